From an optimization exercise on the open Yosys and OpenROAD flow, aimed at small area, a short achievable clock period and few clock cycles per item; shortcuts taken in it are not production practice.
Where RTL was checked, it was by simulation tests only, not by an equivalence proof against the original.
Runs are listed by start time; runs that overlapped did not see each other's results, and the first one shown may already differ from the original design.
Some runs may be left out. An edit can pass the tests and still lose a function that they never use.
No functional check of the RTL was part of runs 3, 4, 6 to 8 and 15.

`design.v`:
```
`timescale 1ns/1ps
`default_nettype none
module ldl_solve_top (
    input  logic        clk,
    input  logic        rst,
    input  logic [7:0]  paddr,
    input  logic        psel,
    input  logic        penable,
    input  logic        pwrite,
    input  logic [31:0] pwdata,
    output logic [31:0] prdata,
    output logic        pready,
    output logic        pslverr,
    output logic        done
);
    logic [15:0] lw [0:15];
    logic [15:0] dw [0:3];
    logic [15:0] ww [0:3];
    logic [4:0] word;
    logic       host_wr;
    assign word    = paddr[6:2];
    assign host_wr = psel && penable && pwrite && !paddr[7];
    for (genvar k = 0; k < 16; k++) begin : g_l
        always_ff @(posedge clk) begin
            if (host_wr && word == 5'(k)) lw[k] <= pwdata[15:0];
        end
    end
    for (genvar k = 0; k < 4; k++) begin : g_d
        always_ff @(posedge clk) begin
            if (host_wr && word == 5'(16 + k)) dw[k] <= pwdata[15:0];
        end
    end
    logic        busy;
    logic [15:0] rdata_q;
    logic        status_q;
    logic        err_q;
    logic [15:0] rd_word;
    always_comb begin
        rd_word = '0;
        if (!paddr[7]) begin
            if (word < 5'd16)      rd_word = lw[word[3:0]];
            else if (word < 5'd20) rd_word = dw[word[1:0]];
            else if (word < 5'd24) rd_word = ww[word[1:0]];
        end
    end
    always_ff @(posedge clk) begin
        rdata_q  <= rd_word;
        status_q <= (paddr == 8'h84);
        err_q    <= (paddr > 8'h84);
    end
    assign pready  = 1'b1;
    assign pslverr = err_q;
    assign prdata  = {16'h0, rdata_q[15:2],
                      status_q ? {done, busy} : rdata_q[1:0]};
    logic       ctrl_go;
    logic       go;
    logic       accept;
    logic       run;
    logic [3:0] step;
    logic [3:0] nxt;
    logic       v2;
    logic       last2;
    assign ctrl_go = pwrite && paddr == 8'h80 && pwdata[0] && !busy;
    assign go      = psel && ctrl_go && !run;
    assign accept  = psel && penable && ctrl_go;
    assign nxt     = run ? step + 4'd1 : {3'b000, go};
    always_ff @(posedge clk) begin
        if (rst) begin
            run   <= 1'b0;
            step  <= '0;
            v2    <= 1'b0;
            last2 <= 1'b0;
            busy  <= 1'b0;
            done  <= 1'b0;
        end else begin
            v2    <= go || run;
            last2 <= run && step == 4'd15;
            step  <= nxt;
            run   <= go || (run && step != 4'd15);
            if (accept) begin
                busy <= 1'b1;
                done <= 1'b0;
            end else if (last2) begin
                busy <= 1'b0;
                done <= 1'b1;
            end
        end
    end
    logic [15:0] a_op;
    logic [1:0]  src;
    logic [1:0]  dst;
    logic        acc;
    always_comb begin
        a_op = lw[4];
        src  = 2'd0;
        dst  = 2'd1;
        acc  = 1'b1;
        case (nxt)
            4'd0:  begin a_op = lw[4];  src = 2'd0; dst = 2'd1; acc = 1'b1; end
            4'd1:  begin a_op = lw[8];  src = 2'd0; dst = 2'd2; acc = 1'b1; end
            4'd2:  begin a_op = lw[9];  src = 2'd1; dst = 2'd2; acc = 1'b1; end
            4'd3:  begin a_op = lw[12]; src = 2'd0; dst = 2'd3; acc = 1'b1; end
            4'd4:  begin a_op = lw[14]; src = 2'd2; dst = 2'd3; acc = 1'b1; end
            4'd5:  begin a_op = lw[13]; src = 2'd1; dst = 2'd3; acc = 1'b1; end
            4'd6:  begin a_op = dw[0];  src = 2'd0; dst = 2'd0; acc = 1'b0; end
            4'd7:  begin a_op = dw[3];  src = 2'd3; dst = 2'd3; acc = 1'b0; end
            4'd8:  begin a_op = dw[2];  src = 2'd2; dst = 2'd2; acc = 1'b0; end
            4'd9:  begin a_op = lw[14]; src = 2'd3; dst = 2'd2; acc = 1'b1; end
            4'd10: begin a_op = dw[1];  src = 2'd1; dst = 2'd1; acc = 1'b0; end
            4'd11: begin a_op = lw[13]; src = 2'd3; dst = 2'd1; acc = 1'b1; end
            4'd12: begin a_op = lw[12]; src = 2'd3; dst = 2'd0; acc = 1'b1; end
            4'd13: begin a_op = lw[9];  src = 2'd2; dst = 2'd1; acc = 1'b1; end
            4'd14: begin a_op = lw[8];  src = 2'd2; dst = 2'd0; acc = 1'b1; end
            4'd15: begin a_op = lw[4];  src = 2'd1; dst = 2'd0; acc = 1'b1; end
            default: ;
        endcase
    end
    logic [7:0]  bneg_q;
    logic [7:0]  bone_q;
    logic [7:0]  btwo_q;
    logic [3:0]  src_q;
    logic [1:0]  dst_q;
    logic        acc_q;
    logic [16:0] ax;
    assign ax = {a_op, 1'b0};
    always_ff @(posedge clk) begin
        for (int k = 0; k < 8; k++) begin
            bneg_q[k] <= ax[2*k+2] && !(ax[2*k+1] && ax[2*k]);
            bone_q[k] <= ax[2*k+1] ^ ax[2*k];
            btwo_q[k] <= (ax[2*k+2] && !ax[2*k+1] && !ax[2*k]) ||
                         (!ax[2*k+2] && ax[2*k+1] && ax[2*k]);
        end
        src_q <= 4'b0001 << src;
        dst_q <= dst;
        acc_q <= acc;
    end
    logic [15:0] b_op;
    logic [15:0] pp [0:8];
    logic [15:0] sum_q;
    logic [15:0] cry_q;
    logic [15:0] sum_d;
    logic [15:0] cry_d;
    logic [3:0]  dsel2;
    logic [1:0]  dst2;
    assign b_op = ({16{src_q[0]}} & ww[0]) | ({16{src_q[1]}} & ww[1]) |
                  ({16{src_q[2]}} & ww[2]) | ({16{src_q[3]}} & ww[3]);
    for (genvar k = 0; k < 8; k++) begin : g_pp
        logic [15:0] b1;
        logic [15:0] b2;
        logic [15:0] m;
        assign b1 = b_op << (2 * k);
        assign b2 = b_op << (2 * k + 1);
        assign m  = ({16{bone_q[k]}} & b1) | ({16{btwo_q[k]}} & b2);
        assign pp[k] = (m ^ {16{bneg_q[k]}}) & (16'hffff << (2 * k));
    end
    assign pp[8] = {1'b0, bneg_q[7], 1'b0, bneg_q[6], 1'b0, bneg_q[5], 1'b0, bneg_q[4],
                    1'b0, bneg_q[3], 1'b0, bneg_q[2], 1'b0, bneg_q[1], 1'b0, bneg_q[0]};
    csa_tree9 tree_i (
        .pp0 (pp[0]), .pp1 (pp[1]), .pp2 (pp[2]), .pp3 (pp[3]),
        .pp4 (pp[4]), .pp5 (pp[5]), .pp6 (pp[6]), .pp7 (pp[7]),
        .pp8 (pp[8]),
        .s   (sum_d),
        .c   (cry_d)
    );
    always_ff @(posedge clk) begin
        sum_q <= sum_d;
        cry_q <= cry_d;
        dst2  <= dst_q;
        dsel2 <= acc_q ? (4'b0001 << dst_q) : 4'b0000;
    end
    logic        acc2;
    logic [15:0] base;
    logic [15:0] xs;
    logic [15:0] xc;
    logic [15:0] t_s;
    logic [15:0] t_c;
    logic [15:0] result;
    assign acc2 = |dsel2;
    assign base = ({16{dsel2[0]}} & ww[0]) | ({16{dsel2[1]}} & ww[1]) |
                  ({16{dsel2[2]}} & ww[2]) | ({16{dsel2[3]}} & ww[3]);
    assign xs   = sum_q ^ {16{acc2}};
    assign xc   = cry_q ^ {16{acc2}};
    assign t_s  = base ^ xs ^ xc;
    assign t_c  = {(base[14:0] & xs[14:0]) | (base[14:0] & xc[14:0]) | (xs[14:0] & xc[14:0]), acc2};
    assign result = t_s + t_c + {15'h0, acc2};
    for (genvar k = 0; k < 4; k++) begin : g_w
        always_ff @(posedge clk) begin
            if (v2 && dst2 == 2'(k)) begin
                ww[k] <= result;
            end else if (host_wr && word == 5'(20 + k)) begin
                ww[k] <= pwdata[15:0];
            end
        end
    end
endmodule
module csa_tree9 (
    input  logic [15:0] pp0, pp1, pp2, pp3, pp4, pp5, pp6, pp7, pp8,
    output logic [15:0] s,
    output logic [15:0] c
);
    logic [15:0] a0s, a0c, a1s, a1c, a2s, a2c;
    csa16 l1a (.x(pp0), .y(pp1), .z(pp8), .s(a0s), .c(a0c));
    csa16 l1b (.x(pp2), .y(pp3), .z(pp4), .s(a1s), .c(a1c));
    csa16 l1c (.x(pp5), .y(pp6), .z(pp7), .s(a2s), .c(a2c));
    logic [15:0] b0s, b0c, b1s, b1c;
    csa16 l2a (.x(a0s), .y(a0c), .z(a1s), .s(b0s), .c(b0c));
    csa16 l2b (.x(a1c), .y(a2s), .z(a2c), .s(b1s), .c(b1c));
    logic [15:0] c0s, c0c;
    csa16 l3a (.x(b0s), .y(b0c), .z(b1s), .s(c0s), .c(c0c));
    csa16 l4a (.x(c0s), .y(c0c), .z(b1c), .s(s), .c(c));
endmodule
module csa16 (
    input  logic [15:0] x,
    input  logic [15:0] y,
    input  logic [15:0] z,
    output logic [15:0] s,
    output logic [15:0] c
);
    logic [15:0] m;
    assign s = x ^ y ^ z;
    assign m = (x & y) | (x & z) | (y & z);
    assign c = {m[14:0], 1'b0};
endmodule
`default_nettype wire
```
`run.sh`:
```
#!/bin/bash
# synth_recipe.tcl (not shown) runs the flow's synth.tcl, then flattens the netlist and writes it again
# the make line also repeats each setting of config.mk as NAME=value (left out here)
make -C /OpenROAD-flow-scripts/flow DESIGN_CONFIG=/design/flow/config.mk WORK_HOME=/design/flow/orfs CLKGATE_MAP_FILE= SYNTH_SCRIPT=/design/flow/synth_recipe.tcl finish
```
`config.mk`:
```
export PLATFORM = sky130hd
export DESIGN_NAME = ldl_solve_top
export DESIGN_NICKNAME = ldl_solve_top
export VERILOG_FILES = /design/flow/design.v
export SDC_FILE = /design/flow/constraint.sdc
export NUM_CORES = 4
export LEC_CHECK = 0
export CAP_MARGIN = 20
export CORE_MARGIN = 2
export CORE_UTILIZATION = 40
export SLEW_MARGIN = 20
```
`constraint.sdc`:
```
create_clock -name core_clock -period 7.0 [get_ports {clk}]
set_input_delay 1.4000 -clock core_clock [delete_from_list [all_inputs] [get_ports {clk}]]
set_output_delay 1.4000 -clock core_clock [all_outputs]
set_load 0.01 [all_outputs]
```
==> summary.txt, run 1 <==
RSZ-0062 raised after global routing - no
Detail Route Antenna Nets - 0
Post-CTS Setup Inserts - 0
WP buf/inv - 2
crit path kind - in -> reg
Worst Tran Pin Value - 1.22 ns
Seq/Total Area, Yosys - 0.562
Final Hold Fails - 0
full die area - 61300 sq um
Worst Path Max Fanout - 38
H-tree levels - 2
Slew Limit Headroom - 0.184
Final GP Congestion - 0.867
worst min-delay path class - reg -> reg
Max Cap Viol - 0
input/output buffers - 46
Post-Syn Area - 23700 sq um
CP arrival - 5.19 ns
syn_area_per_cell - 12.0 sq um
Mapped Cells - 1979
Die Y - 248 microns
cts hold-fix bufs - 0
row count - 89
crit-path cells - clkdlybuf4s50_1 > buf_4 > nand2_1 > nor2_2 > a22oi_1 > nand4_1 > o221ai_1 > a31oi_1
fin. max-slew vios - 0
pin count of the biggest net entering global routing - 62
sum of negative setup slack - 0 ns
Unique masters post-synth - 83
core box area - 58900 sq um
Critical Path RT - 7.44 ns
CTS max path bufs - 3
GRT overflow - 0
slowest stage delay, CP - 1.03 ns
clock skew - 0.0225 ns
Layout Utilization - 0.457
outcome - no timing/DRC/antenna violations
synthesis-to-layout area growth - 13.3%
minimum clock period - 4.76 ns
slowest library cell on the worst path - nor2_2
Vias - 17272
Routed WL - 74300 microns
Yosys reg bits - 475
share of layout cells above drive strength 1 - 0.106
initial antenna violation count - 3
clk sinks - 475
post-DP HPWL - 48400 microns
Post-synth EDFFs - 384
Die Wd - 248 microns
DR vias/cell - 6.13
NumNets Final - 2138
critical path launch point type - input pin
Pre-antenna DRT Iters - 7
DR iter-0 viols - 2184
fin crit share - 0.680
DP Area - 25000 sq um
fin area - 26900 sq um
initial core utilization - 0.403
IO Count - 80
Total Routing Usage GR - 0.243
FFs w/ async S/R, synth - 0
setup violators final - 0
Avg WL per Cell - 26.3 microns
# resized after CTS - 0
fmax - 210 MHz
drc violations - 0
worst skew pair latency - 0.61 ns
Synth Warn # - 9
Top FF cell, synth - edfxtp_1
number of global-route vias before repair - 16915
CP endpoint kind - flop
CTS tree - built
clock slew at reported path FFs - 0.06 ns
CTS root buf - clkbuf_16
total CTS buffers - 51
cell family contributing the most delay on the critical path - simple AND/OR/NAND/NOR gates
first-pass GRT wire length - 110000 microns
-- final timing paths --
check	from	to	slack, ns	cells past startpoint
setup / recovery	paddr[4]	rdata_q[4]$_SDFF_PP0_	2.24	8
hold / removal	dst_q[1]$_SDFF_PN1_	dst2[1]$_DFF_P_	0.40	0
setup reg to reg	src_q[0]$_SDFF_PP0_	sum_q[15]$_DFF_P_	2.44	14
hold reg to reg	dst_q[1]$_SDFF_PN1_	dst2[1]$_DFF_P_	0.40	0
-- synth_stat cells, types with 4 or more instances --
library cell | n | area share
a22o_1 | 42 | 0.015
nand2b_1 | 22 | 0.0058
a21oi_1 | 22 | 0.0046
buf_2 | 12 | 0.0025
xor2_1 | 27 | 0.010
nand3_1 | 25 | 0.0053
fa_1 | 49 | 0.041
or2_2 | 8 | 0.0021
edfxtp_1 | 384 | 0.49
mux2i_1 | 36 | 0.015
o21ai_0 | 103 | 0.022
o221ai_1 | 17 | 0.0063
o22ai_2 | 6 | 0.0032
o21ba_1 | 5 | 0.0021
o211ai_1 | 17 | 0.0054
nor3_1 | 22 | 0.0046
buf_4 | 37 | 0.012
a31oi_1 | 18 | 0.0047
dfxtp_1 | 91 | 0.077
xnor2_1 | 109 | 0.040
a221oi_1 | 36 | 0.013
and4_1 | 4 | 0.0015
a21o_1 | 10 | 0.0032
ha_1 | 43 | 0.023
nand3b_1 | 4 | 0.0013
a22oi_1 | 200 | 0.063
nor2b_1 | 9 | 0.0024
inv_1 | 59 | 0.0093
a222oi_1 | 16 | 0.0067
and2_1 | 10 | 0.0026
buf_1 | 13 | 0.0021
a211oi_1 | 4 | 0.0013
nand4_1 | 37 | 0.0097
nand2_1 | 226 | 0.036
o32ai_2 | 6 | 0.0041
o21ai_1 | 26 | 0.0055
nor2_1 | 59 | 0.0093
and3_1 | 6 | 0.0016
clkbuf_1 | 90 | 0.014
-- layout make-up --
class / instances / area [sq um]
multi-input cells: 1302 / 9590
clock inverters: 16 / 208
clock buffers: 80 / 1620
flip-flops and latches: 475 / 13400
fillers: 5302 / 32000
repair buffers: 110 / 938
inverters: 61 / 229
well taps: 773 / 967
diodes: 2 / 5.00
-- cells in the final DEF (no fill, tap or decap), types with 11 or more instances in the layout --
master and count:
edfxtp_1 384, nand2_1 226, a22oi_1 200, xnor2_1 109
o21ai_0 99, dfxtp_1 91, buf_4 62, inv_1 59
clkbuf_16 56, fa_1 49, nor2_1 47, clkdlybuf4s50_1 44
ha_1 43, a22o_1 42, nand4_1 37, a221oi_1 36
mux2i_1 36, o21ai_1 30, xor2_1 27, nand3_1 25
a21oi_1 22, nand2b_1 21, a31oi_1 18, o211ai_1 17
o221ai_1 17, conb_1 17, a222oi_1 16, nor2_2 13
clkbuf_8 12, clkbuf_1 11
-- kinds of logic after synthesis --
| group | after synthesis | share of synthesized area |
|---|---|---|
| fa+ha+maj | 92 | 0.0640 |
| other cells | 2 | 0.000316 |
| mux | 40 | 0.0172 |
| flops | 475 | 0.562 |
| simple gates | 462 | 0.0925 |
| buf+inv | 217 | 0.0418 |
| compound gates | 554 | 0.171 |
| xor+xnor | 137 | 0.0508 |
-- state kept, by name, summed over array words and instances, names as in the netlist --
register	count
lw	256
dw	64
ww	64
rdata_q	16
sum_q	16
cry_q	11
bneg_q	8
bone_q	8
btwo_q	8
dsel2	4
src_q	4
step	4
dst2	2
dst_q	2
acc_q	1
busy	1
done	1
err_q	1
last2	1
run	1
status_q	1
v2	1
-- worst register-to-register path, stage by stage, from the launching register on --
cell     delay [ns]
dfxtp_1        0.88
a22oi_1        0.21
nand2_1        0.56
a22oi_1        0.18
xor2_1         0.20
fa_1           0.50
fa_1           0.51
inv_1          0.05
fa_1           0.43
xnor2_1        0.20
xnor2_1        0.16
xnor2_1        0.16
xnor2_1        0.16
xnor2_1        0.16
xnor2_1        0.14
-- layer usage --
metal  share of wire  global-route usage
met1            0.40               0.331
met2            0.46               0.383
met3            0.11              0.0523
met4           0.032              0.0854
met5               0                   0
-- through the flow --
step / instances / hold WS, ns / setup slack (ns)
global route: 2819 / 0.420 / 2.12
detailed placement: 2719 / 0.394 / 1.80
CTS: 2815 / 0.403 / 2.42
floorplan: 1994 / 0.369 / 2.91
finish: 2819 / 0.404 / 2.24
global placement: 2719 / 0.382 / 1.84
Testbench counts, summed over its fixed seeds: cycles 2,856, solves 72.
Power of run 1 is not shown: the default activity estimate is doubtful for this run.
==> inputs of run 2 (changes only) <==
--- a/config.mk
+++ b/config.mk
@@ -9,3 +9,4 @@
 export CORE_MARGIN = 2
-export CORE_UTILIZATION = 40
+export CORE_UTILIZATION = 60
+export SETUP_SLACK_MARGIN = 3.6
 export SLEW_MARGIN = 20
==> summary.txt, run 2 <==
Detail Route Antenna Nets - 0
Critical Path RT - 7.47 ns
drc violations - 0
CP endpoint kind - flop
CTS root buf - clkbuf_16
Avg WL per Cell - 30.0 microns
simple-gate share of the synthesized area - 0.0925
worst min-delay path class - reg -> reg
met3 Use GR - 0.0860
IO Count - 80
Die Wd - 203 microns
Vias - 18428
GR Util met2 - 0.596
NumNets Final - 2272
xor/xnor share of the synthesized area - 0.0508
initial core utilization - 0.612
CTS max path bufs - 3
fmax - 259 MHz
cts hold-fix bufs - 0
largest reg by FF count - lw
minimum clock period - 3.86 ns
share of layout cells above drive strength 1 - 0.244
post-synthesis compound-gate area fraction - 0.171
most common cell after layout, fill and taps aside - edfxtp_1
Synth Warn # - 9
slowest stage delay, CP - 0.54 ns
Top FF cell, synth - edfxtp_1
clk sinks - 475
slowest library cell on the worst path - fa_1
clock slew at reported path FFs - 0.07 ns
Post-Syn Area - 23700 sq um
largest family of logic cells by synthesized area - compound AO/OA/AOI/OAI gates
critical path launch point type - flop
Unique masters post-synth - 83
Seq/Total Area, Yosys - 0.562
DR vias/cell - 6.84
initial antenna violation count - 0
top cells by count, synth - 384 x edfxtp_1, 226 x nand2_1, 200 x a22oi_1
Worst Path Max Fanout - 8
pin count of the biggest net entering global routing - 70
biggest regs - lw (256), dw (64), ww (64)
met1 usage - 0.551
outcome - no timing/DRC/antenna violations
Mapped Cells - 1979
setup violators final - 0
fin crit share - 0.552
fin. max-slew vios - 0
Slew Limit Headroom - 0.229
Routed WL - 80900 microns
mux cell area share after synthesis - 0.0172
critical path's most frequent cell - fa_1
worst skew pair latency - 0.60 ns
Max Cap Viol - 0
largest area contributor in the synthesized netlist - edfxtp_1
row count - 72
RSZ-0062 raised after global routing - yes
Pre-antenna DRT Iters - 6
Total Routing Usage GR - 0.393
first-pass GRT wire length - 117000 microns
area share of fa/ha/maj cells after synthesis - 0.0640
H-tree levels - 2
CP arrival - 4.33 ns
DR iter-0 viols - 2756
core box area - 38800 sq um
GRT busiest layer - met2
FFs w/ async S/R, synth - 0
most common cell in the netlist - edfxtp_1
Die Y - 203 microns
Final Hold Fails - 0
crit path kind - reg -> reg
Area contributors post-synth - edfxtp_1 49%, dfxtp_1 7.7%, a22oi_1 6.3%, fa_1 4.1%, xnor2_1 4.0%
input/output buffers - 46
Yosys reg bits - 475
Yosys top cell area share - 0.486
number of flip-flops in the largest register - 256
Final GP Congestion - 0.909
full die area - 41200 sq um
sum of negative setup slack - 0 ns
post-DP HPWL - 48600 microns
crit-path cells - buf_8 > buf_6 > a22oi_2 > nand2_4 > buf_4 > buf_6 > a22oi_2 > xnor2_2 > fa_1 > inv_1 > fa_1 > inv_1 > fa_1 > fa_2
clock skew - 0.0265 ns
number of global-route vias before repair - 17877
syn_area_per_cell - 12.0 sq um
Post-synth EDFFs - 384
Worst Tran Pin Value - 1.15 ns
total CTS buffers - 49
most frequent cells in the layout - 384 x edfxtp_1, 212 x nand2_1, 163 x a22oi_1
GRT overflow - 0
CTS tree - built
synthesis-to-layout area growth - 22.4%
## run 2: cells by family after synthesis
| logic type | after synthesis |
|---|---|
| fa+ha+maj | 92 |
| flops | 475 |
| compound gates | 554 |
| other cells | 2 |
| simple gates | 462 |
| xor+xnor | 137 |
| mux | 40 |
| buf+inv | 217 |
## run 2: final timing paths
check                                    startpoint                 to  slack (ns)  depth (start not counted)
worst max-delay path            src_q[2]$_SDFF_PN0_  sum_q[11]$_DFF_P_        3.14                         14
worst min-delay path            dst_q[1]$_SDFF_PN1_    dst2[1]$_DFF_P_        0.40                          0
worst max register to register  src_q[2]$_SDFF_PN0_  sum_q[11]$_DFF_P_        3.14                         14
worst min register to register  dst_q[1]$_SDFF_PN1_    dst2[1]$_DFF_P_        0.40                          0
## run 2: metrics by stage
| step | util | hold slack [ns] | cells | area (sq um) | worst slack [ns] |
|---|---|---|---|---|---|
| after floorplan | - | 0.369 | 1994 | 24200 | 3.29 |
| after global placement | 0.643 | 0.397 | 2468 | 25000 | 1.96 |
| after detailed placement | 0.644 | 0.393 | 2468 | 25000 | 1.96 |
| after CTS | 0.732 | 0.402 | 2666 | 28400 | 3.21 |
| after global routing | 0.748 | 0.412 | 2694 | 29100 | 3.06 |
| final | 0.748 | 0.396 | 2695 | 29100 | 3.14 |
## run 2: repair_timing
action / CTS / global route
cloned: 7 / 1
endpoints found under the setup margin: 457 / 133
hold endpoints to repair: 0 / 0
pin swaps: 92 / 72
resized for setup: 192 / 96
setup buffers: 99 / 27
## run 2: layer usage
| metal | part of all wire | vias up | wire [microns] |
|---|---|---|---|
| met1 | 0.38 | 9067 | 30600 |
| li1 | - | 7793 | - |
| met4 | 0.049 | 0 | 3930 |
| met2 | 0.44 | 1325 | 35900 |
| met5 | 0 | - | 0 |
| met3 | 0.13 | 243 | 10500 |
## run 2: critical path: cells and delay by family (launching register included)
kind	cells	cell delay [ns]
adder cells (fa/ha/maj)	4	1.98
buffers and inverters	6	0.64
AO/OA/AOI/OAI	2	0.46
AND/OR/NAND/NOR	1	0.16
flip-flops	1	0.41
XOR/XNOR	1	0.10
## run 2: area by class of cell
| class | count | area, sq um |
|---|---|---|
| clock inverter | 30 | 209 |
| tap | 518 | 648 |
| sequential | 475 | 13400 |
| multi-input combinational | 1304 | 10800 |
| inverter | 61 | 234 |
| fill | 2520 | 9770 |
| antenna | 1 | 2.50 |
| timing repair buffer | 244 | 2440 |
| clock buffer | 62 | 1340 |
Power of run 2 is not shown: the default activity estimate is doubtful for this run.
==> inputs of run 3 (changes only) <==
--- a/design.v
+++ b/design.v
@@ -19,8 +19,16 @@
     logic [4:0] word;
-    logic       host_wr;
-    assign word    = paddr[6:2];
-    assign host_wr = psel && penable && pwrite && !paddr[7];
+    logic [4:0] wword_q;
+    logic       wr_q;
+    assign word = paddr[6:2];
+    always_ff @(posedge clk) begin
+        if (rst) begin
+            wr_q <= 1'b0;
+        end else begin
+            wr_q <= psel && !penable && pwrite && !paddr[7];
+        end
+        wword_q <= word;
+    end
     for (genvar k = 0; k < 16; k++) begin : g_l
         always_ff @(posedge clk) begin
-            if (host_wr && word == 5'(k)) lw[k] <= pwdata[15:0];
+            if (wr_q && wword_q == 5'(k)) lw[k] <= pwdata[15:0];
         end
@@ -29,3 +37,3 @@
         always_ff @(posedge clk) begin
-            if (host_wr && word == 5'(16 + k)) dw[k] <= pwdata[15:0];
+            if (wr_q && wword_q == 5'(16 + k)) dw[k] <= pwdata[15:0];
         end
@@ -33,2 +41,5 @@
     logic        busy;
+    logic        v2;
+    logic [1:0]  dst2;
+    logic [15:0] result;
     logic [15:0] rdata_q;
@@ -45,4 +56,6 @@
     end
-    always_ff @(posedge clk) begin
-        rdata_q  <= rd_word;
+    logic rd_fwd;
+    assign rd_fwd = v2 && paddr[7:4] == 4'b0101 && paddr[3:2] == dst2;
+    always_ff @(posedge clk) begin
+        rdata_q  <= rd_fwd ? result : rd_word;
         status_q <= (paddr == 8'h84);
@@ -60,3 +73,2 @@
     logic [3:0] nxt;
-    logic       v2;
     logic       last2;
@@ -88,2 +100,3 @@
     end
+    logic [3:0]  nrun;
     logic [15:0] a_op;
@@ -92,2 +105,3 @@
     logic        acc;
+    assign nrun = step + 4'd1;
     always_comb begin
@@ -97,3 +111,3 @@
         acc  = 1'b1;
-        case (nxt)
+        case (nrun)
             4'd0:  begin a_op = lw[4];  src = 2'd0; dst = 2'd1; acc = 1'b1; end
@@ -117,2 +131,18 @@
     end
+    logic [23:0] bd_run;
+    logic [23:0] bd_op0;
+    logic [23:0] bd_op1;
+    logic [15:0] l10_in;
+    assign l10_in = (wr_q && wword_q == 5'd4) ? pwdata[15:0] : lw[4];
+    booth_enc enc_run (.a(a_op),   .sub(acc),  .d(bd_run));
+    booth_enc enc_op0 (.a(l10_in), .sub(1'b1), .d(bd_op0));
+    booth_enc enc_op1 (.a(lw[8]),  .sub(1'b1), .d(bd_op1));
+    logic [15:0] b_in;
+    logic [1:0]  src_n;
+    assign src_n = run ? src : 2'd0;
+    always_comb begin
+        b_in = ww[src_n];
+        if (!run && wr_q && wword_q == 5'd20) b_in = pwdata[15:0];
+        if (v2 && dst2 == src_n) b_in = result;
+    end
     logic [7:0]  bneg_q;
@@ -120,19 +150,11 @@
     logic [7:0]  btwo_q;
-    logic [3:0]  src_q;
+    logic [15:0] b_q;
     logic [1:0]  dst_q;
     logic        acc_q;
-    logic [16:0] ax;
-    assign ax = {a_op, 1'b0};
-    always_ff @(posedge clk) begin
-        for (int k = 0; k < 8; k++) begin
-            bneg_q[k] <= ax[2*k+2] && !(ax[2*k+1] && ax[2*k]);
-            bone_q[k] <= ax[2*k+1] ^ ax[2*k];
-            btwo_q[k] <= (ax[2*k+2] && !ax[2*k+1] && !ax[2*k]) ||
-                         (!ax[2*k+2] && ax[2*k+1] && ax[2*k]);
-        end
-        src_q <= 4'b0001 << src;
-        dst_q <= dst;
-        acc_q <= acc;
-    end
-    logic [15:0] b_op;
+    always_ff @(posedge clk) begin
+        {bneg_q, bone_q, btwo_q} <= run ? bd_run : go ? bd_op1 : bd_op0;
+        b_q   <= b_in;
+        dst_q <= run ? dst : go ? 2'd2 : 2'd1;
+        acc_q <= run ? acc : 1'b1;
+    end
     logic [15:0] pp [0:8];
@@ -143,5 +165,2 @@
     logic [3:0]  dsel2;
-    logic [1:0]  dst2;
-    assign b_op = ({16{src_q[0]}} & ww[0]) | ({16{src_q[1]}} & ww[1]) |
-                  ({16{src_q[2]}} & ww[2]) | ({16{src_q[3]}} & ww[3]);
     for (genvar k = 0; k < 8; k++) begin : g_pp
@@ -150,4 +169,4 @@
         logic [15:0] m;
-        assign b1 = b_op << (2 * k);
-        assign b2 = b_op << (2 * k + 1);
+        assign b1 = b_q << (2 * k);
+        assign b2 = b_q << (2 * k + 1);
         assign m  = ({16{bone_q[k]}} & b1) | ({16{btwo_q[k]}} & b2);
@@ -170,17 +189,11 @@
     end
-    logic        acc2;
     logic [15:0] base;
-    logic [15:0] xs;
-    logic [15:0] xc;
     logic [15:0] t_s;
     logic [15:0] t_c;
-    logic [15:0] result;
-    assign acc2 = |dsel2;
     assign base = ({16{dsel2[0]}} & ww[0]) | ({16{dsel2[1]}} & ww[1]) |
                   ({16{dsel2[2]}} & ww[2]) | ({16{dsel2[3]}} & ww[3]);
-    assign xs   = sum_q ^ {16{acc2}};
-    assign xc   = cry_q ^ {16{acc2}};
-    assign t_s  = base ^ xs ^ xc;
-    assign t_c  = {(base[14:0] & xs[14:0]) | (base[14:0] & xc[14:0]) | (xs[14:0] & xc[14:0]), acc2};
-    assign result = t_s + t_c + {15'h0, acc2};
+    assign t_s  = base ^ sum_q ^ cry_q;
+    assign t_c  = {(base[14:0] & sum_q[14:0]) | (base[14:0] & cry_q[14:0]) |
+                   (sum_q[14:0] & cry_q[14:0]), 1'b0};
+    assign result = t_s + t_c;
     for (genvar k = 0; k < 4; k++) begin : g_w
@@ -189,3 +202,3 @@
                 ww[k] <= result;
-            end else if (host_wr && word == 5'(20 + k)) begin
+            end else if (wr_q && wword_q == 5'(20 + k)) begin
                 ww[k] <= pwdata[15:0];
@@ -194,2 +207,22 @@
     end
+endmodule
+module booth_enc (
+    input  logic [15:0] a,
+    input  logic        sub,
+    output logic [23:0] d
+);
+    logic [16:0] ax;
+    logic [7:0]  dn;
+    logic [7:0]  d1;
+    logic [7:0]  d2;
+    assign ax = {a, 1'b0};
+    always_comb begin
+        for (int k = 0; k < 8; k++) begin
+            dn[k] = (ax[2*k+2] && !(ax[2*k+1] && ax[2*k])) ^ sub;
+            d1[k] = ax[2*k+1] ^ ax[2*k];
+            d2[k] = (ax[2*k+2] && !ax[2*k+1] && !ax[2*k]) ||
+                    (!ax[2*k+2] && ax[2*k+1] && ax[2*k]);
+        end
+    end
+    assign d = {dn, d1, d2};
 endmodule
--- a/config.mk
+++ b/config.mk
@@ -10,3 +10,3 @@
 export CORE_UTILIZATION = 60
-export SETUP_SLACK_MARGIN = 3.6
+export SETUP_SLACK_MARGIN = 3.8
 export SLEW_MARGIN = 20
==> summary.txt, run 3 <==
IO Count - 80
syn_area_per_cell - 11.9 sq um
cts hold-fix bufs - 0
Die Y - 210 microns
post-DP HPWL - 53800 microns
Mapped Cells - 2138
most common cell after layout, fill and taps aside - edfxtp_1
Max Cap Viol - 0
crit path kind - reg -> reg
Seq/Total Area, Yosys - 0.534
number of global-route vias before repair - 19404
share of layout cells above drive strength 1 - 0.230
total CTS buffers - 53
initial antenna violation count - 1
setup violators final - 0
H-tree levels - 2
biggest regs - lw (256), dw (64), ww (64)
clk sinks - 493
Yosys reg bits - 493
slowest stage delay, CP - 0.48 ns
input/output buffers - 46
GRT overflow - 0
slowest library cell on the worst path - fa_1
CP arrival - 3.78 ns
Yosys top cell area share - 0.436
first-pass GRT wire length - 124000 microns
CTS tree - built
Post-Syn Area - 25400 sq um
clock skew - 0.0174 ns
drc violations - 0
Avg WL per Cell - 29.9 microns
Final GP Congestion - 0.909
sum of negative setup slack - 0 ns
fmax - 292 MHz
minimum clock period - 3.43 ns
Post-synth EDFFs - 368
top cells by count, synth - 368 x edfxtp_1, 172 x nand2_1, 147 x a22oi_1
Synth Warn # - 10
critical path launch point type - flop
Vias - 19996
Final Hold Fails - 0
clock slew at reported path FFs - 0.06 ns
FFs w/ async S/R, synth - 0
CTS root buf - clkbuf_16
Total Routing Usage GR - 0.385
CTS max path bufs - 3
fin crit share - 0.490
outcome - no timing/DRC/antenna violations
core box area - 41900 sq um
Die Wd - 210 microns
pin count of the biggest net entering global routing - 80
final worst setup slack - 3.57 ns
RSZ-0062 raised after global routing - yes
synthesis-to-layout area growth - 21.0%
fin. max-slew vios - 0
largest area contributor in the synthesized netlist - edfxtp_1
most common cell in the netlist - edfxtp_1
Worst Path Max Fanout - 6
Slew Limit Headroom - 0.240
crit-path cells - a22o_1 > a221oi_2 > fa_1 > inv_2 > ha_4 > a211o_1 > or2_4 > a31oi_4 > o21ai_4 > o41ai_4 > xor2_2 > buf_6 > o21ai_1
Worst Tran Pin Value - 1.14 ns
DR vias/cell - 6.97
most frequent cells in the layout - 368 x edfxtp_1, 168 x nand2_1, 154 x buf_4
Area contributors post-synth - edfxtp_1 44%, dfxtp_1 9.9%, a22oi_1 4.3%, fa_1 3.9%, ha_1 3.6%
Routed WL - 85700 microns
worst min-delay path class - reg -> reg
Detail Route Antenna Nets - 0
DR iter-0 viols - 2865
CP endpoint kind - flop
full die area - 43900 sq um
largest reg by FF count - lw
worst skew pair latency - 0.62 ns
number of flip-flops in the largest register - 256
initial core utilization - 0.606
row count - 75
Top FF cell, synth - edfxtp_1
Pre-antenna DRT Iters - 6
pre-CTS WS - 2.27 ns
Critical Path RT - 7.35 ns
Unique masters post-synth - 68
NumNets Final - 2455
-- run 3: cell count changes in the layout (fill, tap and decap cells not counted), moves of 26 or more --
cell | previous run | this run
a22oi_1 | 163 | 135
mux4_2 | 0 | 32
nand2_1 | 212 | 168
ha_1 | 29 | 55
xnor2_1 | 91 | 64
inv_1 | 48 | 104
nor2_1 | 36 | 77
-- run 3: what timing repair did --
item,4_1_cts,5_1_grt
cloned,1,2
pin swaps,56,52
endpoints found under the setup margin,116,94
endpoints found under the hold margin,0,0
resized for setup,206,127
setup buffers,71,46
-- run 3: area by class of cell --
| cell class | count | area [sq um] |
|---|---|---|
| Sequential cell | 493 | 13600 |
| Multi-Input combinational cell | 1377 | 12000 |
| Fill cell | 2823 | 11200 |
| Timing Repair Buffer | 247 | 2270 |
| Clock buffer | 68 | 1410 |
| Tap cell | 539 | 674 |
| Inverter | 116 | 438 |
| Clock inverter | 29 | 278 |
| Antenna cell | 1 | 2.50 |
-- run 3: layer usage --
| metal | global-route usage | part of all wire | vias to the layer above |
|---|---|---|---|
| met1 | 0.503 | 0.36 | 9865 |
| met4 | 0.201 | 0.060 | 2 |
| li1 | - | - | 8441 |
| met3 | 0.0799 | 0.11 | 285 |
| met2 | 0.611 | 0.47 | 1403 |
| met5 | 0 | 0.00015 | - |
-- run 3: path summary, 6_finish.rpt --
check	slack, ns	to	cells past startpoint	from
worst max-delay path	3.57	ww[2][14]$_DFFE_PP_	13	dsel2[0]$_SDFF_PP0_
worst min-delay path	0.40	dst2[0]$_DFF_P_	0	dst_q[0]$_DFF_P_
worst max register to register	3.57	ww[2][14]$_DFFE_PP_	13	dsel2[0]$_SDFF_PP0_
worst min register to register	0.40	dst2[0]$_DFF_P_	0	dst_q[0]$_DFF_P_
-- run 3: cells by family after synthesis --
kind of cell	after synthesis	synth area share
AND/OR/NAND/NOR	440	0.0824
XOR/XNOR	108	0.0380
buffers and inverters	284	0.0472
AO/OA/AOI/OAI	596	0.170
flip-flops	493	0.534
multiplexers	93	0.0530
adder cells (fa/ha/maj)	122	0.0750
other	2	0.000296
-- run 3: critical path, delay by kind of cell (launching register included) --
| kind | cells | cell delay [ns] |
|---|---|---|
| compound gates | 7 | 1.40 |
| xor+xnor | 1 | 0.17 |
| fa+ha+maj | 2 | 0.68 |
| buf+inv | 2 | 0.22 |
| flops | 1 | 0.40 |
| simple gates | 1 | 0.27 |
-- run 3: stage by stage --
| step | instances | cell area (sq um) | hold WS (ns) | util |
|---|---|---|---|---|
| floorplan | 2153 | 25500 | 0.372 | - |
| global placement | 2652 | 26600 | 0.389 | 0.636 |
| detailed placement | 2652 | 26600 | 0.392 | 0.636 |
| CTS | 2821 | 29800 | 0.401 | 0.712 |
| global route | 2869 | 30700 | 0.411 | 0.733 |
| finish | 2870 | 30700 | 0.400 | 0.733 |
Power of run 3 is not shown: the default activity estimate is doubtful for this run.
==> inputs of run 4 (changes only) <==
--- a/config.mk
+++ b/config.mk
@@ -10,3 +10,3 @@
 export CORE_UTILIZATION = 60
-export SETUP_SLACK_MARGIN = 3.8
+export SETUP_SLACK_MARGIN = 4.3
 export SLEW_MARGIN = 20
==> summary.txt, run 4 <==
diodes inserted - 0
number of flip-flops in the largest register - 256
Worst Tran Pin Value - 1.06 ns
FFs w/ async S/R, synth - 0
Final Hold Fails - 0
Fillers - 2280
most frequent cells in the layout - 368 x edfxtp_1, 235 x buf_4, 156 x nand2_1
Final GP Congestion - 0.924
GRT overflow - 0
initial antenna violation count - 2
crit path kind - reg -> reg
clk sinks - 493
number of global-route vias before repair - 20340
initial core utilization - 0.606
crit path capture - ww[3][12]$_DFFE_PP_
CP startpoint - dsel2[0]$_SDFF_PP0_
most common cell in the netlist - edfxtp_1
RR Startpoint - dsel2[0]$_SDFF_PP0_
top cells by count, synth - 368 x edfxtp_1, 172 x nand2_1, 147 x a22oi_1
input/output buffers - 46
Die Wd - 210 microns
NumNets Final - 2614
hold path startpoint - dst_q[1]$_DFF_P_
drc violations - 0
largest reg by FF count - lw
RSZ-0062 raised after global routing - yes
synthesis-to-layout area growth - 34.0%
setup violators final - 0
CTS max path bufs - 3
clock skew - 0.0179 ns
Routed WL - 96200 microns
biggest regs - lw (256), dw (64), ww (64)
Avg WL per Cell - 31.8 microns
worst skew pair latency - 0.63 ns
Top FF cell, synth - edfxtp_1
Unique masters post-synth - 68
most common cell after layout, fill and taps aside - edfxtp_1
pin count of the biggest net entering global routing - 68
Max Cap Viol - 0
largest area contributor in the synthesized netlist - edfxtp_1
Seq/Total Area, Yosys - 0.534
total CTS buffers - 51
H-tree levels - 2
minimum clock period - 3.61 ns
CTS tree - built
sum of negative setup slack - 0 ns
core box area - 41900 sq um
Yosys reg bits - 493
row count - 75
Critical Path RT - 7.35 ns
DR vias/cell - 7.18
Reg2Reg Depth - 15
Post-Syn Area - 25400 sq um
clock slew at reported path FFs - 0.06 ns
fmax - 277 MHz
R2R Path End - ww[3][12]$_DFFE_PP_
Total Routing Usage GR - 0.409
Post-synth EDFFs - 368
Synth Warn # - 10
Worst Path Max Fanout - 7
CP arrival - 3.96 ns
Pre-antenna DRT Iters - 7
full die area - 43900 sq um
first-pass GRT wire length - 131000 microns
Yosys top cell area share - 0.436
worst min-delay path class - reg -> reg
R2R Setup Slk - 3.39 ns
Vias - 21721
Slew Limit Headroom - 0.293
Die Y - 210 microns
Detail Route Antenna Nets - 0
DR iter-0 viols - 3817
post-DP HPWL - 53300 microns
share of layout cells above drive strength 1 - 0.364
syn_area_per_cell - 11.9 sq um
CP endpoint kind - flop
Mapped Cells - 2138
CTS root buf - clkbuf_16
fin crit share - 0.515
Area contributors post-synth - edfxtp_1 44%, dfxtp_1 9.9%, a22oi_1 4.3%, fa_1 3.9%, ha_1 3.6%
critical path launch point type - flop
IO Count - 80
outcome - no timing/DRC/antenna violations
fin. max-slew vios - 0
-- run 4: changes by cell type in the layout (fill, tap and decap cells not counted), sizes merged, moves of 3 or more --
cell | previous run | this run
dlymetal6s2s | 3 | 0
buf | 202 | 354
clkdlybuf4s50 | 37 | 16
bufbuf | 0 | 6
bufinv | 4 | 10
clkdlybuf4s15 | 1 | 5
dlygate4sd2 | 2 | 17
clkinv | 19 | 14
or4 | 3 | 6
-- run 4: critical path: stages, from the launching register on --
cell	delay [ns]
dfxtp_2	0.33
buf_12	0.14
a22o_1	0.26
a221oi_4	0.25
fa_1	0.50
inv_2	0.09
ha_4	0.21
nand3_2	0.07
o211ai_1	0.15
or2_4	0.29
a31oi_4	0.25
o21ai_4	0.10
or2_4	0.28
xnor2_4	0.18
buf_12	0.15
o21ai_1	0.06
-- run 4: through the flow --
step                      setup slack (ns)  instances  hold slack (ns)  utilization  cell area [sq um]
after floorplan                       3.62       2153            0.372            -              26300
after detailed placement              2.65       2646            0.390        0.643              26900
after global placement                2.64       2646            0.386        0.643              26900
after global routing                  3.32       3027            0.416        0.812              34000
final                                 3.39       3027            0.400        0.812              34000
after CTS                             3.52       2912            0.403        0.761              31800
-- run 4: worst min-delay path by stage --
stage,cells after the start,endpoint,slack [ns]
after global placement,0,dst2[1]$_DFF_P_,0.39
final,0,dst2[1]$_DFF_P_,0.40
after global routing,0,dst2[1]$_DFF_P_,0.42
after floorplan,0,dst2[0]$_DFF_P_,0.37
after detailed placement,0,dst2[1]$_DFF_P_,0.39
after CTS,0,dst2[1]$_DFF_P_,0.40
-- run 4: cells by family (layout without fill, tap and decap cells) --
kind of cell | Yosys count | count (layout) | share of synthesized area
compound gates | 596 | 596 | 0.170
xor+xnor | 108 | 110 | 0.0380
fa+ha+maj | 122 | 122 | 0.0750
buf+inv | 284 | 612 | 0.0472
flops | 493 | 493 | 0.534
mux | 93 | 93 | 0.0530
other cells | 2 | 17 | 0.000296
simple gates | 440 | 445 | 0.0824
-- run 4: routing by layer --
layer / global-route usage / part of all wire / vias to the layer above / routed length [microns]
li1: - / - / 8767 / -
met1: 0.524 / 0.34 / 10515 / 32900
met2: 0.645 / 0.45 / 1865 / 43100
met3: 0.0802 / 0.12 / 574 / 11400
met4: 0.262 / 0.091 / 0 / 8730
met5: 0 / 0 / - / 0
-- run 4: layout make-up --
cell class | count | area [sq um] | area share
Sequential cell | 493 | 13700 | 0.402
Multi-Input combinational cell | 1383 | 13300 | 0.390
Timing Repair Buffer | 402 | 4070 | 0.120
Clock buffer | 66 | 1430 | 0.0419
Tap cell | 539 | 674 | 0.0198
Inverter | 116 | 447 | 0.0131
Clock inverter | 28 | 442 | 0.0130
-- run 4: timing repair --
action | in CTS | in global routing
pin swaps | 104 | 136
cloned | 14 | 4
resized for setup | 400 | 255
setup buffers | 158 | 111
setup endpoints to repair | 154 | 128
hold buffers | 0 | 0
Power of run 4 is not shown: the default activity estimate is doubtful for this run.
==> inputs of run 5 (changes only) <==
--- a/design.v
+++ b/design.v
@@ -131,10 +131,16 @@
     end
-    logic [23:0] bd_run;
-    logic [23:0] bd_op0;
-    logic [23:0] bd_op1;
-    logic [15:0] l10_in;
-    assign l10_in = (wr_q && wword_q == 5'd4) ? pwdata[15:0] : lw[4];
-    booth_enc enc_run (.a(a_op),   .sub(acc),  .d(bd_run));
-    booth_enc enc_op0 (.a(l10_in), .sub(1'b1), .d(bd_op0));
-    booth_enc enc_op1 (.a(lw[8]),  .sub(1'b1), .d(bd_op1));
+    logic [15:0] a_in;
+    logic        sub_in;
+    logic [23:0] bd;
+    always_comb begin
+        a_in   = a_op;
+        sub_in = acc;
+        if (!run) begin
+            sub_in = 1'b1;
+            if (go)                             a_in = lw[8];
+            else if (wr_q && wword_q == 5'd4)   a_in = pwdata[15:0];
+            else                                a_in = lw[4];
+        end
+    end
+    booth_enc enc_i (.a(a_in), .sub(sub_in), .d(bd));
     logic [15:0] b_in;
@@ -154,3 +160,3 @@
     always_ff @(posedge clk) begin
-        {bneg_q, bone_q, btwo_q} <= run ? bd_run : go ? bd_op1 : bd_op0;
+        {bneg_q, bone_q, btwo_q} <= bd;
         b_q   <= b_in;
@@ -198,8 +204,8 @@
     assign result = t_s + t_c;
+    logic [15:0] w_wdata;
+    assign w_wdata = v2 ? result : pwdata[15:0];
     for (genvar k = 0; k < 4; k++) begin : g_w
         always_ff @(posedge clk) begin
-            if (v2 && dst2 == 2'(k)) begin
-                ww[k] <= result;
-            end else if (wr_q && wword_q == 5'(20 + k)) begin
-                ww[k] <= pwdata[15:0];
+            if ((v2 && dst2 == 2'(k)) || (wr_q && wword_q == 5'(20 + k))) begin
+                ww[k] <= w_wdata;
             end
--- a/config.mk
+++ b/config.mk
@@ -10,3 +10,3 @@
 export CORE_UTILIZATION = 60
-export SETUP_SLACK_MARGIN = 4.3
+export SETUP_SLACK_MARGIN = 3.8
 export SLEW_MARGIN = 20
==> summary.txt, run 5 <==
outcome - no timing/DRC/antenna violations
diodes inserted - 0
syn_area_per_cell - 12.7 sq um
clock skew - 0.0441 ns
CTS max path bufs - 3
number of global-route vias before repair - 17189
Die Wd - 207 microns
Slew Limit Headroom - 0.334
Mapped Cells - 1935
input/output buffers - 46
met1 usage - 0.474
GRT overflow - 0
critical path launch point type - flop
CTS root buf - clkbuf_16
worst min-delay path class - reg -> reg
top cells by count, synth - 368 x edfxtp_1, 150 x a22oi_1, 126 x nand2_1
fin. max-slew vios - 0
FFs w/ async S/R, synth - 0
most common cell after layout, fill and taps aside - edfxtp_1
number of flip-flops in the largest register - 256
WHS Endpoint - dst2[1]$_DFF_P_
Worst Tran Pin Value - 0.996 ns
R2R Setup Slk - 3.32 ns
H-tree levels - 2
Die Y - 207 microns
crit path kind - reg -> reg
Post-Syn Area - 24600 sq um
NumNets Final - 2218
Critical Path RT - 7.39 ns
Pre-antenna DRT Iters - 8
biggest regs - lw (256), dw (64), ww (64)
post-DP HPWL - 50800 microns
full die area - 42700 sq um
initial core utilization - 0.605
DR iter-0 viols - 2585
GRT busiest layer - met2
Routed WL - 78900 microns
initial antenna violation count - 1
largest reg by FF count - lw
drc violations - 0
pin count of the biggest net entering global routing - 39
first-pass GRT wire length - 113000 microns
row count - 74
Avg WL per Cell - 29.9 microns
GR Util met2 - 0.602
Reg2Reg Depth - 14
sum of negative setup slack - 0 ns
Yosys top cell area share - 0.449
Final Hold Fails - 0
Yosys reg bits - 493
CP arrival - 4.06 ns
Area contributors post-synth - edfxtp_1 45%, dfxtp_1 10%, a22oi_1 4.6%, fa_1 4.1%, ha_1 2.9%
Detail Route Antenna Nets - 0
total CTS buffers - 50
RSZ-0062 raised after global routing - yes
CP endpoint kind - flop
Post-synth EDFFs - 368
core box area - 40600 sq um
Vias - 18157
clk sinks - 493
Seq/Total Area, Yosys - 0.551
Final GP Congestion - 0.898
fmax - 272 MHz
R2R Path End - ww[3][15]$_DFFE_PP_
synthesis-to-layout area growth - 19.9%
fin crit share - 0.525
hold path startpoint - dst_q[1]$_DFF_P_
Top FF cell, synth - edfxtp_1
minimum clock period - 3.68 ns
Worst Path Max Fanout - 10
most common cell in the netlist - edfxtp_1
share of layout cells above drive strength 1 - 0.243
Total Routing Usage GR - 0.366
Max Cap Viol - 0
RR Startpoint - dsel2[0]$_SDFF_PP0_
clock slew at reported path FFs - 0.06 ns
worst hold path cell count - 0
Unique masters post-synth - 93
IO Count - 80
cts hold-fix bufs - 0
setup violators final - 0
largest area contributor in the synthesized netlist - edfxtp_1
DR vias/cell - 6.88
worst skew pair latency - 0.62 ns
CTS tree - built
most frequent cells in the layout - 368 x edfxtp_1, 138 x a22oi_1, 126 x buf_4
met3 Use GR - 0.0656
Synth Warn # - 10
## run 5: logic make-up (layout without fill, tap and decap cells)
group / count (synthesis) / count (layout) / synth area share
other cells: 2 / 17 / 0.000305
simple gates: 364 / 365 / 0.0726
mux: 113 / 113 / 0.0642
fa+ha+maj: 108 / 108 / 0.0702
compound gates: 483 / 484 / 0.156
flops: 493 / 493 / 0.551
xor+xnor: 111 / 111 / 0.0395
buf+inv: 261 / 416 / 0.0470
## run 5: per-layer routing
metal  up-vias  wire length, microns
met1      8980                 28900
met4         0                  4330
met3       279                  7800
met5         -                     0
met2      1244                 37900
li1       7654                     -
## run 5: cell type report
type / count / area (sq um)
clock inverters: 21 / 236
clock buffers: 73 / 1470
multi-input cells: 1198 / 11000
flip-flops and latches: 493 / 13700
repair buffers: 215 / 2100
fillers: 2767 / 11100
well taps: 532 / 666
inverters: 107 / 409
## run 5: how the worst max path moves through the flow
stage,startpoint,end,cells after the start
finish,dsel2[0]$_SDFF_PP0_,ww[3][15]$_DFFE_PP_,14
global route,ww[0][7]$_DFFE_PP_,ww[2][14]$_DFFE_PP_,12
CTS,ww[0][4]$_DFFE_PP_,ww[0][12]$_DFFE_PP_,13
detailed placement,paddr[7],bneg_q[7]$_DFF_P_,11
global placement,paddr[4],rdata_q[2]$_DFF_P_,10
floorplan,paddr[6],bneg_q[4]$_DFF_P_,10
## run 5: metrics by stage
stage | cell area [sq um] | setup slack [ns] | instances | hold WS [ns] | util
after global placement | 25700 | 2.59 | 2441 | 0.443 | 0.633
after global routing | 29500 | 3.22 | 2639 | 0.430 | 0.726
after detailed placement | 25700 | 2.55 | 2441 | 0.448 | 0.633
final | 29500 | 3.32 | 2639 | 0.418 | 0.726
after CTS | 28600 | 3.41 | 2586 | 0.428 | 0.703
after floorplan | 24800 | 3.78 | 1950 | 0.369 | -
## run 5: worst max-delay path: stages, from the launching register on
cell     delay (ns)
dfxtp_4        0.40
buf_4          0.19
a22oi_1        0.19
nand2_1        0.18
ha_1           0.32
ha_1           0.35
nor2b_1        0.16
o31a_1         0.32
o21ai_2        0.20
a21oi_2        0.11
o41ai_2        0.25
buf_4          0.20
mux2i_2        0.23
o21ai_0        0.15
o21ai_1        0.22
## run 5: what timing repair did
| action | CTS | global route |
|---|---|---|
| setup buffers | 46 | 51 |
| setup endpoints to repair | 113 | 83 |
| cloned | 5 | 2 |
| pin swaps | 36 | 46 |
| resized for setup | 169 | 112 |
Testbench counts for the RTL of run 5, summed over its fixed seeds: cycles 2,856, solves 72.
Power of run 5 is not shown: the default activity estimate is doubtful for this run.
==> inputs of run 6 (changes only) <==
--- a/design.v
+++ b/design.v
@@ -170,3 +170,2 @@
     logic [15:0] cry_d;
-    logic [3:0]  dsel2;
     for (genvar k = 0; k < 8; k++) begin : g_pp
@@ -189,15 +188,19 @@
     );
-    always_ff @(posedge clk) begin
-        sum_q <= sum_d;
-        cry_q <= cry_d;
-        dst2  <= dst_q;
-        dsel2 <= acc_q ? (4'b0001 << dst_q) : 4'b0000;
-    end
-    logic [15:0] base;
+    logic [15:0] base_q;
+    logic [15:0] base_d;
+    always_comb begin
+        base_d = ww[dst_q];
+        if (v2 && dst2 == dst_q) base_d = result;
+        if (!acc_q) base_d = '0;
+    end
+    always_ff @(posedge clk) begin
+        sum_q  <= sum_d;
+        cry_q  <= cry_d;
+        base_q <= base_d;
+        dst2   <= dst_q;
+    end
     logic [15:0] t_s;
     logic [15:0] t_c;
-    assign base = ({16{dsel2[0]}} & ww[0]) | ({16{dsel2[1]}} & ww[1]) |
-                  ({16{dsel2[2]}} & ww[2]) | ({16{dsel2[3]}} & ww[3]);
-    assign t_s  = base ^ sum_q ^ cry_q;
-    assign t_c  = {(base[14:0] & sum_q[14:0]) | (base[14:0] & cry_q[14:0]) |
+    assign t_s  = base_q ^ sum_q ^ cry_q;
+    assign t_c  = {(base_q[14:0] & sum_q[14:0]) | (base_q[14:0] & cry_q[14:0]) |
                    (sum_q[14:0] & cry_q[14:0]), 1'b0};
==> summary.txt, run 6 <==
worst skew pair latency - 0.62 ns
IO Count - 80
hold path startpoint - last2$_SDFF_PP0_
largest family of logic cells by synthesized area - compound AO/OA/AOI/OAI gates
critical path launch point type - input pin
initial core utilization - 0.605
Worst Path Max Fanout - 18
Area contributors post-synth - edfxtp_1 43%, dfxtp_1 11%, mux4_2 4.4%, fa_1 3.9%, a22oi_1 3.6%
setup violators final - 0
DR vias/cell - 6.85
full die area - 44900 sq um
Final GP Congestion - 0.959
biggest regs - lw (256), dw (64), ww (64)
Slew Limit Headroom - 0.384
Unique masters post-synth - 86
R2R Setup Slk - 3.80 ns
WHS - 0.524 ns
Top FF cell, synth - edfxtp_1
Routed WL - 85800 microns
Seq/Total Area, Yosys - 0.532
Worst Tran Pin Value - 0.921 ns
initial antenna violation count - 5
WHS Endpoint - done$_SDFFE_PP0P_
DR iter-0 viols - 2474
drc violations - 0
number of flip-flops in the largest register - 256
GRT overflow - 0
post-synthesis compound-gate area fraction - 0.146
WP buf/inv - 4
pin count of the biggest net entering global routing - 57
Die Wd - 212 microns
post-DP HPWL - 57700 microns
critical path's most frequent cell - buf_12
Vias - 19116
Max Cap Viol - 0
cell family contributing the most delay on the critical path - simple AND/OR/NAND/NOR gates
diodes inserted - 0
Yosys top cell area share - 0.426
simple-gate share of the synthesized area - 0.0730
Yosys reg bits - 505
Reg2Reg Depth - 11
worst hold path cell count - 2
clock slew at reported path FFs - 0.06 ns
H-tree levels - 2
syn_area_per_cell - 12.5 sq um
cts hold-fix bufs - 0
Post-Syn Area - 25900 sq um
Multi-input gate area - 11800 sq um
largest reg by FF count - lw
sum of negative setup slack - 0 ns
Total Routing Usage GR - 0.380
outcome - no timing/DRC/antenna violations
core box area - 42900 sq um
Register Area - 13900 sq um
RR Startpoint - step[0]$_SDFF_PP0_
most common cell in the netlist - edfxtp_1
fmax - 311 MHz
Synth Warn # - 10
Mapped Cells - 2079
R2R Path End - bneg_q[7]$_DFF_P_
most common cell after layout, fill and taps aside - edfxtp_1
share of layout cells above drive strength 1 - 0.239
worst min-delay path class - reg -> reg
most frequent cells in the layout - 368 x edfxtp_1, 142 x nand2_1, 122 x buf_4
pre-CTS WS - 2.14 ns
Critical Path RT - 7.49 ns
input/output buffers - 46
RSZ-0062 raised after global routing - yes
Pre-antenna DRT Iters - 6
Avg WL per Cell - 30.7 microns
fin. max-slew vios - 0
xor/xnor share of the synthesized area - 0.0399
minimum clock period - 3.22 ns
total CTS buffers - 53
clock skew - 0.0234 ns
CP arrival - 3.71 ns
slowest stage delay, CP - 0.48 ns
synthesis-to-layout area growth - 17.0%
fin area - 30300 sq um
Die Y - 212 microns
fin crit share - 0.459
number of global-route vias before repair - 18417
Fillers - 3042
top cells by count, synth - 368 x edfxtp_1, 145 x nand2_1, 137 x dfxtp_1
area share of fa/ha/maj cells after synthesis - 0.0666
FFs w/ async S/R, synth - 0
largest area contributor in the synthesized netlist - edfxtp_1
row count - 76
Final Hold Fails - 0
NumNets Final - 2315
final worst setup slack - 3.78 ns
crit-path cells - buf_6 > buf_12 > nor4_4 > nand3_4 > buf_12 > buf_4 > mux2i_1 > a22oi_1 > ha_1 > nor2b_1 > xnor2_1
crit path kind - in -> reg
slowest library cell on the worst path - nor4_4
Crit. path cell count - 11
first-pass GRT wire length - 122000 microns
mux cell area share after synthesis - 0.0978
CTS tree - built
CP endpoint kind - flop
DP Area - 27000 sq um
Detail Route Antenna Nets - 0
CTS max path bufs - 3
clk sinks - 505
Post-synth EDFFs - 368
CTS root buf - clkbuf_16
==> run 6: changes by cell type after synthesis, sizes merged, moves of 12 or more <==
cell	delta
o21ai	+49
mux2	+37
inv	-33
a22oi	-26
a22o	-21
buf	+20
mux4	+19
nand2	+19
a21oi	+18
nand4	-16
o21a	-14
o211ai	+13
and2	+12
dfxtp	+12
==> run 6: logic make-up (layout without fill, tap and decap cells) <==
group	count (synthesis)	in the layout
compound gates	519	519
xor+xnor	118	118
fa+ha+maj	108	108
buf+inv	254	367
flops	505	505
mux	180	180
other cells	2	17
simple gates	393	393
==> run 6: what timing repair did <==
item,in CTS,in global routing
setup endpoints to repair,88,70
pin swaps,20,40
gates resized for setup,139,114
gates cloned,1,3
endpoints found under the hold margin,0,0
setup buffers,14,53
==> run 6: metrics by stage <==
stage,instances,util
2_1_floorplan,2094,-
3_3_place_gp,2620,0.628
3_5_place_dp,2621,0.629
4_1_cts,2736,0.686
5_1_grt,2792,0.707
6_report,2792,0.707
==> run 6: worst max path at each step <==
stage / startpoint / endpoint / slack, ns
final: paddr[5] / bneg_q[7]$_DFF_P_ / 3.78
after global placement: step[0]$_SDFF_PP0_ / b_q[0]$_DFF_P_ / 2.24
after CTS: paddr[5] / rdata_q[7]$_DFF_P_ / 3.74
after global routing: b_q[6]$_DFF_P_ / sum_q[15]$_DFF_P_ / 3.74
after detailed placement: step[0]$_SDFF_PP0_ / bneg_q[2]$_DFF_P_ / 2.14
after floorplan: paddr[4] / bneg_q[1]$_DFF_P_ / 3.78
==> run 6: final cells by class <==
| class | count | area share |
|---|---|---|
| clock buffer | 75 | 0.0519 |
| sequential | 505 | 0.458 |
| timing repair buffer | 193 | 0.0593 |
| inverter | 74 | 0.00940 |
| multi-input combinational | 1335 | 0.388 |
| tap | 585 | 0.0241 |
| clock inverter | 25 | 0.00866 |
==> run 6: tightest hold or removal path, stage by stage (launching register included) <==
cell and delay (ns):
dfxtp_1 0.32, nor2_1 0.09, a211oi_1 0.06
==> run 6: routing by layer <==
metal	track usage	vias up	share of wire
met5	0	-	0.00035
met4	0.227	4	0.069
met3	0.0736	278	0.11
met2	0.600	1274	0.46
met1	0.492	9480	0.36
li1	-	8080	-
Power of run 6 is not shown: the default activity estimate is doubtful for this run.
==> inputs of run 7 (changes only) <==
--- a/design.v
+++ b/design.v
@@ -69,2 +69,4 @@
     logic       go;
+    logic       launch;
+    logic       pend;
     logic       accept;
@@ -73,7 +75,7 @@
     logic [3:0] nxt;
-    logic       last2;
     assign ctrl_go = pwrite && paddr == 8'h80 && pwdata[0] && !busy;
-    assign go      = psel && ctrl_go && !run;
+    assign go      = psel && ctrl_go && !run && !v2;
+    assign launch  = go || pend;
     assign accept  = psel && penable && ctrl_go;
-    assign nxt     = run ? step + 4'd1 : {3'b000, go};
+    assign nxt     = run ? step + 4'd1 : {3'b000, launch};
     always_ff @(posedge clk) begin
@@ -81,5 +83,5 @@
             run   <= 1'b0;
+            pend  <= 1'b0;
             step  <= '0;
             v2    <= 1'b0;
-            last2 <= 1'b0;
             busy  <= 1'b0;
@@ -87,6 +89,6 @@
         end else begin
-            v2    <= go || run;
-            last2 <= run && step == 4'd15;
+            v2    <= launch || run;
+            pend  <= accept && !launch && !run;
             step  <= nxt;
-            run   <= go || (run && step != 4'd15);
+            run   <= launch || (run && step != 4'd15);
             if (accept) begin
@@ -94,3 +96,3 @@
                 done <= 1'b0;
-            end else if (last2) begin
+            end else if (run && step == 4'd15) begin
                 busy <= 1'b0;
@@ -139,3 +141,3 @@
             sub_in = 1'b1;
-            if (go)                             a_in = lw[8];
+            if (launch)                         a_in = lw[8];
             else if (wr_q && wword_q == 5'd4)   a_in = pwdata[15:0];
@@ -162,3 +164,3 @@
         b_q   <= b_in;
-        dst_q <= run ? dst : go ? 2'd2 : 2'd1;
+        dst_q <= run ? dst : launch ? 2'd2 : 2'd1;
         acc_q <= run ? acc : 1'b1;
--- a/config.mk
+++ b/config.mk
@@ -10,3 +10,3 @@
 export CORE_UTILIZATION = 60
-export SETUP_SLACK_MARGIN = 3.8
+export SETUP_SLACK_MARGIN = 4.0
 export SLEW_MARGIN = 20
==> summary.txt, run 7 <==
CTS max path bufs - 3
CP arrival - 3.75 ns
Die Wd - 211 microns
GRT overflow - 0
total CTS buffers - 52
Slew Limit Headroom - 0.341
Synth Warn # - 10
IO Count - 80
DR iter-0 viols - 2794
sum of negative setup slack - 0 ns
core box area - 42100 sq um
Final Hold Fails - 0
Yosys reg bits - 505
setup violators final - 0
DP Area - 26800 sq um
Post-Syn Area - 25800 sq um
clk sinks - 505
critical path launch point type - input pin
Final GP Congestion - 0.925
crit-path cells - buf_16 > nor4_4 > nand2_2 > buf_4 > o41a_1 > buf_12 > buf_4 > nand2_1 > and3_4 > a31oi_4 > buf_12 > ha_4 > nor2_2 > xnor2_1
RSZ-0062 raised after global routing - yes
synthesis-to-layout area growth - 19.2%
fin area - 30700 sq um
Critical Path RT - 7.52 ns
worst min-delay path class - reg -> reg
Vias - 19109
biggest regs - lw (256), dw (64), ww (64)
H-tree levels - 2
clock skew - 0.0464 ns
FFs w/ async S/R, synth - 0
CTS root buf - clkbuf_16
Worst Tran Pin Value - 0.986 ns
Area contributors post-synth - edfxtp_1 43%, dfxtp_1 11%, mux4_2 4.4%, fa_1 3.9%, a22oi_1 3.5%
Post-synth EDFFs - 368
Multi-input gate area - 11900 sq um
CP endpoint kind - flop
Seq/Total Area, Yosys - 0.536
WHS - 0.506 ns
most frequent cells in the layout - 368 x edfxtp_1, 134 x nand2_1, 120 x buf_4
slowest library cell on the worst path - o41a_1
slowest stage delay, CP - 0.35 ns
NumNets Final - 2316
Die Y - 211 microns
drc violations - 0
crit path kind - in -> reg
post-DP HPWL - 56100 microns
initial antenna violation count - 1
top cells by count, synth - 368 x edfxtp_1, 142 x nand2_1, 137 x dfxtp_1
syn_area_per_cell - 12.5 sq um
first-pass GRT wire length - 123000 microns
Detail Route Antenna Nets - 0
cell family contributing the most delay on the critical path - buffers and inverters
Mapped Cells - 2062
Register Area - 13900 sq um
Unique masters post-synth - 93
Total Routing Usage GR - 0.380
share of layout cells above drive strength 1 - 0.253
fin crit share - 0.460
WP buf/inv - 5
Top FF cell, synth - edfxtp_1
Avg WL per Cell - 31.0 microns
minimum clock period - 3.22 ns
Fillers - 2806
Worst Path Max Fanout - 24
number of global-route vias before repair - 18672
outcome - no timing/DRC/antenna violations
full die area - 44600 sq um
DR vias/cell - 6.96
largest reg by FF count - lw
number of flip-flops in the largest register - 256
most common cell in the netlist - edfxtp_1
largest area contributor in the synthesized netlist - edfxtp_1
fin. max-slew vios - 0
input/output buffers - 46
fmax - 310 MHz
CTS tree - built
Pre-antenna DRT Iters - 9
initial core utilization - 0.611
pin count of the biggest net entering global routing - 47
row count - 75
Max Cap Viol - 0
cts hold-fix bufs - 0
Yosys top cell area share - 0.429
clock slew at reported path FFs - 0.06 ns
Routed WL - 85200 microns
worst skew pair latency - 0.64 ns
most common cell after layout, fill and taps aside - edfxtp_1
## run 7: cell count changes after synthesis, sizes merged, moves of 13 or more
cell    change
o21ai      -21
mux2i      +15
mux2       -14
a222oi     +15
and3       +13
nor2       +19
a221oi     -21
## run 7: logic make-up (layout without fill, tap and decap cells)
group / after synthesis / in the layout / share of synthesized area
AND/OR/NAND/NOR: 408 / 408 / 0.0746
AO/OA/AOI/OAI: 493 / 494 / 0.141
buffers and inverters: 252 / 381 / 0.0446
adder cells (fa/ha/maj): 108 / 108 / 0.0671
other: 2 / 18 / 0.000292
flip-flops: 505 / 505 / 0.536
XOR/XNOR: 114 / 114 / 0.0391
multiplexers: 180 / 180 / 0.0976
## run 7: repair_timing
item / CTS / global route
resized for setup: 230 / 88
pin swaps: 39 / 27
endpoints found under the hold margin: 0 / 0
endpoints found under the setup margin: 111 / 84
gates cloned: 5 / 3
setup buffers: 53 / 27
## run 7: worst register-to-register path: stages, from the launching register on
cell and delay (ns):
dfxtp_4 0.40, buf_4 0.16, ha_4 0.23, and2_1 0.21, a32o_2 0.30, a311o_2 0.46, a222oi_1 0.67, a31oi_4 0.17
buf_12 0.18, ha_4 0.15, nor2_2 0.09, xnor2_1 0.11
## run 7: worst paths after layout
check,start,to,slack (ns),cells after the start
max reg2reg,step[0]$_SDFF_PP0_,bneg_q[4]$_DFF_P_,3.79,11
min,busy$_SDFFE_PP0P_,busy$_SDFFE_PP0P_,0.51,2
min reg2reg,busy$_SDFFE_PP0P_,busy$_SDFFE_PP0P_,0.51,2
max,paddr[3],bneg_q[4]$_DFF_P_,3.78,14
## run 7: cell type report
type                            count  share of cell area
Tap cell                          539              0.0220
Multi-Input combinational cell   1321               0.388
Inverter                           82              0.0105
Clock buffer                       71              0.0477
Sequential cell                   505               0.452
Antenna cell                        1           0.0000815
Timing Repair Buffer              201              0.0669
Clock inverter                     27              0.0122
## run 7: metal layers
metal	vias up	wire length, microns	global-route usage	part of all wire
li1	8034	-	-	-
met1	9456	30400	0.489	0.36
met5	-	0	0	0
met2	1350	41200	0.638	0.48
met3	269	9100	0.0607	0.11
met4	0	4400	0.173	0.052
## run 7: metrics by stage
stage / instances / util / setup slack [ns]
2_1_floorplan: 2077 / - / 3.43
3_3_place_gp: 2560 / 0.636 / 2.04
3_5_place_dp: 2560 / 0.636 / 1.97
4_1_cts: 2716 / 0.712 / 3.85
5_1_grt: 2747 / 0.728 / 3.70
6_report: 2747 / 0.728 / 3.78
Power of run 7 is not shown: the default activity estimate is doubtful for this run.
==> inputs of run 8 (changes only) <==
--- a/config.mk
+++ b/config.mk
@@ -10,2 +10,3 @@
 export CORE_UTILIZATION = 60
+export CTS_BUF_LIST = sky130_fd_sc_hd__clkbuf_8
 export SETUP_SLACK_MARGIN = 4.0
==> summary.txt, run 8 <==
outcome - no timing/DRC/antenna violations
cell family contributing the most delay on the critical path - simple AND/OR/NAND/NOR gates
pin count of the biggest net entering global routing - 47
R2R Path End - btwo_q[2]$_DFF_P_
drc violations - 0
NumNets Final - 2380
Post-Syn Area - 25800 sq um
Multi-input gate area - 12000 sq um
Vias - 19497
RR Startpoint - step[0]$_SDFF_PP0_
most frequent cells in the layout - 368 x edfxtp_1, 160 x buf_4, 135 x nand2_1
Yosys reg bits - 505
worst min-delay path class - reg -> reg
Unique masters post-synth - 93
Final Hold Fails - 0
Max Cap Viol - 0
number of global-route vias before repair - 18970
Yosys top cell area share - 0.429
fmax - 314 MHz
Worst Path Max Fanout - 4
Crit. path cell count - 14
GRT busiest layer - met2
biggest regs - lw (256), dw (64), ww (64)
slowest stage delay, CP - 0.39 ns
WP buf/inv - 5
CP arrival - 3.75 ns
first-pass GRT wire length - 125000 microns
mux cell area share after synthesis - 0.0976
RSZ-0062 raised after global routing - yes
GRT overflow - 0
area share of fa/ha/maj cells after synthesis - 0.0671
crit path kind - in -> reg
setup violators final - 0
critical path launch point type - input pin
Post-synth EDFFs - 368
Final GP Congestion - 0.925
DR iter-0 viols - 2575
H-tree levels - 3
most common cell in the netlist - edfxtp_1
IO Count - 80
top cells by count, synth - 368 x edfxtp_1, 142 x nand2_1, 137 x dfxtp_1
Top FF cell, synth - edfxtp_1
clock slew at reported path FFs - 0.06 ns
Slew Limit Headroom - 0.348
number of flip-flops in the largest register - 256
synthesis-to-layout area growth - 19.7%
largest reg by FF count - lw
share of layout cells above drive strength 1 - 0.281
CP startpoint - paddr[1]
initial antenna violation count - 5
crit path capture - bneg_q[4]$_DFF_P_
Die Wd - 211 microns
crit-path cells - buf_6 > nor4b_4 > nand2_2 > o41ai_4 > buf_6 > buf_8 > buf_4 > buf_12 > nand2_2 > and3_4 > a31oi_4 > ha_4 > nor2_2 > xnor2_1
clock skew - 0.0368 ns
Fillers - 2856
Reg2Reg Depth - 11
CTS max path bufs - 3
most common cell after layout, fill and taps aside - edfxtp_1
fin crit share - 0.455
Avg WL per Cell - 30.5 microns
simple-gate share of the synthesized area - 0.0746
Total Routing Usage GR - 0.388
Seq/Total Area, Yosys - 0.536
full die area - 44600 sq um
Routed WL - 86300 microns
largest area contributor in the synthesized netlist - edfxtp_1
xor/xnor share of the synthesized area - 0.0391
Synth Warn # - 10
post-DP HPWL - 56100 microns
CP endpoint kind - flop
Detail Route Antenna Nets - 0
post-synthesis compound-gate area fraction - 0.141
CTS root buf - clkbuf_8
Die Y - 211 microns
row count - 75
input/output buffers - 46
sum of negative setup slack - 0 ns
GR Util met2 - 0.635
FFs w/ async S/R, synth - 0
Critical Path RT - 7.56 ns
fin. max-slew vios - 0
Register Area - 13900 sq um
cts hold-fix bufs - 0
Area contributors post-synth - edfxtp_1 43%, dfxtp_1 11%, mux4_2 4.4%, fa_1 3.9%, a22oi_1 3.5%
initial core utilization - 0.611
Mapped Cells - 2062
Worst Tran Pin Value - 0.975 ns
total CTS buffers - 82
Pre-antenna DRT Iters - 12
core box area - 42100 sq um
met3 Use GR - 0.0827
largest family of logic cells by synthesized area - compound AO/OA/AOI/OAI gates
slowest library cell on the worst path - nor4b_4
clk sinks - 505
R2R Setup Slk - 3.92 ns
CTS tree - built
minimum clock period - 3.19 ns
worst skew pair latency - 0.69 ns
DR vias/cell - 6.88
syn_area_per_cell - 12.5 sq um
met1 usage - 0.489
[run 8: cell counts after synthesis]
No cell type changed its count.
[run 8: per-layer routing]
metal | vias to the layer above | share of wire | wire length, microns
met5 | - | 0.00030 | 26
met4 | 4 | 0.059 | 5070
met3 | 302 | 0.10 | 8900
met2 | 1382 | 0.48 | 41400
met1 | 9624 | 0.36 | 30900
li1 | 8185 | - | -
[run 8: final cells by class]
type,instances,area share
multi-input combinational,1322,0.391
sequential,505,0.451
clock inverter,57,0.0114
antenna,2,0.000162
tap,539,0.0219
timing repair buffer,234,0.0729
inverter,82,0.0103
clock buffer,93,0.0415
[run 8: logic make-up (layout without fill, tap and decap cells)]
family / count (synthesis) / after routing
flops: 505 / 505
compound gates: 493 / 495
simple gates: 408 / 408
buf+inv: 252 / 466
mux: 180 / 180
xor+xnor: 114 / 114
fa+ha+maj: 108 / 108
other cells: 2 / 19
[run 8: what timing repair did]
action                                  in CTS  in global routing
gates resized for setup                    243                 95
setup buffers                               71                 43
endpoints found under the setup margin     112                 75
cloned                                       6                  2
pin swaps                                   49                 42
[run 8: metrics by stage]
step,utilization,setup WS (ns),hold slack [ns],instances,cell area [sq um]
2_1_floorplan,-,3.43,0.329,2077,26100
3_3_place_gp,0.636,2.04,0.486,2560,26800
3_5_place_dp,0.636,1.97,0.494,2560,26800
4_1_cts,0.711,3.93,0.503,2787,30000
5_1_grt,0.732,3.75,0.525,2834,30800
6_report,0.732,3.81,0.507,2834,30800
[run 8: worst min-delay path by stage]
stage                                 start                 to  slack, ns  cells past startpoint
after floorplan            dst_q[0]$_DFF_P_    dst2[0]$_DFF_P_       0.33                      0
after global placement    busy$_SDFFE_PP0P_  busy$_SDFFE_PP0P_       0.49                      2
after detailed placement  busy$_SDFFE_PP0P_  busy$_SDFFE_PP0P_       0.49                      2
after CTS                 busy$_SDFFE_PP0P_  busy$_SDFFE_PP0P_       0.50                      2
after global routing      busy$_SDFFE_PP0P_  busy$_SDFFE_PP0P_       0.53                      2
final                     busy$_SDFFE_PP0P_  busy$_SDFFE_PP0P_       0.51                      2
[run 8: worst register-to-register path, delay by kind of cell, from the launching register on]
family,cells,cell delay (ns)
buf+inv,3,0.50
fa+ha+maj,1,0.21
simple gates,3,0.59
flops,1,0.40
compound gates,4,1.32
Power of run 8 is not shown: the default activity estimate is doubtful for this run.
==> inputs of run 9 (changes only) <==
--- a/design.v
+++ b/design.v
@@ -44,18 +44,22 @@
     logic [15:0] result;
-    logic [15:0] rdata_q;
+    logic [15:0] lo_q;
+    logic [15:0] hi_q;
+    logic [15:0] hi_word;
+    logic        hisel_q;
     logic        status_q;
     logic        err_q;
-    logic [15:0] rd_word;
-    always_comb begin
-        rd_word = '0;
-        if (!paddr[7]) begin
-            if (word < 5'd16)      rd_word = lw[word[3:0]];
-            else if (word < 5'd20) rd_word = dw[word[1:0]];
-            else if (word < 5'd24) rd_word = ww[word[1:0]];
-        end
-    end
-    logic rd_fwd;
-    assign rd_fwd = v2 && paddr[7:4] == 4'b0101 && paddr[3:2] == dst2;
-    always_ff @(posedge clk) begin
-        rdata_q  <= rd_fwd ? result : rd_word;
+    logic        rd_fwd;
+    assign rd_fwd = v2 && paddr[3:2] == dst2;
+    always_comb begin
+        hi_word = '0;
+        if (!paddr[7] && !paddr[5]) begin
+            if (!paddr[4])    hi_word = dw[paddr[3:2]];
+            else if (rd_fwd)  hi_word = result;
+            else              hi_word = ww[paddr[3:2]];
+        end
+    end
+    always_ff @(posedge clk) begin
+        lo_q     <= lw[paddr[5:2]];
+        hi_q     <= hi_word;
+        hisel_q  <= paddr[7] || paddr[6];
         status_q <= (paddr == 8'h84);
@@ -63,6 +67,8 @@
     end
+    logic [15:0] rdata;
+    assign rdata = hisel_q ? hi_q : lo_q;
     assign pready  = 1'b1;
     assign pslverr = err_q;
-    assign prdata  = {16'h0, rdata_q[15:2],
-                      status_q ? {done, busy} : rdata_q[1:0]};
+    assign prdata  = {16'h0, rdata[15:2],
+                      status_q ? {done, busy} : rdata[1:0]};
     logic       ctrl_go;
@@ -133,16 +139,10 @@
     end
-    logic [15:0] a_in;
-    logic        sub_in;
-    logic [23:0] bd;
-    always_comb begin
-        a_in   = a_op;
-        sub_in = acc;
-        if (!run) begin
-            sub_in = 1'b1;
-            if (launch)                         a_in = lw[8];
-            else if (wr_q && wword_q == 5'd4)   a_in = pwdata[15:0];
-            else                                a_in = lw[4];
-        end
-    end
-    booth_enc enc_i (.a(a_in), .sub(sub_in), .d(bd));
+    logic [15:0] a_idle;
+    logic [23:0] bd_run;
+    logic [23:0] bd_idle;
+    logic [23:0] bd_op1;
+    assign a_idle = (wr_q && wword_q == 5'd4) ? pwdata[15:0] : lw[4];
+    booth_enc enc_run  (.a(a_op),   .sub(acc),  .d(bd_run));
+    booth_enc enc_idle (.a(a_idle), .sub(1'b1), .d(bd_idle));
+    booth_enc enc_op1  (.a(lw[8]),  .sub(1'b1), .d(bd_op1));
     logic [15:0] b_in;
@@ -162,3 +162,3 @@
     always_ff @(posedge clk) begin
-        {bneg_q, bone_q, btwo_q} <= bd;
+        {bneg_q, bone_q, btwo_q} <= run ? bd_run : launch ? bd_op1 : bd_idle;
         b_q   <= b_in;
@@ -172,2 +172,4 @@
     logic [15:0] cry_d;
+    logic        x15_d;
+    logic        x15_q;
     for (genvar k = 0; k < 8; k++) begin : g_pp
@@ -188,3 +190,4 @@
         .s   (sum_d),
-        .c   (cry_d)
+        .c   (cry_d),
+        .x15 (x15_d)
     );
@@ -200,2 +203,3 @@
         cry_q  <= cry_d;
+        x15_q  <= x15_d;
         base_q <= base_d;
@@ -205,3 +209,3 @@
     logic [15:0] t_c;
-    assign t_s  = base_q ^ sum_q ^ cry_q;
+    assign t_s  = base_q ^ sum_q ^ cry_q ^ {x15_q, 15'h0};
     assign t_c  = {(base_q[14:0] & sum_q[14:0]) | (base_q[14:0] & cry_q[14:0]) |
@@ -242,26 +246,40 @@
     output logic [15:0] s,
-    output logic [15:0] c
-);
-    logic [15:0] a0s, a0c, a1s, a1c, a2s, a2c;
-    csa16 l1a (.x(pp0), .y(pp1), .z(pp8), .s(a0s), .c(a0c));
-    csa16 l1b (.x(pp2), .y(pp3), .z(pp4), .s(a1s), .c(a1c));
-    csa16 l1c (.x(pp5), .y(pp6), .z(pp7), .s(a2s), .c(a2c));
-    logic [15:0] b0s, b0c, b1s, b1c;
-    csa16 l2a (.x(a0s), .y(a0c), .z(a1s), .s(b0s), .c(b0c));
-    csa16 l2b (.x(a1c), .y(a2s), .z(a2c), .s(b1s), .c(b1c));
-    logic [15:0] c0s, c0c;
-    csa16 l3a (.x(b0s), .y(b0c), .z(b1s), .s(c0s), .c(c0c));
-    csa16 l4a (.x(c0s), .y(c0c), .z(b1c), .s(s), .c(c));
-endmodule
-module csa16 (
-    input  logic [15:0] x,
-    input  logic [15:0] y,
-    input  logic [15:0] z,
-    output logic [15:0] s,
-    output logic [15:0] c
-);
-    logic [15:0] m;
-    assign s = x ^ y ^ z;
-    assign m = (x & y) | (x & z) | (y & z);
-    assign c = {m[14:0], 1'b0};
+    output logic [15:0] c,
+    output logic        x15
+);
+    logic [14:0] a0s, a0c, a1s, a1c, a2s, a2c;
+    logic        a0o, a1o, a2o;
+    csa15 l1a (.x(pp0[14:0]), .y(pp1[14:0]), .z(pp8[14:0]), .s(a0s), .c(a0c), .co(a0o));
+    csa15 l1b (.x(pp2[14:0]), .y(pp3[14:0]), .z(pp4[14:0]), .s(a1s), .c(a1c), .co(a1o));
+    csa15 l1c (.x(pp5[14:0]), .y(pp6[14:0]), .z(pp7[14:0]), .s(a2s), .c(a2c), .co(a2o));
+    logic [14:0] b0s, b0c, b1s, b1c;
+    logic        b0o, b1o;
+    csa15 l2a (.x(a0s), .y(a0c), .z(a1s), .s(b0s), .c(b0c), .co(b0o));
+    csa15 l2b (.x(a1c), .y(a2s), .z(a2c), .s(b1s), .c(b1c), .co(b1o));
+    logic [14:0] c0s, c0c;
+    logic        c0o;
+    csa15 l3a (.x(b0s), .y(b0c), .z(b1s), .s(c0s), .c(c0c), .co(c0o));
+    logic [14:0] d0s, d0c;
+    logic        d0o;
+    csa15 l4a (.x(c0s), .y(c0c), .z(b1c), .s(d0s), .c(d0c), .co(d0o));
+    logic p15;
+    assign p15 = ((pp0[15] ^ pp1[15]) ^ (pp2[15] ^ pp3[15])) ^
+                 ((pp4[15] ^ pp5[15]) ^ (pp6[15] ^ pp7[15])) ^ pp8[15];
+    assign s   = {p15 ^ a0o ^ a1o ^ a2o, d0s};
+    assign c   = {d0o, d0c};
+    assign x15 = b0o ^ b1o ^ c0o;
+endmodule
+module csa15 (
+    input  logic [14:0] x,
+    input  logic [14:0] y,
+    input  logic [14:0] z,
+    output logic [14:0] s,
+    output logic [14:0] c,
+    output logic        co
+);
+    logic [14:0] m;
+    assign s  = x ^ y ^ z;
+    assign m  = (x & y) | (x & z) | (y & z);
+    assign c  = {m[13:0], 1'b0};
+    assign co = m[14];
 endmodule
--- a/config.mk
+++ b/config.mk
@@ -9,5 +9,4 @@
 export CORE_MARGIN = 2
-export CORE_UTILIZATION = 60
-export CTS_BUF_LIST = sky130_fd_sc_hd__clkbuf_8
-export SETUP_SLACK_MARGIN = 4.0
+export CORE_UTILIZATION = 70
+export SETUP_SLACK_MARGIN = 3.6
 export SLEW_MARGIN = 20
==> summary.txt, run 9 <==
outcome - no timing/DRC/antenna violations
most frequent cells in the layout - 368 x edfxtp_1, 200 x a22oi_1, 143 x dfxtp_1
post-DP HPWL - 48300 microns
clk sinks - 523
fin crit share - 0.484
critical path launch point type - flop
Synth Warn # - 10
pin count of the biggest net entering global routing - 55
FFs w/ async S/R, synth - 0
CTS tree - built
sum of negative setup slack - 0 ns
R2R Path End - sum_q[13]$_DFF_P_
biggest regs - lw (256), dw (64), ww (64)
setup violators final - 0
total CTS buffers - 51
first-pass GRT wire length - 110000 microns
most common cell after layout, fill and taps aside - edfxtp_1
clock skew - 0.0189 ns
Seq/Total Area, Yosys - 0.552
worst min-delay path class - reg -> reg
Reg2Reg Depth - 7
WHS - 0.483 ns
Pre-antenna DRT Iters - 6
Top FF cell, synth - edfxtp_1
CTS root buf - clkbuf_16
diodes inserted - 0
CP arrival - 1.99 ns
hold path startpoint - lw[0][0]$_DFFE_PP_
Mapped Cells - 1986
GRT overflow - 0
Yosys reg bits - 523
input/output buffers - 46
number of global-route vias before repair - 18070
Detail Route Antenna Nets - 0
Final Hold Fails - 0
Vias - 18495
CTS max path bufs - 3
synthesis-to-layout area growth - 13.4%
DR iter-0 viols - 2537
share of layout cells above drive strength 1 - 0.164
Routed WL - 74400 microns
Die Wd - 195 microns
syn_area_per_cell - 12.9 sq um
initial antenna violation count - 2
Worst Path Max Fanout - 5
RR Startpoint - b_q[5]$_DFF_P_
CP endpoint kind - output pin
Area contributors post-synth - edfxtp_1 43%, dfxtp_1 12%, a22oi_1 5.9%, mux4_2 4.2%, fa_1 3.9%
Worst Tran Pin Value - 1.15 ns
core box area - 36300 sq um
largest area contributor in the synthesized netlist - edfxtp_1
Unique masters post-synth - 78
RSZ-0062 raised after global routing - yes
Post-synth EDFFs - 368
number of flip-flops in the largest register - 256
Avg WL per Cell - 29.0 microns
Slew Limit Headroom - 0.234
H-tree levels - 2
minimum clock period - 3.39 ns
Critical Path RT - 5.60 ns
Fillers - 2081
largest reg by FF count - lw
DR vias/cell - 7.21
Yosys top cell area share - 0.431
Final GP Congestion - 0.909
Die Y - 195 microns
Post-Syn Area - 25600 sq um
WHS Endpoint - lo_q[0]$_DFF_P_
Max Cap Viol - 0
clock slew at reported path FFs - 0.06 ns
worst skew pair latency - 0.61 ns
full die area - 38200 sq um
worst hold path cell count - 2
drc violations - 0
fmax - 295 MHz
Total Routing Usage GR - 0.391
top cells by count, synth - 368 x edfxtp_1, 201 x a22oi_1, 155 x dfxtp_1
crit path kind - reg -> out
row count - 70
IO Count - 80
initial core utilization - 0.705
most common cell in the netlist - edfxtp_1
NumNets Final - 2221
fin. max-slew vios - 0
R2R Setup Slk - 3.72 ns
==> run 9: per-stage QoR <==
stage | cell area [sq um] | utilization | std cells | worst slack [ns]
2_1_floorplan | 25700 | - | 2001 | 3.68
3_3_place_gp | 26700 | 0.734 | 2441 | 2.05
3_5_place_dp | 26700 | 0.734 | 2441 | 2.02
4_1_cts | 28800 | 0.794 | 2557 | 3.54
5_1_grt | 29000 | 0.799 | 2564 | 3.58
6_report | 29000 | 0.799 | 2564 | 3.61
==> run 9: worst max-delay path, cell delays in order, from the launching register on <==
cell             delay [ns]
dfxtp_4                0.36
buf_12                 0.12
mux2_2                 0.40
clkdlybuf4s50_1        0.50
==> run 9: kinds of logic (layout without fill, tap and decap cells) <==
logic type | count (synthesis) | count (layout) | share of synthesized area
buf+inv | 222 | 316 | 0.0379
simple gates | 361 | 361 | 0.0703
mux | 148 | 148 | 0.0843
compound gates | 498 | 499 | 0.142
other cells | 2 | 17 | 0.000293
fa+ha+maj | 122 | 122 | 0.0742
flops | 523 | 523 | 0.552
xor+xnor | 110 | 110 | 0.0389
==> run 9: repair_timing <==
item | in CTS | in global routing
gates cloned | 0 | 2
hold buffers | 0 | 0
setup buffers | 21 | 5
pin swaps | 7 | 2
setup endpoints to repair | 84 | 74
resized for setup | 37 | 35
==> run 9: worst max-delay path by stage <==
stage          cells after the start           endpoint  slack (ns)          startpoint
3_3_place_gp                       7  bneg_q[3]$_DFF_P_        2.05            paddr[5]
2_1_floorplan                      8  bneg_q[5]$_DFF_P_        3.68            paddr[3]
6_report                           3         prdata[11]        3.61     hisel_q$_DFF_P_
4_1_cts                            3          prdata[4]        3.54     hisel_q$_DFF_P_
3_5_place_dp                       7  btwo_q[6]$_DFF_P_        2.02            paddr[5]
5_1_grt                            7  bneg_q[4]$_DFF_P_        3.58  wword_q[1]$_DFF_P_
==> run 9: area by class of cell <==
type,instances,area [sq um],share of cell area
Sequential cell,523,14200,0.488
Multi-Input combinational cell,1257,10900,0.376
Clock buffer,64,1380,0.0474
Timing Repair Buffer,135,1250,0.0429
Tap cell,468,586,0.0202
Clock inverter,31,434,0.0149
Inverter,86,323,0.0111
==> run 9: routing by layer <==
metal | global-route usage | wire length, microns
met5 | 0 | 19
met4 | 0.198 | 4170
met3 | 0.0772 | 8430
met2 | 0.639 | 35400
met1 | 0.503 | 26400
Testbench counts for the RTL of run 9, summed over its fixed seeds: cycles 2,784, solves 72.
Power of run 9 is not shown: the default activity estimate is doubtful for this run.
==> inputs of run 10 (changes only) <==
--- a/config.mk
+++ b/config.mk
@@ -9,4 +9,4 @@
 export CORE_MARGIN = 2
-export CORE_UTILIZATION = 70
-export SETUP_SLACK_MARGIN = 3.6
+export CORE_UTILIZATION = 60
+export SETUP_SLACK_MARGIN = 4.0
 export SLEW_MARGIN = 20
==> summary.txt, run 10 <==
syn_area_per_cell - 12.9 sq um
critical path's most frequent cell - buf_6
CP arrival - 1.72 ns
Unique masters post-synth - 78
Pre-antenna DRT Iters - 8
Max Cap Viol - 0
share of layout cells above drive strength 1 - 0.242
Worst Tran Pin Value - 1.17 ns
pin count of the biggest net entering global routing - 56
critical path launch point type - flop
FFs w/ async S/R, synth - 0
xor/xnor share of the synthesized area - 0.0389
row count - 75
largest area contributor in the synthesized netlist - edfxtp_1
post-DP HPWL - 50800 microns
mux cell area share after synthesis - 0.0843
Mapped Cells - 1986
synthesis-to-layout area growth - 19.0%
NumNets Final - 2292
Yosys reg bits - 523
number of flip-flops in the largest register - 256
IO Count - 80
core box area - 42000 sq um
first-pass GRT wire length - 116000 microns
Vias - 18404
H-tree levels - 2
crit path kind - reg -> out
sum of negative setup slack - 0 ns
Final GP Congestion - 0.921
Routed WL - 79700 microns
Worst Path Max Fanout - 7
outcome - no timing/DRC/antenna violations
worst min-delay path class - reg -> reg
Detail Route Antenna Nets - 0
Inst Count DP - 2516
CTS root buf - clkbuf_16
slowest library cell on the worst path - dfxtp_4
fin. max-slew vios - 0
worst skew pair latency - 0.63 ns
most common cell after layout, fill and taps aside - edfxtp_1
total CTS buffers - 53
setup violators final - 0
clock skew - 0.0276 ns
Final Hold Fails - 0
area share of fa/ha/maj cells after synthesis - 0.0742
top cells by count, synth - 368 x edfxtp_1, 201 x a22oi_1, 155 x dfxtp_1
CTS tree - built
most common cell in the netlist - edfxtp_1
Seq/Total Area, Yosys - 0.552
Avg WL per Cell - 29.4 microns
simple-gate share of the synthesized area - 0.0703
Die Wd - 211 microns
initial core utilization - 0.610
Top FF cell, synth - edfxtp_1
fin crit share - 0.446
GRT overflow - 0
RSZ-0062 raised after global routing - yes
largest family of logic cells by synthesized area - compound AO/OA/AOI/OAI gates
biggest regs - lw (256), dw (64), ww (64)
number of global-route vias before repair - 17903
Synth Warn # - 10
Post-Syn Area - 25600 sq um
CP endpoint kind - output pin
full die area - 44400 sq um
most frequent cells in the layout - 368 x edfxtp_1, 177 x a22oi_1, 125 x dfxtp_1
crit-path cells - buf_6 > buf_12 > mux2_4 > buf_6
post-synthesis compound-gate area fraction - 0.142
DR vias/cell - 6.79
initial antenna violation count - 0
Yosys top cell area share - 0.431
clock slew at reported path FFs - 0.06 ns
largest reg by FF count - lw
Area contributors post-synth - edfxtp_1 43%, dfxtp_1 12%, a22oi_1 5.9%, mux4_2 4.2%, fa_1 3.9%
Total Routing Usage GR - 0.358
non-filler cells in the finished layout - 2710
DR iter-0 viols - 2489
slowest stage delay, CP - 0.43 ns
Slew Limit Headroom - 0.219
Die Y - 211 microns
fmax - 320 MHz
CTS max path bufs - 3
Critical Path RT - 5.60 ns
drc violations - 0
input/output buffers - 46
cts hold-fix bufs - 0
Post-synth EDFFs - 368
minimum clock period - 3.12 ns
clk sinks - 523
## run 10: critical path: cells and delay by family, from the launching register on
kind	cells	cell delay, ns
buffers and inverters	3	0.37
flip-flops	1	0.43
multiplexers	1	0.30
## run 10: worst paths after layout
path,start,end,slack (ns),depth (start not counted)
max,hisel_q$_DFF_P_,prdata[6],3.88,4
min,lw[0][3]$_DFFE_PP_,lo_q[3]$_DFF_P_,0.48,1
max reg2reg,step[0]$_SDFF_PP0_,bneg_q[3]$_DFF_P_,4.01,13
min reg2reg,lw[0][3]$_DFFE_PP_,lo_q[3]$_DFF_P_,0.48,1
## run 10: final cells by class
cell class,count,area (sq um)
fillers,2821,11500
multi-input cells,1259,11400
clock inverters,27,292
well taps,539,674
clock buffers,73,1530
flip-flops and latches,523,14200
diodes,1,2.50
repair buffers,202,2020
inverters,86,327
## run 10: layer usage
metal	GRT usage	wire [microns]	vias to the layer above	share of wire
li1	-	-	7946	-
met1	0.479	29900	9116	0.37
met2	0.592	38900	1121	0.49
met3	0.0648	7690	221	0.096
met4	0.130	3220	0	0.040
met5	0	0	-	0
## run 10: metrics by stage
step	hold slack, ns	area [sq um]	utilization	setup WS, ns
5_1_grt	0.500	30500	0.725	3.85
6_report	0.482	30500	0.725	3.88
2_1_floorplan	0.329	25800	-	4.01
3_3_place_gp	0.462	26900	0.639	2.64
3_5_place_dp	0.462	26900	0.639	2.56
4_1_cts	0.484	29700	0.707	3.83
## run 10: logic make-up after synthesis
| family | count (synthesis) |
|---|---|
| adders and majority gates | 122 |
| and+or+nand+nor | 361 |
| muxes | 148 |
| xor gates and xnor gates | 110 |
| buffers and inverters | 222 |
| AOI/OAI and AO/OA | 498 |
| DFF | 523 |
| other | 2 |
## run 10: repair_timing
action / in CTS / in global routing
setup buffers: 46 / 39
gates cloned: 5 / 2
endpoints found under the setup margin: 124 / 90
gates resized for setup: 220 / 90
pin swaps: 28 / 41
Power of run 10 is not shown: the default activity estimate is doubtful for this run.
==> inputs of run 11 (changes only) <==
--- a/config.mk
+++ b/config.mk
@@ -7,2 +7,3 @@
 export LEC_CHECK = 0
+export ABC_AREA = 1
 export CAP_MARGIN = 20
==> summary.txt, run 11 <==
outcome - no timing/DRC/antenna violations
FFs w/ async S/R, synth - 0
initial antenna violation count - 5
slowest stage delay, CP - 0.57 ns
most common cell after layout, fill and taps aside - nand2_1
worst min-delay path class - reg -> reg
Synth Warn # - 10
IO Count - 80
input/output buffers - 46
most frequent cells in the layout - 730 x nand2_1, 368 x edfxtp_1, 231 x inv_1
Yosys top cell area share - 0.416
post-DP HPWL - 61900 microns
Area contributors post-synth - edfxtp_1 42%, dfxtp_1 12%, nand2_1 11%, fa_1 3.8%, inv_1 3.7%
RSZ-0062 raised after global routing - yes
first-pass GRT wire length - 131000 microns
slowest library cell on the worst path - fa_1
CP endpoint kind - flop
Critical Path RT - 7.50 ns
setup violators final - 0
critical path launch point type - flop
Post-Syn Area - 26600 sq um
drc violations - 0
Layout Utilization - 0.711
critical path's most frequent cell - fa_1
clk sinks - 523
DR iter-0 viols - 3274
Die Y - 214 microns
total CTS buffers - 55
share of layout cells above drive strength 1 - 0.162
Unique masters post-synth - 56
clock slew at reported path FFs - 0.06 ns
full die area - 46000 sq um
Post-synth EDFFs - 368
Seq/Total Area, Yosys - 0.533
Max Cap Viol - 0
Vias - 22347
WHS - 0.443 ns
most common cell in the netlist - nand2_1
CTS root buf - clkbuf_16
CTS tree - built
largest area contributor in the synthesized netlist - edfxtp_1
Yosys reg bits - 523
NumNets Final - 3107
pin count of the biggest net entering global routing - 35
Total Routing Usage GR - 0.387
top cells by count, synth - 744 x nand2_1, 368 x edfxtp_1, 261 x inv_1
CP arrival - 3.60 ns
Avg WL per Cell - 25.6 microns
synthesis-to-layout area growth - 17.5%
minimum clock period - 3.10 ns
Final Hold Fails - 0
biggest regs - lw (256), dw (64), ww (64)
row count - 77
Pre-antenna DRT Iters - 7
number of global-route vias before repair - 20486
H-tree levels - 2
Die Wd - 214 microns
syn_area_per_cell - 9.48 sq um
Routed WL - 91800 microns
Worst Tran Pin Value - 1.04 ns
sum of negative setup slack - 0 ns
CTS max path bufs - 3
worst skew pair latency - 0.64 ns
cts hold-fix bufs - 0
clock skew - 0.0288 ns
fin. max-slew vios - 0
Final GP Congestion - 0.997
cell family contributing the most delay on the critical path - adder cells
fmax - 322 MHz
Top FF cell, synth - edfxtp_1
initial core utilization - 0.605
fin crit share - 0.444
DR vias/cell - 6.24
Mapped Cells - 2802
largest reg by FF count - lw
WP buf/inv - 2
Slew Limit Headroom - 0.306
Detail Route Antenna Nets - 0
number of flip-flops in the largest register - 256
crit-path cells - clkinvlp_4 > o22ai_2 > xor2_1 > fa_1 > fa_1 > inv_2 > fa_1 > fa_1
crit path kind - reg -> reg
GRT overflow - 0
Worst Path Max Fanout - 7
core box area - 43900 sq um
[run 11: cell count changes in the layout (fill, tap and decap cells not counted), sizes merged, moves of 59 or more]
| cell | change |
|---|---|
| a22oi | -199 |
| inv | +183 |
| nand2 | +662 |
| nand3 | +136 |
| nor2 | +95 |
| o22ai | +67 |
| xnor2 | -59 |
[run 11: final timing paths]
kind	to	startpoint	cells after the start	slack (ns)
max	sum_q[14]$_DFF_P_	b_q[5]$_DFF_P_	8	3.90
min	lo_q[10]$_DFF_P_	lw[0][10]$_DFFE_PP_	2	0.44
max reg2reg	sum_q[14]$_DFF_P_	b_q[5]$_DFF_P_	8	3.90
min reg2reg	lo_q[10]$_DFF_P_	lw[0][10]$_DFFE_PP_	2	0.44
[run 11: per-layer routing]
metal	global-route usage	wire, microns	vias to the layer above
met5	0	12	-
met4	0.117	2890	2
met3	0.115	13300	221
met2	0.561	39400	1555
met1	0.563	36200	10738
li1	-	-	9831
[run 11: logic make-up after synthesis]
kind of cell,synth area share
AO/OA/AOI/OAI,0.102
adder cells (fa/ha/maj),0.0716
flip-flops,0.533
other,0.000283
AND/OR/NAND/NOR,0.194
buffers and inverters,0.0644
XOR/XNOR,0.0342
[run 11: cell type report]
| cell class | count | area, sq um |
|---|---|---|
| Multi-Input combinational cell | 1877 | 11400 |
| Fill cell | 3364 | 12700 |
| Inverter | 288 | 1190 |
| Clock buffer | 73 | 1570 |
| Tap cell | 592 | 741 |
| Clock inverter | 31 | 415 |
| Antenna cell | 1 | 2.50 |
| Sequential cell | 523 | 14200 |
| Timing Repair inverter | 3 | 20.0 |
| Timing Repair Buffer | 192 | 1720 |
[run 11: what timing repair did]
| item | 4_1_cts | 5_1_grt |
|---|---|---|
| gates resized for setup | 219 | 95 |
| gates cloned | 3 | 7 |
| pin swaps | 33 | 27 |
| endpoints found under the setup margin | 118 | 114 |
| setup buffers | 54 | 22 |
[run 11: worst register-to-register path, stage by stage (launching register included)]
cell and delay (ns):
dfxtp_2 0.34, clkinvlp_4 0.21, o22ai_2 0.19, xor2_1 0.25
fa_1 0.50, fa_1 0.57, inv_2 0.04, fa_1 0.49
fa_1 0.40
[run 11: per-stage QoR]
| stage | std cells | area, sq um | setup WS (ns) |
|---|---|---|---|
| after global routing | 3579 | 31200 | 3.80 |
| after detailed placement | 3389 | 27700 | 2.04 |
| final | 3580 | 31200 | 3.90 |
| after CTS | 3550 | 30600 | 3.89 |
| after global placement | 3388 | 27700 | 2.08 |
| after floorplan | 2817 | 26700 | 3.98 |
Power of run 11 is not shown: the default activity estimate is doubtful for this run.
==> inputs of run 12 (changes only) <==
--- a/config.mk
+++ b/config.mk
@@ -7,3 +7,2 @@
 export LEC_CHECK = 0
-export ABC_AREA = 1
 export CAP_MARGIN = 20
@@ -11,2 +10,4 @@
 export CORE_UTILIZATION = 60
+export CTS_CLUSTER_DIAMETER = 80
+export CTS_CLUSTER_SIZE = 30
 export SETUP_SLACK_MARGIN = 4.0
==> summary.txt, run 12 <==
fin crit share - 0.451
Yosys top cell area share - 0.431
minimum clock period - 3.15 ns
full die area - 44400 sq um
post-DP HPWL - 50800 microns
most frequent cells in the layout - 368 x edfxtp_1, 176 x a22oi_1, 127 x buf_4
critical path launch point type - flop
CTS max path bufs - 3
setup violators final - 0
NumNets Final - 2280
fin area - 29800 sq um
CP startpoint - hisel_q$_DFF_P_
Synth Warn # - 10
hold path startpoint - lw[0][3]$_DFFE_PP_
H-tree levels - 1
sum of negative setup slack - 0 ns
fmax - 317 MHz
RSZ-0062 raised after global routing - yes
Critical Path RT - 5.60 ns
largest area contributor in the synthesized netlist - edfxtp_1
initial antenna violation count - 0
Routed WL - 79900 microns
Die Wd - 211 microns
fin. max-slew vios - 0
input/output buffers - 46
top cells by count, synth - 368 x edfxtp_1, 201 x a22oi_1, 155 x dfxtp_1
IO Count - 80
Post-Syn Area - 25600 sq um
Layout Utilization - 0.708
CP arrival - 1.75 ns
Fillers - 2925
row count - 75
Max Cap Viol - 0
most common cell after layout, fill and taps aside - edfxtp_1
Pre-antenna DRT Iters - 8
Avg WL per Cell - 29.9 microns
R2R Setup Slk - 3.99 ns
syn_area_per_cell - 12.9 sq um
biggest regs - lw (256), dw (64), ww (64)
number of flip-flops in the largest register - 256
diodes inserted - 0
pin count of the biggest net entering global routing - 56
worst skew pair latency - 0.62 ns
Detail Route Antenna Nets - 0
CTS tree - built
RR Startpoint - b_q[4]$_DFF_P_
Top FF cell, synth - edfxtp_1
Mapped Cells - 1986
first-pass GRT wire length - 115000 microns
Seq/Total Area, Yosys - 0.552
worst min-delay path class - reg -> reg
clock slew at reported path FFs - 0.11 ns
crit path kind - reg -> out
DP Area - 26900 sq um
drc violations - 0
number of global-route vias before repair - 17547
FFs w/ async S/R, synth - 0
DR iter-0 viols - 2605
Final Hold Fails - 0
core box area - 42000 sq um
Post-synth EDFFs - 368
Slew Limit Headroom - 0.199
Total Routing Usage GR - 0.352
total CTS buffers - 27
cts hold-fix bufs - 0
Final GP Congestion - 0.921
share of layout cells above drive strength 1 - 0.233
CTS root buf - clkbuf_16
Unique masters post-synth - 78
Worst Tran Pin Value - 1.20 ns
most common cell in the netlist - edfxtp_1
Area contributors post-synth - edfxtp_1 43%, dfxtp_1 12%, a22oi_1 5.9%, mux4_2 4.2%, fa_1 3.9%
synthesis-to-layout area growth - 16.1%
DR vias/cell - 6.84
CP endpoint kind - output pin
initial core utilization - 0.610
GRT overflow - 0
Yosys reg bits - 523
Die Y - 211 microns
clk sinks - 523
clock skew - 0.0288 ns
Vias - 18287
largest reg by FF count - lw
outcome - no timing/DRC/antenna violations
Worst Path Max Fanout - 7
run 12: area by class of cell:
type | count | area (sq um) | share of cell area
Sequential cell | 523 | 14200 | 0.479
Multi-Input combinational cell | 1259 | 11400 | 0.384
Inverter | 86 | 323 | 0.0108
Clock inverter | 15 | 214 | 0.00719
Clock buffer | 34 | 723 | 0.0243
Timing Repair Buffer | 216 | 2150 | 0.0722
Tap cell | 539 | 674 | 0.0227
run 12: path summary, 6_finish.rpt:
path         cells after the start                end
min reg2reg                      1    lo_q[3]$_DFF_P_
max reg2reg                      9  sum_q[12]$_DFF_P_
min                              1    lo_q[3]$_DFF_P_
max                              4          prdata[6]
run 12: layer usage:
layer / vias to the layer above / GRT usage / share of wire
met1: 9154 / 0.481 / 0.38
li1: 7884 / - / -
met3: 188 / 0.0464 / 0.093
met4: 0 / 0.112 / 0.039
met5: - / 0 / 0
met2: 1061 / 0.589 / 0.49
run 12: cell families (layout without fill, tap and decap cells):
group                    Yosys count  count (layout)  synth area share
buffers and inverters            222             351            0.0379
flip-flops                       523             523             0.552
AO/OA/AOI/OAI                    498             501             0.142
multiplexers                     148             148            0.0843
adder cells (fa/ha/maj)          122             122            0.0742
AND/OR/NAND/NOR                  361             361            0.0703
other                              2              17          0.000293
XOR/XNOR                         110             110            0.0389
run 12: repair_timing:
action                     in CTS  in global routing
cloned                          4                  5
setup buffers                  45                 52
setup endpoints to repair     124                 87
resized for setup             216                105
pin swaps                      26                 49
run 12: critical path: stages, from the launching register on:
cell and delay, ns:
dfxtp_4 0.45, buf_6 0.13, buf_12 0.12, mux2_4 0.30, buf_6 0.12
run 12: per-stage QoR:
step           std cells  setup slack (ns)  hold slack [ns]
2_1_floorplan       2001              4.01            0.329
3_3_place_gp        2516              2.64            0.462
3_5_place_dp        2516              2.56            0.462
4_1_cts             2614              3.82            0.489
5_1_grt             2672              3.83            0.513
6_report            2672              3.85            0.491
Power of run 12 is not shown: the default activity estimate is doubtful for this run.
==> inputs of run 13 (changes only) <==
--- a/config.mk
+++ b/config.mk
@@ -12,3 +12,3 @@
 export CTS_CLUSTER_SIZE = 30
-export SETUP_SLACK_MARGIN = 4.0
+export SETUP_SLACK_MARGIN = 4.2
 export SLEW_MARGIN = 20
==> summary.txt, run 13 <==
Mapped Cells - 1986
number of global-route vias before repair - 18402
Routed WL - 84900 microns
Total Routing Usage GR - 0.365
setup violators final - 0
Unique masters post-synth - 78
worst min-delay path class - reg -> reg
input/output buffers - 46
initial core utilization - 0.610
outcome - no timing/DRC/antenna violations
NumNets Final - 2383
Die Wd - 211 microns
drc violations - 0
synthesis-to-layout area growth - 24.4%
RSZ-0062 raised after global routing - yes
CP arrival - 1.74 ns
CP endpoint kind - output pin
Critical Path RT - 5.60 ns
first-pass GRT wire length - 118000 microns
number of flip-flops in the largest register - 256
Final Hold Fails - 0
Worst Tran Pin Value - 1.14 ns
Post-Syn Area - 25600 sq um
RR Startpoint - step[0]$_SDFF_PP0_
Yosys top cell area share - 0.431
full die area - 44400 sq um
clock skew - 0.0226 ns
DR WL met3 - 8590 microns
Final GP Congestion - 0.873
post-DP HPWL - 50500 microns
Vias - 19467
Worst Path Max Fanout - 6
DR vias/cell - 7.01
clk sinks - 523
core box area - 42000 sq um
clock slew at reported path FFs - 0.10 ns
Slew Limit Headroom - 0.242
top cells by count, synth - 368 x edfxtp_1, 201 x a22oi_1, 155 x dfxtp_1
fin. max-slew vios - 0
most common cell in the netlist - edfxtp_1
Detail Route Antenna Nets - 0
IO Count - 80
minimum clock period - 3.14 ns
hold path startpoint - lw[0][2]$_DFFE_PP_
largest area contributor in the synthesized netlist - edfxtp_1
CP startpoint - hisel_q$_DFF_P_
fmax - 319 MHz
initial antenna violation count - 3
CTS max path bufs - 3
WL met1 - 30100 microns
fin crit share - 0.448
sum of negative setup slack - 0 ns
H-tree levels - 1
biggest regs - lw (256), dw (64), ww (64)
worst skew pair latency - 0.62 ns
DR iter-0 viols - 2690
Synth Warn # - 10
diodes inserted - 0
crit path kind - reg -> out
Top FF cell, synth - edfxtp_1
Seq/Total Area, Yosys - 0.552
most frequent cells in the layout - 368 x edfxtp_1, 177 x buf_4, 154 x a22oi_1
row count - 75
metal2 WL - 40500 microns
Area contributors post-synth - edfxtp_1 43%, dfxtp_1 12%, a22oi_1 5.9%, mux4_2 4.2%, fa_1 3.9%
Yosys reg bits - 523
Max Cap Viol - 0
total CTS buffers - 28
top sig layer - met5
CTS root buf - clkbuf_16
most common cell after layout, fill and taps aside - edfxtp_1
Pre-antenna DRT Iters - 9
Reg2Reg Depth - 14
critical path launch point type - flop
Die Y - 211 microns
GRT overflow - 0
syn_area_per_cell - 12.9 sq um
worst hold path cell count - 1
FFs w/ async S/R, synth - 0
largest reg by FF count - lw
share of layout cells above drive strength 1 - 0.332
pin count of the biggest net entering global routing - 61
CTS tree - built
Post-synth EDFFs - 368
Avg WL per Cell - 30.6 microns
[run 13: layer usage]
metal,vias up,GRT usage
met2,1320,0.612
met5,-,0
li1,8111,-
met3,296,0.0580
met4,6,0.176
met1,9734,0.468
[run 13: what timing repair did]
item / 4_1_cts / 5_1_grt
setup buffers: 116 / 76
resized for setup: 369 / 242
setup endpoints to repair: 141 / 109
gates cloned: 11 / 7
hold buffers: 0 / 0
pin swaps: 85 / 125
[run 13: worst paths after layout]
kind	end	slack, ns
min	lo_q[2]$_DFF_P_	0.49
max	prdata[10]	3.86
min reg2reg	lo_q[2]$_DFF_P_	0.49
max reg2reg	btwo_q[7]$_DFF_P_	3.99
[run 13: metrics by stage]
| step | hold WS, ns | instances | instance area, sq um | setup WS [ns] | utilization |
|---|---|---|---|---|---|
| 6_report | 0.485 | 2777 | 31900 | 3.86 | 0.758 |
| 3_3_place_gp | 0.459 | 2515 | 26900 | 2.59 | 0.640 |
| 5_1_grt | 0.512 | 2777 | 31900 | 3.84 | 0.758 |
| 2_1_floorplan | 0.329 | 2001 | 26100 | 4.03 | - |
| 4_1_cts | 0.484 | 2694 | 30200 | 3.87 | 0.719 |
| 3_5_place_dp | 0.466 | 2515 | 26900 | 2.58 | 0.640 |
[run 13: cell families (layout without fill, tap and decap cells)]
group	Yosys count	count (layout)	synth area share
DFF	523	523	0.552
xor gates and xnor gates	110	110	0.0389
muxes	148	148	0.0843
adders and majority gates	122	122	0.0742
buffers and inverters	222	456	0.0379
AOI/OAI and AO/OA	498	501	0.142
other	2	17	0.000293
and+or+nand+nor	361	361	0.0703
[run 13: layout make-up]
type | count | area (sq um)
clock buffer | 31 | 733
clock inverter | 21 | 302
fill | 2648 | 10200
inverter | 86 | 335
multi-input combinational | 1259 | 12300
sequential | 523 | 14300
tap | 539 | 674
timing repair buffer | 318 | 3280
[run 13: worst max-delay path, cell delays in order (launching register included)]
cell and delay, ns:
dfxtp_4 0.44, buf_12 0.13, buf_12 0.12, mux2_4 0.30, buf_6 0.12
Power of run 13 is not shown: the default activity estimate is doubtful for this run.
==> inputs of run 14 (changes only) <==
--- a/design.v
+++ b/design.v
@@ -47,3 +47,2 @@
     logic [15:0] hi_word;
-    logic        hisel_q;
     logic        status_q;
@@ -54,3 +53,3 @@
         hi_word = '0;
-        if (!paddr[7] && !paddr[5]) begin
+        if (!paddr[7] && paddr[6] && !paddr[5]) begin
             if (!paddr[4])    hi_word = dw[paddr[3:2]];
@@ -61,5 +60,4 @@
     always_ff @(posedge clk) begin
-        lo_q     <= lw[paddr[5:2]];
+        lo_q     <= (paddr[7] || paddr[6]) ? 16'h0 : lw[paddr[5:2]];
         hi_q     <= hi_word;
-        hisel_q  <= paddr[7] || paddr[6];
         status_q <= (paddr == 8'h84);
@@ -68,3 +66,3 @@
     logic [15:0] rdata;
-    assign rdata = hisel_q ? hi_q : lo_q;
+    assign rdata = hi_q | lo_q;
     assign pready  = 1'b1;
--- a/config.mk
+++ b/config.mk
@@ -12,3 +12,3 @@
 export CTS_CLUSTER_SIZE = 30
-export SETUP_SLACK_MARGIN = 4.2
+export SETUP_SLACK_MARGIN = 4.0
 export SLEW_MARGIN = 20
==> summary.txt, run 14 <==
Yosys top cell area share - 0.430
Top FF cell, synth - edfxtp_1
IO Count - 80
number of global-route vias before repair - 17774
WP buf/inv - 1
Worst Tran Pin Value - 1.05 ns
Vias - 18195
setup violators final - 0
biggest regs - lw (256), dw (64), ww (64)
DR iter-0 viols - 2359
initial antenna violation count - 1
minimum clock period - 3.12 ns
GRT overflow - 0
most common cell in the netlist - edfxtp_1
clock skew - 0.0201 ns
CTS root buf - clkbuf_16
sum of negative setup slack - 0 ns
outcome - no timing/DRC/antenna violations
Slew Limit Headroom - 0.300
cts hold-fix bufs - 0
input/output buffers - 46
crit-path cells - fa_1 > ha_4 > or4_1 > o211ai_1 > o21ba_4 > o41ai_4 > mux2i_1 > nand4_1 > buf_6 > o211a_1 > nor3_2
fmax - 321 MHz
most common cell after layout, fill and taps aside - edfxtp_1
syn_area_per_cell - 13.0 sq um
Critical Path RT - 7.53 ns
H-tree levels - 1
FFs w/ async S/R, synth - 0
share of layout cells above drive strength 1 - 0.233
final worst setup slack - 3.88 ns
slowest stage delay, CP - 0.52 ns
fin area - 29400 sq um
fin. max-slew vios - 0
Synth Warn # - 10
first-pass GRT wire length - 111000 microns
Die Y - 211 microns
Seq/Total Area, Yosys - 0.551
clock slew at reported path FFs - 0.10 ns
CP arrival - 3.65 ns
Pre-antenna DRT Iters - 7
Yosys reg bits - 522
Max Cap Viol - 0
Detail Route Antenna Nets - 0
GR Util met2 - 0.556
Post-Syn Area - 25700 sq um
synthesis-to-layout area growth - 14.4%
largest reg by FF count - lw
Avg WL per Cell - 28.7 microns
crit path kind - reg -> reg
Mapped Cells - 1975
worst skew pair latency - 0.61 ns
Post-synth EDFFs - 368
Total Routing Usage GR - 0.337
post-DP HPWL - 48900 microns
core box area - 42100 sq um
WHS - 0.503 ns
met1 usage - 0.455
CTS max path bufs - 3
largest area contributor in the synthesized netlist - edfxtp_1
full die area - 44500 sq um
R2R Setup Slk - 3.88 ns
NumNets Final - 2257
Routed WL - 76100 microns
met3 Use GR - 0.0511
RSZ-0062 raised after global routing - yes
top cells by count, synth - 368 x edfxtp_1, 195 x a22oi_1, 154 x dfxtp_1
initial core utilization - 0.609
DR vias/cell - 6.87
CTS tree - built
most frequent cells in the layout - 368 x edfxtp_1, 178 x a22oi_1, 125 x dfxtp_1
Unique masters post-synth - 89
slowest library cell on the worst path - fa_1
Die Wd - 211 microns
fin crit share - 0.445
drc violations - 0
pre-CTS WS - 2.74 ns
clk sinks - 522
Worst Path Max Fanout - 4
Final Hold Fails - 0
row count - 75
GRT busiest layer - met2
Final GP Congestion - 0.907
critical path launch point type - flop
worst min-delay path class - reg -> reg
CP endpoint kind - flop
number of flip-flops in the largest register - 256
total CTS buffers - 27
Area contributors post-synth - edfxtp_1 43%, dfxtp_1 12%, a22oi_1 5.7%, mux4_2 4.2%, fa_1 3.9%
cell family contributing the most delay on the critical path - compound AO/OA/AOI/OAI gates
pin count of the biggest net entering global routing - 46
DP Area - 26900 sq um
==> run 14: through the flow <==
stage | utilization | std cells
final | 0.697 | 2650
after global routing | 0.697 | 2649
after CTS | 0.677 | 2589
after detailed placement | 0.638 | 2510
after global placement | 0.638 | 2510
after floorplan | - | 1990
==> run 14: tightest hold or removal path: stages (launching register included) <==
cell,delay [ns]
dfxtp_1,0.35
nand2_1,0.06
a21oi_1,0.05
==> run 14: cells by family after synthesis <==
family	Yosys count	synth area share
flip-flops	522	0.551
AO/OA/AOI/OAI	496	0.145
AND/OR/NAND/NOR	380	0.0754
buffers and inverters	213	0.0367
multiplexers	131	0.0788
adder cells (fa/ha/maj)	122	0.0741
XOR/XNOR	109	0.0389
other	2	0.000293
==> run 14: metal layers <==
| metal | part of all wire | vias to the layer above | wire, microns |
|---|---|---|---|
| met4 | 0.040 | 0 | 3080 |
| met1 | 0.38 | 9091 | 29100 |
| li1 | - | 7839 | - |
| met5 | 0 | - | 0 |
| met2 | 0.48 | 1071 | 36500 |
| met3 | 0.098 | 194 | 7490 |
==> run 14: area by class of cell <==
cell class | count | area, sq um
fill | 2963 | 12800
tap | 539 | 674
clock inverter | 16 | 219
inverter | 81 | 305
antenna | 1 | 2.50
sequential | 522 | 14200
clock buffer | 33 | 698
timing repair buffer | 202 | 1810
multi-input combinational | 1256 | 11400
==> run 14: final timing paths <==
check / depth (start not counted) / start / endpoint
max: 11 / base_q[7]$_SDFF_PN0_ / hi_q[15]$_SDFF_PN0_
min: 2 / busy$_SDFFE_PP0P_ / busy$_SDFFE_PP0P_
max reg2reg: 11 / base_q[7]$_SDFF_PN0_ / hi_q[15]$_SDFF_PN0_
min reg2reg: 2 / busy$_SDFFE_PP0P_ / busy$_SDFFE_PP0P_
==> run 14: repair_timing <==
item	4_1_cts	5_1_grt
gates resized for setup	131	91
setup endpoints to repair	122	85
pin swaps	27	49
setup buffers	29	58
cloned	1	2
Testbench counts for the RTL of run 14, summed over its fixed seeds: cycles 2,784, solves 72.
Power of run 14 is not shown: the default activity estimate is doubtful for this run.
==> inputs of run 15 (changes only) <==
--- a/design.v
+++ b/design.v
@@ -53,7 +53,6 @@
         hi_word = '0;
-        if (!paddr[7] && paddr[6] && !paddr[5]) begin
-            if (!paddr[4])    hi_word = dw[paddr[3:2]];
-            else if (rd_fwd)  hi_word = result;
-            else              hi_word = ww[paddr[3:2]];
-        end
+        if (!paddr[7] && paddr[6] && !paddr[5])
+            hi_word = paddr[4] ? ww[paddr[3:2]] : dw[paddr[3:2]];
+        if (!paddr[7] && paddr[6:4] == 3'b101 && rd_fwd)
+            hi_word = result;
     end
@@ -194,5 +193,4 @@
     always_comb begin
-        base_d = ww[dst_q];
-        if (v2 && dst2 == dst_q) base_d = result;
-        if (!acc_q) base_d = '0;
+        base_d = acc_q ? ww[dst_q] : 16'h0;
+        if (acc_q && v2 && dst2 == dst_q) base_d = result;
     end
==> summary.txt, run 15 <==
synthesis-to-layout area growth - 20.1%
Avg WL per Cell - 30.9 microns
largest area contributor in the synthesized netlist - edfxtp_1
clock slew at reported path FFs - 0.11 ns
Post-Syn Area - 26100 sq um
Slew Limit Headroom - 0.236
Mapped Cells - 2048
Area contributors post-synth - edfxtp_1 42%, dfxtp_1 12%, a22oi_1 5.0%, mux4_2 4.1%, fa_1 3.8%
initial antenna violation count - 2
fin crit share - 0.475
fmax - 301 MHz
critical path's most frequent cell - buf_6
minimum clock period - 3.32 ns
total CTS buffers - 29
pin count of the biggest net entering global routing - 42
NumNets Final - 2398
DP Area - 27300 sq um
slowest library cell on the worst path - a222oi_1
Die Wd - 212 microns
most common cell in the netlist - edfxtp_1
CTS max path bufs - 3
input/output buffers - 46
CTS tree - built
fin area - 31300 sq um
number of global-route vias before repair - 18667
FFs w/ async S/R, synth - 0
drc violations - 0
Yosys reg bits - 522
number of flip-flops in the largest register - 256
Max Cap Viol - 0
Die Y - 212 microns
Top FF cell, synth - edfxtp_1
CTS root buf - clkbuf_16
most frequent cells in the layout - 368 x edfxtp_1, 172 x buf_4, 157 x a22oi_1
setup violators final - 0
clk sinks - 522
fin. max-slew vios - 0
Vias - 19712
RR Startpoint - step[0]$_SDFF_PP0_
DR vias/cell - 6.94
core box area - 43000 sq um
post-DP HPWL - 55000 microns
initial core utilization - 0.606
cts hold-fix bufs - 0
top cells by count, synth - 368 x edfxtp_1, 173 x a22oi_1, 154 x dfxtp_1
Pre-antenna DRT Iters - 9
Yosys top cell area share - 0.424
biggest regs - lw (256), dw (64), ww (64)
Final GP Congestion - 0.891
RSZ-0062 raised after global routing - yes
Critical Path RT - 7.49 ns
Seq/Total Area, Yosys - 0.542
R2R Setup Slk - 3.68 ns
row count - 76
largest reg by FF count - lw
Fillers - 2882
Post-synth EDFFs - 368
CP arrival - 3.82 ns
DR iter-0 viols - 2620
Worst Tran Pin Value - 1.15 ns
worst hold path cell count - 2
Total Routing Usage GR - 0.381
Final Hold Fails - 0
IO Count - 80
slowest stage delay, CP - 0.51 ns
first-pass GRT wire length - 124000 microns
Routed WL - 87800 microns
Unique masters post-synth - 88
share of layout cells above drive strength 1 - 0.277
crit path kind - reg -> reg
worst min-delay path class - reg -> reg
R2R Path End - bneg_q[2]$_DFF_P_
worst skew pair latency - 0.65 ns
GRT overflow - 0
syn_area_per_cell - 12.7 sq um
Detail Route Antenna Nets - 0
clock skew - 0.0413 ns
CP endpoint kind - flop
WHS Endpoint - busy$_SDFFE_PP0P_
critical path launch point type - flop
sum of negative setup slack - 0 ns
H-tree levels - 1
most common cell after layout, fill and taps aside - edfxtp_1
full die area - 45100 sq um
outcome - no timing/DRC/antenna violations
crit-path cells - buf_6 > inv_4 > ha_4 > nor3b_1 > a311oi_2 > a31oi_4 > buf_4 > buf_6 > buf_6 > a222oi_1 > a41oi_2 > ha_4 > nand2b_4 > nand2_1 > o221ai_1
hold path startpoint - busy$_SDFFE_PP0P_
Worst Path Max Fanout - 6
Synth Warn # - 10
Reg2Reg Depth - 15
-- run 15: layout make-up --
cell class,count,area [sq um],area share
sequential,522,14200,0.455
multi-input combinational,1292,12000,0.384
timing repair buffer,286,2840,0.0906
clock buffer,32,737,0.0235
tap,585,732,0.0234
inverter,100,400,0.0128
clock inverter,21,323,0.0103
antenna,2,5.00,0.000160
-- run 15: logic make-up after synthesis --
logic type / Yosys count / synth area share
muxes: 139 / 0.0773
xor gates and xnor gates: 109 / 0.0374
buffers and inverters: 252 / 0.0427
and+or+nand+nor: 383 / 0.0755
AOI/OAI and AO/OA: 519 / 0.151
other: 2 / 0.000288
adders and majority gates: 122 / 0.0730
DFF: 522 / 0.542
-- run 15: through the flow --
stage	hold WS [ns]	instances	util	worst slack (ns)
final	0.490	2840	0.728	3.68
after global routing	0.509	2838	0.728	3.68
after CTS	0.491	2771	0.701	3.94
after detailed placement	0.471	2615	0.635	2.38
after global placement	0.467	2615	0.635	2.50
after floorplan	0.329	2063	-	3.81
-- run 15: per-layer routing --
| metal | global-route usage | part of all wire | routed length [microns] | up-vias |
|---|---|---|---|---|
| li1 | - | - | - | 8249 |
| met1 | 0.510 | 0.37 | 32300 | 9759 |
| met2 | 0.605 | 0.46 | 40600 | 1408 |
| met3 | 0.0662 | 0.11 | 9270 | 294 |
| met4 | 0.184 | 0.063 | 5530 | 2 |
| met5 | 0 | 0.00016 | 14 | - |
-- run 15: worst max path at each step --
| stage | slack, ns | end | startpoint |
|---|---|---|---|
| finish | 3.68 | bneg_q[2]$_DFF_P_ | step[0]$_SDFF_PP0_ |
| global route | 3.68 | bneg_q[1]$_DFF_P_ | step[0]$_SDFF_PP0_ |
| CTS | 3.94 | bneg_q[5]$_DFF_P_ | step[1]$_SDFF_PP0_ |
| detailed placement | 2.38 | bneg_q[6]$_DFF_P_ | pwdata[0] |
| global placement | 2.50 | run$_SDFF_PP0_ | pwdata[0] |
| floorplan | 3.81 | bneg_q[7]$_DFF_P_ | paddr[4] |
-- run 15: worst max-delay path: cells and delay by family (launching register included) --
kind	cells	cell delay [ns]
flops	1	0.41
compound gates	5	1.43
buf+inv	5	0.56
simple gates	3	0.34
fa+ha+maj	2	0.44
-- run 15: repair_timing --
action | in CTS | in global routing
pin swaps | 60 | 67
resized for setup | 236 | 143
cloned | 7 | 4
setup buffers | 96 | 63
endpoints found under the setup margin | 136 | 89
Power of run 15 is not shown: the default activity estimate is doubtful for this run.
==> inputs of run 16 (changes only) <==
--- a/design.v
+++ b/design.v
@@ -53,6 +53,7 @@
         hi_word = '0;
-        if (!paddr[7] && paddr[6] && !paddr[5])
-            hi_word = paddr[4] ? ww[paddr[3:2]] : dw[paddr[3:2]];
-        if (!paddr[7] && paddr[6:4] == 3'b101 && rd_fwd)
-            hi_word = result;
+        if (!paddr[7] && paddr[6] && !paddr[5]) begin
+            if (!paddr[4])    hi_word = dw[paddr[3:2]];
+            else if (rd_fwd)  hi_word = result;
+            else              hi_word = ww[paddr[3:2]];
+        end
     end
@@ -193,4 +194,5 @@
     always_comb begin
-        base_d = acc_q ? ww[dst_q] : 16'h0;
-        if (acc_q && v2 && dst2 == dst_q) base_d = result;
+        base_d = ww[dst_q];
+        if (v2 && dst2 == dst_q) base_d = result;
+        if (!acc_q) base_d = '0;
     end
--- a/config.mk
+++ b/config.mk
@@ -14 +14,2 @@
 export SLEW_MARGIN = 20
+export TNS_END_PERCENT = 3
==> summary.txt, run 16 <==
Critical Path RT - 7.51 ns
post-DP HPWL - 48900 microns
WP buf/inv - 3
met1 usage - 0.451
GRT busiest layer - met2
first-pass GRT wire length - 110000 microns
most frequent cells in the layout - 368 x edfxtp_1, 189 x a22oi_1, 126 x dfxtp_1
hold path startpoint - done$_SDFFE_PP0P_
Seq/Total Area, Yosys - 0.551
R2R Setup Slk - 3.90 ns
Area contributors post-synth - edfxtp_1 43%, dfxtp_1 12%, a22oi_1 5.7%, mux4_2 4.2%, fa_1 3.9%
most common cell after layout, fill and taps aside - edfxtp_1
clock skew - 0.0354 ns
worst min-delay path class - reg -> reg
IO Count - 80
GR Util met2 - 0.552
Reg2Reg Depth - 11
DR iter-0 viols - 2075
CP endpoint kind - flop
synthesis-to-layout area growth - 12.7%
crit-path cells - buf_2 > buf_12 > nand2b_2 > nor3_2 > buf_4 > a22o_1 > a221oi_1 > nand3_1 > o221a_2
Post-Syn Area - 25700 sq um
number of global-route vias before repair - 17596
Mapped Cells - 1975
Unique masters post-synth - 89
DR vias/cell - 6.88
largest area contributor in the synthesized netlist - edfxtp_1
core box area - 42100 sq um
Top FF cell, synth - edfxtp_1
Routed WL - 75400 microns
Post-synth EDFFs - 368
full die area - 44500 sq um
Die Y - 211 microns
cell family contributing the most delay on the critical path - buffers and inverters
pin count of the biggest net entering global routing - 46
slowest stage delay, CP - 0.37 ns
met3 Use GR - 0.0574
RR Startpoint - base_q[7]$_SDFF_PN0_
Vias - 18026
initial core utilization - 0.609
fin. max-slew vios - 0
number of flip-flops in the largest register - 256
Final Hold Fails - 0
crit path kind - in -> reg
Max Cap Viol - 0
Crit. path cell count - 9
Register Area - 14200 sq um
H-tree levels - 1
CP startpoint - paddr[2]
Detail Route Antenna Nets - 0
NumNets Final - 2225
worst hold path cell count - 2
outcome - no timing/DRC/antenna violations
RSZ-0062 raised after global routing - yes
GRT overflow - 0
top cells by count, synth - 368 x edfxtp_1, 195 x a22oi_1, 154 x dfxtp_1
CTS tree - built
CTS max path bufs - 3
Synth Warn # - 10
CTS root buf - clkbuf_16
clk sinks - 522
Slew Limit Headroom - 0.228
Worst Path Max Fanout - 33
Avg WL per Cell - 28.8 microns
pre-CTS WS - 2.65 ns
Yosys reg bits - 522
final worst setup slack - 3.81 ns
fin crit share - 0.456
Layout Utilization - 0.687
Final GP Congestion - 0.882
drc violations - 0
Pre-antenna DRT Iters - 6
most common cell in the netlist - edfxtp_1
CP arrival - 3.70 ns
Total Routing Usage GR - 0.335
row count - 75
setup violators final - 0
Die Wd - 211 microns
biggest regs - lw (256), dw (64), ww (64)
Worst Tran Pin Value - 1.16 ns
worst skew pair latency - 0.62 ns
largest reg by FF count - lw
initial antenna violation count - 0
slowest library cell on the worst path - buf_12
total CTS buffers - 28
syn_area_per_cell - 13.0 sq um
clock slew at reported path FFs - 0.11 ns
FFs w/ async S/R, synth - 0
minimum clock period - 3.19 ns
share of layout cells above drive strength 1 - 0.205
fmax - 313 MHz
Multi-input gate area - 11200 sq um
critical path launch point type - input pin
sum of negative setup slack - 0 ns
Yosys top cell area share - 0.430
input/output buffers - 46
diodes inserted - 0
Fillers - 3052
## run 16: changes by cell type after synthesis, sizes merged, moves of 9 or more
| cell | previous run | this run |
|---|---|---|
| mux2 | 19 | 36 |
| a22oi | 175 | 196 |
| o22ai | 24 | 8 |
| a41oi | 10 | 1 |
| mux2i | 72 | 47 |
| buf | 66 | 55 |
| clkbuf | 86 | 77 |
| nand2 | 63 | 105 |
| nand4 | 26 | 42 |
| inv | 99 | 80 |
| and2 | 19 | 2 |
| o211ai | 3 | 14 |
| nand3 | 77 | 42 |
## run 16: logic make-up (layout without fill, tap and decap cells)
| family | Yosys count | after routing | synth area share |
|---|---|---|---|
| muxes | 131 | 131 | 0.0788 |
| AOI/OAI and AO/OA | 496 | 498 | 0.145 |
| DFF | 522 | 522 | 0.551 |
| and+or+nand+nor | 380 | 380 | 0.0754 |
| xor gates and xnor gates | 109 | 109 | 0.0389 |
| other | 2 | 17 | 0.000293 |
| adders and majority gates | 122 | 122 | 0.0741 |
| buffers and inverters | 213 | 301 | 0.0367 |
## run 16: timing repair
action / CTS / global route
gates resized for setup: 76 / 69
cloned: 1 / 3
hold buffers: 0 / 0
setup endpoints to repair: 127 / 114
setup buffers: 23 / 30
pin swaps: 16 / 11
## run 16: final timing paths
kind / endpoint
worst max-delay path: lo_q[6]$_SDFF_PP0_
worst min-delay path: done$_SDFFE_PP0P_
worst max register to register: hi_q[15]$_SDFF_PN0_
worst min register to register: done$_SDFFE_PP0P_
## run 16: stage by stage
step                      instance area (sq um)  hold WS (ns)  cells
final                                     28900         0.507   2619
after CTS                                 28400         0.508   2586
after detailed placement                  26900         0.489   2510
after global placement                    26900         0.474   2510
after floorplan                           25700         0.329   1990
after global routing                      28900         0.529   2619
## run 16: layout make-up
class	instances	area share
multi-input cells	1257	0.387
inverters	81	0.0108
repair buffers	168	0.0531
flip-flops and latches	522	0.491
clock buffers	33	0.0252
well taps	539	0.0233
clock inverters	19	0.00925
## run 16: routing by layer
metal,vias up,share of wire
met3,186,0.10
met5,-,0
met1,8977,0.38
li1,7779,-
met4,0,0.040
met2,1084,0.48
## run 16: worst register-to-register path, stage by stage (launching register included)
cell	delay [ns]
dfxtp_2	0.34
fa_1	0.51
ha_4	0.19
or4_1	0.51
o211ai_1	0.11
o21ba_4	0.20
o41ai_4	0.32
mux2i_1	0.23
nand4_1	0.12
buf_6	0.16
o211a_1	0.22
nor3_1	0.12
Testbench counts for the RTL of run 16, summed over its fixed seeds: cycles 2,784, solves 72.
Power of run 16 is not shown: the default activity estimate is doubtful for this run.
==> inputs of run 17 (changes only) <==
--- a/config.mk
+++ b/config.mk
@@ -12,4 +12,4 @@
 export CTS_CLUSTER_SIZE = 30
-export SETUP_SLACK_MARGIN = 4.0
+export SETUP_SLACK_MARGIN = 4.3
 export SLEW_MARGIN = 20
-export TNS_END_PERCENT = 3
+export TNS_END_PERCENT = 10
==> summary.txt, run 17 <==
outcome - no timing/DRC/antenna violations
Mapped Cells - 1975
worst skew pair latency - 0.61 ns
fin. max-slew vios - 0
fin crit share - 0.437
drc violations - 0
Die Wd - 211 microns
clock skew - 0.0244 ns
input/output buffers - 46
IO Count - 80
Final GP Congestion - 0.904
minimum clock period - 3.06 ns
Synth Warn # - 10
setup violators final - 0
Final Hold Fails - 0
Fillers - 2946
post-DP HPWL - 49700 microns
total CTS buffers - 26
Avg WL per Cell - 29.1 microns
DR vias/cell - 6.96
CP endpoint kind - flop
DR WL met3 - 8000 microns
number of flip-flops in the largest register - 256
Max Cap Viol - 0
most common cell in the netlist - edfxtp_1
crit path capture - bneg_q[1]$_DFF_P_
Routed WL - 76800 microns
Yosys reg bits - 522
pin count of the biggest net entering global routing - 42
Vias - 18358
Pre-antenna DRT Iters - 7
biggest regs - lw (256), dw (64), ww (64)
Die Y - 211 microns
Reg2Reg Depth - 11
first-pass GRT wire length - 113000 microns
metal2 WL - 36700 microns
FFs w/ async S/R, synth - 0
Unique masters post-synth - 89
sum of negative setup slack - 0 ns
clock slew at reported path FFs - 0.10 ns
largest reg by FF count - lw
core box area - 42100 sq um
worst min-delay path class - reg -> reg
initial core utilization - 0.609
Post-Syn Area - 25700 sq um
synthesis-to-layout area growth - 14.3%
CP startpoint - step[0]$_SDFF_PP0_
initial antenna violation count - 0
Top FF cell, synth - edfxtp_1
row count - 75
NumNets Final - 2247
R2R Setup Slk - 3.94 ns
Slew Limit Headroom - 0.335
crit path kind - reg -> reg
CP arrival - 3.51 ns
critical path launch point type - flop
share of layout cells above drive strength 1 - 0.225
number of global-route vias before repair - 18083
RSZ-0062 raised after global routing - yes
fmax - 327 MHz
Critical Path RT - 7.45 ns
CTS max path bufs - 3
diodes inserted - 0
Worst Tran Pin Value - 0.993 ns
H-tree levels - 1
Total Routing Usage GR - 0.344
syn_area_per_cell - 13.0 sq um
most common cell after layout, fill and taps aside - edfxtp_1
CTS tree - built
Yosys top cell area share - 0.430
top cells by count, synth - 368 x edfxtp_1, 195 x a22oi_1, 154 x dfxtp_1
Seq/Total Area, Yosys - 0.551
GRT overflow - 0
most frequent cells in the layout - 368 x edfxtp_1, 184 x a22oi_1, 126 x dfxtp_1
Post-synth EDFFs - 368
CTS root buf - clkbuf_16
DR iter-0 viols - 2302
full die area - 44500 sq um
clk sinks - 522
R2R Path End - bneg_q[1]$_DFF_P_
Detail Route Antenna Nets - 0
largest area contributor in the synthesized netlist - edfxtp_1
Area contributors post-synth - edfxtp_1 43%, dfxtp_1 12%, a22oi_1 5.7%, mux4_2 4.2%, fa_1 3.9%
Worst Path Max Fanout - 16
RR Startpoint - step[0]$_SDFF_PP0_
WL met1 - 28300 microns
top sig layer - met4
run 17: worst min-delay path by stage:
| stage | start | endpoint | slack, ns | cells after the start |
|---|---|---|---|---|
| 5_1_grt | busy$_SDFFE_PP0P_ | busy$_SDFFE_PP0P_ | 0.52 | 2 |
| 6_report | busy$_SDFFE_PP0P_ | busy$_SDFFE_PP0P_ | 0.49 | 2 |
| 3_3_place_gp | busy$_SDFFE_PP0P_ | busy$_SDFFE_PP0P_ | 0.47 | 2 |
| 2_1_floorplan | dst_q[0]$_DFF_P_ | dst2[0]$_DFF_P_ | 0.33 | 0 |
| 4_1_cts | busy$_SDFFE_PP0P_ | busy$_SDFFE_PP0P_ | 0.50 | 2 |
| 3_5_place_dp | busy$_SDFFE_PP0P_ | busy$_SDFFE_PP0P_ | 0.48 | 2 |
run 17: cell type report:
| class | instances | area, sq um | share of cell area |
|---|---|---|---|
| well taps | 539 | 674 | 0.0230 |
| clock buffers | 32 | 673 | 0.0229 |
| multi-input cells | 1257 | 11400 | 0.390 |
| flip-flops and latches | 522 | 14200 | 0.485 |
| clock inverters | 16 | 211 | 0.00721 |
| inverters | 81 | 309 | 0.0105 |
| repair buffers | 192 | 1800 | 0.0614 |
run 17: logic make-up (layout without fill, tap and decap cells):
family	after synthesis	in the layout	share of synthesized area
AOI/OAI and AO/OA	496	498	0.145
xor gates and xnor gates	109	109	0.0389
adders and majority gates	122	122	0.0741
buffers and inverters	213	321	0.0367
DFF	522	522	0.551
muxes	131	131	0.0788
other	2	17	0.000293
and+or+nand+nor	380	380	0.0754
run 17: metal layers:
| layer | track usage | vias up |
|---|---|---|
| met2 | 0.571 | 1208 |
| met5 | 0 | - |
| met4 | 0.144 | 0 |
| li1 | - | 7830 |
| met3 | 0.0553 | 246 |
| met1 | 0.454 | 9074 |
run 17: what timing repair did:
item                                   CTS  global route
hold buffers                             0             0
gates resized for setup                192            28
cloned                                   5             0
setup endpoints to repair              155           141
pin swaps                               54            17
setup buffers                           62            10
endpoints found under the hold margin    0             0
run 17: worst max-delay path, stage by stage, from the launching register on:
cell,delay [ns]
dfxtp_4,0.39
buf_4,0.13
nand4_1,0.30
nand4_1,0.31
o31ai_2,0.12
buf_6,0.20
a22oi_1,0.39
nand4_1,0.14
mux2_2,0.36
ha_1,0.23
o21ai_0,0.16
o311ai_0,0.16
run 17: stage by stage:
step	std cells	area, sq um	worst slack (ns)	util	hold slack (ns)
after floorplan	1990	26000	4.11	-	0.329
after global placement	2514	27000	2.85	0.641	0.467
after detailed placement	2514	27000	2.83	0.641	0.481
after CTS	2629	29100	4.01	0.691	0.496
after global routing	2639	29300	3.77	0.696	0.516
final	2639	29300	3.94	0.696	0.490
Power of run 17 is not shown: the default activity estimate is doubtful for this run.
==> inputs of run 18 (changes only) <==
--- a/config.mk
+++ b/config.mk
@@ -12,3 +12,3 @@
 export CTS_CLUSTER_SIZE = 30
-export SETUP_SLACK_MARGIN = 4.3
+export SETUP_SLACK_MARGIN = 4.0
 export SLEW_MARGIN = 20
==> summary.txt, run 18 <==
outcome - no timing/DRC/antenna violations
top cells by count, synth - 368 x edfxtp_1, 195 x a22oi_1, 154 x dfxtp_1
Worst Tran Pin Value - 1.09 ns
Detail Route Antenna Nets - 0
full die area - 44500 sq um
CTS max path bufs - 3
crit-path cells - or2_2 > clkdlybuf4s50_1
GRT overflow - 0
sum of negative setup slack - 0 ns
CP arrival - 1.80 ns
slowest stage delay, CP - 0.49 ns
Die Y - 211 microns
number of global-route vias before repair - 17643
Synth Warn # - 10
initial antenna violation count - 1
fmax - 313 MHz
NumNets Final - 2206
critical path launch point type - flop
largest reg by FF count - lw
share of layout cells above drive strength 1 - 0.193
most frequent cells in the layout - 368 x edfxtp_1, 194 x a22oi_1, 131 x dfxtp_1
slowest library cell on the worst path - clkdlybuf4s50_1
R2R Path End - hi_q[14]$_SDFF_PN0_
Unique masters post-synth - 89
synthesis-to-layout area growth - 11.3%
fin. max-slew vios - 0
cts hold-fix bufs - 0
Post-synth EDFFs - 368
Final Hold Fails - 0
H-tree levels - 1
input/output buffers - 46
RR Startpoint - sum_q[7]$_DFF_P_
worst skew pair latency - 0.63 ns
DR iter-0 viols - 2147
Area contributors post-synth - edfxtp_1 43%, dfxtp_1 12%, a22oi_1 5.7%, mux4_2 4.2%, fa_1 3.9%
Total Routing Usage GR - 0.331
Yosys reg bits - 522
Final GP Congestion - 0.893
pin count of the biggest net entering global routing - 45
post-DP HPWL - 49100 microns
row count - 75
minimum clock period - 3.20 ns
Max Cap Viol - 0
biggest regs - lw (256), dw (64), ww (64)
setup violators final - 0
crit path kind - reg -> out
Critical Path RT - 5.60 ns
DR vias/cell - 6.85
FFs w/ async S/R, synth - 0
Vias - 17809
Reg2Reg Depth - 11
Seq/Total Area, Yosys - 0.551
Yosys top cell area share - 0.430
CTS tree - built
CP startpoint - lo_q[7]$_SDFF_PP0_
WP buf/inv - 1
drc violations - 0
Routed WL - 73000 microns
Avg WL per Cell - 28.1 microns
clock slew at reported path FFs - 0.10 ns
largest area contributor in the synthesized netlist - edfxtp_1
clk sinks - 522
cell family contributing the most delay on the critical path - buffers and inverters
R2R Setup Slk - 3.85 ns
most common cell in the netlist - edfxtp_1
Crit. path cell count - 2
Worst Path Max Fanout - 1
IO Count - 80
Die Wd - 211 microns
Top FF cell, synth - edfxtp_1
crit path capture - prdata[7]
Post-Syn Area - 25700 sq um
most common cell after layout, fill and taps aside - edfxtp_1
total CTS buffers - 28
first-pass GRT wire length - 109000 microns
worst min-delay path class - reg -> reg
initial core utilization - 0.609
Slew Limit Headroom - 0.273
CTS root buf - clkbuf_16
Pre-antenna DRT Iters - 7
Mapped Cells - 1975
number of flip-flops in the largest register - 256
core box area - 42100 sq um
CP endpoint kind - output pin
RSZ-0062 raised after global routing - yes
syn_area_per_cell - 13.0 sq um
fin crit share - 0.457
clock skew - 0.0426 ns
-- run 18: layer usage --
layer | GRT usage | share of wire | routed length [microns]
met4 | 0.117 | 0.038 | 2790
met5 | 0 | 0 | 0
met2 | 0.555 | 0.48 | 35100
met3 | 0.0523 | 0.090 | 6550
met1 | 0.443 | 0.39 | 28600
-- run 18: timing repair --
action	CTS	global route
endpoints found under the setup margin	125	115
pin swaps	17	7
resized for setup	70	36
setup buffers	31	5
cloned	2	0
-- run 18: logic make-up after synthesis --
| kind of cell | synth area share |
|---|---|
| flops | 0.551 |
| compound gates | 0.145 |
| simple gates | 0.0754 |
| buf+inv | 0.0367 |
| mux | 0.0788 |
| fa+ha+maj | 0.0741 |
| xor+xnor | 0.0389 |
| other cells | 0.000293 |
-- run 18: through the flow --
step | instances | cell area [sq um] | hold slack, ns | util | worst slack [ns]
final | 2600 | 28600 | 0.506 | 0.678 | 3.80
after global routing | 2599 | 28600 | 0.547 | 0.678 | 3.76
after CTS | 2594 | 28400 | 0.505 | 0.674 | 3.79
after detailed placement | 2510 | 26800 | 0.484 | 0.637 | 2.61
after global placement | 2510 | 26800 | 0.474 | 0.637 | 2.63
after floorplan | 1990 | 25800 | 0.329 | - | 3.92
-- run 18: tightest hold or removal path, stage by stage, from the launching register on --
cell	delay (ns)
dfxtp_1	0.35
nand2_1	0.06
a21oi_1	0.06
-- run 18: worst min path at each step --
stage	from	depth (start not counted)	slack [ns]	end
floorplan	dst_q[0]$_DFF_P_	0	0.33	dst2[0]$_DFF_P_
global placement	busy$_SDFFE_PP0P_	2	0.47	busy$_SDFFE_PP0P_
detailed placement	busy$_SDFFE_PP0P_	2	0.48	busy$_SDFFE_PP0P_
CTS	busy$_SDFFE_PP0P_	2	0.51	busy$_SDFFE_PP0P_
global route	lw[0][4]$_DFFE_PP_	1	0.55	lo_q[4]$_SDFF_PP0_
finish	busy$_SDFFE_PP0P_	2	0.51	busy$_SDFFE_PP0P_
-- run 18: area by class of cell --
class | instances | area [sq um]
flip-flops and latches | 522 | 14200
fillers | 3040 | 13600
multi-input cells | 1257 | 11100
repair buffers | 149 | 1290
clock buffers | 34 | 733
well taps | 539 | 674
inverters | 81 | 308
clock inverters | 17 | 238
diodes | 1 | 2.50
Power of run 18 is not shown: the default activity estimate is doubtful for this run.
==> inputs of run 19 (changes only) <==
--- a/config.mk
+++ b/config.mk
@@ -12,3 +12,3 @@
 export CTS_CLUSTER_SIZE = 30
-export SETUP_SLACK_MARGIN = 4.0
+export SETUP_SLACK_MARGIN = 3.8
 export SLEW_MARGIN = 20
==> summary.txt, run 19 <==
RSZ-0062 raised after global routing - yes
Layout Utilization - 0.676
biggest regs - lw (256), dw (64), ww (64)
drc violations - 0
Yosys top cell area share - 0.430
Die Wd - 211 microns
Area contributors post-synth - edfxtp_1 43%, dfxtp_1 12%, a22oi_1 5.7%, mux4_2 4.2%, fa_1 3.9%
DR vias/cell - 6.85
DR iter-0 viols - 2407
Mapped Cells - 1975
number of flip-flops in the largest register - 256
worst skew pair latency - 0.64 ns
Critical Path RT - 5.60 ns
Vias - 17728
Routed WL - 72300 microns
fin. max-slew vios - 0
Seq/Total Area, Yosys - 0.551
WHS - 0.505 ns
critical path launch point type - flop
pre-CTS WS - 2.57 ns
cts hold-fix bufs - 0
share of layout cells above drive strength 1 - 0.184
number of global-route vias before repair - 17432
IO Count - 80
CTS root buf - clkbuf_16
GRT overflow - 0
pin count of the biggest net entering global routing - 45
clk sinks - 522
FFs w/ async S/R, synth - 0
Post-synth EDFFs - 368
Final Hold Fails - 0
input/output buffers - 46
H-tree levels - 1
fin crit share - 0.460
initial antenna violation count - 1
CP endpoint kind - output pin
most frequent cells in the layout - 368 x edfxtp_1, 194 x a22oi_1, 132 x dfxtp_1
Unique masters post-synth - 89
Pre-antenna DRT Iters - 7
Worst Tran Pin Value - 1.18 ns
Worst Path Max Fanout - 1
top cells by count, synth - 368 x edfxtp_1, 195 x a22oi_1, 154 x dfxtp_1
crit path kind - reg -> out
Synth Warn # - 10
full die area - 44500 sq um
outcome - no timing/DRC/antenna violations
minimum clock period - 3.22 ns
Detail Route Antenna Nets - 0
sum of negative setup slack - 0 ns
clock slew at reported path FFs - 0.11 ns
Final GP Congestion - 0.913
largest area contributor in the synthesized netlist - edfxtp_1
synthesis-to-layout area growth - 11.0%
NumNets Final - 2192
largest reg by FF count - lw
post-DP HPWL - 48900 microns
first-pass GRT wire length - 108000 microns
Yosys reg bits - 522
clock skew - 0.0379 ns
Top FF cell, synth - edfxtp_1
Die Y - 211 microns
Total Routing Usage GR - 0.328
core box area - 42100 sq um
Avg WL per Cell - 27.9 microns
most common cell after layout, fill and taps aside - edfxtp_1
fmax - 311 MHz
row count - 75
setup violators final - 0
Post-Syn Area - 25700 sq um
Slew Limit Headroom - 0.211
Max Cap Viol - 0
worst min-delay path class - reg -> reg
total CTS buffers - 30
diodes inserted - 0
CTS tree - built
most common cell in the netlist - edfxtp_1
CTS max path bufs - 3
initial core utilization - 0.609
final worst setup slack - 3.78 ns
CP arrival - 1.82 ns
syn_area_per_cell - 13.0 sq um
==> run 19: cell count changes in the layout (fill, tap and decap cells not counted), sizes merged <==
cell and delta:
clkinv +1, xor2 -1, inv +3, buf -13
dlymetal6s2s +2, clkinvlp -1, clkbuf +1, clkdlybuf4s50 +4
dlygate4sd2 -6, diode -1, a21o -1
==> run 19: path summary, 6_finish.rpt <==
| kind | from | to | depth (start not counted) | slack [ns] |
|---|---|---|---|---|
| worst min register to register | busy$_SDFFE_PP0P_ | busy$_SDFFE_PP0P_ | 2 | 0.51 |
| worst min-delay path | busy$_SDFFE_PP0P_ | busy$_SDFFE_PP0P_ | 2 | 0.51 |
| worst max register to register | sum_q[9]$_DFF_P_ | hi_q[15]$_SDFF_PN0_ | 11 | 3.84 |
| worst max-delay path | lo_q[15]$_SDFF_PP0_ | prdata[15] | 2 | 3.78 |
==> run 19: layout make-up <==
type,count,area (sq um)
clock inverter,20,263
timing repair buffer,135,1190
fill,3061,13600
inverter,81,308
multi-input combinational,1255,11100
clock buffer,36,815
sequential,522,14200
tap,539,674
==> run 19: per-layer routing <==
| layer | up-vias | GRT usage | part of all wire |
|---|---|---|---|
| met2 | 999 | 0.538 | 0.48 |
| li1 | 7720 | - | - |
| met3 | 158 | 0.0489 | 0.094 |
| met5 | - | 0 | 0 |
| met4 | 0 | 0.120 | 0.034 |
| met1 | 8851 | 0.449 | 0.39 |
==> run 19: worst max-delay path, cell delays in order, from the launching register on <==
cell and delay [ns]:
dfxtp_1 0.34, or2_2 0.35, clkdlybuf4s50_1 0.49
==> run 19: stage by stage <==
| stage | cell area (sq um) | instances |
|---|---|---|
| global placement | 26900 | 2513 |
| floorplan | 25700 | 1990 |
| CTS | 28300 | 2583 |
| global route | 28500 | 2588 |
| detailed placement | 26900 | 2513 |
| finish | 28500 | 2588 |
==> run 19: cell families (layout without fill, tap and decap cells) <==
logic type | after synthesis | after routing | synth area share
flops | 522 | 522 | 0.551
compound gates | 496 | 496 | 0.145
simple gates | 380 | 380 | 0.0754
buf+inv | 213 | 272 | 0.0367
mux | 131 | 131 | 0.0788
fa+ha+maj | 122 | 122 | 0.0741
xor+xnor | 109 | 109 | 0.0389
other cells | 2 | 17 | 0.000293
==> run 19: timing repair <==
| item | 4_1_cts | 5_1_grt |
|---|---|---|
| gates resized for setup | 39 | 46 |
| gates cloned | 0 | 0 |
| endpoints found under the setup margin | 83 | 98 |
| setup buffers | 14 | 5 |
| pin swaps | 13 | 5 |
Power of run 19 is not shown: the default activity estimate is doubtful for this run.
==> inputs of run 20 (changes only) <==
--- a/config.mk
+++ b/config.mk
@@ -12,4 +12,4 @@
 export CTS_CLUSTER_SIZE = 30
-export SETUP_SLACK_MARGIN = 3.8
+export SETUP_SLACK_MARGIN = 4.0
 export SLEW_MARGIN = 20
-export TNS_END_PERCENT = 10
+export TNS_END_PERCENT = 20
==> summary.txt, run 20 <==
post-DP HPWL - 49100 microns
Die Y - 211 microns
cell family contributing the most delay on the critical path - buffers and inverters
fin crit share - 0.456
setup violators final - 0
Detail Route Antenna Nets - 0
NumNets Final - 2227
Yosys top cell area share - 0.430
pre-CTS WS - 2.61 ns
simple-gate share of the synthesized area - 0.0754
most common cell in the netlist - edfxtp_1
clk sinks - 522
Critical Path RT - 5.60 ns
largest family of logic cells by synthesized area - compound AO/OA/AOI/OAI gates
critical path launch point type - flop
sum of negative setup slack - 0 ns
crit-path cells - or2_2 > clkdlybuf4s50_1
Inst Count DP - 2510
FFs w/ async S/R, synth - 0
Worst Tran Pin Value - 1.09 ns
fin. max-slew vios - 0
area share of fa/ha/maj cells after synthesis - 0.0741
largest area contributor in the synthesized netlist - edfxtp_1
largest reg by FF count - lw
CP endpoint kind - output pin
Top FF cell, synth - edfxtp_1
first-pass GRT wire length - 109000 microns
RR Startpoint - sum_q[6]$_DFF_P_
RSZ-0062 raised after global routing - yes
Die Wd - 211 microns
mux cell area share after synthesis - 0.0788
crit path kind - reg -> out
Post-Syn Area - 25700 sq um
most frequent cells in the layout - 368 x edfxtp_1, 178 x a22oi_1, 123 x dfxtp_1
worst skew pair latency - 0.64 ns
Total Routing Usage GR - 0.331
input/output buffers - 46
Final GP Congestion - 0.893
top cells by count, synth - 368 x edfxtp_1, 195 x a22oi_1, 154 x dfxtp_1
share of layout cells above drive strength 1 - 0.218
non-filler cells in the finished layout - 2621
xor/xnor share of the synthesized area - 0.0389
final worst setup slack - 3.81 ns
Final Hold Fails - 0
most common cell after layout, fill and taps aside - edfxtp_1
full die area - 44500 sq um
Avg WL per Cell - 28.4 microns
Worst Path Max Fanout - 1
drc violations - 0
initial core utilization - 0.609
Max Cap Viol - 0
H-tree levels - 1
row count - 75
GRT overflow - 0
pin count of the biggest net entering global routing - 45
slowest stage delay, CP - 0.49 ns
CP arrival - 1.79 ns
DR vias/cell - 6.83
outcome - no timing/DRC/antenna violations
CTS tree - built
number of global-route vias before repair - 17646
number of flip-flops in the largest register - 256
CTS max path bufs - 3
DR iter-0 viols - 2265
CP startpoint - lo_q[5]$_SDFF_PP0_
fmax - 313 MHz
initial antenna violation count - 1
syn_area_per_cell - 13.0 sq um
Pre-antenna DRT Iters - 6
Yosys reg bits - 522
Vias - 17907
total CTS buffers - 28
Routed WL - 74500 microns
minimum clock period - 3.19 ns
Area contributors post-synth - edfxtp_1 43%, dfxtp_1 12%, a22oi_1 5.7%, mux4_2 4.2%, fa_1 3.9%
Unique masters post-synth - 89
Slew Limit Headroom - 0.272
clock skew - 0.0355 ns
slowest library cell on the worst path - clkdlybuf4s50_1
Synth Warn # - 10
IO Count - 80
worst min-delay path class - reg -> reg
CTS root buf - clkbuf_16
Post-synth EDFFs - 368
Seq/Total Area, Yosys - 0.551
WP buf/inv - 1
core box area - 42100 sq um
hold path startpoint - busy$_SDFFE_PP0P_
Mapped Cells - 1975
synthesis-to-layout area growth - 13.2%
biggest regs - lw (256), dw (64), ww (64)
clock slew at reported path FFs - 0.10 ns
post-synthesis compound-gate area fraction - 0.145
[run 20: cell type report]
type                       instances  area [sq um]
sequential                       522         14200
fill                            2989         13100
multi-input combinational       1258         11300
timing repair buffer             169          1530
clock buffer                      34           733
tap                              539           674
inverter                          81           305
clock inverter                    17           238
antenna                            1          2.50
[run 20: repair_timing]
action	in CTS	in global routing
setup buffers	32	23
gates resized for setup	79	105
gates cloned	2	2
pin swaps	22	42
setup endpoints to repair	125	116
hold buffers	0	0
[run 20: metrics by stage]
stage	hold slack [ns]	util	instance area, sq um
after floorplan	0.329	-	25800
after global placement	0.474	0.637	26800
after detailed placement	0.484	0.637	26800
after CTS	0.505	0.675	28400
after global routing	0.540	0.689	29000
final	0.502	0.690	29100
[run 20: worst reg2reg max path: stages (launching register included)]
cell and delay [ns]:
dfxtp_1 0.33, fa_1 0.47, ha_1 0.39, nand3_1 0.11, o211ai_1 0.30, o21ba_4 0.21, nor2_1 0.06, xnor2_1 0.39
mux2i_1 0.27, a211oi_2 0.45
[run 20: cells by family (layout without fill, tap and decap cells)]
group           Yosys count  after routing
compound gates          496            498
xor+xnor                109            110
fa+ha+maj               122            122
buf+inv                 213            301
flops                   522            522
mux                     131            131
other cells               2             18
simple gates            380            380
[run 20: layer usage]
layer	part of all wire	up-vias	routed length, microns	track usage
li1	-	7791	-	-
met1	0.38	8886	28200	0.444
met2	0.48	1038	35800	0.553
met3	0.096	192	7190	0.0513
met4	0.045	0	3340	0.119
met5	0	-	0	0
[run 20: final timing paths]
kind                            depth (start not counted)             endpoint  slack, ns
worst min-delay path                                    2    busy$_SDFFE_PP0P_       0.50
worst max register to register                          9  hi_q[11]$_SDFF_PN0_       3.91
worst min register to register                          2    busy$_SDFFE_PP0P_       0.50
worst max-delay path                                    2            prdata[5]       3.81
Power of run 20 is not shown: the default activity estimate is doubtful for this run.
==> inputs of run 21 (changes only) <==
--- a/config.mk
+++ b/config.mk
@@ -9,3 +9,3 @@
 export CORE_MARGIN = 2
-export CORE_UTILIZATION = 60
+export CORE_UTILIZATION = 66
 export CTS_CLUSTER_DIAMETER = 80
@@ -14,2 +14,2 @@
 export SLEW_MARGIN = 20
-export TNS_END_PERCENT = 20
+export TNS_END_PERCENT = 10
==> summary.txt, run 21 <==
drc violations - 0
DR iter-0 viols - 2680
biggest regs - lw (256), dw (64), ww (64)
critical path launch point type - input pin
GRT overflow - 0
Seq/Total Area, Yosys - 0.551
clk sinks - 522
Final Hold Fails - 0
FFs w/ async S/R, synth - 0
Worst Tran Pin Value - 1.14 ns
Register Area - 14200 sq um
R2R Setup Slk - 3.83 ns
H-tree levels - 1
sum of negative setup slack - 0 ns
Max Cap Viol - 0
RSZ-0062 raised after global routing - yes
IO Count - 80
number of flip-flops in the largest register - 256
Slew Limit Headroom - 0.234
setup violators final - 0
Fillers - 2560
initial core utilization - 0.666
DR vias/cell - 7.00
Detail Route Antenna Nets - 0
largest reg by FF count - lw
CTS root buf - clkbuf_16
row count - 72
fin. max-slew vios - 0
Post-Syn Area - 25700 sq um
core box area - 38600 sq um
Pre-antenna DRT Iters - 6
full die area - 40500 sq um
most common cell after layout, fill and taps aside - edfxtp_1
Routed WL - 74100 microns
total CTS buffers - 26
NumNets Final - 2222
Die Y - 201 microns
outcome - no timing/DRC/antenna violations
worst skew pair latency - 0.61 ns
Total Routing Usage GR - 0.357
worst min-delay path class - reg -> reg
clock slew at reported path FFs - 0.11 ns
pin count of the biggest net entering global routing - 55
Vias - 18151
minimum clock period - 3.19 ns
first-pass GRT wire length - 109000 microns
Die Wd - 201 microns
Yosys top cell area share - 0.430
post-DP HPWL - 48400 microns
CP endpoint kind - flop
synthesis-to-layout area growth - 12.1%
most common cell in the netlist - edfxtp_1
crit path kind - in -> reg
top cells by count, synth - 368 x edfxtp_1, 195 x a22oi_1, 154 x dfxtp_1
initial antenna violation count - 1
clock skew - 0.0262 ns
Final GP Congestion - 0.907
Area contributors post-synth - edfxtp_1 43%, dfxtp_1 12%, a22oi_1 5.7%, mux4_2 4.2%, fa_1 3.9%
Multi-input gate area - 11200 sq um
Unique masters post-synth - 89
CTS max path bufs - 3
Critical Path RT - 7.45 ns
fmax - 314 MHz
Avg WL per Cell - 28.6 microns
Post-synth EDFFs - 368
cts hold-fix bufs - 0
CP arrival - 3.64 ns
most frequent cells in the layout - 368 x edfxtp_1, 182 x a22oi_1, 123 x dfxtp_1
syn_area_per_cell - 13.0 sq um
Yosys reg bits - 522
fin crit share - 0.455
CTS tree - built
Synth Warn # - 10
number of global-route vias before repair - 17808
diodes inserted - 0
Top FF cell, synth - edfxtp_1
share of layout cells above drive strength 1 - 0.208
Mapped Cells - 1975
largest area contributor in the synthesized netlist - edfxtp_1
Worst Path Max Fanout - 23
input/output buffers - 46
[run 21: cell counts after synthesis]
Identical to the previous run, type by type.
[run 21: area by class of cell]
class                           instances  share of cell area
Multi-Input combinational cell       1256               0.390
Inverter                               81              0.0107
Sequential cell                       522               0.494
Tap cell                              518              0.0225
Clock inverter                         13             0.00778
Timing Repair Buffer                  168              0.0508
Clock buffer                           35              0.0245
[run 21: per-stage QoR]
| stage | utilization | instance area, sq um | instances | hold slack, ns | setup slack [ns] |
|---|---|---|---|---|---|
| finish | 0.747 | 28800 | 2593 | 0.490 | 3.81 |
| floorplan | - | 25800 | 1990 | 0.329 | 3.92 |
| global placement | 0.696 | 26800 | 2489 | 0.467 | 2.64 |
| global route | 0.747 | 28800 | 2593 | 0.529 | 3.74 |
| detailed placement | 0.696 | 26800 | 2491 | 0.476 | 2.59 |
| CTS | 0.734 | 28300 | 2564 | 0.489 | 3.81 |
[run 21: kinds of logic after synthesis]
| logic type | synth area share |
|---|---|
| AO/OA/AOI/OAI | 0.145 |
| flip-flops | 0.551 |
| multiplexers | 0.0788 |
| AND/OR/NAND/NOR | 0.0754 |
| other | 0.000293 |
| buffers and inverters | 0.0367 |
| adder cells (fa/ha/maj) | 0.0741 |
| XOR/XNOR | 0.0389 |
[run 21: routing by layer]
layer,share of wire,vias up,global-route usage,wire (microns)
met3,0.10,234,0.0586,7770
met5,0.00074,-,0,55
met2,0.48,1169,0.598,35600
met1,0.37,8974,0.479,27100
met4,0.048,2,0.125,3530
li1,-,7772,-,-
[run 21: critical path, stage by stage]
cell	delay, ns
buf_4	0.34
buf_6	0.33
xnor2_1	0.11
nand3_1	0.30
buf_4	0.37
mux2i_1	0.56
a211oi_1	0.20
[run 21: path summary, 6_finish.rpt]
check / start / to / depth (start not counted)
max: paddr[3] / hi_q[11]$_SDFF_PN0_ / 7
min: run$_SDFF_PP0_ / step[0]$_SDFF_PP0_ / 1
max reg2reg: sum_q[7]$_DFF_P_ / hi_q[13]$_SDFF_PN0_ / 9
min reg2reg: run$_SDFF_PP0_ / step[0]$_SDFF_PP0_ / 1
[run 21: timing repair]
item / CTS / global route
gates cloned: 1 / 0
hold endpoints to repair: 0 / 0
endpoints found under the setup margin: 126 / 130
setup buffers: 24 / 29
pin swaps: 17 / 29
resized for setup: 68 / 76
Power of run 21 is not shown: the default activity estimate is doubtful for this run.
==> inputs of run 22 (changes only) <==
--- a/config.mk
+++ b/config.mk
@@ -9,3 +9,3 @@
 export CORE_MARGIN = 2
-export CORE_UTILIZATION = 66
+export CORE_UTILIZATION = 50
 export CTS_CLUSTER_DIAMETER = 80
==> summary.txt, run 22 <==
Pre-antenna DRT Iters - 8
Top FF cell, synth - edfxtp_1
most frequent cells in the layout - 368 x edfxtp_1, 188 x a22oi_1, 123 x dfxtp_1
CTS root buf - clkbuf_16
share of layout cells above drive strength 1 - 0.218
Register Area - 14200 sq um
most common cell in the netlist - edfxtp_1
Area contributors post-synth - edfxtp_1 43%, dfxtp_1 12%, a22oi_1 5.7%, mux4_2 4.2%, fa_1 3.9%
met3 Use GR - 0.0469
row count - 83
syn_area_per_cell - 13.0 sq um
initial antenna violation count - 0
IO Count - 80
Unique masters post-synth - 89
largest family of logic cells by synthesized area - compound AO/OA/AOI/OAI gates
fin crit share - 0.455
met1 usage - 0.387
Synth Warn # - 10
fmax - 314 MHz
setup violators final - 0
DR vias/cell - 6.44
crit path kind - in -> reg
NumNets Final - 2246
clock slew at reported path FFs - 0.11 ns
post-synthesis compound-gate area fraction - 0.145
biggest regs - lw (256), dw (64), ww (64)
fin. max-slew vios - 0
sum of negative setup slack - 0 ns
Die Y - 231 microns
Detail Route Antenna Nets - 0
synthesis-to-layout area growth - 14.7%
first-pass GRT wire length - 114000 microns
xor/xnor share of the synthesized area - 0.0389
GR Util met2 - 0.483
Yosys top cell area share - 0.430
Fillers - 4091
full die area - 53200 sq um
clock skew - 0.0509 ns
Worst Path Max Fanout - 30
Routed WL - 78800 microns
Total Routing Usage GR - 0.288
outcome - no timing/DRC/antenna violations
number of global-route vias before repair - 17640
Yosys reg bits - 522
drc violations - 0
H-tree levels - 1
CP endpoint kind - flop
Worst Tran Pin Value - 1.12 ns
critical path launch point type - input pin
Max Cap Viol - 0
Seq/Total Area, Yosys - 0.551
clk sinks - 522
input/output buffers - 46
FFs w/ async S/R, synth - 0
R2R Setup Slk - 3.83 ns
Multi-input gate area - 11300 sq um
Vias - 17915
RSZ-0062 raised after global routing - yes
mux cell area share after synthesis - 0.0788
CTS tree - built
Post-Syn Area - 25700 sq um
area share of fa/ha/maj cells after synthesis - 0.0741
Mapped Cells - 1975
largest area contributor in the synthesized netlist - edfxtp_1
Slew Limit Headroom - 0.257
Critical Path RT - 7.58 ns
Final GP Congestion - 0.893
non-filler cells in the finished layout - 2783
minimum clock period - 3.18 ns
CTS max path bufs - 3
pin count of the biggest net entering global routing - 45
Avg WL per Cell - 28.3 microns
worst skew pair latency - 0.65 ns
largest reg by FF count - lw
Die Wd - 231 microns
Inst Count DP - 2652
Post-synth EDFFs - 368
fin area - 29400 sq um
DR iter-0 viols - 2151
worst min-delay path class - reg -> reg
Final Hold Fails - 0
GRT busiest layer - met2
total CTS buffers - 30
top cells by count, synth - 368 x edfxtp_1, 195 x a22oi_1, 154 x dfxtp_1
core box area - 51000 sq um
DP Area - 27100 sq um
simple-gate share of the synthesized area - 0.0754
CP arrival - 3.77 ns
most common cell after layout, fill and taps aside - edfxtp_1
post-DP HPWL - 50800 microns
GRT overflow - 0
diodes inserted - 0
initial core utilization - 0.503
number of flip-flops in the largest register - 256
run 22: cell types whose count changed in the layout (fill, tap and decap cells not counted), moves of 4 or more:
cell,previous run,this run
buf_4,103,114
a22oi_1,182,188
a22oi_2,14,8
buf_12,5,11
buf_6,7,11
clkbuf_1,8,4
inv_6,2,6
run 22: layer usage:
layer  vias to the layer above  wire (microns)
met1                      8997           31600
li1                       7843               -
met2                       905           37700
met4                         0            3000
met3                       170            6510
met5                         -               0
run 22: worst paths after layout:
check	to	startpoint	depth (start not counted)
max	lo_q[11]$_SDFF_PP0_	paddr[3]	9
min	done$_SDFFE_PP0P_	done$_SDFFE_PP0P_	2
max reg2reg	ww[1][15]$_DFFE_PP_	base_q[7]$_SDFF_PN0_	11
min reg2reg	done$_SDFFE_PP0P_	done$_SDFFE_PP0P_	2
run 22: through the flow:
| step | utilization | setup slack [ns] | hold slack (ns) |
|---|---|---|---|
| 6_report | 0.577 | 3.82 | 0.500 |
| 5_1_grt | 0.577 | 3.71 | 0.533 |
| 4_1_cts | 0.565 | 3.80 | 0.495 |
| 3_5_place_dp | 0.531 | 2.58 | 0.482 |
| 3_3_place_gp | 0.531 | 2.66 | 0.470 |
| 2_1_floorplan | - | 3.92 | 0.329 |
run 22: logic make-up (layout without fill, tap and decap cells):
group                    Yosys count  in the layout
adder cells (fa/ha/maj)          122            122
XOR/XNOR                         109            109
AND/OR/NAND/NOR                  380            380
multiplexers                     131            131
other                              2             17
buffers and inverters            213            323
flip-flops                       522            522
AO/OA/AOI/OAI                    496            499
run 22: timing repair:
| item | CTS | global route |
|---|---|---|
| setup buffers | 40 | 32 |
| setup endpoints to repair | 125 | 123 |
| pin swaps | 23 | 26 |
| resized for setup | 71 | 89 |
| hold buffers | 0 | 0 |
| hold endpoints to repair | 0 | 0 |
| cloned | 1 | 2 |
run 22: layout make-up:
| cell class | count | share of cell area |
|---|---|---|
| well taps | 680 | 0.0289 |
| flip-flops and latches | 522 | 0.483 |
| inverters | 81 | 0.0104 |
| clock buffers | 35 | 0.0265 |
| clock inverters | 21 | 0.00965 |
| repair buffers | 186 | 0.0571 |
| multi-input cells | 1258 | 0.384 |
run 22: critical path, stage by stage:
cell and delay, ns:
buf_2 0.41, buf_8 0.37, nand2_1 0.32, nor2_4 0.32, buf_4 0.31, a22o_1 0.19, a221oi_1 0.06, nand3_1 0.14
o221a_2 0.23
Power of run 22 is not shown: the default activity estimate is doubtful for this run.

## what the ideal ports hide
The results above use ideal ports. As a check the final layouts listed here were re-extracted and re-timed, cells and wires unchanged. Step 1, drivers: a clkbuf_16 drives clk and a buf_2 each remaining input, both assumed. Step 2 moves the port delays by t, midway between the first and last clock arrival at a register: inputs arrive t later, outputs are due t later. That takes back most of the time a late clock gives input paths. Three values: ideal, step 1, step 2; two values: the first two.
| run | t (ns) | slack for setup (ns) | latest minus earliest clock arrival (ns) |
|---|---|---|---|
| run 1 | 0.661 | 2.243 / 2.263 / 1.602 | 0.024 / 0.024 |
| run 2 | 0.648 | 3.139 / 3.139 / 2.912 | 0.031 / 0.032 |
| run 3 | 0.671 | 3.572 / 3.572 / 3.264 | 0.017 / 0.017 |
| run 4 | 0.679 | 3.392 / 3.392 / 3.380 | 0.018 / 0.018 |
| run 5 | 0.657 | 3.323 / 3.323 / 3.132 | 0.045 / 0.044 |
| run 6 | 0.667 | 3.785 / 3.799 / 3.144 | 0.023 / 0.024 |
| run 7 | 0.674 | 3.777 / 3.722 / 3.048 | 0.051 / 0.050 |
| run 8 | 0.730 | 3.814 / 3.723 / 2.993 | 0.041 / 0.041 |
| run 9 | 0.659 | 3.613 / 3.556 / 3.088 | 0.020 / 0.020 |
| run 10 | 0.674 | 3.877 / 3.817 / 3.411 | 0.027 / 0.028 |
| run 11 | 0.693 | 3.895 / 3.838 / 3.344 | 0.029 / 0.028 |
| run 12 | 0.670 | 3.845 / 3.782 / 3.431 | 0.034 / 0.034 |
| run 13 | 0.659 | 3.862 / 3.807 / 3.490 | 0.022 / 0.023 |
| run 14 | 0.661 | 3.883 / 3.883 / 3.353 | 0.025 / 0.025 |
| run 15 | 0.687 | 3.678 / 3.678 / 3.372 | 0.046 / 0.046 |
| run 16 | 0.667 | 3.805 / 3.773 / 3.177 | 0.039 / 0.039 |
| run 17 | 0.661 | 3.942 / 3.942 / 3.443 | 0.028 / 0.028 |
| run 18 | 0.674 | 3.804 / 3.747 / 3.264 | 0.051 / 0.051 |
| run 19 | 0.675 | 3.782 / 3.726 / 3.225 | 0.039 / 0.039 |
| run 20 | 0.680 | 3.809 / 3.751 / 3.238 | 0.045 / 0.044 |
| run 21 | 0.661 | 3.813 / 3.761 / 3.181 | 0.027 / 0.027 |
| run 22 | 0.685 | 3.816 / 3.776 / 3.170 | 0.054 / 0.054 |
After both steps every run listed still meets setup and hold. For run 8, which loses most, drivers alone change the setup slack by -0.091 ns; drivers and shift together by -0.821 ns.
